What follows belongs to an exercise in optimizing a design on an open flow for a short achievable clock period; a production flow would make more cautious choices.
At most, simulation tests tie the RTL to the original design; equivalence was not proved.
Runs are listed by start time; runs that overlapped did not see each other's results, and the first one shown may already differ from the original design.
Some runs may be left out. An edit can pass the tests and still lose a function that they never use.
The RTL of runs 2 to 9, 11 to 13, 15, 16, 18 to 21 and 24 was laid out without a check of its function.
Power figures rest on the tool's default switching activity, not on a simulated workload.

--- flow/constraint.sdc ---
create_clock -name core_clock -period 5.6 [get_ports {clk}]
set_input_delay 1.1200 -clock core_clock [delete_from_list [all_inputs] [get_ports {clk}]]
set_output_delay 1.1200 -clock core_clock [all_outputs]
set_load 0.01 [all_outputs]
--- flow/config.mk ---
export PLATFORM = sky130hd
export DESIGN_NAME = cf_checker_top
export DESIGN_NICKNAME = cf_checker_top
export VERILOG_FILES = /design/flow/design.v
export SDC_FILE = /design/flow/constraint.sdc
export NUM_CORES = 4
export LEC_CHECK = 0
export CAP_MARGIN = 20
export CORE_MARGIN = 2
export CORE_UTILIZATION = 40
export SETUP_SLACK_MARGIN = 1.5
export SLEW_MARGIN = 20
--- flow/run.sh ---
#!/bin/bash
# synth_recipe.tcl (not shown) runs the flow's synth.tcl, then flattens the netlist and writes it again
# the make line also repeats each setting of config.mk as NAME=value (left out here)
make -C /OpenROAD-flow-scripts/flow DESIGN_CONFIG=/design/flow/config.mk WORK_HOME=/design/flow/orfs CLKGATE_MAP_FILE= SYNTH_SCRIPT=/design/flow/synth_recipe.tcl finish
--- flow/design.v ---
`timescale 1ns/1ns
`default_nettype none
package cf_pkg;
   localparam int num_slots   = 2;
   localparam int instr_w     = 32;
   localparam int addr_w      = 32;
   localparam int reg_addr_w  = 5;
   localparam int queue_depth = 4;
   localparam int ptr_w       = 3;    
   localparam int wb_delay    = 2;    
   typedef logic [instr_w-1:0]    instr_t;
   typedef logic [addr_w-1:0]     addr_t;
   typedef logic [reg_addr_w-1:0] reg_addr_t;
   typedef logic [2:0]            isize_t;    
   typedef struct packed {
      instr_t instr;
      addr_t  pc;
      addr_t  next_pc;
      logic   next_pc_valid;    
      logic   taken;
      isize_t isize;
   } cf_entry_t;
   typedef struct packed {
      logic      check;
      reg_addr_t rd;
      addr_t     link;    
   } link_job_t;
   function automatic logic is_branch(input instr_t instr);
      is_branch = instr[6:0] == 7'b1100011;
   endfunction
   function automatic logic is_jal(input instr_t instr);
      is_jal = instr[6:0] == 7'b1101111;
   endfunction
   function automatic logic is_jalr(input instr_t instr);
      is_jalr = instr[6:0] == 7'b1100111;
   endfunction
   function automatic logic is_cf(input instr_t instr);
      is_cf = (instr[6:0] == 7'b1100011) || (instr[6:0] == 7'b1101111) ||
              (instr[6:0] == 7'b1100111);
   endfunction
   function automatic reg_addr_t get_rd(input instr_t instr);
      get_rd = instr[11:7];
   endfunction
   function automatic addr_t dest_offset(input addr_t  pc,
                                         input addr_t  dest,
                                         input instr_t instr,
                                         input logic   taken,
                                         input isize_t isize);
      addr_t offset;
      offset = dest - pc;
      if ((instr[6:0] == 7'b1100011) && !taken)
         offset = offset - addr_t'(isize);
      dest_offset = offset;
   endfunction
endpackage
`default_nettype wire
`timescale 1ns/1ns
`default_nettype none
module cf_commit_select (
   input  logic                 cf_enable,
   input  logic   [cf_pkg::num_slots:1] commit,
   input  cf_pkg::instr_t [cf_pkg::num_slots:1] slot_instr,
   input  cf_pkg::addr_t  [cf_pkg::num_slots:1] slot_pc,
   input  cf_pkg::isize_t [cf_pkg::num_slots:1] slot_isize,
   input  logic   [cf_pkg::num_slots:1] slot_taken,
   input  logic   [cf_pkg::num_slots:1] slot_is_dup,
   input  logic   [cf_pkg::num_slots:1] slot_received_kill,
   input  logic                 dut_branch_taken,
   output logic                 ev_push_orig,        
   output logic                 ev_save_dup,         
   output logic                 ev_any_commit,
   output cf_pkg::instr_t               ev_instr,
   output cf_pkg::addr_t                ev_pc,
   output cf_pkg::isize_t               ev_isize,
   output logic                 ev_taken,
   output cf_pkg::addr_t                ev_same_next_pc,     
   output logic                 ev_same_next_valid,
   output cf_pkg::addr_t                ev_first_pc          
);
   int   sel;       
   logic found;
   logic is_dup;
   always_comb begin
      sel   = 1;
      found = 1'b0;
      for (int i = cf_pkg::num_slots; i >= 1; i--) begin
         if (commit[i] && cf_pkg::is_cf(slot_instr[i])) begin
            sel   = i;
            found = 1'b1;
         end
      end
   end
   assign is_dup = slot_is_dup[sel];
   assign ev_any_commit = |commit;
   assign ev_push_orig  = cf_enable && found && !is_dup;
   assign ev_save_dup   = cf_enable && found && is_dup;
   assign ev_instr      = slot_instr[sel];
   assign ev_pc         = slot_pc[sel];
   assign ev_isize      = slot_isize[sel];
   assign ev_first_pc   = slot_pc[1];
   assign ev_taken = is_dup ? (dut_branch_taken || slot_received_kill[sel])
                            : slot_taken[sel];
   always_comb begin
      ev_same_next_valid = 1'b0;
      ev_same_next_pc    = '0;
      for (int i = 1; i < cf_pkg::num_slots; i++) begin
         if (found && sel == i && commit[i+1]) begin
            ev_same_next_valid = 1'b1;
            ev_same_next_pc    = slot_pc[i+1];
         end
      end
   end
endmodule
`default_nettype wire
`timescale 1ns/1ns
`default_nettype none
module cf_orig_queue (
   input  logic      clk,
   input  logic      reset_,
   input  logic      ev_push_orig,
   input  logic      ev_any_commit,
   input  cf_pkg::instr_t    ev_instr,
   input  cf_pkg::addr_t     ev_pc,
   input  cf_pkg::isize_t    ev_isize,
   input  logic      ev_taken,
   input  cf_pkg::addr_t     ev_same_next_pc,
   input  logic      ev_same_next_valid,
   input  cf_pkg::addr_t     ev_first_pc,
   input  logic      pop,
   output cf_pkg::cf_entry_t head,
   output logic      empty
);
   localparam int depth = cf_pkg::queue_depth;
   cf_pkg::instr_t           mem_instr         [0:depth-1];
   cf_pkg::addr_t            mem_pc            [0:depth-1];
   cf_pkg::addr_t            mem_next_pc       [0:depth-1];
   logic             mem_next_pc_valid [0:depth-1];
   logic             mem_taken         [0:depth-1];
   cf_pkg::isize_t           mem_isize         [0:depth-1];
   logic [cf_pkg::ptr_w-1:0] head_ptr;
   logic [cf_pkg::ptr_w-1:0] tail_ptr;
   logic [cf_pkg::ptr_w-1:0] newest_ptr;    
   logic             patch;
   assign empty      = head_ptr == tail_ptr;
   assign newest_ptr = tail_ptr - 1'b1;
   assign head.instr         = mem_instr[head_ptr[cf_pkg::ptr_w-2:0]];
   assign head.pc            = mem_pc[head_ptr[cf_pkg::ptr_w-2:0]];
   assign head.next_pc       = mem_next_pc[head_ptr[cf_pkg::ptr_w-2:0]];
   assign head.next_pc_valid = mem_next_pc_valid[head_ptr[cf_pkg::ptr_w-2:0]];
   assign head.taken         = mem_taken[head_ptr[cf_pkg::ptr_w-2:0]];
   assign head.isize         = mem_isize[head_ptr[cf_pkg::ptr_w-2:0]];
   assign patch = ev_any_commit && !empty &&
                  !mem_next_pc_valid[newest_ptr[cf_pkg::ptr_w-2:0]];
   always_ff @(posedge clk) begin
      for (int i = 0; i < cf_pkg::queue_depth; i++) begin
         if (ev_push_orig && tail_ptr[cf_pkg::ptr_w-2:0] == 2'(i)) begin
            mem_instr[i]         <= ev_instr;
            mem_pc[i]            <= ev_pc;
            mem_next_pc[i]       <= ev_same_next_pc;
            mem_next_pc_valid[i] <= ev_same_next_valid;
            mem_taken[i]         <= ev_taken;
            mem_isize[i]         <= ev_isize;
         end
         if (patch && newest_ptr[cf_pkg::ptr_w-2:0] == 2'(i)) begin    
            mem_next_pc[i]       <= ev_first_pc;
            mem_next_pc_valid[i] <= 1'b1;
         end
      end
   end
   always_ff @(posedge clk) begin
      if (!reset_) begin
         tail_ptr <= '0;
      end else if (ev_push_orig) begin
         tail_ptr <= tail_ptr + 1'b1;
      end
   end
   always_ff @(posedge clk) begin
      if (!reset_) begin
         head_ptr <= '0;
      end else if (pop) begin    
         head_ptr <= head_ptr + 1'b1;
      end
   end
endmodule
`default_nettype wire
`timescale 1ns/1ns
`default_nettype none
module cf_dup_fsm (
   input  logic      clk,
   input  logic      reset_,
   input  logic      ev_save_dup,
   input  logic      ev_any_commit,
   input  cf_pkg::instr_t    ev_instr,
   input  cf_pkg::addr_t     ev_pc,
   input  cf_pkg::isize_t    ev_isize,
   input  logic      ev_taken,
   input  cf_pkg::addr_t     ev_first_pc,
   input  cf_pkg::cf_entry_t head,
   input  logic      empty,
   output logic      pop,
   output logic      check_done,
   output logic      err_cf_dest,
   output logic      err_no_orig
);
   typedef enum logic {st_idle, st_held} state_t;
   state_t state;
   cf_pkg::instr_t dup_instr;
   cf_pkg::addr_t  dup_pc;
   cf_pkg::isize_t dup_isize;
   logic   dup_taken;
   logic   compare;
   logic   mismatch;
   cf_pkg::addr_t  orig_offset;
   cf_pkg::addr_t  dup_offset;
   assign compare = (state == st_held) && ev_any_commit;
   assign pop     = compare && !empty;
   assign orig_offset = cf_pkg::dest_offset(head.pc, head.next_pc, head.instr, head.taken,
                                    head.isize);
   assign dup_offset  = cf_pkg::dest_offset(dup_pc, ev_first_pc, dup_instr, dup_taken,
                                    dup_isize);
   assign mismatch = (orig_offset != dup_offset) ||
                     (head.instr != dup_instr) ||
                     (cf_pkg::is_branch(dup_instr) && (head.taken != dup_taken));
   always_ff @(posedge clk) begin
      if (!reset_) begin
         state <= st_idle;
      end else if (ev_save_dup) begin    
         state <= st_held;
      end else if (compare) begin
         state <= st_idle;
      end
   end
   always_ff @(posedge clk) begin
      if (ev_save_dup) begin
         dup_instr <= ev_instr;
         dup_pc    <= ev_pc;
         dup_isize <= ev_isize;
         dup_taken <= ev_taken;
      end
   end
   always_ff @(posedge clk) begin
      if (!reset_) begin
         check_done  <= 1'b0;
         err_cf_dest <= 1'b0;
         err_no_orig <= 1'b0;
      end else begin
         check_done  <= compare;
         err_cf_dest <= compare && !empty && mismatch;
         err_no_orig <= compare && empty;    
      end
   end
endmodule
`default_nettype wire
`timescale 1ns/1ns
`default_nettype none
module cf_link_timer (
   input  logic      clk,
   input  logic      reset_,
   input  logic      ev_push_orig,
   input  logic      ev_save_dup,
   input  cf_pkg::instr_t    ev_instr,
   input  cf_pkg::addr_t     ev_pc,
   input  cf_pkg::isize_t    ev_isize,
   input  logic      rf_write_en,
   input  cf_pkg::reg_addr_t rf_write_rd,
   input  cf_pkg::addr_t     rf_write_data,
   output logic      rf_lock,
   output logic      rf_unlock,
   output logic      err_link
);
   localparam int job_w = 1 + cf_pkg::reg_addr_w + cf_pkg::addr_w;    
   logic [cf_pkg::wb_delay-1:0][job_w-1:0] pipe;
   cf_pkg::link_job_t new_job;
   cf_pkg::link_job_t out_job;    
   cf_pkg::reg_addr_t new_rd;
   assign new_rd        = cf_pkg::get_rd(ev_instr);
   assign new_job.check = (ev_push_orig || ev_save_dup) &&
                          (cf_pkg::is_jal(ev_instr) || cf_pkg::is_jalr(ev_instr)) &&
                          (new_rd != '0);    
   assign new_job.rd    = new_rd;
   assign new_job.link  = ev_pc + cf_pkg::addr_t'(ev_isize);
   always_ff @(posedge clk) begin
      if (!reset_) begin
         for (int i = 0; i < cf_pkg::wb_delay; i++)
            pipe[i] <= '0;
      end else begin
         pipe[0] <= new_job;
         for (int i = 1; i < cf_pkg::wb_delay; i++)
            pipe[i] <= pipe[i-1];
      end
   end
   assign out_job = pipe[cf_pkg::wb_delay-1];
   assign rf_lock   = out_job.check && rf_write_en && (rf_write_rd != '0);
   assign rf_unlock = rf_write_en && !rf_lock;
   always_ff @(posedge clk) begin
      if (!reset_) begin
         err_link <= 1'b0;
      end else begin
         err_link <= out_job.check &&
                     (!rf_write_en || (rf_write_rd != out_job.rd) ||
                      (rf_write_data != out_job.link));
      end
   end
endmodule
`default_nettype wire
`timescale 1ns/1ns
`default_nettype none
module cf_checker_top (
   input  logic                 clk,
   input  logic                 reset_,
   input  logic                 cf_enable,
   input  logic   [cf_pkg::num_slots:1] commit,
   input  cf_pkg::instr_t [cf_pkg::num_slots:1] slot_instr,
   input  cf_pkg::addr_t  [cf_pkg::num_slots:1] slot_pc,
   input  cf_pkg::isize_t [cf_pkg::num_slots:1] slot_isize,
   input  logic   [cf_pkg::num_slots:1] slot_taken,           
   input  logic   [cf_pkg::num_slots:1] slot_is_dup,
   input  logic   [cf_pkg::num_slots:1] slot_received_kill,
   input  logic                 dut_branch_taken,
   input  logic                 rf_write_en,
   input  cf_pkg::reg_addr_t            rf_write_rd,
   input  cf_pkg::addr_t                rf_write_data,
   output logic                 rf_lock,
   output logic                 rf_unlock,
   output logic                 check_done,
   output logic                 err_cf_dest,
   output logic                 err_no_orig,
   output logic                 err_link
);
   cf_pkg::cf_entry_t queue_head;
   logic      queue_empty;
   logic      queue_pop;
   logic   ev_push_orig;
   logic   ev_save_dup;
   logic   ev_any_commit;
   cf_pkg::instr_t ev_instr;
   cf_pkg::addr_t  ev_pc;
   cf_pkg::isize_t ev_isize;
   logic   ev_taken;
   cf_pkg::addr_t  ev_same_next_pc;
   logic   ev_same_next_valid;
   cf_pkg::addr_t  ev_first_pc;
   cf_commit_select u_select (
      .cf_enable          (cf_enable),
      .commit             (commit),
      .slot_instr         (slot_instr),
      .slot_pc            (slot_pc),
      .slot_isize         (slot_isize),
      .slot_taken         (slot_taken),
      .slot_is_dup        (slot_is_dup),
      .slot_received_kill (slot_received_kill),
      .dut_branch_taken   (dut_branch_taken),
      .ev_push_orig       (ev_push_orig),
      .ev_save_dup        (ev_save_dup),
      .ev_any_commit      (ev_any_commit),
      .ev_instr           (ev_instr),
      .ev_pc              (ev_pc),
      .ev_isize           (ev_isize),
      .ev_taken           (ev_taken),
      .ev_same_next_pc    (ev_same_next_pc),
      .ev_same_next_valid (ev_same_next_valid),
      .ev_first_pc        (ev_first_pc)
   );
   cf_orig_queue u_queue (
      .clk    (clk),
      .reset_ (reset_),
      .ev_push_orig       (ev_push_orig),
      .ev_any_commit      (ev_any_commit),
      .ev_instr           (ev_instr),
      .ev_pc              (ev_pc),
      .ev_isize           (ev_isize),
      .ev_taken           (ev_taken),
      .ev_same_next_pc    (ev_same_next_pc),
      .ev_same_next_valid (ev_same_next_valid),
      .ev_first_pc        (ev_first_pc),
      .pop    (queue_pop),
      .head   (queue_head),
      .empty  (queue_empty)
   );
   cf_dup_fsm u_dup (
      .clk         (clk),
      .reset_      (reset_),
      .ev_save_dup   (ev_save_dup),
      .ev_any_commit (ev_any_commit),
      .ev_instr      (ev_instr),
      .ev_pc         (ev_pc),
      .ev_isize      (ev_isize),
      .ev_taken      (ev_taken),
      .ev_first_pc   (ev_first_pc),
      .head        (queue_head),
      .empty       (queue_empty),
      .pop         (queue_pop),
      .check_done  (check_done),
      .err_cf_dest (err_cf_dest),
      .err_no_orig (err_no_orig)
   );
   cf_link_timer u_link (
      .clk           (clk),
      .reset_        (reset_),
      .ev_push_orig  (ev_push_orig),
      .ev_save_dup   (ev_save_dup),
      .ev_instr      (ev_instr),
      .ev_pc         (ev_pc),
      .ev_isize      (ev_isize),
      .rf_write_en   (rf_write_en),
      .rf_write_rd   (rf_write_rd),
      .rf_write_data (rf_write_data),
      .rf_lock       (rf_lock),
      .rf_unlock     (rf_unlock),
      .err_link      (err_link)
   );
endmodule
`default_nettype wire
==> results of run 1 <==
## per-stage QoR
step | hold slack, ns | util [%] | TNS, ns | total power [mW] | setup slack, ns
after CTS | 0.433 | 51.0 | 0 | 9.27 | 0.552
after floorplan | 0.412 | - | 0 | 4.99 | 0.408
after global routing | 0.444 | 51.2 | 0 | 9.52 | 0.278
after global placement | 0.415 | 47.3 | -0.323 | 5.38 | -0.323
final | 0.428 | 51.2 | 0 | 9.25 | 0.521
after detailed placement | 0.419 | 47.3 | -0.395 | 5.39 | -0.395
## registers in the layout, summed over array words and instances, names as in the netlist, 12 cells and up
name / flops
u_queue.mem_instr: 128
u_queue.mem_next_pc: 128
u_queue.mem_pc: 128
u_link.pipe: 76
u_dup.dup_instr: 32
u_dup.dup_pc: 32
u_queue.mem_isize: 12
## area by class of cell
| cell class | count | area share [%] |
|---|---|---|
| diodes | 1 | 0.00683 |
| repair buffers | 482 | 12.0 |
| clock buffers | 79 | 4.51 |
| multi-input cells | 1839 | 35.0 |
| clock inverters | 29 | 0.858 |
| inverters | 95 | 1.04 |
| well taps | 950 | 3.25 |
| flip-flops and latches | 559 | 43.4 |
## layer usage
metal  part of all wire [%]  vias up
met3                    6.6      139
li1                       -    10600
met2                     48      879
met5                      0        -
met1                     43    11200
met4                    2.5        0
## report_power, final
part,switching (mW),internal (mW)
Combinational,0.414,0.377
Clock,1.66,2.26
Sequential,0.0154,4.52
## cell usage after synthesis, drive strengths merged, types with 10 or more instances
| cell type | n |
|---|---|
| mux2i | 32 |
| o21ai | 224 |
| xnor2 | 106 |
| inv | 94 |
| buf | 31 |
| a21o | 20 |
| mux2 | 45 |
| a211oi | 24 |
| and2 | 60 |
| ha | 81 |
| and3 | 12 |
| or2 | 13 |
| dfxtp | 91 |
| nand2 | 302 |
| edfxtp | 468 |
| nor3b | 11 |
| or3 | 11 |
| nand2b | 12 |
| nor4 | 35 |
| nand3 | 46 |
| a222oi | 96 |
| clkbuf | 102 |
| a21oi | 144 |
| nor2 | 190 |
| nor3 | 38 |
| a21boi | 10 |
| o211ai | 15 |
| nor2b | 19 |
| xor2 | 111 |
| o21a | 19 |
| nand4 | 31 |
## layout by cell type (no fill, tap or decap), types with 44 or more instances in the layout
cell type	synthesis	layout
sky130_fd_sc_hd__ha_1	81	71
sky130_fd_sc_hd__xor2_1	111	111
sky130_fd_sc_hd__nor2_1	190	180
sky130_fd_sc_hd__inv_1	93	85
sky130_fd_sc_hd__buf_4	0	265
sky130_fd_sc_hd__clkdlybuf4s50_1	0	171
sky130_fd_sc_hd__o21ai_0	217	208
sky130_fd_sc_hd__xnor2_1	106	98
sky130_fd_sc_hd__a222oi_1	96	96
sky130_fd_sc_hd__and2_1	60	55
sky130_fd_sc_hd__edfxtp_1	468	468
sky130_fd_sc_hd__dfxtp_1	91	89
sky130_fd_sc_hd__clkbuf_16	0	59
sky130_fd_sc_hd__nand2_1	302	300
sky130_fd_sc_hd__a21oi_1	144	135
sky130_fd_sc_hd__nand3_1	46	44
## cell families (layout without fill, tap and decap cells)
| group | count (synthesis) | after routing | share of synthesized area [%] |
|---|---|---|---|
| simple gates | 815 | 816 | 13.6 |
| compound gates | 638 | 638 | 14.7 |
| flops | 559 | 559 | 54.9 |
| buf+inv | 228 | 685 | 3.02 |
| xor+xnor | 222 | 222 | 6.97 |
| fa+ha+maj | 86 | 86 | 3.85 |
| mux | 77 | 77 | 2.86 |
| other cells | 0 | 1 | 0 |
## critical path, delay by kind of cell (launching register included)
family | cells | cell delay, ns
compound gates | 9 | 1.51
xor+xnor | 1 | 0.24
fa+ha+maj | 2 | 0.53
buf+inv | 7 | 1.00
flops | 1 | 0.38
simple gates | 6 | 1.22
## timing repair
| action | in CTS | in global routing |
|---|---|---|
| gates cloned | 1 | 0 |
| pin swaps | 60 | 36 |
| setup buffers | 46 | 8 |
| setup endpoints to repair | 419 | 91 |
| resized for setup | 82 | 42 |
## worst paths after layout
kind / start / cells past startpoint / slack (ns) / endpoint
setup / recovery: u_queue.head_ptr[0] / 25 / 0.52 / u_dup.err_cf_dest
hold / removal: u_link.pipe[33] / 1 / 0.43 / u_link.pipe[71]
setup reg to reg: u_queue.head_ptr[0] / 25 / 0.52 / u_dup.err_cf_dest
hold reg to reg: u_link.pipe[33] / 1 / 0.43 / u_link.pipe[71]
==> notes.md, run 1 <==
count of distinct cell types in the synthesized netlist=92; CP Capture Type=register; Detailed Place HPWL=67,900 um; most common cell type on the critical path=sky130_fd_sc_hd__buf_4; number of cells in the finished layout apart from fillers=4,034; detailed-route DRC error count=0; data arrival time of the worst path=5.56 ns; number of fill cells=6,276; largest stage delay on the critical path=0.38 ns; Post-Syn Area=28,900 um^2; synthesized area per cell=11.0 um^2; area of the die=74,400 um^2; starting density of the core=40.4%; Post-DRT Antenna Nets=0; placement-stage cell area=33,800 um^2; vias in the first global route=22,700; number of antenna violations at the first check in global routing=1; critical path startpoint category=register; biggest area consumer among synthesized cells=sky130_fd_sc_hd__edfxtp_1; final setup violation count=0; worst rel slew slack=25.2%; share of the synthesized area in the top cell type=48.6%; clk sinks=559; run status=complete, no violations; Die Height=273 um; PortBufs=189; total routing resource utilization after global routing=24.5%; Pwr Density=253 nW/um^2; Min-Delay Path Class=reg -> reg; largest net degree at the start of global routing=59; clock transition at the register clock pins on the worst setup and hold paths after CTS=0.07 ns; critical path peak fanout=9; fraction of the yosys area taken by sequential cells=54.9%; most heavily used metal layer in global routing=met2; post-layout min period=5.08 ns; aggregate routed wire length=92,900 um; via total after detailed routing=22,900; core box area=71,500 um^2; leakage=13.4 nW; RSZ-0062 raised after global routing=true; Placer Congestion=0.998; number of primary I/O pins=190; met1 Usage GRT=33.6%; Post-layout nets=3,304; Syn Nets=2,895; standard cell with the maximum stage delay on the critical path=sky130_fd_sc_hd__dfxtp_4; Max rail drop VDD=246 uV; EDFF count, synth=468; max-cap violation count=0; DR pass1 iterations=9; fraction of layout instances using a drive strength above 1=18.7%; met2 global-route usage=40.8%; quantity of hold-fixing buffers added after cts=0; final period utilization=90.7%; vias per inst=5.66; TritonCTS Buffers=57; FF+latch area=15,900 um^2; cell types occupying the most area after synthesis=sky130_fd_sc_hd__edfxtp_1 (49%), sky130_fd_sc_hd__dfxtp_1 (6.3%), sky130_fd_sc_hd__nand2_1 (3.9%); Final Hold Violating Endpoints=0; Max H-tree Level=2; cell total after placement=3,870; Setup CP Type=reg -> reg; per-cell routed wire length=23.0 um; Root Driver=sky130_fd_sc_hd__clkbuf_16; Std-Cell Rows=98; die width=273 um; worst-case clock skew=0.0419 ns; max-slew violation total from the final report=0; yosys synthesis warning count=10; multi-input gate area in the final layout=12,800 um^2; prevailing post-synth register cell=sky130_fd_sc_hd__edfxtp_1; share of flip-flops with an asynchronous set or reset=0%; clock tree from TritonCTS=built; worst-skew pair later-pin latency=0.65 ns; CTS max path bufs=3; count of state elements after synthesis=559; number of violations reported at the end of detailed-routing iteration 0=2,491; met3 demand-to-capacity share in global routing=3.45%; area overhead of the layout relative to synthesis=26.7%; total congestion overflow after global routing=0; achievable frequency=197 MHz; global-route wire length before repair=139,000 um; Data required, critical path=6.08 ns; Post-Synthesis Cells=2,625; Finished Cell Area=36,600 um^2; Tightest Pin Transition=1.12 ns
==> run 2: changes to the inputs <==
==> flow/design.v (replaced) <==
`timescale 1ns/1ns
`default_nettype none
package cf_pkg;
   localparam int num_slots   = 2;
   localparam int instr_w     = 32;
   localparam int addr_w      = 32;
   localparam int reg_addr_w  = 5;
   localparam int queue_depth = 4;
   localparam int ptr_w       = 3;    
   localparam int wb_delay    = 2;    
   typedef logic [instr_w-1:0]    instr_t;
   typedef logic [addr_w-1:0]     addr_t;
   typedef logic [reg_addr_w-1:0] reg_addr_t;
   typedef logic [2:0]            isize_t;    
   typedef struct packed {
      instr_t instr;
      addr_t  pc;
      addr_t  next_pc;
      logic   next_pc_valid;    
      logic   taken;
      isize_t isize;
   } cf_entry_t;
   typedef struct packed {
      logic      check;
      reg_addr_t rd;
      addr_t     link;    
   } link_job_t;
   function automatic logic is_branch(input instr_t instr);
      is_branch = instr[6:0] == 7'b1100011;
   endfunction
   function automatic logic is_jal(input instr_t instr);
      is_jal = instr[6:0] == 7'b1101111;
   endfunction
   function automatic logic is_jalr(input instr_t instr);
      is_jalr = instr[6:0] == 7'b1100111;
   endfunction
   function automatic logic is_cf(input instr_t instr);
      is_cf = (instr[6:0] == 7'b1100011) || (instr[6:0] == 7'b1101111) ||
              (instr[6:0] == 7'b1100111);
   endfunction
   function automatic reg_addr_t get_rd(input instr_t instr);
      get_rd = instr[11:7];
   endfunction
   function automatic addr_t dest_offset(input addr_t  pc,
                                         input addr_t  dest,
                                         input instr_t instr,
                                         input logic   taken,
                                         input isize_t isize);
      addr_t offset;
      offset = dest - pc;
      if ((instr[6:0] == 7'b1100011) && !taken)
         offset = offset - addr_t'(isize);
      dest_offset = offset;
   endfunction
endpackage
`default_nettype wire
`timescale 1ns/1ns
`default_nettype none
module cf_checker_top (
   input  logic                 clk,
   input  logic                 reset_,
   input  logic                 cf_enable,
   input  logic   [cf_pkg::num_slots:1] commit,
   input  cf_pkg::instr_t [cf_pkg::num_slots:1] slot_instr,
   input  cf_pkg::addr_t  [cf_pkg::num_slots:1] slot_pc,
   input  cf_pkg::isize_t [cf_pkg::num_slots:1] slot_isize,
   input  logic   [cf_pkg::num_slots:1] slot_taken,           
   input  logic   [cf_pkg::num_slots:1] slot_is_dup,
   input  logic   [cf_pkg::num_slots:1] slot_received_kill,
   input  logic                 dut_branch_taken,
   input  logic                 rf_write_en,
   input  cf_pkg::reg_addr_t            rf_write_rd,
   input  cf_pkg::addr_t                rf_write_data,
   output logic                 rf_lock,
   output logic                 rf_unlock,
   output logic                 check_done,
   output logic                 err_cf_dest,
   output logic                 err_no_orig,
   output logic                 err_link
);
   logic        cf1, cf2, c1, found, is_dup, any_commit;
   logic        push, save;
   logic [31:0] ev_instr, ev_pc;
   logic [2:0]  ev_isize;
   logic        ev_taken, ev_isbr, ev_islink;
   logic [2:0]  ev_adj;           
   assign cf1 = (slot_instr[1][6:0] == 7'b1100011) || (slot_instr[1][6:0] == 7'b1101111) ||
                (slot_instr[1][6:0] == 7'b1100111);
   assign cf2 = (slot_instr[2][6:0] == 7'b1100011) || (slot_instr[2][6:0] == 7'b1101111) ||
                (slot_instr[2][6:0] == 7'b1100111);
   assign c1         = commit[1] && cf1;             
   assign found      = c1 || (commit[2] && cf2);
   assign is_dup     = c1 ? slot_is_dup[1] : slot_is_dup[2];
   assign any_commit = commit[1] || commit[2];
   assign push       = cf_enable && found && !is_dup;
   assign save       = cf_enable && found && is_dup;
   assign ev_instr = c1 ? slot_instr[1] : slot_instr[2];
   assign ev_pc    = c1 ? slot_pc[1]    : slot_pc[2];
   assign ev_isize = c1 ? slot_isize[1] : slot_isize[2];
   assign ev_taken = is_dup ? (dut_branch_taken || (c1 ? slot_received_kill[1]
                                                       : slot_received_kill[2]))
                            : (c1 ? slot_taken[1] : slot_taken[2]);
   assign ev_isbr    = ev_instr[6:0] == 7'b1100011;
   assign ev_islink  = (ev_instr[6:0] == 7'b1101111) || (ev_instr[6:0] == 7'b1100111);
   assign ev_adj     = (ev_isbr && !ev_taken) ? ev_isize : 3'd0;
   logic [31:0] q_instr [0:3];
   logic [31:0] q_pc    [0:3];
   logic [31:0] q_npc   [0:3];
   logic        q_taken [0:3];
   logic [2:0]  q_adj   [0:3];
   logic [2:0]  head_ptr, tail_ptr;
   logic        need_patch;      
   logic        empty, compare, pop, patch;
   logic [1:0]  newest;
   assign empty   = head_ptr == tail_ptr;
   assign newest  = tail_ptr[1:0] - 2'd1;
   assign patch   = any_commit && need_patch;
   logic held;
   assign compare = held && any_commit;
   assign pop     = compare && !empty;
   always_ff @(posedge clk) begin
      for (int i = 0; i < 4; i++) begin
         if (push && tail_ptr[1:0] == 2'(i)) begin
            q_instr[i] <= ev_instr;
            q_pc[i]    <= ev_pc;
            q_npc[i]   <= slot_pc[2];
            q_taken[i] <= ev_taken;
            q_adj[i]   <= ev_adj;
         end
         if (patch && newest == 2'(i))
            q_npc[i] <= slot_pc[1];
      end
   end
   always_ff @(posedge clk) begin
      if (!reset_) begin
         tail_ptr   <= '0;
         head_ptr   <= '0;
         need_patch <= 1'b0;
      end else begin
         if (push) tail_ptr <= tail_ptr + 3'd1;
         if (pop)  head_ptr <= head_ptr + 3'd1;
         if (any_commit) need_patch <= push && !(c1 && commit[2]);
      end
   end
   logic [31:0] d_instr, d_pc;
   logic [2:0]  d_adj;
   logic        d_taken, d_isbr;
   always_ff @(posedge clk) begin
      if (!reset_)   held <= 1'b0;
      else if (save) held <= 1'b1;
      else if (compare) held <= 1'b0;
   end
   always_ff @(posedge clk) begin
      if (save) begin
         d_instr <= ev_instr;
         d_pc    <= ev_pc;
         d_adj   <= ev_adj;
         d_taken <= ev_taken;
         d_isbr  <= ev_isbr;
      end
   end
   logic [31:0] h_instr, h_pc, h_npc;
   logic [2:0]  h_adj;
   logic        h_taken;
   assign h_instr = q_instr[head_ptr[1:0]];
   assign h_pc    = q_pc[head_ptr[1:0]];
   assign h_npc   = q_npc[head_ptr[1:0]];
   assign h_adj   = q_adj[head_ptr[1:0]];
   assign h_taken = q_taken[head_ptr[1:0]];
   logic mism;    
   assign mism = (h_instr != d_instr) || (d_isbr && (h_taken != d_taken));
   logic [31:0] zc, a1s, a1c, a2s, a2c, fs, fc;
   logic [4:0]  zsmall;
   assign zsmall = {2'b00, h_adj} - {2'b00, d_adj} + 5'd2;
   assign zc     = {{27{zsmall[4]}}, zsmall};
   assign a1s = h_pc ^ ~h_npc ^ ~d_pc;
   assign a1c = {((h_pc & ~h_npc) | (h_pc & ~d_pc) | (~h_npc & ~d_pc)), 1'b0};
   assign a2s = a1s ^ a1c ^ zc;
   assign a2c = {((a1s & a1c) | (a1s & zc) | (a1c & zc)), 1'b0};
   assign fs  = slot_pc[1] ^ a2s ^ a2c;
   assign fc  = {((slot_pc[1] & a2s) | (slot_pc[1] & a2c) | (a2s & a2c)), 1'b0};
   logic [31:0] zbit;
   assign zbit[0] = ~(fs[0] ^ fc[0]);
   for (genvar i = 1; i < 32; i++) begin : g_zero
      assign zbit[i] = (fs[i] ^ fc[i]) == (fs[i-1] | fc[i-1]);
   end
   logic [7:0] eq_grp;
   logic       cmp_q, mism_q;
   always_ff @(posedge clk) begin
      for (int g = 0; g < 8; g++)
         eq_grp[g] <= &zbit[4*g +: 4];
      mism_q <= mism;
   end
   always_ff @(posedge clk) begin
      if (!reset_) begin
         check_done  <= 1'b0;
         err_no_orig <= 1'b0;
         cmp_q       <= 1'b0;
      end else begin
         check_done  <= compare;
         err_no_orig <= compare && empty;
         cmp_q       <= pop;
      end
   end
   assign err_cf_dest = cmp_q && (mism_q || !(&eq_grp));
   logic        j0_v, j1_v;
   logic [4:0]  j0_rd, j1_rd;
   logic [31:0] j0_pc, j1_link;
   logic [2:0]  j0_isize;
   always_ff @(posedge clk) begin
      if (!reset_) begin
         j0_v <= 1'b0;
         j1_v <= 1'b0;
      end else begin
         j0_v <= (push || save) && ev_islink && (ev_instr[11:7] != 5'd0);
         j1_v <= j0_v;
      end
   end
   always_ff @(posedge clk) begin
      j0_rd    <= ev_instr[11:7];
      j0_pc    <= ev_pc;
      j0_isize <= ev_isize;
      j1_rd    <= j0_rd;
      j1_link  <= j0_pc + {29'd0, j0_isize};
   end
   assign rf_lock   = j1_v && rf_write_en && (rf_write_rd != 5'd0);
   assign rf_unlock = rf_write_en && !rf_lock;
   always_ff @(posedge clk) begin
      if (!reset_)
         err_link <= 1'b0;
      else
         err_link <= j1_v && (!rf_write_en || (rf_write_rd != j1_rd) ||
                              (rf_write_data != j1_link));
   end
endmodule
`default_nettype wire
==> run 2 against run 1 <==
Against the previous run: final cell count decreased by 25%; global-route usage decreased by 5.3 points; register-to-register slack gained 0.58 ns; worst hold slack worse by 0.10 ns; power rose by 1.1%; first-iteration DRC count down 50%; utilization shrank 2.0 points; critical path type unchanged; largest cell class unchanged.
==> notes.md, run 2 <==
vias per inst=5.23 (-7.7%); r2r startpoint=head_ptr[0]; list of cells traversed by the critical path=inv_4 -> ha_4 -> a222oi_1 -> nand2_1 -> o21ai_2 -> ha_2 -> fa_1 -> inv_2 -> a221o_1 -> a211oi_4 -> buf_4 -> buf_4 -> buf_6 -> buf_12 -> fa_1 -> inv_1 -> fa_1 -> ha_1 -> xnor2_1 -> nor4_1; count of distinct cell types in the synthesized netlist=52 (-43%); RSZ-0062 raised after global routing=true; endpoint of the most critical register-to-register path=eq_grp[4]; Final Hold Violating Endpoints=0 (unchanged); critical path startpoint category=register; Crit path max-delay family=adder cells; final total negative setup slack=0 ns (unchanged); worst-case clock skew=0.0165 ns (-0.0254 ns); yosys synthesis warning count=6 (-4); area of the die=66,100 um^2 (-11%); number of fill cells=5,427 (-14%); via total after detailed routing=15,700 (-31%); count leader, synth=sky130_fd_sc_hd__edfxtp_1; most common cell type on the critical path=sky130_fd_sc_hd__fa_1; Pwr Density=300 nW/um^2 (+19%); vias in the first global route=16,200 (-28%); clk sinks=569 (+1.8%); origin of the worst min-delay path=j0_rd[0]; number of violations reported at the end of detailed-routing iteration 0=1,253 (-50%); clock transition at the register clock pins on the worst setup and hold paths after CTS=0.06 ns (about the same); Critical path buffers and inverters=7 (unchanged); worst rel slew slack=39.7% (+15 points); Die Height=257 um (-5.7%); leading cell types in the layout, fill and taps excluded=sky130_fd_sc_hd__edfxtp_1 (469), sky130_fd_sc_hd__clkdlybuf4s50_1 (188), sky130_fd_sc_hd__nand2_1 (182); number of cells in the finished layout apart from fillers=3,009 (-25%); total routing resource utilization after global routing=19.2% (-5.3 points); detailed-route DRC error count=0 (unchanged); final setup violation count=0 (unchanged); core occupancy in the finished layout=49.2% (-2.0 points); Hold Path Sink=j1_rd[0]; Syn Nets=2,213 (-24%); per-cell routed wire length=21.3 um (-7.3%); Std-Cell Rows=92 (-6.1%); fraction of the yosys area taken by sequential cells=62.8% (+7.8 points); share of the synthesized area in the top cell type=55.0% (+6.3 points); final worst hold slack=0.326 ns (-0.102 ns); Max H-tree Level=2 (unchanged); number of primary I/O pins=190 (unchanged); Setup CP Type=reg -> reg; post-placement worst setup slack=0.760 ns (+1.16 ns); clock tree from TritonCTS=built; depth of the most critical reg-to-reg path=20 (-20%); count of state elements after synthesis=569 (+1.8%); EDFF count, synth=469 (+0.21%); CP Capture Type=register; post-layout min period=4.50 ns (-0.577 ns); die width=257 um (-5.7%); min setup slack post-route=1.10 ns (+0.577 ns); Placer Congestion=0.811 (-19%); quantity of hold-fixing buffers added after cts=0 (unchanged); leakage=11.3 nW (-16%); achievable frequency=222 MHz (+13%); most common library cell in the layout ignoring fill and taps=sky130_fd_sc_hd__edfxtp_1; number of antenna violations at the first check in global routing=7 (+6); PortBufs=189 (unchanged); starting density of the core=40.5% (+0.12 points); largest registers=q_instr (128), q_npc (128), q_pc (128); synthesized area per cell=13.6 um^2 (+23%); cell count of the worst hold path=0 (-1); standard cell with the maximum stage delay on the critical path=sky130_fd_sc_hd__fa_1; Max rail drop VDD=251 uV (+1.8%); Detailed Place HPWL=40,800 um (-40%); core box area=63,200 um^2 (-12%); Min-Delay Path Class=reg -> reg; CTS max path bufs=3 (unchanged); worst-skew pair later-pin latency=0.63 ns (-0.02 ns); total congestion overflow after global routing=0 (unchanged); cell types occupying the most area after synthesis=sky130_fd_sc_hd__edfxtp_1 (55%), sky130_fd_sc_hd__dfxtp_1 (7.8%), sky130_fd_sc_hd__fa_1 (7.3%); data arrival time of the worst path=5.04 ns (-0.52 ns); critical path peak fanout=8 (-1); biggest area consumer among synthesized cells=sky130_fd_sc_hd__edfxtp_1; global-route wire length before repair=96,600 um (-30%); Root Driver=sky130_fd_sc_hd__clkbuf_16; top cell types by occurrence after synthesis=sky130_fd_sc_hd__edfxtp_1 (469), sky130_fd_sc_hd__nand2_1 (186), sky130_fd_sc_hd__inv_1 (165); largest stage delay on the critical path=0.52 ns (+0.14 ns); cell total after placement=2,873 (-26%); Tightest Pin Transition=0.904 ns (-0.218 ns); run status=complete, no violations; fraction of layout instances using a drive strength above 1=12.5% (-6.2 points); max-cap violation count=0 (unchanged); Post-DRT Antenna Nets=0 (unchanged); share of flip-flops with an asynchronous set or reset=0% (unchanged); final period utilization=80.4% (-10 points); Post-Syn Area=25,600 um^2 (-11%); aggregate routed wire length=64,200 um (-31%); Post-layout nets=2,436 (-26%); max-slew violation total from the final report=0 (unchanged); TritonCTS Buffers=60 (+5.3%); prevailing post-synth register cell=sky130_fd_sc_hd__edfxtp_1; largest net degree at the start of global routing=73 (+24%); Register-to-Register Setup Slack=1.10 ns (+0.58 ns); DR pass1 iterations=9 (unchanged); area overhead of the layout relative to synthesis=21.5%; Post-Synthesis Cells=1,886 (-28%); Data required, critical path=6.13 ns (+0.05 ns)
run 2: cell count changes after synthesis, sizes merged, moves of 31 or more:
cell    before  now
o21ai      224  153
ha          81   50
xor2       111   54
a21oi      144   70
fa           5   93
clkbuf     102   60
inv         94  165
nand3       46    5
and2        60    7
nor2       190   52
nand2      302  188
nor3        38    7
run 2: power breakdown:
group	leakage [nW]	total (mW)	internal (mW)	switching [mW]
combinational	5.19	0.475	0.249	0.226
clock	1.06	4.21	2.53	1.68
sequential	5.05	4.66	4.62	0.0397
run 2: worst max path at each step:
stage | startpoint | to | slack [ns] | cells after the start
5_1_grt | head_ptr[0] | eq_grp[7] | 0.80 | 20
3_5_place_dp | head_ptr[0] | eq_grp[7] | 0.76 | 19
6_report | head_ptr[0] | eq_grp[4] | 1.10 | 20
3_3_place_gp | head_ptr[0] | eq_grp[7] | 0.85 | 19
4_1_cts | head_ptr[0] | eq_grp[7] | 1.03 | 20
2_1_floorplan | head_ptr[1] | eq_grp[7] | -0.11 | 23
run 2: cell families (layout without fill, tap and decap cells):
group                      Yosys count  in the layout  synth area share [%]
AOI/OAI and AO/OA                  341            341                  8.94
xor gates and xnor gates           147            147                  5.02
adders and majority gates          143            143                  9.71
buffers and inverters              252            527                  3.75
DFF                                569            569                  62.8
muxes                               76             76                  3.36
other                                0              2                     0
and+or+nand+nor                    358            358                  6.45
run 2: repair_timing:
| action | CTS | global route |
|---|---|---|
| setup endpoints to repair | 8 | 29 |
| gates resized for setup | 21 | 5 |
| gates cloned | 1 | 2 |
| pin swaps | 23 | 16 |
| setup buffers | 13 | 4 |
run 2: worst reg2reg max path, stage by stage (launching register included):
cell and delay [ns]:
sky130_fd_sc_hd__dfxtp_4 0.38, sky130_fd_sc_hd__inv_4 0.08, sky130_fd_sc_hd__ha_4 0.15, sky130_fd_sc_hd__a222oi_1 0.09
sky130_fd_sc_hd__nand2_1 0.10, sky130_fd_sc_hd__o21ai_2 0.06, sky130_fd_sc_hd__ha_2 0.19, sky130_fd_sc_hd__fa_1 0.52
sky130_fd_sc_hd__inv_2 0.04, sky130_fd_sc_hd__a221o_1 0.34, sky130_fd_sc_hd__a211oi_4 0.32, sky130_fd_sc_hd__buf_4 0.17
sky130_fd_sc_hd__buf_4 0.12, sky130_fd_sc_hd__buf_6 0.13, sky130_fd_sc_hd__buf_12 0.14, sky130_fd_sc_hd__fa_1 0.42
sky130_fd_sc_hd__inv_1 0.07, sky130_fd_sc_hd__fa_1 0.41, sky130_fd_sc_hd__ha_1 0.30, sky130_fd_sc_hd__xnor2_1 0.13
sky130_fd_sc_hd__nor4_1 0.24
run 2: per-stage QoR:
stage	instance area [um^2]	power (mW)
after floorplan	25800	4.97
after global routing	31100	9.66
final	31100	9.35
after CTS	31000	9.44
after global placement	28700	5.21
after detailed placement	28700	5.22
run 2: routing by layer:
metal  track usage (%)  part of all wire (%)
met5                 0                 0.075
met4              5.96                   2.6
met3              3.30                   5.7
met2              32.7                    50
met1              25.1                    42
run 2: area by class of cell:
| cell class | instances | area [um^2] | share of cell area [%] |
|---|---|---|---|
| sequential | 569 | 16100 | 51.7 |
| multi-input combinational | 1065 | 8720 | 28.0 |
| timing repair buffer | 246 | 2440 | 7.83 |
| clock buffer | 84 | 1800 | 5.77 |
| tap | 846 | 1060 | 3.40 |
| inverter | 165 | 642 | 2.06 |
| clock inverter | 30 | 363 | 1.17 |
| timing repair inverter | 2 | 10.0 | 0.0322 |
| antenna | 2 | 5.00 | 0.0161 |
==> run 3: changes to the inputs <==
--- a/flow/design.v
+++ b/flow/design.v
@@ -104,46 +104,50 @@
    assign ev_islink  = (ev_instr[6:0] == 7'b1101111) || (ev_instr[6:0] == 7'b1100111);
    assign ev_adj     = (ev_isbr && !ev_taken) ? ev_isize : 3'd0;
    logic [31:0] q_instr [0:3];
-   logic [31:0] q_pc    [0:3];
+   logic [31:0] q_g     [0:3];
    logic [31:0] q_npc   [0:3];
    logic        q_taken [0:3];
-   logic [2:0]  q_adj   [0:3];
-   logic [2:0]  head_ptr, tail_ptr;
+   logic [2:0]  cnt;
    logic        need_patch;      
-   logic        empty, compare, pop, patch;
-   logic [1:0]  newest;
-   assign empty   = head_ptr == tail_ptr;
-   assign newest  = tail_ptr[1:0] - 2'd1;
-   assign patch   = any_commit && need_patch;
-   logic held;
+   logic        held, empty, compare, pop, patch;
+   logic [2:0]  wpos, ppos;
+   logic [31:0] ev_g;
+   assign empty   = cnt == 3'd0;
    assign compare = held && any_commit;
    assign pop     = compare && !empty;
+   assign patch   = any_commit && need_patch;
+   assign wpos    = cnt - {2'b00, pop};
+   assign ppos    = cnt - 3'd1 - {2'b00, pop};
+   assign ev_g    = ev_pc + {29'd0, ev_adj};
    always_ff @(posedge clk) begin
       for (int i = 0; i < 4; i++) begin
-         if (push && tail_ptr[1:0] == 2'(i)) begin
+         if (push && wpos == 3'(i)) begin
             q_instr[i] <= ev_instr;
-            q_pc[i]    <= ev_pc;
+            q_g[i]     <= ev_g;
             q_npc[i]   <= slot_pc[2];
             q_taken[i] <= ev_taken;
-            q_adj[i]   <= ev_adj;
+         end else begin
+            if (pop && i < 3) begin
+               q_instr[i] <= q_instr[i+1];
+               q_g[i]     <= q_g[i+1];
+               q_npc[i]   <= q_npc[i+1];
+               q_taken[i] <= q_taken[i+1];
+            end
+            if (patch && ppos == 3'(i))
+               q_npc[i] <= slot_pc[1];
          end
-         if (patch && newest == 2'(i))
-            q_npc[i] <= slot_pc[1];
       end
    end
    always_ff @(posedge clk) begin
       if (!reset_) begin
-         tail_ptr   <= '0;
-         head_ptr   <= '0;
+         cnt        <= '0;
          need_patch <= 1'b0;
       end else begin
-         if (push) tail_ptr <= tail_ptr + 3'd1;
-         if (pop)  head_ptr <= head_ptr + 3'd1;
+         cnt <= cnt + {2'b00, push} - {2'b00, pop};
          if (any_commit) need_patch <= push && !(c1 && commit[2]);
       end
    end
-   logic [31:0] d_instr, d_pc;
-   logic [2:0]  d_adj;
+   logic [31:0] d_instr, d_sum;
    logic        d_taken, d_isbr;
    always_ff @(posedge clk) begin
       if (!reset_)   held <= 1'b0;
@@ -153,56 +157,35 @@
    always_ff @(posedge clk) begin
       if (save) begin
          d_instr <= ev_instr;
-         d_pc    <= ev_pc;
-         d_adj   <= ev_adj;
+         d_sum   <= ev_pc + {29'd0, ev_adj} + 32'd1;
          d_taken <= ev_taken;
          d_isbr  <= ev_isbr;
       end
    end
-   logic [31:0] h_instr, h_pc, h_npc;
-   logic [2:0]  h_adj;
-   logic        h_taken;
-   assign h_instr = q_instr[head_ptr[1:0]];
-   assign h_pc    = q_pc[head_ptr[1:0]];
-   assign h_npc   = q_npc[head_ptr[1:0]];
-   assign h_adj   = q_adj[head_ptr[1:0]];
-   assign h_taken = q_taken[head_ptr[1:0]];
    logic mism;    
-   assign mism = (h_instr != d_instr) || (d_isbr && (h_taken != d_taken));
-   logic [31:0] zc, a1s, a1c, a2s, a2c, fs, fc;
-   logic [4:0]  zsmall;
-   assign zsmall = {2'b00, h_adj} - {2'b00, d_adj} + 5'd2;
-   assign zc     = {{27{zsmall[4]}}, zsmall};
-   assign a1s = h_pc ^ ~h_npc ^ ~d_pc;
-   assign a1c = {((h_pc & ~h_npc) | (h_pc & ~d_pc) | (~h_npc & ~d_pc)), 1'b0};
-   assign a2s = a1s ^ a1c ^ zc;
-   assign a2c = {((a1s & a1c) | (a1s & zc) | (a1c & zc)), 1'b0};
-   assign fs  = slot_pc[1] ^ a2s ^ a2c;
-   assign fc  = {((slot_pc[1] & a2s) | (slot_pc[1] & a2c) | (a2s & a2c)), 1'b0};
-   logic [31:0] zbit;
-   assign zbit[0] = ~(fs[0] ^ fc[0]);
-   for (genvar i = 1; i < 32; i++) begin : g_zero
-      assign zbit[i] = (fs[i] ^ fc[i]) == (fs[i-1] | fc[i-1]);
-   end
-   logic [7:0] eq_grp;
-   logic       cmp_q, mism_q;
-   always_ff @(posedge clk) begin
-      for (int g = 0; g < 8; g++)
-         eq_grp[g] <= &zbit[4*g +: 4];
-      mism_q <= mism;
+   assign mism = (q_instr[0] != d_instr) || (d_isbr && (q_taken[0] != d_taken));
+   logic [31:0] ps, pc2, px, cin_need, cout;
+   logic [31:0] ok;
+   assign ps  = q_npc[0] ^ ~q_g[0] ^ d_sum;
+   assign pc2 = {((q_npc[0] & ~q_g[0]) | (q_npc[0] & d_sum) | (~q_g[0] & d_sum)), 1'b0};
+   assign px  = ps ^ pc2;
+   assign cin_need = px ^ slot_pc[1];
+   assign cout     = (ps & pc2) | (px & ~slot_pc[1]);
+   assign ok[0]    = ~cin_need[0];
+   for (genvar i = 1; i < 32; i++) begin : g_ok
+      assign ok[i] = cin_need[i] == cout[i-1];
    end
    always_ff @(posedge clk) begin
       if (!reset_) begin
          check_done  <= 1'b0;
          err_no_orig <= 1'b0;
-         cmp_q       <= 1'b0;
+         err_cf_dest <= 1'b0;
       end else begin
          check_done  <= compare;
          err_no_orig <= compare && empty;
-         cmp_q       <= pop;
-      end
-   end
-   assign err_cf_dest = cmp_q && (mism_q || !(&eq_grp));
+         err_cf_dest <= pop && (mism || !(&ok));
+      end
+   end
    logic        j0_v, j1_v;
    logic [4:0]  j0_rd, j1_rd;
    logic [31:0] j0_pc, j1_link;
--- a/flow/config.mk
+++ b/flow/config.mk
@@ -8,5 +8,5 @@
 export CAP_MARGIN = 20
 export CORE_MARGIN = 2
 export CORE_UTILIZATION = 40
-export SETUP_SLACK_MARGIN = 1.5
+export SETUP_SLACK_MARGIN = 3.0
 export SLEW_MARGIN = 20
==> run 3 against run 2 <==
Against the previous run: critical endpoint is now d_sum[27]; clock power decreased by 6.7%; critical path type is now in -> reg; maximum frequency decreased by 17%; largest cell class unchanged; clock skew increased by 0.018 ns; highest routed layer is now met4; sequential power decreased by 5.6%; power decreased by 3.4%.
==> notes.md, run 3 <==
Pwr Density=257 nW/um^2 (-14%); number of antenna violations at the first check in global routing=2 (-5); starting density of the core=40.6% (about the same); Finished Cell Area=35,100 um^2 (+13%); achievable frequency=184 MHz (-17%); max-cap violation count=0 (unchanged); most common library cell in the layout ignoring fill and taps=sky130_fd_sc_hd__edfxtp_1; data arrival time of the worst path=5.84 ns (+0.80 ns); Critical path buffers and inverters=5 (-2); count of distinct cell types in the synthesized netlist=85 (+63%); prevailing post-synth register cell=sky130_fd_sc_hd__edfxtp_1; area overhead of the layout relative to synthesis=31.2%; placement-stage cell area=31,400 um^2 (+9.4%); FF+latch area=15,400 um^2 (-4.3%); synthesized area per cell=11.6 um^2 (-15%); critical path startpoint category=input pin; Tightest Pin Transition=0.908 ns (+0.00454 ns); Placer Congestion=0.963 (+19%); Syn Nets=2,579 (+17%); DR pass1 iterations=6 (-3); worst rel slew slack=37.7% (-2.0 points); final setup violation count=0 (unchanged); yosys synthesis warning count=5 (-1); worst-case clock skew=0.0349 ns (+0.0184 ns); share of the synthesized area in the top cell type=50.9% (-4.1 points); vias in the first global route=18,900 (+16%); Detailed Place HPWL=59,500 um (+46%); aggregate routed wire length=84,600 um (+32%); Root Driver=sky130_fd_sc_hd__clkbuf_16; share of flip-flops with an asynchronous set or reset=0% (unchanged); clk sinks=542 (-4.7%); clock transition at the register clock pins on the worst setup and hold paths after CTS=0.06 ns (about the same); Post-Synthesis Cells=2,317 (+23%); vias per inst=5.35 (+2.4%); min setup slack post-route=0.155 ns (-0.944 ns); core box area=66,000 um^2 (+4.4%); die width=263 um (+2.2%); count of state elements after synthesis=542 (-4.7%); Std-Cell Rows=94 (+2.2%); CTS max path bufs=3 (unchanged); cell total after placement=3,431 (+19%); multi-input gate area in the final layout=11,400 um^2 (+31%); Max rail drop VDD=206 uV (-18%); largest net degree at the start of global routing=115 (+58%); RSZ-0062 raised after global routing=true; PortBufs=189 (unchanged); total routing resource utilization after global routing=23.3% (+4.1 points); list of cells traversed by the critical path=clkdlybuf4s50_1 -> nand2b_4 -> nand2_4 -> a2111oi_4 -> and3_1 -> ha_2 -> inv_2 -> fa_2 -> and2b_2 -> buf_6 -> buf_6 -> o21ai_2 -> a2bb2oi_2 -> o221ai_1 -> nand4_1 -> or4_4 -> or4_4 -> buf_12 -> nor3_4 -> xnor2_1; biggest area consumer among synthesized cells=sky130_fd_sc_hd__edfxtp_1; run status=complete, no violations; core occupancy in the finished layout=53.2% (+4.0 points); max-slew violation total from the final report=0 (unchanged); total congestion overflow after global routing=0 (unchanged); Post-layout nets=2,978 (+22%); Post-Syn Area=26,800 um^2 (+4.5%); number of primary I/O pins=190 (unchanged); fraction of the yosys area taken by sequential cells=57.5% (-5.3 points); Die Height=263 um (+2.2%); final period utilization=97.2% (+17 points); Final Hold Violating Endpoints=0 (unchanged); number of cells in the finished layout apart from fillers=3,630 (+21%); per-cell routed wire length=23.3 um (+9.2%); total power of the final layout=9.03 mW (-3.4%); Setup CP Type=in -> reg; worst-skew pair later-pin latency=0.64 ns (about the same); global-route wire length before repair=121,000 um (+25%); area of the die=69,000 um^2 (+4.4%); clock tree from TritonCTS=built; TritonCTS Buffers=58 (-3.3%); Data required, critical path=5.99 ns (-0.14 ns); critical path peak fanout=4 (-4); post-placement worst setup slack=-0.937 ns (-1.70 ns); Max H-tree Level=2 (unchanged); EDFF count, synth=454 (-3.2%); largest registers=q_g (128), q_instr (128), q_npc (128); Post-DRT Antenna Nets=0 (unchanged); standard cell with the maximum stage delay on the critical path=sky130_fd_sc_hd__clkdlybuf4s50_1; via total after detailed routing=19,400 (+23%); top cell types by occurrence after synthesis=sky130_fd_sc_hd__edfxtp_1 (454), sky130_fd_sc_hd__nand2_1 (377), sky130_fd_sc_hd__o21ai_0 (231); number of violations reported at the end of detailed-routing iteration 0=1,865 (+49%); post-layout min period=5.45 ns (+0.944 ns); count leader, synth=sky130_fd_sc_hd__edfxtp_1; detailed-route DRC error count=0 (unchanged); fraction of layout instances using a drive strength above 1=22.0% (+9.5 points); Crit path max-delay family=simple AND/OR/NAND/NOR gates; cell types occupying the most area after synthesis=sky130_fd_sc_hd__edfxtp_1 (51%), sky130_fd_sc_hd__dfxtp_1 (6.6%), sky130_fd_sc_hd__mux2i_1 (5.3%); number of fill cells=5,571 (+2.7%); largest stage delay on the critical path=0.64 ns (+0.12 ns); Min-Delay Path Class=reg -> reg; leading cell types in the layout, fill and taps excluded=sky130_fd_sc_hd__edfxtp_1 (454), sky130_fd_sc_hd__nand2_1 (357), sky130_fd_sc_hd__o21ai_0 (198); CP Capture Type=register; leakage=13.6 nW (+20%)
-- run 3: changes by cell type after synthesis, moves of 34 or more --
cell                       delta
sky130_fd_sc_hd__nand3_1     +34
sky130_fd_sc_hd__a222oi_1    -98
sky130_fd_sc_hd__nand2_1    +191
sky130_fd_sc_hd__o21ai_0     +79
sky130_fd_sc_hd__mux2i_1    +141
sky130_fd_sc_hd__ha_1        -36
sky130_fd_sc_hd__clkbuf_1    +38
-- run 3: layout make-up --
class                   instances  share of cell area, %
multi-input cells            1463                   32.5
clock inverters                39                   1.06
well taps                     864                   3.08
repair buffers                458                   13.0
clock buffers                  70                   4.52
flip-flops and latches        542                   43.8
inverters                     193                   2.06
diodes                          1                0.00712
-- run 3: logic make-up after synthesis --
group	Yosys count	synth area share, %
xor gates and xnor gates	173	5.74
AOI/OAI and AO/OA	353	7.62
and+or+nand+nor	668	11.7
muxes	191	7.41
adders and majority gates	78	5.44
DFF	542	57.5
buffers and inverters	312	4.59
-- run 3: what timing repair did --
action | in CTS | in global routing
endpoints found under the setup margin | 937 | 918
pin swaps | 25 | 64
resized for setup | 100 | 177
gates cloned | 0 | 7
hold buffers | 0 | 0
setup buffers | 19 | 63
-- run 3: report_power, final --
part           switching, mW  total (mW)  internal (mW)
clock                   1.67        3.93           2.26
combinational          0.376       0.704          0.328
sequential            0.0260        4.40           4.37
-- run 3: worst paths after layout --
kind	startpoint	endpoint	slack, ns	depth (start not counted)
min reg2reg	j0_rd[1]	j1_rd[1]	0.33	0
max	slot_instr[32]	d_sum[27]	0.15	20
max reg2reg	d_sum[3]	err_cf_dest	2.20	9
min	j0_rd[1]	j1_rd[1]	0.33	0
-- run 3: routing by layer --
metal | GRT usage (%) | part of all wire [%] | wire, um | vias up
li1 | - | - | - | 8900
met2 | 35.9 | 46 | 38600 | 789
met5 | 0 | 0 | 0 | -
met4 | 7.91 | 3.3 | 2770 | 0
met3 | 4.04 | 7.9 | 6690 | 124
met1 | 33.4 | 43 | 36600 | 9616
-- run 3: through the flow --
stage	setup TNS, ns	hold WS, ns
after floorplan	-3.93	0.310
after global placement	-15.42	0.319
after detailed placement	-18.67	0.315
after CTS	0	0.331
after global routing	-0.00651	0.332
final	0	0.327
==> run 4: changes to the inputs <==
--- a/flow/config.mk
+++ b/flow/config.mk
@@ -8,5 +8,5 @@
 export CAP_MARGIN = 20
 export CORE_MARGIN = 2
 export CORE_UTILIZATION = 40
-export SETUP_SLACK_MARGIN = 3.0
+export SETUP_SLACK_MARGIN = 5.0
 export SLEW_MARGIN = 20
==> run 4 against run 3 <==
Against the previous run: via count unchanged; design area unchanged; synthesized cell count unchanged; clock power about the same; combinational power about the same; utilization unchanged; sequential cell count unchanged; first-iteration DRC count unchanged; largest cell class unchanged; die area unchanged; largest power group unchanged; sequential share of layout area unchanged.
==> notes.md, run 4 <==
run status=complete, no violations; prevailing post-synth register cell=sky130_fd_sc_hd__edfxtp_1; mux contribution to synthesized area=7.41% (unchanged); Syn Nets=2,579 (unchanged); Finished Cell Area=35,100 um^2 (unchanged); worst-case clock skew=0.0349 ns (unchanged); core box area=66,000 um^2 (unchanged); dominant combinational cell family by area after synthesis=simple AND/OR/NAND/NOR gates; achievable frequency=184 MHz (unchanged); max-cap violation count=0 (unchanged); CP Capture Type=register; CTS max path bufs=3 (unchanged); data arrival time of the worst path=5.84 ns (about the same); via total after detailed routing=19,400 (unchanged); die width=263 um (unchanged); final total negative setup slack=0 ns (unchanged); Std-Cell Rows=94 (unchanged); Die Height=263 um (unchanged); quantity of hold-fixing buffers added after cts=0 (unchanged); Post-Syn Area=26,800 um^2 (unchanged); leakage=13.6 nW (unchanged); Detailed Place HPWL=59,500 um (unchanged); synthesized area per cell=11.6 um^2 (unchanged); xor/xnor cell area share of the yosys netlist=5.74% (unchanged); number of primary I/O pins=190 (unchanged); global-route wire length before repair=121,000 um (unchanged); DR pass1 iterations=6 (unchanged); area of the die=69,000 um^2 (unchanged); Pwr Density=257 nW/um^2 (unchanged); Post-Synthesis Cells=2,317 (unchanged); number of cells in the finished layout apart from fillers=3,630 (unchanged); Max H-tree Level=2 (unchanged); top cell types by occurrence after synthesis=sky130_fd_sc_hd__edfxtp_1 (454), sky130_fd_sc_hd__nand2_1 (377), sky130_fd_sc_hd__o21ai_0 (231); critical path startpoint category=input pin; share of synthesized cell area in and, or, nand and nor gates=11.7% (unchanged); max-slew violation total from the final report=0 (unchanged); RSZ-0062 raised after global routing=true; Data required, critical path=5.99 ns (about the same); count leader, synth=sky130_fd_sc_hd__edfxtp_1; leading cell types in the layout, fill and taps excluded=sky130_fd_sc_hd__edfxtp_1 (454), sky130_fd_sc_hd__nand2_1 (357), sky130_fd_sc_hd__o21ai_0 (198); cell types occupying the most area after synthesis=sky130_fd_sc_hd__edfxtp_1 (51%), sky130_fd_sc_hd__dfxtp_1 (6.6%), sky130_fd_sc_hd__mux2i_1 (5.3%); PortBufs=189 (unchanged); worst-skew pair later-pin latency=0.64 ns (about the same); area overhead of the layout relative to synthesis=31.2% (unchanged); number of antenna violations at the first check in global routing=2 (unchanged); post-placement worst setup slack=-0.937 ns (unchanged); vias per inst=5.35 (unchanged); post-layout min period=5.45 ns (unchanged); Max rail drop VDD=206 uV (unchanged); total routing resource utilization after global routing=23.3% (unchanged); Post-layout nets=2,978 (unchanged); final setup violation count=0 (unchanged); share of flip-flops with an asynchronous set or reset=0% (unchanged); yosys synthesis warning count=5 (unchanged); Min-Delay Path Class=reg -> reg; Setup CP Type=in -> reg; EDFF count, synth=454 (unchanged); biggest area consumer among synthesized cells=sky130_fd_sc_hd__edfxtp_1; detailed-route DRC error count=0 (unchanged); starting density of the core=40.6% (unchanged); number of violations reported at the end of detailed-routing iteration 0=1,865 (unchanged); vias in the first global route=18,900 (unchanged); clk sinks=542 (unchanged); core occupancy in the finished layout=53.2% (unchanged); total power of the final layout=9.03 mW (unchanged); Tightest Pin Transition=0.908 ns (unchanged); worst rel slew slack=37.7% (unchanged); fraction of layout instances using a drive strength above 1=22.0% (unchanged); largest registers=q_g (128), q_instr (128), q_npc (128); Placer Congestion=0.963 (unchanged); total congestion overflow after global routing=0 (unchanged); aggregate routed wire length=84,600 um (unchanged); fraction of the yosys area taken by sequential cells=57.5% (unchanged); clock transition at the register clock pins on the worst setup and hold paths after CTS=0.06 ns (about the same); TritonCTS Buffers=58 (unchanged); adder-cell area share of the yosys netlist=5.44% (unchanged); largest net degree at the start of global routing=115 (unchanged); count of distinct cell types in the synthesized netlist=85 (unchanged); most common library cell in the layout ignoring fill and taps=sky130_fd_sc_hd__edfxtp_1; Post-DRT Antenna Nets=0 (unchanged); count of state elements after synthesis=542 (unchanged); critical path peak fanout=4 (unchanged); min setup slack post-route=0.155 ns (unchanged); final period utilization=97.2% (unchanged); placement-stage cell area=31,400 um^2 (unchanged); clock tree from TritonCTS=built; Root Driver=sky130_fd_sc_hd__clkbuf_16; final worst hold slack=0.327 ns (unchanged); per-cell routed wire length=23.3 um (unchanged); cell total after placement=3,431 (unchanged); share of the synthesized area in the top cell type=50.9% (unchanged); Final Hold Violating Endpoints=0 (unchanged); area fraction in compound gates after synthesis=7.62% (unchanged)
-- run 4: cell families after synthesis --
group,after synthesis
adders and majority gates,78
AOI/OAI and AO/OA,353
and+or+nand+nor,668
buffers and inverters,312
xor gates and xnor gates,173
DFF,542
muxes,191
-- run 4: final timing paths --
check	startpoint	endpoint	slack, ns	cells after the start
setup reg to reg	d_sum[3]	err_cf_dest	2.20	9
hold reg to reg	j0_rd[1]	j1_rd[1]	0.33	0
setup / recovery	slot_instr[32]	d_sum[27]	0.15	20
hold / removal	j0_rd[1]	j1_rd[1]	0.33	0
-- run 4: repair_timing --
| action | in CTS | in global routing |
|---|---|---|
| setup endpoints to repair | 997 | 997 |
| resized for setup | 100 | 177 |
| gates cloned | 0 | 7 |
| pin swaps | 25 | 64 |
| setup buffers | 19 | 63 |
-- run 4: final cells by class --
type                    instances  area [um^2]
multi-input cells            1463        11400
inverters                     193          724
diodes                          1         2.50
clock inverters                39          372
well taps                     864         1080
repair buffers                458         4550
fillers                      5571        30900
flip-flops and latches        542        15400
clock buffers                  70         1590
-- run 4: per-layer routing --
| metal | track usage (%) | wire, um | vias up |
|---|---|---|---|
| met5 | 0 | 0 | - |
| met4 | 7.91 | 2770 | 0 |
| met2 | 35.9 | 38600 | 789 |
| li1 | - | - | 8900 |
| met3 | 4.04 | 6690 | 124 |
| met1 | 33.4 | 36600 | 9616 |
-- run 4: power by group --
group	internal (mW)	leakage [nW]	switching, mW	total (mW)
Clock	2.26	0.978	1.67	3.93
Combinational	0.328	7.81	0.376	0.704
Sequential	4.37	4.82	0.0260	4.40
Total	6.96	13.6	2.07	9.03
-- run 4: worst max-delay path: stages --
cell	delay (ns)
sky130_fd_sc_hd__clkdlybuf4s50_1	0.64
sky130_fd_sc_hd__nand2b_4	0.21
sky130_fd_sc_hd__nand2_4	0.06
sky130_fd_sc_hd__a2111oi_4	0.35
sky130_fd_sc_hd__and3_1	0.23
sky130_fd_sc_hd__ha_2	0.19
sky130_fd_sc_hd__inv_2	0.04
sky130_fd_sc_hd__fa_2	0.37
sky130_fd_sc_hd__and2b_2	0.26
sky130_fd_sc_hd__buf_6	0.10
sky130_fd_sc_hd__buf_6	0.11
sky130_fd_sc_hd__o21ai_2	0.05
sky130_fd_sc_hd__a2bb2oi_2	0.14
sky130_fd_sc_hd__o221ai_1	0.20
sky130_fd_sc_hd__nand4_1	0.24
sky130_fd_sc_hd__or4_4	0.58
sky130_fd_sc_hd__or4_4	0.59
sky130_fd_sc_hd__buf_12	0.16
sky130_fd_sc_hd__nor3_4	0.11
sky130_fd_sc_hd__xnor2_1	0.07
==> run 5: changes to the inputs <==
--- a/flow/design.v
+++ b/flow/design.v
@@ -53,6 +53,27 @@
       dest_offset = offset;
    endfunction
 endpackage
+`default_nettype wire
+`timescale 1ns/1ns
+`default_nettype none
+module cf_add_small #(
+   parameter int low = 4
+) (
+   input  logic [31:0]    a,
+   input  logic [low-1:0] b,
+   output logic [31:0]    s
+);
+   logic [low:0] lo;
+   assign lo       = {1'b0, a[low-1:0]} + {1'b0, b};
+   assign s[low-1:0] = lo[low-1:0];
+   for (genvar i = low; i < 32; i++) begin : g_up
+      if (i == low) begin : g_first
+         assign s[i] = a[i] ^ lo[low];
+      end else begin : g_rest
+         assign s[i] = a[i] ^ (lo[low] & (&a[i-1:low]));
+      end
+   end
+endmodule
 `default_nettype wire
 `timescale 1ns/1ns
 `default_nettype none
@@ -118,7 +139,9 @@
    assign patch   = any_commit && need_patch;
    assign wpos    = cnt - {2'b00, pop};
    assign ppos    = cnt - 3'd1 - {2'b00, pop};
-   assign ev_g    = ev_pc + {29'd0, ev_adj};
+   logic [31:0] ev_dsum;
+   cf_add_small #(.low(3)) u_add_g (.a(ev_pc), .b(ev_adj), .s(ev_g));
+   cf_add_small #(.low(4)) u_add_d (.a(ev_pc), .b({1'b0, ev_adj} + 4'd1), .s(ev_dsum));
    always_ff @(posedge clk) begin
       for (int i = 0; i < 4; i++) begin
          if (push && wpos == 3'(i)) begin
@@ -157,7 +180,7 @@
    always_ff @(posedge clk) begin
       if (save) begin
          d_instr <= ev_instr;
-         d_sum   <= ev_pc + {29'd0, ev_adj} + 32'd1;
+         d_sum   <= ev_dsum;
          d_taken <= ev_taken;
          d_isbr  <= ev_isbr;
       end
@@ -190,6 +213,8 @@
    logic [4:0]  j0_rd, j1_rd;
    logic [31:0] j0_pc, j1_link;
    logic [2:0]  j0_isize;
+   logic [31:0] j0_link;
+   cf_add_small #(.low(3)) u_add_link (.a(j0_pc), .b(j0_isize), .s(j0_link));
    always_ff @(posedge clk) begin
       if (!reset_) begin
          j0_v <= 1'b0;
@@ -204,7 +229,7 @@
       j0_pc    <= ev_pc;
       j0_isize <= ev_isize;
       j1_rd    <= j0_rd;
-      j1_link  <= j0_pc + {29'd0, j0_isize};
+      j1_link  <= j0_link;
    end
    assign rf_lock   = j1_v && rf_write_en && (rf_write_rd != 5'd0);
    assign rf_unlock = rf_write_en && !rf_lock;
==> run 5 against run 4 <==
Against the previous run: final cell count increased by 1.9%; power increased by 2.1%; sequential cell count unchanged; non-clock buffer count increased by 137; count of clock-buffer cells in the layout increased by 13; clock power increased by 3%; still clean; largest cell class unchanged; die area decreased by 2.0%.
==> notes.md, run 5 <==
final total negative setup slack=0 ns (unchanged); Pwr Density=226 nW/um^2 (-12%); worst-skew pair later-pin latency=0.65 ns (about the same); per-cell routed wire length=31.8 um (+36%); endpoint of the most critical register-to-register path=err_cf_dest; core box area=64,600 um^2 (-2.1%); Syn Nets=2,487 (-3.6%); fraction of the yosys area taken by sequential cells=58.7% (+1.2 points); Max rail drop VDD=231 uV (+12%); aggregate routed wire length=118,000 um (+39%); starting density of the core=40.6% (about the same); Data required, critical path=5.94 ns (-0.05 ns); total congestion overflow after global routing=0 (unchanged); achievable frequency=246 MHz (+34%); vias per inst=6.03 (+13%); number of violations reported at the end of detailed-routing iteration 0=2,963 (+59%); biggest area consumer among synthesized cells=sky130_fd_sc_hd__edfxtp_1; post-layout min period=4.06 ns (-1.39 ns); cell count of the worst hold path=0 (unchanged); global-route wire length before repair=150,000 um (+24%); worst rel slew slack=30.5% (-7.3 points); leading cell types in the layout, fill and taps excluded=sky130_fd_sc_hd__edfxtp_1 (454), sky130_fd_sc_hd__nand2_1 (191), sky130_fd_sc_hd__inv_1 (157); share of flip-flops with an asynchronous set or reset=0% (unchanged); clock tree from TritonCTS=built; detailed-route DRC error count=0 (unchanged); core occupancy in the finished layout=63.3% (+10 points); CP Capture Type=register; count of distinct cell types in the synthesized netlist=80 (-5.9%); Final Hold Violating Endpoints=0 (unchanged); Critical path origin=slot_instr[1]; synthesized area per cell=11.8 um^2 (+2.2%); final period utilization=72.5% (-25 points); largest registers=q_g (128), q_instr (128), q_npc (128); area overhead of the layout relative to synthesis=55.8%; Post-Syn Area=26,200 um^2 (-2.1%); largest net degree at the start of global routing=49 (-57%); number of primary I/O pins=190 (unchanged); Max H-tree Level=2 (unchanged); post-placement worst setup slack=0.254 ns (+1.19 ns); Root Driver=sky130_fd_sc_hd__clkbuf_16; Post-DRT Antenna Nets=0 (unchanged); clk sinks=542 (unchanged); data arrival time of the worst path=4.39 ns (-1.45 ns); run status=complete, no violations; Die Height=260 um (-1.0%); total routing resource utilization after global routing=31.4% (+8.0 points); Setup CP Type=in -> reg; cell types occupying the most area after synthesis=sky130_fd_sc_hd__edfxtp_1 (52%), sky130_fd_sc_hd__dfxtp_1 (6.7%), sky130_fd_sc_hd__mux2i_1 (5.5%); most common library cell in the layout ignoring fill and taps=sky130_fd_sc_hd__edfxtp_1; via total after detailed routing=22,300 (+15%); origin of the worst min-delay path=j0_rd[4]; Hold Path Sink=j1_rd[4]; Std-Cell Rows=93 (-1.1%); leakage=15.9 nW (+17%); Placer Congestion=0.994 (+3.2%); Register-to-Register Setup Slack=2.14 ns (-0.06 ns); worst-case clock skew=0.0159 ns (-0.0189 ns); critical path peak fanout=5 (+1); top cell types by occurrence after synthesis=sky130_fd_sc_hd__edfxtp_1 (454), sky130_fd_sc_hd__nand2_1 (277), sky130_fd_sc_hd__inv_1 (200); number of antenna violations at the first check in global routing=3 (+1); min setup slack post-route=1.54 ns (+1.39 ns); final worst hold slack=0.333 ns (+0.00641 ns); PortBufs=189 (unchanged); count leader, synth=sky130_fd_sc_hd__edfxtp_1; yosys synthesis warning count=5 (unchanged); final setup violation count=0 (unchanged); Tightest Pin Transition=1.04 ns (+0.135 ns); Min-Delay Path Class=reg -> reg; max-cap violation count=0 (unchanged); Post-Synthesis Cells=2,221 (-4.1%); TritonCTS Buffers=60 (+3.4%); prevailing post-synth register cell=sky130_fd_sc_hd__edfxtp_1; Post-layout nets=3,057 (+2.7%); count of state elements after synthesis=542 (unchanged); vias in the first global route=20,900 (+10%); Detailed Place HPWL=55,300 um (-7.0%); critical path startpoint category=input pin; share of the synthesized area in the top cell type=52.0% (+1.1 points); area of the die=67,600 um^2 (-2.0%); max-slew violation total from the final report=0 (unchanged); die width=260 um (-1.0%); CTS max path bufs=3 (unchanged); r2r startpoint=q_g[0][11]; quantity of hold-fixing buffers added after cts=0 (unchanged); depth of the most critical reg-to-reg path=11 (+2); clock transition at the register clock pins on the worst setup and hold paths after CTS=0.06 ns (about the same); fraction of layout instances using a drive strength above 1=39.9% (+18 points); DR pass1 iterations=8 (+2); RSZ-0062 raised after global routing=true; EDFF count, synth=454 (unchanged)
run 5: cells by family after synthesis:
logic type	after synthesis	share of synthesized area [%]
AOI/OAI and AO/OA	361	7.89
xor gates and xnor gates	149	4.98
adders and majority gates	82	5.77
buffers and inverters	305	4.66
DFF	542	58.7
muxes	185	7.30
and+or+nand+nor	597	10.7
run 5: cell type report:
type	instances	area, um^2
Fill cell	4660	23700
Antenna cell	4	10.0
Sequential cell	542	15400
Clock inverter	29	304
Inverter	200	771
Tap cell	855	1070
Clock buffer	83	1680
Multi-Input combinational cell	1392	13300
Timing Repair Buffer	595	8330
run 5: worst max path at each step:
stage | endpoint | slack [ns]
floorplan | q_g[0][23] | 1.20
global placement | q_g[2][27] | 0.31
detailed placement | d_sum[31] | 0.25
CTS | q_g[2][24] | 1.86
global route | q_g[2][21] | 1.49
finish | q_g[0][15] | 1.54
run 5: what timing repair did:
item                       4_1_cts  5_1_grt
pin swaps                      103      131
cloned                          92       37
gates resized for setup        629      500
setup endpoints to repair      997      997
setup buffers                  153      103
run 5: critical path, stage by stage:
cell	delay, ns
sky130_fd_sc_hd__buf_8	0.11
sky130_fd_sc_hd__and4b_2	0.27
sky130_fd_sc_hd__nand3_4	0.17
sky130_fd_sc_hd__mux2i_4	0.28
sky130_fd_sc_hd__inv_2	0.10
sky130_fd_sc_hd__a211oi_4	0.32
sky130_fd_sc_hd__nand2_2	0.14
sky130_fd_sc_hd__a21oi_4	0.24
sky130_fd_sc_hd__ha_4	0.26
sky130_fd_sc_hd__a21o_1	0.20
sky130_fd_sc_hd__a21oi_4	0.33
sky130_fd_sc_hd__buf_4	0.20
sky130_fd_sc_hd__nor3_4	0.06
sky130_fd_sc_hd__and3b_1	0.24
sky130_fd_sc_hd__o21ai_2	0.18
sky130_fd_sc_hd__o221ai_1	0.14
run 5: stage by stage:
stage          area [um^2]  total power, mW  cells
2_1_floorplan        27700             4.73   2221
3_3_place_gp         30100             5.07   3199
3_5_place_dp         30100             5.07   3199
4_1_cts              37400             9.12   3556
5_1_grt              40900             9.41   3696
6_report             40900             9.22   3700
run 5: power breakdown:
part           internal (mW)  total [mW]  leakage [nW]  switching [mW]
clock network           2.33        4.05         0.972            1.72
registers               4.37        4.41          4.82          0.0337
logic                  0.333       0.759          10.2           0.426
total                   7.04        9.22          15.9            2.18
run 5: routing by layer:
layer / GRT usage (%) / part of all wire [%] / vias to the layer above
met5: 0 / 0 / -
met4: 16.6 / 8.0 / 0
met3: 7.38 / 13 / 536
met2: 49.4 / 44 / 1770
met1: 40.3 / 35 / 11000
li1: - / - / 9039
==> run 6: changes to the inputs <==
--- a/flow/design.v
+++ b/flow/design.v
@@ -104,7 +104,6 @@
    logic [31:0] ev_instr, ev_pc;
    logic [2:0]  ev_isize;
    logic        ev_taken, ev_isbr, ev_islink;
-   logic [2:0]  ev_adj;           
    assign cf1 = (slot_instr[1][6:0] == 7'b1100011) || (slot_instr[1][6:0] == 7'b1101111) ||
                 (slot_instr[1][6:0] == 7'b1100111);
    assign cf2 = (slot_instr[2][6:0] == 7'b1100011) || (slot_instr[2][6:0] == 7'b1101111) ||
@@ -123,7 +122,6 @@
                             : (c1 ? slot_taken[1] : slot_taken[2]);
    assign ev_isbr    = ev_instr[6:0] == 7'b1100011;
    assign ev_islink  = (ev_instr[6:0] == 7'b1101111) || (ev_instr[6:0] == 7'b1100111);
-   assign ev_adj     = (ev_isbr && !ev_taken) ? ev_isize : 3'd0;
    logic [31:0] q_instr [0:3];
    logic [31:0] q_g     [0:3];
    logic [31:0] q_npc   [0:3];
@@ -139,9 +137,10 @@
    assign patch   = any_commit && need_patch;
    assign wpos    = cnt - {2'b00, pop};
    assign ppos    = cnt - 3'd1 - {2'b00, pop};
-   logic [31:0] ev_dsum;
-   cf_add_small #(.low(3)) u_add_g (.a(ev_pc), .b(ev_adj), .s(ev_g));
-   cf_add_small #(.low(4)) u_add_d (.a(ev_pc), .b({1'b0, ev_adj} + 4'd1), .s(ev_dsum));
+   logic [31:0] pcs1, pcs2;
+   cf_add_small #(.low(3)) u_add_1 (.a(slot_pc[1]), .b(slot_isize[1]), .s(pcs1));
+   cf_add_small #(.low(3)) u_add_2 (.a(slot_pc[2]), .b(slot_isize[2]), .s(pcs2));
+   assign ev_g = (ev_isbr && !ev_taken) ? (c1 ? pcs1 : pcs2) : ev_pc;
    always_ff @(posedge clk) begin
       for (int i = 0; i < 4; i++) begin
          if (push && wpos == 3'(i)) begin
@@ -170,7 +169,7 @@
          if (any_commit) need_patch <= push && !(c1 && commit[2]);
       end
    end
-   logic [31:0] d_instr, d_sum;
+   logic [31:0] d_instr, d_g;
    logic        d_taken, d_isbr;
    always_ff @(posedge clk) begin
       if (!reset_)   held <= 1'b0;
@@ -180,7 +179,7 @@
    always_ff @(posedge clk) begin
       if (save) begin
          d_instr <= ev_instr;
-         d_sum   <= ev_dsum;
+         d_g     <= ev_g;
          d_taken <= ev_taken;
          d_isbr  <= ev_isbr;
       end
@@ -189,8 +188,8 @@
    assign mism = (q_instr[0] != d_instr) || (d_isbr && (q_taken[0] != d_taken));
    logic [31:0] ps, pc2, px, cin_need, cout;
    logic [31:0] ok;
-   assign ps  = q_npc[0] ^ ~q_g[0] ^ d_sum;
-   assign pc2 = {((q_npc[0] & ~q_g[0]) | (q_npc[0] & d_sum) | (~q_g[0] & d_sum)), 1'b0};
+   assign ps  = q_npc[0] ^ ~q_g[0] ^ d_g;
+   assign pc2 = {((q_npc[0] & ~q_g[0]) | (q_npc[0] & d_g) | (~q_g[0] & d_g)), 1'b1};
    assign px  = ps ^ pc2;
    assign cin_need = px ^ slot_pc[1];
    assign cout     = (ps & pc2) | (px & ~slot_pc[1]);
==> flow/flow/run.sh (new file) <==
#!/bin/bash
# Standard ORFS layout with faster port buffers and unrestricted timing repair.
# Each tool's full output stays in orfs/logs; this script's own log is flow_run.log.
set -uo pipefail
exec > flow_run.log 2>&1
bash standard.sh \
   BUFFER_PORTS_ARGS="-buffer_cell sky130_fd_sc_hd__buf_4" \
   MATCH_CELL_FOOTPRINT=0 \
   finish
==> flow/standard.sh (new file) <==
#!/bin/bash
# synth_recipe.tcl (not shown) runs the flow's synth.tcl, then flattens the netlist and writes it again
# the make line also repeats each setting of config.mk as NAME=value (left out here)
make -C /OpenROAD-flow-scripts/flow DESIGN_CONFIG=/design/flow/config.mk WORK_HOME=/design/flow/orfs CLKGATE_MAP_FILE= SYNTH_SCRIPT=/design/flow/synth_recipe.tcl "${@:-finish}"
--- a/flow/config.mk
+++ b/flow/config.mk
@@ -10,3 +10,4 @@
 export CORE_UTILIZATION = 40
 export SETUP_SLACK_MARGIN = 5.0
 export SLEW_MARGIN = 20
+export TNS_END_PERCENT = 5
removed: flow/run.sh
==> run 6 against run 5 <==
Against the previous run: critical path type is now reg -> reg; global-route usage is 7.4 points lower; largest power group unchanged; still clean on timing, DRC and antenna; largest cell class unchanged; sequential power hardly changed; critical endpoint is now err_cf_dest; highest routed layer unchanged; final cell count is 4.8% lower.
==> notes.md, run 6 <==
area fraction in compound gates after synthesis=8.18% (+0.29 points); Detailed Place HPWL=54,700 um (-1.0%); detailed-route DRC error count=0 (unchanged); Final Hold Violating Endpoints=0 (unchanged); Post-layout nets=2,868 (-6.2%); share of synthesized cell area in and, or, nand and nor gates=11.6% (+0.94 points); standard cell with the maximum stage delay on the critical path=sky130_fd_sc_hd__fa_1; synthesized area per cell=11.6 um^2 (-2.0%); total congestion overflow after global routing=0 (unchanged); share of flip-flops with an asynchronous set or reset=0% (unchanged); largest net degree at the start of global routing=104 (+110%); via total after detailed routing=20,100 (-10%); Post-Synthesis Cells=2,330 (+4.9%); total power of the final layout=8.96 mW (-2.8%); number of cells in the finished layout apart from fillers=3,522 (-4.8%); xor/xnor cell area share of the yosys netlist=5.59% (+0.61 points); final setup violation count=0 (unchanged); vias in the first global route=19,300 (-7.6%); mux contribution to synthesized area=7.07% (-0.24 points); fraction of the yosys area taken by sequential cells=57.1% (-1.6 points); RSZ-0062 raised after global routing=true; Top Layer Used=met4; total routing resource utilization after global routing=24.0% (-7.4 points); Max H-tree Level=2 (unchanged); critical path peak fanout=1 (-4); list of cells traversed by the critical path=fa_1 -> inv_1 -> fa_1 -> xor2_2 -> nand4_1 -> nor4_4 -> nand4_1 -> nor3_1 -> a211oi_1; amount of wire on met3 after detailed routing=7470 um (-51%); most common library cell in the layout ignoring fill and taps=sky130_fd_sc_hd__edfxtp_1; cell total after placement=3,278 (+2.5%); max-cap violation count=0 (unchanged); EDFF count, synth=454 (unchanged); worst-skew pair later-pin latency=0.65 ns (about the same); area of the die=69,500 um^2 (+2.8%); dominant combinational cell family by area after synthesis=simple AND/OR/NAND/NOR gates; Post-Syn Area=27,000 um^2 (+2.8%); PortBufs=189 (unchanged); total routed wire length on the met1 layer=36,500 um (-11%); count leader, synth=sky130_fd_sc_hd__edfxtp_1; per-cell routed wire length=26.5 um (-17%); post-layout min period=3.29 ns (-0.769 ns); prevailing post-synth register cell=sky130_fd_sc_hd__edfxtp_1; Min-Delay Path Class=reg -> reg; Std-Cell Rows=95 (+2.2%); cell types occupying the most area after synthesis=sky130_fd_sc_hd__edfxtp_1 (51%), sky130_fd_sc_hd__dfxtp_1 (6.5%), sky130_fd_sc_hd__mux2i_1 (5.3%); run status=complete, no violations; clock transition at the register clock pins on the worst setup and hold paths after CTS=0.06 ns (about the same); leakage=13.3 nW (-17%); global-route wire length before repair=124,000 um (-17%); fraction of layout instances using a drive strength above 1=23.6% (-16 points); Setup CP Type=reg -> reg; Pwr Density=264 nW/um^2 (+17%); core box area=66,900 um^2 (+3.6%); number of violations reported at the end of detailed-routing iteration 0=2,141 (-28%); yosys synthesis warning count=5 (unchanged); Max rail drop VDD=240 uV (+3.8%); Tightest Pin Transition=0.719 ns (-0.324 ns); area overhead of the layout relative to synthesis=25.8%; largest registers=q_g (128), q_instr (128), q_npc (128); leading cell types in the layout, fill and taps excluded=sky130_fd_sc_hd__edfxtp_1 (454), sky130_fd_sc_hd__nand2_1 (317), sky130_fd_sc_hd__buf_4 (261); Die Height=264 um (+1.4%); number of primary I/O pins=190 (unchanged); worst rel slew slack=52.0% (+22 points); Root Driver=sky130_fd_sc_hd__clkbuf_16; max-slew violation total from the final report=0 (unchanged); critical path startpoint category=register; Placer Congestion=0.912 (-8.3%); clock tree from TritonCTS=built; vias per inst=5.71 (-5.4%); data arrival time of the worst path=3.76 ns (-0.63 ns); starting density of the core=40.3% (-0.31 points); count of state elements after synthesis=542 (unchanged); clk sinks=542 (unchanged); number of fill cells=5,758 (+24%); final period utilization=58.7% (-14 points); met2 wire length=44,700 um (-14%); TritonCTS Buffers=56 (-6.7%); share of the synthesized area in the top cell type=50.6% (-1.4 points); die width=264 um (+1.4%); achievable frequency=304 MHz (+23%); DR pass1 iterations=6 (-2); aggregate routed wire length=93,200 um (-21%); largest stage delay on the critical path=0.56 ns (+0.23 ns); Post-DRT Antenna Nets=0 (unchanged); Data required, critical path=6.07 ns (+0.13 ns); CP Capture Type=register; worst-case clock skew=0.0333 ns (+0.0174 ns); final total negative setup slack=0 ns (unchanged); CTS max path bufs=3 (unchanged); biggest area consumer among synthesized cells=sky130_fd_sc_hd__edfxtp_1; count of distinct cell types in the synthesized netlist=74 (-7.5%); Syn Nets=2,598 (+4.5%); top cell types by occurrence after synthesis=sky130_fd_sc_hd__edfxtp_1 (454), sky130_fd_sc_hd__nand2_1 (331), sky130_fd_sc_hd__inv_1 (174); number of antenna violations at the first check in global routing=2 (-1); adder-cell area share of the yosys netlist=5.71% (-0.066 points)
run 6: power by group:
part | total, mW | switching [mW] | internal [mW]
combinational | 0.584 | 0.349 | 0.235
clock | 3.97 | 1.66 | 2.31
sequential | 4.40 | 0.0276 | 4.37
total | 8.96 | 2.04 | 6.92
run 6: layout make-up:
| class | count | area (um^2) | area share (%) |
|---|---|---|---|
| Sequential cell | 542 | 15400 | 45.4 |
| Timing Repair Buffer | 358 | 3720 | 11.0 |
| Clock buffer | 81 | 1670 | 4.92 |
| Clock inverter | 24 | 308 | 0.907 |
| Multi-Input combinational cell | 1467 | 11100 | 32.7 |
| Tap cell | 873 | 1090 | 3.22 |
| Inverter | 175 | 662 | 1.95 |
| Antenna cell | 2 | 5.00 | 0.0147 |
run 6: routing by layer:
layer | vias up | GRT usage (%)
li1 | 8756 | -
met1 | 10100 | 31.4
met2 | 1045 | 40.2
met3 | 221 | 3.34
met4 | 0 | 10.1
met5 | - | 0
run 6: worst paths after layout:
path	start	endpoint	slack, ns	depth (start not counted)
setup / recovery	d_g[22]	err_cf_dest	2.31	9
hold / removal	j0_rd[3]	j1_rd[3]	0.33	0
setup reg to reg	d_g[22]	err_cf_dest	2.31	9
hold reg to reg	j0_rd[3]	j1_rd[3]	0.33	0
run 6: logic make-up (layout without fill, tap and decap cells):
kind of cell | after synthesis | in the layout
simple gates | 663 | 670
flops | 542 | 542
compound gates | 356 | 356
buf+inv | 328 | 638
mux | 185 | 185
xor+xnor | 172 | 172
fa+ha+maj | 84 | 84
other cells | 0 | 2
run 6: metrics by stage:
stage	hold WS (ns)	util, %	setup slack (ns)	cell area, um^2
after floorplan	0.310	-	1.62	27100
after detailed placement	0.320	43.9	1.14	29400
after CTS	0.335	48.6	2.32	32500
after global placement	0.322	43.9	1.20	29400
final	0.330	50.7	2.31	33900
after global routing	0.341	50.7	2.29	33900
run 6: timing repair:
action,4_1_cts,5_1_grt
hold buffers,0,0
pin swaps,26,16
resized for setup,114,103
gates cloned,15,30
setup buffers,49,43
setup endpoints to repair,997,997
run 6: worst max-delay path: cells and delay by family (launching register included):
| family | cells | cell delay (ns) |
|---|---|---|
| AOI/OAI and AO/OA | 1 | 0.16 |
| xor gates and xnor gates | 1 | 0.28 |
| adders and majority gates | 2 | 1.08 |
| buffers and inverters | 1 | 0.05 |
| DFF | 1 | 0.42 |
| and+or+nand+nor | 4 | 1.10 |
==> run 7: changes to the inputs <==
--- a/flow/design.v
+++ b/flow/design.v
@@ -137,10 +137,21 @@
    assign patch   = any_commit && need_patch;
    assign wpos    = cnt - {2'b00, pop};
    assign ppos    = cnt - 3'd1 - {2'b00, pop};
-   logic [31:0] pcs1, pcs2;
-   cf_add_small #(.low(3)) u_add_1 (.a(slot_pc[1]), .b(slot_isize[1]), .s(pcs1));
-   cf_add_small #(.low(3)) u_add_2 (.a(slot_pc[2]), .b(slot_isize[2]), .s(pcs2));
-   assign ev_g = (ev_isbr && !ev_taken) ? (c1 ? pcs1 : pcs2) : ev_pc;
+   logic [3:0]  lo1, lo2;
+   logic [31:3] inc1, inc2;
+   logic        fall, bump;
+   assign lo1 = {1'b0, slot_pc[1][2:0]} + {1'b0, slot_isize[1]};
+   assign lo2 = {1'b0, slot_pc[2][2:0]} + {1'b0, slot_isize[2]};
+   assign inc1[3] = ~slot_pc[1][3];
+   assign inc2[3] = ~slot_pc[2][3];
+   for (genvar i = 4; i < 32; i++) begin : g_inc
+      assign inc1[i] = slot_pc[1][i] ^ (&slot_pc[1][i-1:3]);
+      assign inc2[i] = slot_pc[2][i] ^ (&slot_pc[2][i-1:3]);
+   end
+   assign fall = ev_isbr && !ev_taken;
+   assign bump = fall && (c1 ? lo1[3] : lo2[3]);
+   assign ev_g[2:0]  = fall ? (c1 ? lo1[2:0] : lo2[2:0]) : ev_pc[2:0];
+   assign ev_g[31:3] = bump ? (c1 ? inc1 : inc2) : ev_pc[31:3];
    always_ff @(posedge clk) begin
       for (int i = 0; i < 4; i++) begin
          if (push && wpos == 3'(i)) begin
@@ -197,17 +208,26 @@
    for (genvar i = 1; i < 32; i++) begin : g_ok
       assign ok[i] = cin_need[i] == cout[i-1];
    end
+   logic e_mism, e_pop;
+   logic [1:0] e_off_ne;
    always_ff @(posedge clk) begin
       if (!reset_) begin
          check_done  <= 1'b0;
          err_no_orig <= 1'b0;
-         err_cf_dest <= 1'b0;
+         e_mism      <= 1'b0;
+         e_pop       <= 1'b0;
       end else begin
          check_done  <= compare;
          err_no_orig <= compare && empty;
-         err_cf_dest <= pop && (mism || !(&ok));
-      end
-   end
+         e_mism      <= pop && mism;
+         e_pop       <= pop;
+      end
+   end
+   always_ff @(posedge clk) begin
+      e_off_ne[0] <= !(&ok[15:0]);
+      e_off_ne[1] <= !(&ok[31:16]);
+   end
+   assign err_cf_dest = e_mism || (e_pop && (e_off_ne[0] || e_off_ne[1]));
    logic        j0_v, j1_v;
    logic [4:0]  j0_rd, j1_rd;
    logic [31:0] j0_pc, j1_link;
==> run 7 against run 6 <==
Against the previous run: still clean on timing, DRC and antenna; sequential share of layout area grew 1.0 points; count of clock-buffer cells in the layout rose by 6; wire length shrank 6.4%; first-iteration DRC count unchanged; power rose by 0.29%; synthesized cell count shrank 0.30%; register-to-register slack gained 0.17 ns; via count decreased by 4.8%; final cell count shrank 0.68%; maximum frequency grew 1.6%; global-route usage is 0.57 points higher; critical endpoint is now rf_unlock; largest power group unchanged.
==> notes.md, run 7 <==
achievable frequency=309 MHz (+1.6%); max-cap violation count=0 (unchanged); Post-layout nets=2,857 (-0.38%); share of the synthesized area in the top cell type=51.5% (+0.96 points); Finished Cell Area=33,300 um^2 (-1.7%); final setup violation count=0 (unchanged); largest stage delay on the critical path=0.36 ns (-0.20 ns); count of state elements after synthesis=545 (+0.55%); aggregate routed wire length=87,200 um (-6.4%); share of flip-flops with an asynchronous set or reset=0% (unchanged); Pwr Density=269 nW/um^2 (+2.1%); total routing resource utilization after global routing=24.6% (+0.57 points); Max rail drop VDD=219 uV (-8.8%); number of antenna violations at the first check in global routing=2 (unchanged); critical path startpoint category=input pin; Min-Delay Path Class=reg -> reg; Post-DRT Antenna Nets=0 (unchanged); number of fill cells=5,632 (-2.2%); Die Height=261 um (-0.92%); final total negative setup slack=0 ns (unchanged); standard cell with the maximum stage delay on the critical path=sky130_fd_sc_hd__or3_1; Max H-tree Level=2 (unchanged); Std-Cell Rows=94 (-1.1%); Tightest Pin Transition=0.850 ns (+0.130 ns); count of distinct cell types in the synthesized netlist=58 (-22%); run status=complete, no violations; prevailing post-synth register cell=sky130_fd_sc_hd__edfxtp_1; Data required, critical path=4.48 ns (-1.59 ns); clock transition at the register clock pins on the worst setup and hold paths after CTS=0.07 ns (about the same); clock tree from TritonCTS=built; Root Driver=sky130_fd_sc_hd__clkbuf_16; fraction of the yosys area taken by sequential cells=58.4% (+1.3 points); list of cells traversed by the critical path=buf_6 -> or3_1 -> o311a_1 -> nor2b_1 -> buf_4; worst-case clock skew=0.0172 ns (-0.0161 ns); fraction of layout instances using a drive strength above 1=21.3% (-2.3 points); vias per inst=5.47 (-4.1%); critical path peak fanout=2 (+1); data arrival time of the worst path=2.12 ns (-1.64 ns); area fraction in compound gates after synthesis=6.23% (-2.0 points); area overhead of the layout relative to synthesis=26.0%; yosys synthesis warning count=5 (unchanged); Post-Synthesis Cells=2,323 (-0.30%); global-route wire length before repair=123,000 um (-1.1%); number of violations reported at the end of detailed-routing iteration 0=2,141 (unchanged); Critical path origin=rf_write_rd[0]; leading cell types in the layout, fill and taps excluded=sky130_fd_sc_hd__edfxtp_1 (454), sky130_fd_sc_hd__nand2_1 (393), sky130_fd_sc_hd__buf_4 (243); most common library cell in the layout ignoring fill and taps=sky130_fd_sc_hd__edfxtp_1; vias in the first global route=18,900 (-1.9%); final period utilization=57.8% (-0.92 points); quantity of hold-fixing buffers added after cts=0 (unchanged); Placer Congestion=0.857 (-6.0%); endpoint of the most critical register-to-register path=q_npc[0][10]; EDFF count, synth=454 (unchanged); depth of the most critical reg-to-reg path=14 (+5); Syn Nets=2,599 (+0.038%); worst-skew pair later-pin latency=0.64 ns (about the same); starting density of the core=40.3% (about the same); per-cell routed wire length=24.9 um (-5.8%); PortBufs=189 (unchanged); multi-input gate area in the final layout=10,600 um^2 (-4.1%); die width=261 um (-0.92%); core box area=65,600 um^2 (-1.9%); adder-cell area share of the yosys netlist=6.19% (+0.49 points); Register-to-Register Setup Slack=2.48 ns (+0.17 ns); mux contribution to synthesized area=6.27% (-0.79 points); total power of the final layout=8.98 mW (+0.29%); cell total after placement=3,257 (-0.64%); largest registers=q_g (128), q_instr (128), q_npc (128); CP Capture Type=output port; Post-Syn Area=26,500 um^2 (-1.9%); xor/xnor cell area share of the yosys netlist=6.19% (+0.60 points); area of the die=68,200 um^2 (-1.8%); FF+latch area=15,500 um^2 (+0.42%); worst rel slew slack=42.8% (-9.3 points); number of cells in the finished layout apart from fillers=3,498 (-0.68%); Setup CP Type=in -> out; Final Hold Violating Endpoints=0 (unchanged); CTS max path bufs=3 (unchanged); end point of the critical path=rf_unlock; largest net degree at the start of global routing=83 (-20%); total congestion overflow after global routing=0 (unchanged); leakage=13.4 nW (+0.41%); post-layout min period=3.24 ns (-0.0516 ns); share of synthesized cell area in and, or, nand and nor gates=12.1% (+0.49 points); TritonCTS Buffers=58 (+3.6%); clk sinks=545 (+0.55%); via total after detailed routing=19,100 (-4.8%); max-slew violation total from the final report=0 (unchanged); synthesized area per cell=11.4 um^2 (-1.6%); top cell types by occurrence after synthesis=sky130_fd_sc_hd__edfxtp_1 (454), sky130_fd_sc_hd__nand2_1 (400), sky130_fd_sc_hd__inv_1 (165); placement-stage cell area=28,800 um^2 (-1.9%); cell types occupying the most area after synthesis=sky130_fd_sc_hd__edfxtp_1 (52%), sky130_fd_sc_hd__dfxtp_1 (6.9%), sky130_fd_sc_hd__nand2_1 (5.7%); Detailed Place HPWL=48,300 um (-12%); r2r startpoint=cnt[1]; detailed-route DRC error count=0 (unchanged); number of primary I/O pins=190 (unchanged); RSZ-0062 raised after global routing=true; count leader, synth=sky130_fd_sc_hd__edfxtp_1; dominant combinational cell family by area after synthesis=simple AND/OR/NAND/NOR gates; biggest area consumer among synthesized cells=sky130_fd_sc_hd__edfxtp_1; DR pass1 iterations=5 (-1)
run 7: timing repair:
item / in CTS / in global routing
pin swaps: 36 / 24
gates cloned: 29 / 12
endpoints found under the setup margin: 1000 / 1000
setup buffers: 59 / 28
hold endpoints to repair: 0 / 0
gates resized for setup: 127 / 80
run 7: power breakdown:
part | leakage (nW) | total [mW] | switching (mW) | internal, mW
logic | 7.54 | 0.530 | 0.307 | 0.223
registers | 4.84 | 4.43 | 0.0318 | 4.39
clock network | 0.971 | 4.03 | 1.68 | 2.35
run 7: how the worst min path moves through the flow:
stage               cells past startpoint       end      from  slack [ns]
detailed placement                      0  j1_rd[4]  j0_rd[4]        0.32
global route                            0  j1_rd[1]  j0_rd[1]        0.32
finish                                  0  j1_rd[1]  j0_rd[1]        0.32
floorplan                               0  j1_rd[0]  j0_rd[0]        0.31
CTS                                     0  j1_rd[1]  j0_rd[1]        0.32
global placement                        0  j1_rd[4]  j0_rd[4]        0.32
run 7: cell families after synthesis:
| kind of cell | Yosys count |
|---|---|
| simple gates | 715 |
| flops | 545 |
| buf+inv | 317 |
| compound gates | 307 |
| xor+xnor | 187 |
| mux | 160 |
| fa+ha+maj | 92 |
run 7: layout make-up:
| type | instances | share of cell area (%) |
|---|---|---|
| flip-flops and latches | 545 | 46.4 |
| multi-input cells | 1474 | 31.9 |
| repair buffers | 333 | 10.6 |
| clock buffers | 87 | 5.00 |
| well taps | 864 | 3.24 |
| inverters | 169 | 1.98 |
| clock inverters | 23 | 0.938 |
| diodes | 3 | 0.0225 |
run 7: per-layer routing:
metal	global-route usage (%)	up-vias	wire length [um]
met4	9.53	0	3430
met3	4.47	184	8360
li1	-	8517	-
met1	33.3	9459	34800
met2	39.4	971	40600
met5	0	-	0
run 7: worst max-delay path, delay by kind of cell:
kind	cells	cell delay [ns]
and+or+nand+nor	2	0.48
AOI/OAI and AO/OA	1	0.31
buffers and inverters	2	0.22
run 7: through the flow:
step / util [%] / hold slack, ns / setup WS (ns)
6_report: 50.8 / 0.320 / 2.36
5_1_grt: 50.8 / 0.324 / 2.30
4_1_cts: 49.5 / 0.319 / 2.33
3_5_place_dp: 44.0 / 0.316 / 0.944
3_3_place_gp: 44.0 / 0.319 / 1.04
2_1_floorplan: - / 0.310 / 1.44
==> run 8: changes to the inputs <==
--- a/flow/config.mk
+++ b/flow/config.mk
@@ -8,6 +8,6 @@
 export CAP_MARGIN = 20
 export CORE_MARGIN = 2
 export CORE_UTILIZATION = 40
-export SETUP_SLACK_MARGIN = 5.0
+export SETUP_SLACK_MARGIN = 3.0
 export SLEW_MARGIN = 20
 export TNS_END_PERCENT = 5
==> run 8 against run 7 <==
Against the previous run: critical path depth is the same; combinational power about the same; largest power group unchanged; critical path type unchanged; worst hold slack improved by 0.0014 ns; die area unchanged; count of clock-buffer cells in the layout is the same; global-route usage about the same; design area shrank 0.33%; synthesized cell count unchanged; non-clock buffer count decreased by 5.
==> notes.md, run 8 <==
clk sinks=545 (unchanged); final period utilization=58.3% (+0.46 points); relative contribution of the clock network to total power=44.9% (about the same); relative contribution of combinational cells to total power=5.9% (about the same); Seq pwr share=49.2% (about the same); Max H-tree Level=2 (unchanged); DR pass1 iterations=5 (unchanged); area fraction in compound gates after synthesis=6.23% (unchanged); xor/xnor cell area share of the yosys netlist=6.19% (unchanged); number of antenna violations at the first check in global routing=1 (-1); post-layout min period=3.26 ns (+0.0259 ns); starting density of the core=40.3% (unchanged); count leader, synth=sky130_fd_sc_hd__edfxtp_1; CTS max path bufs=3 (unchanged); internal power summed over all cells=6.96 mW (about the same); critical path peak fanout=2 (unchanged); Post-DRT Antenna Nets=0 (unchanged); EDFF count, synth=454 (unchanged); Data required, critical path=4.48 ns (about the same); number of fill cells=5,657 (+0.44%); placement-stage cell area=28,800 um^2 (unchanged); Detailed Place HPWL=48,300 um (unchanged); total congestion overflow after global routing=0 (unchanged); switch share=22.5% (+0.049 points); via total after detailed routing=19,000 (-0.45%); Std-Cell Rows=94 (unchanged); clock transition at the register clock pins on the worst setup and hold paths after CTS=0.06 ns (about the same); number of primary I/O pins=190 (unchanged); Post-Synthesis Cells=2,323 (unchanged); yosys synthesis warning count=5 (unchanged); cell total after placement=3,257 (unchanged); Post-Syn Area=26,500 um^2 (unchanged); share of the synthesized area in the top cell type=51.5% (unchanged); final total negative setup slack=0 ns (unchanged); area overhead of the layout relative to synthesis=25.6%; largest net degree at the start of global routing=83 (unchanged); RSZ-0062 raised after global routing=true; most heavily used metal layer in global routing=met2; max-cap violation count=0 (unchanged); critical path startpoint category=input pin; adder-cell area share of the yosys netlist=6.19% (unchanged); met1 Usage GRT=33.1% (-0.15 points); leakage=13.3 nW (-0.38%); cell types occupying the most area after synthesis=sky130_fd_sc_hd__edfxtp_1 (52%), sky130_fd_sc_hd__dfxtp_1 (6.9%), sky130_fd_sc_hd__nand2_1 (5.7%); Max rail drop VDD=220 uV (+0.53%); count of distinct cell types in the synthesized netlist=58 (unchanged); TritonCTS Buffers=58 (unchanged); vias per inst=5.45 (-0.28%); share of synthesized cell area in and, or, nand and nor gates=12.1% (unchanged); prevailing post-synth register cell=sky130_fd_sc_hd__edfxtp_1; area of the die=68,200 um^2 (unchanged); final setup violation count=0 (unchanged); largest registers=q_g (128), q_instr (128), q_npc (128); clock tree from TritonCTS=built; max-slew violation total from the final report=0 (unchanged); quantity of hold-fixing buffers added after cts=0 (unchanged); synthesized area per cell=11.4 um^2 (unchanged); post-placement worst setup slack=0.944 ns (unchanged); CP Capture Type=output port; biggest area consumer among synthesized cells=sky130_fd_sc_hd__edfxtp_1; leading cell types in the layout, fill and taps excluded=sky130_fd_sc_hd__edfxtp_1 (454), sky130_fd_sc_hd__nand2_1 (394), sky130_fd_sc_hd__buf_4 (246); Setup CP Type=in -> out; count of state elements after synthesis=545 (unchanged); share of flip-flops with an asynchronous set or reset=0% (unchanged); Die Height=261 um (unchanged); worst rel slew slack=45.3% (+2.6 points); core occupancy in the finished layout=50.6% (-0.17 points); met3 demand-to-capacity share in global routing=4.45% (-0.019 points); Tightest Pin Transition=0.811 ns (-0.0384 ns); PortBufs=189 (unchanged); Post-layout nets=2,852 (-0.18%); total routing resource utilization after global routing=24.6% (-0.036 points); met2 global-route usage=39.6% (+0.17 points); detailed-route DRC error count=0 (unchanged); Finished Cell Area=33,200 um^2 (-0.33%); Placer Congestion=0.857 (unchanged); total power of the final layout=8.99 mW (about the same); vias in the first global route=18,900 (-0.048%); most common library cell in the layout ignoring fill and taps=sky130_fd_sc_hd__edfxtp_1; Pwr Density=271 nW/um^2 (+0.40%); top cell types by occurrence after synthesis=sky130_fd_sc_hd__edfxtp_1 (454), sky130_fd_sc_hd__nand2_1 (400), sky130_fd_sc_hd__inv_1 (165); mux contribution to synthesized area=6.27% (unchanged); final worst hold slack=0.322 ns (+0.00142 ns); Net Switching=2.03 mW (+0.28%); achievable frequency=306 MHz (-0.79%); die width=261 um (unchanged); worst-case clock skew=0.0162 ns (-0.00102 ns); data arrival time of the worst path=2.14 ns (+0.02 ns); global-route wire length before repair=123,000 um (-0.10%); min setup slack post-route=2.34 ns (-0.0259 ns); Final Hold Violating Endpoints=0 (unchanged); fraction of layout instances using a drive strength above 1=21.0% (-0.34 points); aggregate routed wire length=86,700 um (-0.56%); per-cell routed wire length=24.8 um (-0.39%); fraction of the yosys area taken by sequential cells=58.4% (unchanged); dominant combinational cell family by area after synthesis=simple AND/OR/NAND/NOR gates; core box area=65,600 um^2 (unchanged); worst-skew pair later-pin latency=0.64 ns (about the same); Min-Delay Path Class=reg -> reg; run status=complete, no violations; Syn Nets=2,599 (unchanged); number of cells in the finished layout apart from fillers=3,492 (-0.17%); Root Driver=sky130_fd_sc_hd__clkbuf_16; number of violations reported at the end of detailed-routing iteration 0=2,060 (-3.8%)
[run 8: cell counts after synthesis]
Identical to the previous run, type by type.
[run 8: routing by layer]
metal / vias to the layer above / part of all wire [%]
met5: - / 0
met1: 9437 / 40
met2: 932 / 47
met3: 162 / 9.1
li1: 8514 / -
met4: 0 / 3.5
[run 8: cell families after synthesis]
| logic type | count (synthesis) |
|---|---|
| simple gates | 715 |
| flops | 545 |
| buf+inv | 317 |
| compound gates | 307 |
| xor+xnor | 187 |
| mux | 160 |
| fa+ha+maj | 92 |
[run 8: final cells by class]
class | count | area (um^2) | area share (%)
multi-input combinational | 1474 | 10600 | 31.9
sequential | 545 | 15500 | 46.5
antenna | 2 | 5.00 | 0.0151
clock buffer | 87 | 1670 | 5.02
clock inverter | 23 | 313 | 0.941
inverter | 169 | 659 | 1.98
timing repair buffer | 328 | 3440 | 10.4
tap | 864 | 1080 | 3.25
[run 8: path summary, 6_finish.rpt]
path,start,endpoint,slack [ns],cells after the start
worst min-delay path,j0_rd[1],j1_rd[1],0.32,0
worst max register to register,cnt[1],q_npc[2][27],2.51,14
worst max-delay path,rf_write_rd[0],rf_unlock,2.34,5
worst min register to register,j0_rd[1],j1_rd[1],0.32,0
[run 8: critical path, cell delays in order]
cell	delay [ns]
sky130_fd_sc_hd__buf_4	0.11
sky130_fd_sc_hd__or3_1	0.36
sky130_fd_sc_hd__o311a_1	0.31
sky130_fd_sc_hd__nor2b_1	0.12
sky130_fd_sc_hd__buf_4	0.13
[run 8: repair_timing]
item	CTS	global route
pin swaps	36	21
hold endpoints to repair	0	0
endpoints found under the setup margin	805	847
setup buffers	59	26
gates cloned	27	11
resized for setup	127	71
[run 8: power groups by stage]
stage	clock network (mW)	logic [mW]	registers, mW
after floorplan	0	0.236	4.50
after global placement	0	0.471	4.51
after detailed placement	0	0.479	4.51
after CTS	4.07	0.509	4.43
after global routing	4.22	0.569	4.43
final	4.03	0.529	4.43
==> run 9: changes to the inputs <==
--- a/flow/design.v
+++ b/flow/design.v
@@ -126,17 +126,23 @@
    logic [31:0] q_g     [0:3];
    logic [31:0] q_npc   [0:3];
    logic        q_taken [0:3];
-   logic [2:0]  cnt;
+   logic [4:0]  occ;             
    logic        need_patch;      
    logic        held, empty, compare, pop, patch;
-   logic [2:0]  wpos, ppos;
+   logic [3:0]  wsel, psel;      
    logic [31:0] ev_g;
-   assign empty   = cnt == 3'd0;
+   assign empty   = occ[0];
    assign compare = held && any_commit;
    assign pop     = compare && !empty;
    assign patch   = any_commit && need_patch;
-   assign wpos    = cnt - {2'b00, pop};
-   assign ppos    = cnt - 3'd1 - {2'b00, pop};
+   for (genvar i = 0; i < 4; i++) begin : g_sel
+      assign wsel[i] = push  && (pop ? occ[i+1] : occ[i]);
+      if (i < 3) begin : g_p
+         assign psel[i] = patch && (pop ? occ[i+2] : occ[i+1]);
+      end else begin : g_p3
+         assign psel[i] = patch && !pop && occ[4];
+      end
+   end
    logic [3:0]  lo1, lo2;
    logic [31:3] inc1, inc2;
    logic        fall, bump;
@@ -154,7 +160,7 @@
    assign ev_g[31:3] = bump ? (c1 ? inc1 : inc2) : ev_pc[31:3];
    always_ff @(posedge clk) begin
       for (int i = 0; i < 4; i++) begin
-         if (push && wpos == 3'(i)) begin
+         if (wsel[i]) begin
             q_instr[i] <= ev_instr;
             q_g[i]     <= ev_g;
             q_npc[i]   <= slot_pc[2];
@@ -166,17 +172,18 @@
                q_npc[i]   <= q_npc[i+1];
                q_taken[i] <= q_taken[i+1];
             end
-            if (patch && ppos == 3'(i))
+            if (psel[i])
                q_npc[i] <= slot_pc[1];
          end
       end
    end
    always_ff @(posedge clk) begin
       if (!reset_) begin
-         cnt        <= '0;
+         occ        <= 5'b00001;
          need_patch <= 1'b0;
       end else begin
-         cnt <= cnt + {2'b00, push} - {2'b00, pop};
+         if (push && !pop)      occ <= {occ[3:0], 1'b0};
+         else if (pop && !push) occ <= {1'b0, occ[4:1]};
          if (any_commit) need_patch <= push && !(c1 && commit[2]);
       end
    end
--- a/flow/config.mk
+++ b/flow/config.mk
@@ -8,6 +8,6 @@
 export CAP_MARGIN = 20
 export CORE_MARGIN = 2
 export CORE_UTILIZATION = 40
-export SETUP_SLACK_MARGIN = 3.0
+export SETUP_SLACK_MARGIN = 5.0
 export SLEW_MARGIN = 20
 export TNS_END_PERCENT = 5
==> run 9 against run 8 <==
Against the previous run: still clean; largest power group unchanged; sequential power about the same; global-route usage is 2.0 points lower; maximum frequency about the same.
==> notes.md, run 9 <==
critical path startpoint category=input pin; share of the synthesized area in the top cell type=51.0% (-0.54 points); Data required, critical path=4.48 ns (about the same); Critical path buffers and inverters=2 (unchanged); PortBufs=189 (unchanged); Finished Cell Area=33,500 um^2 (+0.73%); most common library cell in the layout ignoring fill and taps=sky130_fd_sc_hd__edfxtp_1; Pwr Density=271 nW/um^2 (+0.11%); final total negative setup slack=0 ns (unchanged); global-route wire length before repair=116,000 um (-5.6%); number of antenna violations at the first check in global routing=2 (+1); share of flip-flops with an asynchronous set or reset=0% (unchanged); count leader, synth=sky130_fd_sc_hd__edfxtp_1; number of violations reported at the end of detailed-routing iteration 0=1,871 (-9.2%); Placer Congestion=0.866 (+1.1%); EDFF count, synth=454 (unchanged); leakage=12.6 nW (-5.0%); area overhead of the layout relative to synthesis=25.2%; via total after detailed routing=18,400 (-3.3%); Post-Synthesis Cells=2,209 (-4.9%); Tightest Pin Transition=0.862 ns (+0.0504 ns); quantity of hold-fixing buffers added after cts=0 (unchanged); Post-DRT Antenna Nets=0 (unchanged); multi-input gate area in the final layout=11,100 um^2 (+5.1%); Syn Nets=2,479 (-4.6%); top cell types by occurrence after synthesis=sky130_fd_sc_hd__edfxtp_1 (454), sky130_fd_sc_hd__nand2_1 (304), sky130_fd_sc_hd__o21ai_0 (172); largest registers=q_g (128), q_instr (128), q_npc (128); clock tree from TritonCTS=built; Final Hold Violating Endpoints=0 (unchanged); Post-layout nets=2,730 (-4.3%); worst-skew pair later-pin latency=0.66 ns (+0.02 ns); max-cap violation count=0 (unchanged); list of cells traversed by the critical path=buf_6 -> or3_1 -> o311a_1 -> nor2b_1 -> buf_4; Max H-tree Level=2 (unchanged); largest stage delay on the critical path=0.36 ns (about the same); fraction of layout instances using a drive strength above 1=24.9% (+4.0 points); biggest area consumer among synthesized cells=sky130_fd_sc_hd__edfxtp_1; placement-stage cell area=29,100 um^2 (+0.89%); Die Height=263 um (+0.51%); area of the die=68,900 um^2 (+1.0%); Root Driver=sky130_fd_sc_hd__clkbuf_16; Detailed Place HPWL=47,700 um (-1.2%); TritonCTS Buffers=60 (+3.4%); post-placement worst setup slack=1.09 ns (+0.142 ns); min setup slack post-route=2.34 ns (+0.000570 ns); data arrival time of the worst path=2.14 ns (about the same); Min-Delay Path Class=reg -> reg; largest net degree at the start of global routing=90 (+8.4%); DR pass1 iterations=5 (unchanged); starting density of the core=40.5% (+0.21 points); standard cell with the maximum stage delay on the critical path=sky130_fd_sc_hd__or3_1; RSZ-0062 raised after global routing=true; final setup violation count=0 (unchanged); post-layout min period=3.26 ns (-0.000570 ns); CTS max path bufs=3 (unchanged); yosys synthesis warning count=5 (unchanged); CP Capture Type=output port; vias per inst=5.46 (about the same); total routing resource utilization after global routing=22.5% (-2.0 points); clk sinks=547 (+0.37%); final period utilization=58.3% (about the same); prevailing post-synth register cell=sky130_fd_sc_hd__edfxtp_1; worst rel slew slack=42.4% (-2.9 points); count of distinct cell types in the synthesized netlist=54 (-6.9%); achievable frequency=306 MHz (about the same); Max rail drop VDD=229 uV (+4.0%); number of fill cells=5,593 (-1.1%); number of primary I/O pins=190 (unchanged); leading cell types in the layout, fill and taps excluded=sky130_fd_sc_hd__edfxtp_1 (454), sky130_fd_sc_hd__nand2_1 (299), sky130_fd_sc_hd__buf_4 (247); Crit path max-delay family=simple AND/OR/NAND/NOR gates; per-cell routed wire length=24.2 um (-2.4%); cell types occupying the most area after synthesis=sky130_fd_sc_hd__edfxtp_1 (51%), sky130_fd_sc_hd__dfxtp_1 (7.0%), sky130_fd_sc_hd__mux2i_1 (5.8%); max-slew violation total from the final report=0 (unchanged); detailed-route DRC error count=0 (unchanged); worst-case clock skew=0.0396 ns (+0.0234 ns); FF+latch area=15,500 um^2 (+0.23%); count of state elements after synthesis=547 (+0.37%); Std-Cell Rows=94 (unchanged); die width=263 um (+0.51%); Setup CP Type=in -> out; fraction of the yosys area taken by sequential cells=57.9% (-0.46 points); synthesized area per cell=12.1 um^2 (+6.3%); run status=complete, no violations; cell total after placement=3,150 (-3.3%); Post-Syn Area=26,700 um^2 (+1.0%); aggregate routed wire length=81,800 um (-5.7%); vias in the first global route=18,100 (-4.3%); final worst hold slack=0.330 ns (+0.00851 ns); critical path peak fanout=2 (unchanged); core box area=66,000 um^2 (+0.54%); total congestion overflow after global routing=0 (unchanged); clock transition at the register clock pins on the worst setup and hold paths after CTS=0.05 ns (about the same); number of cells in the finished layout apart from fillers=3,375 (-3.4%)
[run 9: cell count changes after synthesis, sizes merged, moves of 12 or more]
cell,delta
buf,+30
nand4,+14
xor2,-14
a21oi,-66
nor2,-69
o21ai,+29
mux2,+75
nand2,-96
mux2i,+17
nor4,+26
clkbuf,-39
o221ai,-12
[run 9: power breakdown]
part | switching (mW) | total [mW] | internal [mW]
Sequential | 0.0291 | 4.44 | 4.41
Clock | 1.71 | 3.97 | 2.27
Combinational | 0.378 | 0.653 | 0.275
[run 9: logic make-up after synthesis]
| logic type | synth area share [%] |
|---|---|
| adders and majority gates | 5.82 |
| DFF | 57.9 |
| and+or+nand+nor | 10.7 |
| muxes | 9.91 |
| xor gates and xnor gates | 5.90 |
| buffers and inverters | 4.44 |
| AOI/OAI and AO/OA | 5.30 |
[run 9: worst paths after layout]
kind                  startpoint           to  slack (ns)  cells after the start
setup / recovery  rf_write_rd[0]    rf_unlock        2.34                      5
hold / removal          j0_rd[2]     j1_rd[2]        0.33                      0
setup reg to reg            held  q_npc[2][2]        2.91                      8
hold reg to reg         j0_rd[2]     j1_rd[2]        0.33                      0
[run 9: layout make-up]
| type | instances | area share (%) |
|---|---|---|
| diodes | 1 | 0.00748 |
| clock buffers | 78 | 4.90 |
| clock inverters | 34 | 1.06 |
| inverters | 160 | 1.93 |
| multi-input cells | 1369 | 33.3 |
| flip-flops and latches | 547 | 46.3 |
| well taps | 864 | 3.23 |
| repair buffers | 321 | 9.27 |
| repair inverters | 1 | 0.0336 |
[run 9: timing repair]
action / CTS / global route
cloned: 15 / 7
gates resized for setup: 84 / 165
endpoints found under the setup margin: 1002 / 1002
pin swaps: 10 / 52
endpoints found under the hold margin: 0 / 0
setup buffers: 39 / 51
[run 9: through the flow]
stage / power (mW) / utilization, %
after global routing: 9.32 / 50.7
after floorplan: 4.76 / -
after global placement: 5.03 / 44.1
after CTS: 9.02 / 48.5
final: 9.06 / 50.7
after detailed placement: 5.03 / 44.1
[run 9: metal layers]
metal / up-vias / wire length [um] / track usage [%]
met5: - / 0 / 0
met4: 0 / 3230 / 9.06
met3: 172 / 7040 / 4.91
met2: 861 / 37800 / 35.3
met1: 9106 / 33700 / 30.5
li1: 8280 / - / -
==> run 10: changes to the inputs <==
--- a/flow/design.v
+++ b/flow/design.v
@@ -73,6 +73,16 @@
          assign s[i] = a[i] ^ (lo[low] & (&a[i-1:low]));
       end
    end
+endmodule
+`default_nettype wire
+`default_nettype none
+module cf_rd_zero (
+   input  logic [4:0] rd,
+   output logic       z_lo,
+   output logic       z_hi
+);
+   assign z_lo = rd[2:0] == 3'd0;
+   assign z_hi = rd[4:3] == 2'd0;
 endmodule
 `default_nettype wire
 `timescale 1ns/1ns
@@ -257,7 +267,9 @@
       j1_rd    <= j0_rd;
       j1_link  <= j0_link;
    end
-   assign rf_lock   = j1_v && rf_write_en && (rf_write_rd != 5'd0);
+   logic rd_z_lo, rd_z_hi;
+   cf_rd_zero u_rd_zero (.rd(rf_write_rd), .z_lo(rd_z_lo), .z_hi(rd_z_hi));
+   assign rf_lock   = j1_v && rf_write_en && !(rd_z_lo && rd_z_hi);
    assign rf_unlock = rf_write_en && !rf_lock;
    always_ff @(posedge clk) begin
       if (!reset_)
--- a/flow/config.mk
+++ b/flow/config.mk
@@ -10,4 +10,6 @@
 export CORE_UTILIZATION = 40
 export SETUP_SLACK_MARGIN = 5.0
 export SLEW_MARGIN = 20
+export SYNTH_HIERARCHICAL = 1
+export SYNTH_MINIMUM_KEEP_SIZE = 0
 export TNS_END_PERCENT = 5
==> run 10 against run 9 <==
Against the previous run: via count rose by 9.7%; wire length rose by 6.6%; global-route usage rose by 1.3 points; first-iteration DRC count rose by 13%; maximum frequency rose by 9.9%; critical path depth rose by 4; final cell count rose by 5.1%; non-clock buffer count rose by 41; clock skew fell by 0.0069 ns; sequential share of layout area fell by 2.0 points; worst hold slack got worse by 0.00067 ns; sequential cell count did not move; highest routed layer is now met5; largest cell class unchanged; still clean on timing, DRC and antenna.
==> notes.md, run 10 <==
clock tree from TritonCTS=built; top cell types by occurrence after synthesis=sky130_fd_sc_hd__edfxtp_1 (454), sky130_fd_sc_hd__nand2_1 (379), sky130_fd_sc_hd__o21ai_0 (215); worst rel slew slack=34.2% (-8.3 points); area overhead of the layout relative to synthesis=28.5%; final setup violation count=0 (unchanged); max-cap violation count=0 (unchanged); post-placement worst setup slack=1.17 ns (+0.0797 ns); CP Capture Type=register; number of violations reported at the end of detailed-routing iteration 0=2,123 (+13%); final period utilization=53.0% (-5.2 points); die width=265 um (+0.87%); aggregate routed wire length=87,200 um (+6.6%); Post-Synthesis Cells=2,345 (+6.2%); Post-Syn Area=27,200 um^2 (+1.8%); fraction of the yosys area taken by sequential cells=56.9% (-1.0 points); max-slew violation total from the final report=0 (unchanged); TritonCTS Buffers=58 (-3.3%); Data required, critical path=5.95 ns (+1.47 ns); fraction of layout instances using a drive strength above 1=27.0% (+2.1 points); starting density of the core=40.5% (-0.074 points); Detailed Place HPWL=50,600 um (+6.1%); per-cell routed wire length=24.6 um (+1.4%); achievable frequency=337 MHz (+9.9%); share of the synthesized area in the top cell type=50.1% (-0.89 points); Tightest Pin Transition=0.987 ns (+0.126 ns); share of flip-flops with an asynchronous set or reset=0% (unchanged); DR pass1 iterations=6 (+1); yosys synthesis warning count=11 (+6); leakage=12.9 nW (+2.4%); count of distinct cell types in the synthesized netlist=74 (+37%); CTS max path bufs=3 (unchanged); worst-case clock skew=0.0327 ns (-0.00687 ns); quantity of hold-fixing buffers added after cts=0 (unchanged); clock transition at the register clock pins on the worst setup and hold paths after CTS=0.06 ns (about the same); critical path peak fanout=5 (+3); Pwr Density=262 nW/um^2 (-3.2%); total congestion overflow after global routing=0 (unchanged); Placer Congestion=0.865 (-0.12%); Final Hold Violating Endpoints=0 (unchanged); Die Height=265 um (+0.87%); Max H-tree Level=2 (unchanged); RSZ-0062 raised after global routing=true; Std-Cell Rows=95 (+1.1%); post-layout min period=2.97 ns (-0.293 ns); number of primary I/O pins=190 (unchanged); number of antenna violations at the first check in global routing=6 (+4); number of cells in the finished layout apart from fillers=3,548 (+5.1%); cell types occupying the most area after synthesis=sky130_fd_sc_hd__edfxtp_1 (50%), sky130_fd_sc_hd__dfxtp_1 (6.8%), sky130_fd_sc_hd__nand2_1 (5.2%); total routing resource utilization after global routing=23.8% (+1.3 points); largest registers=q_g (128), q_instr (128), q_npc (128); Setup CP Type=in -> reg; largest net degree at the start of global routing=71 (-21%); run status=complete, no violations; worst-skew pair later-pin latency=0.62 ns (-0.04 ns); vias in the first global route=19,900 (+10%); count leader, synth=sky130_fd_sc_hd__edfxtp_1; min setup slack post-route=2.63 ns (+0.293 ns); clk sinks=547 (unchanged); synthesized area per cell=11.6 um^2 (-4.1%); Post-layout nets=2,895 (+6.0%); count of state elements after synthesis=547 (unchanged); critical path startpoint category=input pin; Root Driver=sky130_fd_sc_hd__clkbuf_16; via total after detailed routing=20,200 (+9.7%); global-route wire length before repair=126,000 um (+8.8%); biggest area consumer among synthesized cells=sky130_fd_sc_hd__edfxtp_1; vias per inst=5.69 (+4.3%); Post-DRT Antenna Nets=0 (unchanged); Max rail drop VDD=204 uV (-11%); PortBufs=189 (unchanged); prevailing post-synth register cell=sky130_fd_sc_hd__edfxtp_1; final total negative setup slack=0 ns (unchanged); cell total after placement=3,285 (+4.3%); EDFF count, synth=454 (unchanged); area of the die=70,100 um^2 (+1.8%); most common library cell in the layout ignoring fill and taps=sky130_fd_sc_hd__edfxtp_1; detailed-route DRC error count=0 (unchanged); final worst hold slack=0.329 ns (-0.000670 ns); Min-Delay Path Class=reg -> reg; Syn Nets=2,615 (+5.5%); core box area=67,300 um^2 (+2.0%); leading cell types in the layout, fill and taps excluded=sky130_fd_sc_hd__edfxtp_1 (454), sky130_fd_sc_hd__nand2_1 (357), sky130_fd_sc_hd__buf_4 (258); data arrival time of the worst path=3.32 ns (+1.18 ns)
[run 10: cell count changes after synthesis, moves of 16 or more]
| cell | delta |
|---|---|
| sky130_fd_sc_hd__nand4_1 | -20 |
| sky130_fd_sc_hd__nor3_2 | +16 |
| sky130_fd_sc_hd__mux2_1 | -17 |
| sky130_fd_sc_hd__nor4_1 | +29 |
| sky130_fd_sc_hd__xnor2_1 | -28 |
| sky130_fd_sc_hd__o21ai_0 | +43 |
| sky130_fd_sc_hd__o31ai_1 | +66 |
| sky130_fd_sc_hd__o21ai_1 | -21 |
| sky130_fd_sc_hd__nand2_1 | +75 |
| sky130_fd_sc_hd__mux2i_1 | -17 |
| sky130_fd_sc_hd__mux2_2 | -35 |
| sky130_fd_sc_hd__nor4_2 | -23 |
| sky130_fd_sc_hd__o31a_1 | +32 |
| sky130_fd_sc_hd__a21oi_1 | -33 |
[run 10: final timing paths]
kind	from	endpoint	slack (ns)	cells past startpoint
worst max-delay path	slot_instr[4]	q_g[3][30]	2.63	9
worst max register to register	d_g[27]	e_off_ne[1]	2.85	6
worst min-delay path	j0_rd[0]	j1_rd[0]	0.33	0
worst min register to register	j0_rd[0]	j1_rd[0]	0.33	0
[run 10: metrics by stage]
stage	power (mW)	area [um^2]	util [%]
global placement	5.05	29600	43.9
detailed placement	5.06	29600	43.9
CTS	9.17	33800	50.3
global route	9.41	35000	52.0
floorplan	4.78	27400	-
finish	9.16	35000	52.0
[run 10: timing repair]
action / CTS / global route
cloned: 29 / 11
setup buffers: 81 / 32
pin swaps: 89 / 48
gates resized for setup: 261 / 125
endpoints found under the hold margin: 0 / 0
setup endpoints to repair: 1002 / 1002
[run 10: area by class of cell]
| class | count | area [um^2] |
|---|---|---|
| fill | 5699 | 32300 |
| antenna | 3 | 7.51 |
| clock inverter | 23 | 275 |
| timing repair buffer | 362 | 3700 |
| multi-input combinational | 1498 | 12100 |
| inverter | 158 | 597 |
| tap | 873 | 1090 |
| clock buffer | 84 | 1740 |
| sequential | 547 | 15500 |
[run 10: cell families after synthesis]
kind of cell / synth area share [%]
multiplexers: 6.85
flip-flops: 56.9
AND/OR/NAND/NOR: 12.8
adder cells (fa/ha/maj): 5.72
AO/OA/AOI/OAI: 8.47
XOR/XNOR: 4.47
buffers and inverters: 4.74
[run 10: power by group]
| part | switching, mW | total [mW] | internal, mW |
|---|---|---|---|
| registers | 0.0308 | 4.44 | 4.41 |
| clock network | 1.62 | 4.05 | 2.43 |
| logic | 0.389 | 0.673 | 0.285 |
[run 10: per-module statistics from Yosys (local to each module, per instance), excerpt]
module          area (um^2)  copies in the design
cf_rd_zero             13.8                     1
cf_checker_top        26500                     1
[run 10: worst max-delay path: stages]
cell and delay (ns):
sky130_fd_sc_hd__buf_6 0.09, sky130_fd_sc_hd__nand4b_4 0.26, sky130_fd_sc_hd__nor4_4 0.36, sky130_fd_sc_hd__buf_6 0.19, sky130_fd_sc_hd__o221ai_4 0.15, sky130_fd_sc_hd__buf_6 0.20
sky130_fd_sc_hd__o41a_1 0.54, sky130_fd_sc_hd__a211oi_2 0.28, sky130_fd_sc_hd__a21oi_1 0.11
[run 10: per-layer routing]
layer  GRT usage [%]  vias to the layer above  wire [um]
met5               0                        -         10
met4            8.66                        2       3330
met3            4.16                      215       7430
met2            38.3                     1018      41100
met1            32.4                    10000      35300
li1                -                     8926          -
==> run 11: changes to the inputs <==
--- a/flow/design.v
+++ b/flow/design.v
@@ -109,17 +109,33 @@
    output logic                 err_no_orig,
    output logic                 err_link
 );
-   logic        cf1, cf2, c1, found, is_dup, any_commit;
+   logic        c1, found, is_dup, any_commit;
    logic        push, save;
    logic [31:0] ev_instr, ev_pc;
    logic [2:0]  ev_isize;
-   logic        ev_taken, ev_isbr, ev_islink;
-   assign cf1 = (slot_instr[1][6:0] == 7'b1100011) || (slot_instr[1][6:0] == 7'b1101111) ||
-                (slot_instr[1][6:0] == 7'b1100111);
-   assign cf2 = (slot_instr[2][6:0] == 7'b1100011) || (slot_instr[2][6:0] == 7'b1101111) ||
-                (slot_instr[2][6:0] == 7'b1100111);
-   assign c1         = commit[1] && cf1;             
-   assign found      = c1 || (commit[2] && cf2);
+   logic        ev_taken, ev_isbr;
+   logic [2:1]        br, lk, cf, tk, fall, link;
+   logic [2:1][3:0]   lo;
+   logic [2:1][31:3]  inc;
+   logic [2:1][31:0]  g;
+   for (genvar s = 1; s <= 2; s++) begin : g_slot
+      assign br[s]   = slot_instr[s][6:0] == 7'b1100011;
+      assign lk[s]   = (slot_instr[s][6:0] == 7'b1101111) || (slot_instr[s][6:0] == 7'b1100111);
+      assign cf[s]   = br[s] || lk[s];
+      assign tk[s]   = slot_is_dup[s] ? (dut_branch_taken || slot_received_kill[s])
+                                      : slot_taken[s];
+      assign fall[s] = br[s] && !tk[s];
+      assign link[s] = lk[s] && (slot_instr[s][11:7] != 5'd0);
+      assign lo[s]   = {1'b0, slot_pc[s][2:0]} + {1'b0, slot_isize[s]};
+      assign inc[s][3] = ~slot_pc[s][3];
+      for (genvar i = 4; i < 32; i++) begin : g_inc
+         assign inc[s][i] = slot_pc[s][i] ^ (&slot_pc[s][i-1:3]);
+      end
+      assign g[s][2:0]  = fall[s] ? lo[s][2:0] : slot_pc[s][2:0];
+      assign g[s][31:3] = (fall[s] && lo[s][3]) ? inc[s] : slot_pc[s][31:3];
+   end
+   assign c1         = commit[1] && cf[1];           
+   assign found      = c1 || (commit[2] && cf[2]);
    assign is_dup     = c1 ? slot_is_dup[1] : slot_is_dup[2];
    assign any_commit = commit[1] || commit[2];
    assign push       = cf_enable && found && !is_dup;
@@ -127,11 +143,8 @@
    assign ev_instr = c1 ? slot_instr[1] : slot_instr[2];
    assign ev_pc    = c1 ? slot_pc[1]    : slot_pc[2];
    assign ev_isize = c1 ? slot_isize[1] : slot_isize[2];
-   assign ev_taken = is_dup ? (dut_branch_taken || (c1 ? slot_received_kill[1]
-                                                       : slot_received_kill[2]))
-                            : (c1 ? slot_taken[1] : slot_taken[2]);
-   assign ev_isbr    = ev_instr[6:0] == 7'b1100011;
-   assign ev_islink  = (ev_instr[6:0] == 7'b1101111) || (ev_instr[6:0] == 7'b1100111);
+   assign ev_taken = c1 ? tk[1] : tk[2];
+   assign ev_isbr  = c1 ? br[1] : br[2];
    logic [31:0] q_instr [0:3];
    logic [31:0] q_g     [0:3];
    logic [31:0] q_npc   [0:3];
@@ -153,21 +166,7 @@
          assign psel[i] = patch && !pop && occ[4];
       end
    end
-   logic [3:0]  lo1, lo2;
-   logic [31:3] inc1, inc2;
-   logic        fall, bump;
-   assign lo1 = {1'b0, slot_pc[1][2:0]} + {1'b0, slot_isize[1]};
-   assign lo2 = {1'b0, slot_pc[2][2:0]} + {1'b0, slot_isize[2]};
-   assign inc1[3] = ~slot_pc[1][3];
-   assign inc2[3] = ~slot_pc[2][3];
-   for (genvar i = 4; i < 32; i++) begin : g_inc
-      assign inc1[i] = slot_pc[1][i] ^ (&slot_pc[1][i-1:3]);
-      assign inc2[i] = slot_pc[2][i] ^ (&slot_pc[2][i-1:3]);
-   end
-   assign fall = ev_isbr && !ev_taken;
-   assign bump = fall && (c1 ? lo1[3] : lo2[3]);
-   assign ev_g[2:0]  = fall ? (c1 ? lo1[2:0] : lo2[2:0]) : ev_pc[2:0];
-   assign ev_g[31:3] = bump ? (c1 ? inc1 : inc2) : ev_pc[31:3];
+   assign ev_g = c1 ? g[1] : g[2];
    always_ff @(posedge clk) begin
       for (int i = 0; i < 4; i++) begin
          if (wsel[i]) begin
@@ -256,7 +255,7 @@
          j0_v <= 1'b0;
          j1_v <= 1'b0;
       end else begin
-         j0_v <= (push || save) && ev_islink && (ev_instr[11:7] != 5'd0);
+         j0_v <= cf_enable && (c1 ? link[1] : (commit[2] && link[2]));
          j1_v <= j0_v;
       end
    end
==> run 11 against run 10 <==
Against the previous run: via count decreased by 5.6%; final cell count decreased by 1.4%; wire length decreased by 6.8%; worst setup slack improved by 0.0075 ns; first-iteration DRC count decreased by 19%; still clean; utilization decreased by 2.0 points; critical path depth unchanged; critical path type unchanged; sequential cell count unchanged; register-to-register slack got worse by 0.09 ns; global-route usage decreased by 1.7 points; power decreased by 3.6%.
==> notes.md, run 11 <==
run status=complete, no violations; clock transition at the register clock pins on the worst setup and hold paths after CTS=0.06 ns (about the same); cell total after placement=3,277 (-0.24%); Post-layout nets=2,847 (-1.7%); Max H-tree Level=2 (unchanged); leading cell types in the layout, fill and taps excluded=sky130_fd_sc_hd__nand2_1 (595), sky130_fd_sc_hd__edfxtp_1 (454), sky130_fd_sc_hd__buf_4 (254); origin of the worst min-delay path=j0_pc[31]; Post-DRT Antenna Nets=0 (unchanged); clk sinks=547 (unchanged); per-cell routed wire length=23.2 um (-5.4%); fraction of layout instances using a drive strength above 1=25.4% (-1.6 points); Detailed Place HPWL=47,900 um (-5.2%); met3 demand-to-capacity share in global routing=3.99% (-0.17 points); vias per inst=5.45 (-4.3%); most common library cell in the layout ignoring fill and taps=sky130_fd_sc_hd__nand2_1; worst-case clock skew=0.0283 ns (-0.00441 ns); RSZ-0062 raised after global routing=true; Std-Cell Rows=95 (unchanged); standard cell with the maximum stage delay on the critical path=sky130_fd_sc_hd__or4_4; max-slew violation total from the final report=0 (unchanged); achievable frequency=338 MHz (+0.25%); number of violations reported at the end of detailed-routing iteration 0=1,728 (-19%); fraction of the yosys area taken by sequential cells=57.1% (+0.14 points); starting density of the core=40.4% (about the same); r2r startpoint=d_g[25]; critical path peak fanout=8 (+3); Root Driver=sky130_fd_sc_hd__clkbuf_16; Tightest Pin Transition=1.03 ns (+0.0452 ns); Syn Nets=2,610 (-0.19%); worst-skew pair later-pin latency=0.62 ns (about the same); EDFF count, synth=454 (unchanged); Placer Congestion=0.863 (-0.29%); Final Hold Violating Endpoints=0 (unchanged); aggregate routed wire length=81,300 um (-6.8%); Pwr Density=263 nW/um^2 (+0.42%); area overhead of the layout relative to synthesis=23.7%; largest stage delay on the critical path=0.62 ns (+0.08 ns); final worst hold slack=0.436 ns (+0.107 ns); final total negative setup slack=0 ns (unchanged); top cell types by occurrence after synthesis=sky130_fd_sc_hd__nand2_1 (600), sky130_fd_sc_hd__edfxtp_1 (454), sky130_fd_sc_hd__mux2i_1 (141); count leader, synth=sky130_fd_sc_hd__nand2_1; area fraction in compound gates after synthesis=4.30% (-4.2 points); total routing resource utilization after global routing=22.1% (-1.7 points); xor/xnor cell area share of the yosys netlist=5.19% (+0.72 points); clock tree from TritonCTS=built; number of primary I/O pins=190 (unchanged); TritonCTS Buffers=57 (-1.7%); total congestion overflow after global routing=0 (unchanged); most common cell type on the critical path=sky130_fd_sc_hd__buf_6; prevailing post-synth register cell=sky130_fd_sc_hd__edfxtp_1; final setup violation count=0 (unchanged); adder-cell area share of the yosys netlist=5.73% (+0.014 points); max-cap violation count=0 (unchanged); Ant. Diodes=0 (-3); largest registers=q_g (128), q_instr (128), q_npc (128); global-route wire length before repair=116,000 um (-8.5%); DR pass1 iterations=5 (-1); Crit path max-delay family=simple AND/OR/NAND/NOR gates; synthesized area per cell=11.6 um^2 (about the same); largest net degree at the start of global routing=70 (-1.4%); critical path startpoint category=input pin; CP Capture Type=register; leakage=12.4 nW (-4.5%); final period utilization=52.9% (-0.13 points); met1 Usage GRT=28.2% (-4.3 points); via total after detailed routing=19,100 (-5.6%); detailed-route DRC error count=0 (unchanged); die width=265 um (-0.12%); share of flip-flops with an asynchronous set or reset=0% (unchanged); list of cells traversed by the critical path=buf_6 -> nand3b_4 -> or4_4 -> or4_4 -> buf_6 -> nor4_4 -> nor3_4 -> buf_6 -> o31ai_4; Critical path buffers and inverters=3 (unchanged); worst rel slew slack=31.0% (-3.2 points); cell types occupying the most area after synthesis=sky130_fd_sc_hd__edfxtp_1 (50%), sky130_fd_sc_hd__nand2_1 (8.3%), sky130_fd_sc_hd__dfxtp_1 (6.9%); count of distinct cell types in the synthesized netlist=61 (-18%); data arrival time of the worst path=3.42 ns (+0.10 ns); PortBufs=189 (unchanged); Critical path origin=slot_instr[36]; yosys synthesis warning count=11 (unchanged); vias in the first global route=18,600 (-6.7%); count of state elements after synthesis=547 (unchanged); Max rail drop VDD=217 uV (+6.4%); mux contribution to synthesized area=9.18% (+2.3 points); Post-Syn Area=27,100 um^2 (-0.25%); dominant combinational cell family by area after synthesis=simple AND/OR/NAND/NOR gates; Post-Synthesis Cells=2,340 (-0.21%); core box area=67,200 um^2 (-0.18%); min setup slack post-route=2.64 ns (+0.00752 ns); area of the die=70,000 um^2 (-0.25%); share of synthesized cell area in and, or, nand and nor gates=14.7% (+1.9 points); post-placement worst setup slack=1.15 ns (-0.0143 ns); Die Height=265 um (-0.12%); Data required, critical path=6.05 ns (+0.10 ns); Setup CP Type=in -> reg; met2 global-route usage=37.1% (-1.2 points); post-layout min period=2.96 ns (-0.00752 ns); biggest area consumer among synthesized cells=sky130_fd_sc_hd__edfxtp_1; share of the synthesized area in the top cell type=50.2% (+0.12 points); Min-Delay Path Class=reg -> reg; CTS max path bufs=3 (unchanged); number of antenna violations at the first check in global routing=8 (+2); most heavily used metal layer in global routing=met2; number of cells in the finished layout apart from fillers=3,498 (-1.4%)
==> run 11: changes by cell type in the layout (fill, tap and decap cells not counted), sizes merged, moves of 11 or more <==
cell / before / now
buf: 341 / 300
clkbuf: 105 / 90
inv: 158 / 110
mux2: 42 / 96
nand2: 384 / 604
nand3: 38 / 26
nor2: 61 / 30
nor4: 61 / 50
o21ai: 221 / 108
o31a: 33 / 13
o31ai: 70 / 34
xnor2: 76 / 100
==> run 11: metrics by stage <==
stage | area, um^2 | power, mW | util [%]
3_5_place_dp | 29500 | 5.03 | 43.9
3_3_place_gp | 29500 | 5.02 | 43.9
6_report | 33600 | 8.84 | 50.0
4_1_cts | 32500 | 8.85 | 48.4
2_1_floorplan | 27400 | 4.76 | -
5_1_grt | 33600 | 9.09 | 50.0
==> run 11: logic make-up after synthesis <==
kind of cell	count (synthesis)
mux	237
xor+xnor	160
fa+ha+maj	86
simple gates	864
buf+inv	256
flops	547
compound gates	190
==> run 11: modules after synthesis, one instance, submodules excluded, a selection <==
module | flops+latches | area, um^2 | times used
cf_rd_zero | 0 | 13.8 | 1
cf_checker_top | 547 | 26500 | 1
==> run 11: repair_timing <==
| item | CTS | global route |
|---|---|---|
| gates resized for setup | 147 | 106 |
| hold endpoints to repair | 0 | 0 |
| endpoints found under the setup margin | 1002 | 1002 |
| gates cloned | 23 | 10 |
| hold buffers | 0 | 0 |
| pin swaps | 24 | 31 |
| setup buffers | 34 | 47 |
==> run 11: area by class of cell <==
cell class              instances  area, um^2
fillers                      5772       33600
multi-input cells            1552       11800
clock buffers                  79        1630
flip-flops and latches        547       15500
repair buffers                311        2920
clock inverters                28         263
well taps                     873        1090
inverters                     108         409
==> run 11: final timing paths <==
path                                    end  slack [ns]  depth (start not counted)
worst max register to register  e_off_ne[1]        2.76                          7
worst min register to register  j1_link[31]        0.44                          1
worst min-delay path            j1_link[31]        0.44                          1
worst max-delay path             q_g[1][27]        2.64                          9
==> run 11: routing by layer <==
layer  routed length, um  vias to the layer above
met5                  93                        -
met4                3440                       14
met3                5780                      167
met2               39100                      744
met1               32900                     9450
li1                    -                     8684
==> run 11: power breakdown <==
part / switching (mW) / internal, mW
clock network: 1.61 / 2.22
registers: 0.0307 / 4.41
logic: 0.331 / 0.242
total: 1.97 / 6.87
==> run 12: changes to the inputs <==
--- a/flow/config.mk
+++ b/flow/config.mk
@@ -8,7 +8,7 @@
 export CAP_MARGIN = 20
 export CORE_MARGIN = 2
 export CORE_UTILIZATION = 40
-export SETUP_SLACK_MARGIN = 5.0
+export SETUP_SLACK_MARGIN = 2.9
 export SLEW_MARGIN = 20
 export SYNTH_HIERARCHICAL = 1
 export SYNTH_MINIMUM_KEEP_SIZE = 0
==> run 12 against run 11 <==
Against the previous run: still clean on timing, DRC and antenna; global-route usage shrank 0.64 points; sequential share of layout area rose by 0.73 points; first-iteration DRC count down 5.5%; wire length is 2.9% lower; register-to-register slack better by 0.06 ns; critical path depth stayed put; worst setup slack improved by 0.0097 ns; combinational power is 3% lower; sequential cell count did not move; critical path type unchanged; critical endpoint unchanged.
==> notes.md, run 12 <==
run status=complete, no violations; biggest area consumer among synthesized cells=sky130_fd_sc_hd__edfxtp_1; number of violations reported at the end of detailed-routing iteration 0=1,633 (-5.5%); r2r startpoint=d_g[27]; largest net degree at the start of global routing=70 (unchanged); global-route wire length before repair=113,000 um (-2.3%); yosys synthesis warning count=11 (unchanged); Syn Nets=2,610 (unchanged); Critical path buffers and inverters=3 (unchanged); aggregate routed wire length=79,000 um (-2.9%); count of state elements after synthesis=547 (unchanged); synthesized area per cell=11.6 um^2 (unchanged); worst-skew pair later-pin latency=0.62 ns (about the same); met3 demand-to-capacity share in global routing=3.67% (-0.33 points); Min-Delay Path Class=reg -> reg; met2 global-route usage=37.0% (-0.10 points); largest registers=q_g (128), q_instr (128), q_npc (128); quantity of hold-fixing buffers added after cts=0 (unchanged); Net Switching=1.96 mW (-0.66%); achievable frequency=339 MHz (+0.33%); DR pass1 iterations=5 (unchanged); Crit path max-delay family=simple AND/OR/NAND/NOR gates; total routing resource utilization after global routing=21.4% (-0.64 points); number of cells in the finished layout apart from fillers=3,475 (-0.66%); most heavily used metal layer in global routing=met2; TritonCTS Buffers=57 (unchanged); post-layout min period=2.95 ns (-0.00975 ns); count of distinct cell types in the synthesized netlist=61 (unchanged); worst rel slew slack=33.6% (+2.6 points); relative contribution of combinational cells to total power=6.3% (-0.2 points); Post-Synthesis Cells=2,340 (unchanged); max-slew violation total from the final report=0 (unchanged); die width=265 um (unchanged); fraction of the yosys area taken by sequential cells=57.1% (unchanged); clock transition at the register clock pins on the worst setup and hold paths after CTS=0.06 ns (about the same); switch share=22.2% (-0.092 points); max-cap violation count=0 (unchanged); Root Driver=sky130_fd_sc_hd__clkbuf_16; top cell types by occurrence after synthesis=sky130_fd_sc_hd__nand2_1 (600), sky130_fd_sc_hd__edfxtp_1 (454), sky130_fd_sc_hd__mux2i_1 (141); Placer Congestion=0.863 (unchanged); met1 Usage GRT=27.0% (-1.2 points); clk sinks=547 (unchanged); leakage=12.1 nW (-1.8%); Setup CP Type=in -> reg; leading cell types in the layout, fill and taps excluded=sky130_fd_sc_hd__nand2_1 (595), sky130_fd_sc_hd__edfxtp_1 (454), sky130_fd_sc_hd__buf_4 (249); list of cells traversed by the critical path=buf_6 -> nand3b_4 -> or4_4 -> or4_4 -> buf_6 -> nor4_4 -> nor3_4 -> buf_6 -> o31ai_4; cell types occupying the most area after synthesis=sky130_fd_sc_hd__edfxtp_1 (50%), sky130_fd_sc_hd__nand2_1 (8.3%), sky130_fd_sc_hd__dfxtp_1 (6.9%); data arrival time of the worst path=3.41 ns (about the same); origin of the worst min-delay path=j0_pc[31]; Post-DRT Antenna Nets=0 (unchanged); min setup slack post-route=2.65 ns (+0.00975 ns); cell total after placement=3,277 (unchanged); detailed-route DRC error count=0 (unchanged); area of the die=70,000 um^2 (unchanged); CP Capture Type=register; critical path startpoint category=input pin; Max H-tree Level=2 (unchanged); count leader, synth=sky130_fd_sc_hd__nand2_1; EDFF count, synth=454 (unchanged); Die Height=265 um (unchanged); Seq pwr share=50.4% (+0.2 points); starting density of the core=40.4% (unchanged); most common library cell in the layout ignoring fill and taps=sky130_fd_sc_hd__nand2_1; area overhead of the layout relative to synthesis=21.8%; Pwr Density=267 nW/um^2 (+1.3%); Max rail drop VDD=231 uV (+6.4%); number of antenna violations at the first check in global routing=8 (unchanged); standard cell with the maximum stage delay on the critical path=sky130_fd_sc_hd__or4_4; clock tree from TritonCTS=built; Tightest Pin Transition=0.989 ns (-0.0433 ns); share of flip-flops with an asynchronous set or reset=0% (unchanged); Final Hold Violating Endpoints=0 (unchanged); final period utilization=52.7% (-0.17 points); final setup violation count=0 (unchanged); share of the synthesized area in the top cell type=50.2% (unchanged); vias per inst=5.42 (-0.44%); via total after detailed routing=18,900 (-1.1%); Post-Syn Area=27,100 um^2 (unchanged); number of primary I/O pins=190 (unchanged); per-cell routed wire length=22.7 um (-2.2%); critical path peak fanout=8 (unchanged); internal power summed over all cells=6.86 mW (-0.13%); Std-Cell Rows=95 (unchanged); PortBufs=189 (unchanged); most common cell type on the critical path=sky130_fd_sc_hd__buf_6; total congestion overflow after global routing=0 (unchanged); final total negative setup slack=0 ns (unchanged); prevailing post-synth register cell=sky130_fd_sc_hd__edfxtp_1; CTS max path bufs=3 (unchanged); vias in the first global route=18,400 (-1.4%); relative contribution of the clock network to total power=43.4% (about the same); core box area=67,200 um^2 (unchanged); fraction of layout instances using a drive strength above 1=24.1% (-1.3 points); Post-layout nets=2,823 (-0.84%); Detailed Place HPWL=47,900 um (unchanged); worst-case clock skew=0.0327 ns (+0.00439 ns); RSZ-0062 raised after global routing=true; post-placement worst setup slack=1.15 ns (unchanged); Critical path origin=slot_instr[36]; largest stage delay on the critical path=0.62 ns (about the same); Data required, critical path=6.06 ns (about the same)
==> run 12: cell counts after synthesis <==
No cell type changed its count.
==> run 12: timing repair <==
item                                    4_1_cts  5_1_grt
pin swaps                                    19       32
gates resized for setup                      93       82
setup buffers                                23       43
hold endpoints to repair                      0        0
endpoints found under the setup margin      783      767
gates cloned                                 14       10
==> run 12: layer usage <==
layer | part of all wire (%) | vias to the layer above | wire (um)
met2 | 49 | 670 | 38800
met4 | 3.6 | 14 | 2870
met3 | 6.4 | 154 | 5050
met1 | 41 | 9387 | 32100
met5 | 0.12 | - | 92
li1 | - | 8626 | -
==> run 12: worst paths after layout <==
check | to | slack, ns | depth (start not counted)
worst max-delay path | q_g[1][27] | 2.65 | 9
worst max register to register | e_off_ne[1] | 2.82 | 7
worst min register to register | j1_link[31] | 0.44 | 1
worst min-delay path | j1_link[31] | 0.44 | 1
==> run 12: per-module statistics from Yosys (local to each module, per instance), a selection <==
module / flops+latches / cells inside
cf_rd_zero: 0 / 2
cf_checker_top: 547 / 2255
==> run 12: cell type report <==
cell class                      count  area [um^2]
Antenna cell                        1         2.50
Clock buffer                       79         1630
Clock inverter                     28          263
Fill cell                        5835        34100
Inverter                          108          409
Multi-Input combinational cell   1552        11600
Sequential cell                   547        15500
Tap cell                          873         1090
Timing Repair Buffer              287         2530
==> run 12: stage by stage <==
stage               power, mW  instance area [um^2]  utilization, %  hold slack [ns]
global route             9.07                 33100            49.2            0.453
floorplan                4.76                 27400               -            0.310
global placement         5.02                 29500            43.9            0.431
CTS                      8.85                 32100            47.8            0.446
detailed placement       5.03                 29500            43.9            0.431
finish                   8.82                 33100            49.2            0.436
==> run 12: power groups by stage <==
| stage | clock [mW] | sequential [mW] | combinational (mW) |
|---|---|---|---|
| final | 3.82 | 4.44 | 0.555 |
| after global routing | 4.04 | 4.44 | 0.597 |
| after CTS | 3.89 | 4.44 | 0.519 |
| after detailed placement | 0 | 4.53 | 0.500 |
| after global placement | 0 | 4.53 | 0.493 |
| after floorplan | 0 | 4.51 | 0.247 |
==> run 12: cells by family (layout without fill, tap and decap cells) <==
| family | count (synthesis) | after routing | synth area share (%) |
|---|---|---|---|
| simple gates | 864 | 877 | 14.7 |
| flops | 547 | 547 | 57.1 |
| buf+inv | 256 | 502 | 3.82 |
| mux | 237 | 237 | 9.18 |
| compound gates | 190 | 192 | 4.30 |
| xor+xnor | 160 | 160 | 5.19 |
| fa+ha+maj | 86 | 86 | 5.73 |
| other cells | 0 | 1 | 0 |
==> run 13: changes to the inputs <==
--- a/flow/config.mk
+++ b/flow/config.mk
@@ -12,4 +12,4 @@
 export SLEW_MARGIN = 20
 export SYNTH_HIERARCHICAL = 1
 export SYNTH_MINIMUM_KEEP_SIZE = 0
-export TNS_END_PERCENT = 5
+export TNS_END_PERCENT = 30
==> run 13 against run 12 <==
Against the previous run: largest power group unchanged; sequential cell count unchanged; power increased by 0.67%; register-to-register slack improved by 0.05 ns; combinational power increased by about 10%; non-clock buffer count increased by 74; still clean; final cell count increased by 2.3%.
==> notes.md, run 13 <==
run status=complete, no violations; leading cell types in the layout, fill and taps excluded=sky130_fd_sc_hd__nand2_1 (595), sky130_fd_sc_hd__edfxtp_1 (454), sky130_fd_sc_hd__buf_4 (266); count of state elements after synthesis=547 (unchanged); via total after detailed routing=20,000 (+6.1%); fraction of layout instances using a drive strength above 1=27.4% (+3.2 points); share of flip-flops with an asynchronous set or reset=0% (unchanged); area of the die=70,000 um^2 (unchanged); max-slew violation total from the final report=0 (unchanged); Post-layout nets=2,904 (+2.9%); starting density of the core=40.4% (unchanged); EDFF count, synth=454 (unchanged); area overhead of the layout relative to synthesis=28.5%; Min-Delay Path Class=reg -> reg; detailed-route DRC error count=0 (unchanged); max-cap violation count=0 (unchanged); share of the synthesized area in the top cell type=50.2% (unchanged); endpoint of the most critical register-to-register path=e_off_ne[1]; RSZ-0062 raised after global routing=true; final period utilization=52.6% (-0.14 points); Placer Congestion=0.855 (-0.93%); largest registers=q_g (128), q_instr (128), q_npc (128); number of fill cells=5,594 (-4.1%); Net Switching=1.99 mW (+2.0%); Final Hold Violating Endpoints=0 (unchanged); Data required, critical path=5.94 ns (-0.12 ns); Post-Synthesis Cells=2,340 (unchanged); number of violations reported at the end of detailed-routing iteration 0=1,993 (+22%); Max H-tree Level=2 (unchanged); most common library cell in the layout ignoring fill and taps=sky130_fd_sc_hd__nand2_1; Tightest Pin Transition=0.958 ns (-0.0311 ns); critical path startpoint category=input pin; Setup CP Type=in -> reg; worst-case clock skew=0.0328 ns (+0.0000714 ns); prevailing post-synth register cell=sky130_fd_sc_hd__edfxtp_1; vias per inst=5.63 (+3.7%); Post-Syn Area=27,100 um^2 (unchanged); number of primary I/O pins=190 (unchanged); leakage=13.0 nW (+7.3%); post-layout min period=2.95 ns (-0.00778 ns); Std-Cell Rows=95 (unchanged); biggest area consumer among synthesized cells=sky130_fd_sc_hd__edfxtp_1; switch share=22.5% (+0.30 points); PortBufs=189 (unchanged); worst-skew pair later-pin latency=0.62 ns (about the same); Max rail drop VDD=252 uV (+9.2%); depth of the most critical reg-to-reg path=7 (unchanged); total routing resource utilization after global routing=23.4% (+2.0 points); largest net degree at the start of global routing=58 (-17%); worst rel slew slack=35.5% (+1.9 points); placement-stage cell area=29,500 um^2 (+0.15%); core box area=67,200 um^2 (unchanged); die width=265 um (unchanged); Post-DRT Antenna Nets=0 (unchanged); DR pass1 iterations=6 (+1); synthesized area per cell=11.6 um^2 (unchanged); aggregate routed wire length=87,800 um (+11%); clock transition at the register clock pins on the worst setup and hold paths after CTS=0.06 ns (about the same); Seq pwr share=50.0% (-0.4 points); final setup violation count=0 (unchanged); Syn Nets=2,610 (unchanged); Detailed Place HPWL=48,300 um (+0.83%); final total negative setup slack=0 ns (unchanged); total congestion overflow after global routing=0 (unchanged); quantity of hold-fixing buffers added after cts=0 (unchanged); core occupancy in the finished layout=51.9% (+2.7 points); count leader, synth=sky130_fd_sc_hd__nand2_1; fraction of the yosys area taken by sequential cells=57.1% (unchanged); post-placement worst setup slack=1.18 ns (+0.0291 ns); count of distinct cell types in the synthesized netlist=61 (unchanged); clk sinks=547 (unchanged); end point of the critical path=d_g[27]; critical path peak fanout=6 (-2); min setup slack post-route=2.65 ns (+0.00778 ns); CP Capture Type=register; top cell types by occurrence after synthesis=sky130_fd_sc_hd__nand2_1 (600), sky130_fd_sc_hd__edfxtp_1 (454), sky130_fd_sc_hd__mux2i_1 (141); CTS max path bufs=3 (unchanged); TritonCTS Buffers=56 (-1.8%); relative contribution of the clock network to total power=43.1% (-0.3 points); internal power summed over all cells=6.88 mW (+0.29%); relative contribution of combinational cells to total power=6.9% (+0.6 points); achievable frequency=340 MHz (+0.26%); vias in the first global route=19,500 (+6.1%); number of antenna violations at the first check in global routing=2 (-6); Critical path origin=slot_instr[36]; global-route wire length before repair=123,000 um (+9.2%); clock tree from TritonCTS=built; per-cell routed wire length=24.7 um (+8.8%); Register-to-Register Setup Slack=2.87 ns (+0.05 ns); yosys synthesis warning count=11 (unchanged); r2r startpoint=q_npc[0][27]; cell types occupying the most area after synthesis=sky130_fd_sc_hd__edfxtp_1 (50%), sky130_fd_sc_hd__nand2_1 (8.3%), sky130_fd_sc_hd__dfxtp_1 (6.9%); Root Driver=sky130_fd_sc_hd__clkbuf_16; Pwr Density=254 nW/um^2 (-4.6%); Die Height=265 um (unchanged); Finished Cell Area=34,900 um^2 (+5.5%); data arrival time of the worst path=3.29 ns (-0.12 ns)
## run 13: cell types whose count changed in the layout (fill, tap and decap cells not counted), sizes merged
cell	change
clkbuf	+21
bufinv	-1
or3	+3
buf	+57
nand2	+4
and3	-1
nor2	+1
clkinvlp	-3
clkinv	-1
inv	-2
nor3	+1
## run 13: cell families after synthesis
kind of cell	count (synthesis)	share of synthesized area, %
mux	237	9.18
fa+ha+maj	86	5.73
flops	547	57.1
xor+xnor	160	5.19
buf+inv	256	3.82
compound gates	190	4.30
simple gates	864	14.7
## run 13: per-layer routing
metal	routed length [um]	GRT usage (%)	part of all wire, %	up-vias
li1	-	-	-	8809
met1	35100	31.2	40	10000
met2	41700	38.9	48	933
met3	7200	3.30	8.2	204
met4	3810	9.15	4.3	4
met5	33	0	0.038	-
## run 13: worst max-delay path, cell delays in order
cell	delay, ns
sky130_fd_sc_hd__buf_6	0.09
sky130_fd_sc_hd__nand3b_4	0.18
sky130_fd_sc_hd__or4_4	0.54
sky130_fd_sc_hd__or4_4	0.64
sky130_fd_sc_hd__o31a_1	0.34
sky130_fd_sc_hd__nor3_4	0.25
sky130_fd_sc_hd__nor2_1	0.10
## run 13: power by group through the flow
stage          combinational [mW]  sequential (mW)  clock (mW)
2_1_floorplan               0.247             4.51           0
6_report                    0.613             4.44        3.82
4_1_cts                     0.560             4.44        3.86
3_3_place_gp                0.489             4.53           0
3_5_place_dp                0.497             4.53           0
5_1_grt                     0.652             4.44        4.02
## run 13: how the worst min path moves through the flow
stage          startpoint  endpoint  cells past startpoint
2_1_floorplan    j0_rd[0]  j1_rd[0]                      0
3_3_place_gp     j0_rd[1]  j1_rd[1]                      0
3_5_place_dp     j0_rd[1]  j1_rd[1]                      0
4_1_cts          j0_rd[1]  j1_rd[1]                      0
5_1_grt          j0_rd[1]  j1_rd[1]                      0
6_report         j0_rd[1]  j1_rd[1]                      0
## run 13: area by class of cell
| cell class | count | area (um^2) | share of cell area, % |
|---|---|---|---|
| Clock buffer | 83 | 1670 | 4.80 |
| Clock inverter | 21 | 200 | 0.574 |
| Inverter | 108 | 409 | 1.17 |
| Antenna cell | 1 | 2.50 | 0.00717 |
| Tap cell | 873 | 1090 | 3.13 |
| Sequential cell | 547 | 15500 | 44.4 |
| Timing Repair Buffer | 361 | 3680 | 10.6 |
| Multi-Input combinational cell | 1560 | 12300 | 35.3 |
## run 13: what timing repair did
action	in CTS	in global routing
gates resized for setup	196	150
pin swaps	51	31
setup buffers	78	39
setup endpoints to repair	851	717
cloned	38	17
## run 13: stage by stage
stage               cells  hold WS [ns]  power [mW]
floorplan            2340         0.310        4.76
global placement     3277         0.426        5.01
detailed placement   3277         0.418        5.02
CTS                  3497         0.422        8.86
global route         3553         0.430        9.11
finish               3554         0.423        8.88
## run 13: Yosys stat by module (local to each module, per instance), a selection
module          flip-flops and latches  times used  cells inside  area (um^2)
cf_checker_top                     547           1          2255        26500
cf_rd_zero                           0           1             2         13.8
==> run 14: changes to the inputs <==
--- a/flow/design.v
+++ b/flow/design.v
@@ -225,7 +225,7 @@
       assign ok[i] = cin_need[i] == cout[i-1];
    end
    logic e_mism, e_pop;
-   logic [1:0] e_off_ne;
+   logic [3:0] e_off_ne;
    always_ff @(posedge clk) begin
       if (!reset_) begin
          check_done  <= 1'b0;
@@ -240,10 +240,10 @@
       end
    end
    always_ff @(posedge clk) begin
-      e_off_ne[0] <= !(&ok[15:0]);
-      e_off_ne[1] <= !(&ok[31:16]);
-   end
-   assign err_cf_dest = e_mism || (e_pop && (e_off_ne[0] || e_off_ne[1]));
+      for (int q = 0; q < 4; q++)
+         e_off_ne[q] <= !(&ok[8*q +: 8]);
+   end
+   assign err_cf_dest = e_mism || (e_pop && (|e_off_ne));
    logic        j0_v, j1_v;
    logic [4:0]  j0_rd, j1_rd;
    logic [31:0] j0_pc, j1_link;
==> run 14 against run 13 <==
Against the previous run: sequential share of layout area up 2.4 points; global-route usage decreased by 1.1 points; synthesized cell count shrank 3.8%; sequential cell count grew 2; via count down 6.9%; combinational power down 9.0%; die area is 0.31% higher.
==> notes.md, run 14 <==
total congestion overflow after global routing=0 (unchanged); CTS max path bufs=3 (unchanged); worst rel slew slack=35.8% (+0.28 points); Die Height=265 um (+0.16%); relative contribution of the clock network to total power=43.5% (+0.4 points); Pwr Density=267 nW/um^2 (+5.1%); final total negative setup slack=0 ns (unchanged); Tightest Pin Transition=0.963 ns (+0.00466 ns); most heavily used metal layer in global routing=met2; Post-Synthesis Cells=2,250 (-3.8%); worst-skew pair later-pin latency=0.65 ns (+0.03 ns); RSZ-0062 raised after global routing=true; Max rail drop VDD=242 uV (-4.0%); final period utilization=50.9% (-1.6 points); Net Switching=2.07 mW (+3.6%); cell types occupying the most area after synthesis=sky130_fd_sc_hd__edfxtp_1 (50%), sky130_fd_sc_hd__dfxtp_1 (7.0%), sky130_fd_sc_hd__mux2_2 (6.0%); largest net degree at the start of global routing=68 (+17%); TritonCTS Buffers=59 (+5.4%); achievable frequency=350 MHz (+3.2%); post-layout min period=2.85 ns (-0.0922 ns); Post-DRT Antenna Nets=0 (unchanged); per-cell routed wire length=24.2 um (-2.2%); met2 global-route usage=36.5% (-2.4 points); run status=complete, no violations; Data required, critical path=4.48 ns (-1.46 ns); leakage=12.3 nW (-6.0%); count of state elements after synthesis=549 (+0.37%); EDFF count, synth=454 (unchanged); via total after detailed routing=18,600 (-6.9%); clk sinks=549 (+0.37%); worst-case clock skew=0.0625 ns (+0.0297 ns); top cell types by occurrence after synthesis=sky130_fd_sc_hd__edfxtp_1 (454), sky130_fd_sc_hd__nand2_1 (377), sky130_fd_sc_hd__mux2_2 (145); total routing resource utilization after global routing=22.3% (-1.1 points); number of antenna violations at the first check in global routing=5 (+3); die width=265 um (+0.16%); CP Capture Type=output port; fraction of layout instances using a drive strength above 1=27.0% (-0.33 points); largest registers=q_g (128), q_instr (128), q_npc (128); relative contribution of combinational cells to total power=6.3% (-0.6 points); met1 Usage GRT=29.8% (-1.4 points); count leader, synth=sky130_fd_sc_hd__edfxtp_1; Final Hold Violating Endpoints=0 (unchanged); Post-Syn Area=27,200 um^2 (+0.32%); starting density of the core=40.5% (+0.057 points); Setup CP Type=in -> out; biggest area consumer among synthesized cells=sky130_fd_sc_hd__edfxtp_1; max-cap violation count=0 (unchanged); Syn Nets=2,520 (-3.4%); fraction of the yosys area taken by sequential cells=57.0% (about the same); Max H-tree Level=2 (unchanged); clock transition at the register clock pins on the worst setup and hold paths after CTS=0.06 ns (about the same); data arrival time of the worst path=1.73 ns (-1.56 ns); Std-Cell Rows=95 (unchanged); number of violations reported at the end of detailed-routing iteration 0=1,785 (-10%); switch share=23.3% (+0.82 points); prevailing post-synth register cell=sky130_fd_sc_hd__edfxtp_1; area overhead of the layout relative to synthesis=21.9%; Root Driver=sky130_fd_sc_hd__clkbuf_16; Detailed Place HPWL=49,400 um (+2.3%); core box area=67,300 um^2 (+0.18%); DR pass1 iterations=5 (-1); synthesized area per cell=12.1 um^2 (+4.3%); clock tree from TritonCTS=built; share of the synthesized area in the top cell type=50.1% (-0.16 points); PortBufs=189 (unchanged); final setup violation count=0 (unchanged); global-route wire length before repair=116,000 um (-5.6%); area of the die=70,200 um^2 (+0.31%); vias in the first global route=18,000 (-7.4%); Min-Delay Path Class=reg -> reg; Post-layout nets=2,738 (-5.7%); most common library cell in the layout ignoring fill and taps=sky130_fd_sc_hd__edfxtp_1; Seq pwr share=50.2% (+0.2 points); Placer Congestion=0.863 (+1.0%); core occupancy in the finished layout=49.3% (-2.6 points); share of flip-flops with an asynchronous set or reset=0% (unchanged); internal power summed over all cells=6.81 mW (-1.1%); vias per inst=5.48 (-2.5%); critical path peak fanout=2 (-4); number of primary I/O pins=190 (unchanged); leading cell types in the layout, fill and taps excluded=sky130_fd_sc_hd__edfxtp_1 (454), sky130_fd_sc_hd__nand2_1 (369), sky130_fd_sc_hd__buf_4 (236); count of distinct cell types in the synthesized netlist=67 (+9.8%); detailed-route DRC error count=0 (unchanged); max-slew violation total from the final report=0 (unchanged); critical path startpoint category=input pin; yosys synthesis warning count=11 (unchanged); met3 demand-to-capacity share in global routing=4.13% (+0.84 points); aggregate routed wire length=82,000 um (-6.6%)
==> run 14: changes by cell type after synthesis, moves of 6 or more <==
cell,before,now
sky130_fd_sc_hd__a21oi_1,10,76
sky130_fd_sc_hd__buf_2,46,38
sky130_fd_sc_hd__buf_4,1,7
sky130_fd_sc_hd__clkbuf_1,90,76
sky130_fd_sc_hd__mux2_2,96,145
sky130_fd_sc_hd__nand2_1,600,377
sky130_fd_sc_hd__nand2b_1,17,24
sky130_fd_sc_hd__nand3_1,21,31
sky130_fd_sc_hd__nor2_1,27,95
sky130_fd_sc_hd__o21ai_0,105,45
sky130_fd_sc_hd__o31ai_1,34,41
sky130_fd_sc_hd__xnor2_1,99,92
==> run 14: critical path, stage by stage <==
cell and delay (ns):
sky130_fd_sc_hd__buf_8 0.10, sky130_fd_sc_hd__nor3_4 0.17, sky130_fd_sc_hd__a21oi_2 0.08, sky130_fd_sc_hd__nor2b_1 0.13, sky130_fd_sc_hd__buf_4 0.14
==> run 14: power by group through the flow <==
stage               combinational, mW  sequential [mW]  clock [mW]
detailed placement              0.496             4.54           0
global route                    0.599             4.46        4.08
floorplan                       0.249             4.53           0
global placement                0.486             4.54           0
CTS                             0.518             4.45        3.92
finish                          0.558             4.45        3.86
==> run 14: path summary, 6_finish.rpt <==
check	start	to	slack (ns)	depth (start not counted)
hold / removal	j0_rd[3]	j1_rd[3]	0.43	0
hold reg to reg	j0_rd[3]	j1_rd[3]	0.43	0
setup reg to reg	held	q_npc[3][6]	3.17	8
setup / recovery	rf_write_rd[2]	rf_unlock	2.75	5
==> run 14: cells by family (layout without fill, tap and decap cells) <==
logic type | Yosys count | count (layout) | synth area share, %
xor gates and xnor gates | 158 | 158 | 5.11
muxes | 282 | 282 | 11.0
adders and majority gates | 86 | 86 | 5.71
AOI/OAI and AO/OA | 201 | 201 | 4.56
buffers and inverters | 253 | 512 | 3.83
and+or+nand+nor | 721 | 729 | 12.7
other | 0 | 4 | 0
DFF | 549 | 549 | 57.0
==> run 14: modules after synthesis, one instance, submodules excluded, excerpt <==
module          copies in the design  cells
cf_rd_zero                         1      2
cf_checker_top                     1   2165
==> run 14: layout make-up <==
type | count | area, um^2
sequential | 549 | 15500
fill | 5861 | 34100
clock buffer | 83 | 1700
timing repair buffer | 288 | 2650
antenna | 4 | 10.0
multi-input combinational | 1456 | 11500
clock inverter | 27 | 218
timing repair inverter | 1 | 7.51
tap | 873 | 1090
inverter | 113 | 430
==> run 14: timing repair <==
item,CTS,global route
hold endpoints to repair,0,0
setup buffers,25,31
resized for setup,80,120
endpoints found under the setup margin,836,473
pin swaps,16,26
hold buffers,0,0
gates cloned,14,8
==> run 14: through the flow <==
stage	instance area, um^2	setup slack, ns	std cells	power, mW	hold slack, ns
after floorplan	27400	1.96	2250	4.78	0.310
after detailed placement	29600	1.41	3202	5.04	0.438
after global routing	33200	2.72	3392	9.13	0.417
final	33200	2.75	3394	8.87	0.434
after global placement	29600	1.53	3202	5.03	0.428
after CTS	32200	2.76	3351	8.89	0.405
==> run 14: per-layer routing <==
layer / vias to the layer above / routed length (um)
met2: 805 / 38900
met4: 2 / 2650
met3: 168 / 6890
li1: 8421 / -
met5: - / 16
met1: 9213 / 33600
==> run 15: changes to the inputs <==
--- a/flow/design.v
+++ b/flow/design.v
@@ -56,6 +56,38 @@
 `default_nettype wire
 `timescale 1ns/1ns
 `default_nettype none
+module cf_slot_decode (
+   input  logic [31:0] instr,
+   input  logic        is_dup,
+   input  logic        taken,
+   input  logic        received_kill,
+   input  logic        dut_branch_taken,
+   output logic        br,       
+   output logic        cf,       
+   output logic        tk,       
+   output logic        fall,     
+   output logic        link      
+);
+   logic lk;
+   assign br   = instr[6:0] == 7'b1100011;
+   assign lk   = (instr[6:0] == 7'b1101111) || (instr[6:0] == 7'b1100111);
+   assign cf   = br || lk;
+   assign tk   = is_dup ? (dut_branch_taken || received_kill) : taken;
+   assign fall = br && !tk;
+   assign link = lk && (instr[11:7] != 5'd0);
+endmodule
+module cf_inc_hi (
+   input  logic [31:3] a,
+   output logic [31:3] s
+);
+   assign s[3] = ~a[3];
+   for (genvar i = 4; i < 32; i++) begin : g_inc
+      assign s[i] = a[i] ^ (&a[i-1:3]);
+   end
+endmodule
+`default_nettype wire
+`timescale 1ns/1ns
+`default_nettype none
 module cf_add_small #(
    parameter int low = 4
 ) (
@@ -114,23 +146,25 @@
    logic [31:0] ev_instr, ev_pc;
    logic [2:0]  ev_isize;
    logic        ev_taken, ev_isbr;
-   logic [2:1]        br, lk, cf, tk, fall, link;
+   logic [2:1]        br, cf, tk, fall, link;
    logic [2:1][3:0]   lo;
    logic [2:1][31:3]  inc;
    logic [2:1][31:0]  g;
    for (genvar s = 1; s <= 2; s++) begin : g_slot
-      assign br[s]   = slot_instr[s][6:0] == 7'b1100011;
-      assign lk[s]   = (slot_instr[s][6:0] == 7'b1101111) || (slot_instr[s][6:0] == 7'b1100111);
-      assign cf[s]   = br[s] || lk[s];
-      assign tk[s]   = slot_is_dup[s] ? (dut_branch_taken || slot_received_kill[s])
-                                      : slot_taken[s];
-      assign fall[s] = br[s] && !tk[s];
-      assign link[s] = lk[s] && (slot_instr[s][11:7] != 5'd0);
-      assign lo[s]   = {1'b0, slot_pc[s][2:0]} + {1'b0, slot_isize[s]};
-      assign inc[s][3] = ~slot_pc[s][3];
-      for (genvar i = 4; i < 32; i++) begin : g_inc
-         assign inc[s][i] = slot_pc[s][i] ^ (&slot_pc[s][i-1:3]);
-      end
+      cf_slot_decode u_dec (
+         .instr            (slot_instr[s]),
+         .is_dup           (slot_is_dup[s]),
+         .taken            (slot_taken[s]),
+         .received_kill    (slot_received_kill[s]),
+         .dut_branch_taken (dut_branch_taken),
+         .br               (br[s]),
+         .cf               (cf[s]),
+         .tk               (tk[s]),
+         .fall             (fall[s]),
+         .link             (link[s])
+      );
+      cf_inc_hi u_inc (.a(slot_pc[s][31:3]), .s(inc[s]));
+      assign lo[s]      = {1'b0, slot_pc[s][2:0]} + {1'b0, slot_isize[s]};
       assign g[s][2:0]  = fall[s] ? lo[s][2:0] : slot_pc[s][2:0];
       assign g[s][31:3] = (fall[s] && lo[s][3]) ? inc[s] : slot_pc[s][31:3];
    end
==> run 15 against run 14 <==
Against the previous run: first-iteration DRC count up 11%; largest cell class unchanged; design area down 0.14%; sequential share of layout area up 0.064 points; maximum frequency down 1.8%; count of clock-buffer cells in the layout down 6; sequential power about the same; critical path type is now reg -> out.
==> notes.md, run 15 <==
final worst hold slack=0.325 ns (-0.108 ns); number of cells in the finished layout apart from fillers=3,566 (+5.1%); Placer Congestion=0.816 (-5.5%); Post-layout nets=2,913 (+6.4%); cell total after placement=3,357 (+4.8%); largest stage delay on the critical path=0.42 ns (+0.25 ns); largest registers=q_g (128), q_instr (128), q_npc (128); total power of the final layout=8.92 mW (+0.55%); starting density of the core=40.4% (-0.077 points); core box area=67,200 um^2 (-0.18%); yosys synthesis warning count=11 (unchanged); cell types occupying the most area after synthesis=sky130_fd_sc_hd__edfxtp_1 (50%), sky130_fd_sc_hd__dfxtp_1 (7.0%), sky130_fd_sc_hd__nand2_1 (6.4%); biggest area consumer among synthesized cells=sky130_fd_sc_hd__edfxtp_1; Detailed Place HPWL=49,000 um (-0.91%); depth of the most critical reg-to-reg path=5 (-3); clock transition at the register clock pins on the worst setup and hold paths after CTS=0.07 ns (about the same); final setup violation count=0 (unchanged); vias per inst=5.43 (-0.95%); area of the die=69,900 um^2 (-0.36%); total congestion overflow after global routing=0 (unchanged); area overhead of the layout relative to synthesis=22.2%; quantity of hold-fixing buffers added after cts=0 (unchanged); aggregate routed wire length=83,600 um (+1.9%); leakage=13.3 nW (+8.8%); data arrival time of the worst path=1.79 ns (+0.06 ns); DR pass1 iterations=6 (+1); fraction of the yosys area taken by sequential cells=57.2% (+0.21 points); count leader, synth=sky130_fd_sc_hd__nand2_1; share of flip-flops with an asynchronous set or reset=0% (unchanged); Root Driver=sky130_fd_sc_hd__clkbuf_16; number of primary I/O pins=190 (unchanged); Setup CP Type=reg -> out; count of state elements after synthesis=549 (unchanged); per-cell routed wire length=23.4 um (-3.0%); Critical path origin=e_off_ne[1]; clock tree from TritonCTS=built; number of violations reported at the end of detailed-routing iteration 0=1,975 (+11%); die width=264 um (-0.18%); detailed-route DRC error count=0 (unchanged); Pwr Density=269 nW/um^2 (+0.69%); prevailing post-synth register cell=sky130_fd_sc_hd__edfxtp_1; largest net degree at the start of global routing=103 (+51%); Tightest Pin Transition=0.903 ns (-0.0592 ns); via total after detailed routing=19,400 (+4.1%); list of cells traversed by the critical path=o41ai_4 -> nand2b_1 -> buf_6; run status=complete, no violations; leading cell types in the layout, fill and taps excluded=sky130_fd_sc_hd__edfxtp_1 (454), sky130_fd_sc_hd__nand2_1 (444), sky130_fd_sc_hd__buf_4 (239); CP Capture Type=output port; most common library cell in the layout ignoring fill and taps=sky130_fd_sc_hd__edfxtp_1; Post-DRT Antenna Nets=0 (unchanged); Die Height=264 um (-0.18%); worst rel slew slack=39.2% (+3.4 points); CTS max path bufs=3 (unchanged); total routing resource utilization after global routing=22.0% (-0.29 points); EDFF count, synth=454 (unchanged); share of the synthesized area in the top cell type=50.2% (+0.18 points); achievable frequency=344 MHz (-1.8%); vias in the first global route=18,900 (+4.6%); number of fill cells=5,834 (-0.46%); Min-Delay Path Class=reg -> reg; post-layout min period=2.91 ns (+0.0528 ns); worst-skew pair later-pin latency=0.64 ns (about the same); clk sinks=549 (unchanged); Register-to-Register Setup Slack=3.17 ns (about the same); count of distinct cell types in the synthesized netlist=71 (+6.0%); RSZ-0062 raised after global routing=true; fraction of layout instances using a drive strength above 1=21.1% (-5.9 points); max-slew violation total from the final report=0 (unchanged); number of antenna violations at the first check in global routing=3 (-2); synthesized area per cell=11.4 um^2 (-6.0%); r2r startpoint=j1_rd[0]; end point of the critical path=err_cf_dest; Post-Synthesis Cells=2,385 (+6.0%); TritonCTS Buffers=57 (-3.4%); critical path startpoint category=register; core occupancy in the finished layout=49.4% (about the same); Final Hold Violating Endpoints=0 (unchanged); Data required, critical path=4.48 ns (about the same); Max H-tree Level=2 (unchanged); global-route wire length before repair=117,000 um (+0.12%); top cell types by occurrence after synthesis=sky130_fd_sc_hd__nand2_1 (463), sky130_fd_sc_hd__edfxtp_1 (454), sky130_fd_sc_hd__o21ai_0 (240); critical path peak fanout=1 (-1); final total negative setup slack=0 ns (unchanged); Post-Syn Area=27,100 um^2 (-0.37%); Std-Cell Rows=95 (unchanged); PortBufs=189 (unchanged); endpoint of the most critical register-to-register path=err_link; Syn Nets=2,655 (+5.4%); Max rail drop VDD=264 uV (+9.3%); max-cap violation count=0 (unchanged); final period utilization=51.9% (+0.94 points); worst-case clock skew=0.0318 ns (-0.0307 ns); standard cell with the maximum stage delay on the critical path=sky130_fd_sc_hd__o41ai_4
[run 15: changes by cell type after synthesis, sizes merged, moves of 30 or more]
cell / delta
nand2: +87
o31ai: -41
inv: +77
mux2: -113
nor4: -30
o21ai: +196
[run 15: area by class of cell]
| type | count | area, um^2 | share of cell area, % |
|---|---|---|---|
| multi-input combinational | 1535 | 10900 | 32.8 |
| clock buffer | 77 | 1700 | 5.13 |
| inverter | 191 | 733 | 2.21 |
| tap | 873 | 1090 | 3.30 |
| antenna | 1 | 2.50 | 0.00755 |
| clock inverter | 31 | 243 | 0.732 |
| sequential | 549 | 15500 | 46.9 |
| timing repair buffer | 308 | 2970 | 8.96 |
| timing repair inverter | 1 | 7.51 | 0.0226 |
[run 15: stage by stage]
| step | setup slack [ns] | cell area, um^2 |
|---|---|---|
| final | 2.69 | 33100 |
| after global routing | 2.67 | 33100 |
| after CTS | 2.69 | 32300 |
| after detailed placement | 1.26 | 29500 |
| after global placement | 1.40 | 29500 |
| after floorplan | 1.93 | 27200 |
[run 15: logic make-up after synthesis]
| family | after synthesis | share of synthesized area, % |
|---|---|---|
| xor gates and xnor gates | 174 | 5.64 |
| adders and majority gates | 86 | 5.74 |
| DFF | 549 | 57.2 |
| buffers and inverters | 308 | 4.74 |
| AOI/OAI and AO/OA | 405 | 8.38 |
| muxes | 169 | 6.81 |
| and+or+nand+nor | 694 | 11.4 |
[run 15: worst max-delay path, delay by kind of cell, from the launching register on]
kind            cells  cell delay (ns)
flops               1             0.33
buf+inv             1             0.18
compound gates      1             0.42
simple gates        1             0.24
[run 15: report_power, final]
part	internal [mW]	total, mW	switching (mW)
logic	0.235	0.555	0.319
clock network	2.23	3.91	1.68
registers	4.42	4.45	0.0302
[run 15: timing repair]
action,4_1_cts,5_1_grt
resized for setup,91,153
setup buffers,43,26
endpoints found under the setup margin,784,682
cloned,13,18
pin swaps,23,50
[run 15: worst min path at each step]
stage	from	endpoint	slack (ns)	cells after the start
detailed placement	j0_rd[3]	j1_rd[3]	0.31	0
CTS	j0_rd[3]	j1_rd[3]	0.33	0
global route	j0_rd[3]	j1_rd[3]	0.33	0
floorplan	j0_rd[0]	j1_rd[0]	0.31	0
global placement	j0_rd[3]	j1_rd[3]	0.31	0
finish	j0_rd[2]	j1_rd[2]	0.33	0
[run 15: layer usage]
| metal | track usage (%) | vias to the layer above | wire length, um |
|---|---|---|---|
| li1 | - | 8803 | - |
| met1 | 30.6 | 9649 | 35400 |
| met2 | 36.6 | 799 | 39700 |
| met3 | 3.28 | 113 | 6640 |
| met4 | 4.96 | 2 | 1890 |
| met5 | 0 | - | 13 |
[run 15: modules after synthesis, one instance, submodules excluded, a selection]
| module | copies in the design | cell area [um^2] | cells |
|---|---|---|---|
| cf_inc_hi | 2 | 512 | 67 |
| cf_slot_decode | 2 | 61.3 | 12 |
| cf_rd_zero | 1 | 13.8 | 2 |
| cf_checker_top | 1 | 25300 | 2142 |
==> run 16: changes to the inputs <==
--- a/flow/config.mk
+++ b/flow/config.mk
@@ -8,8 +8,8 @@
 export CAP_MARGIN = 20
 export CORE_MARGIN = 2
 export CORE_UTILIZATION = 40
-export SETUP_SLACK_MARGIN = 2.9
+export SETUP_SLACK_MARGIN = 5.0
 export SLEW_MARGIN = 20
 export SYNTH_HIERARCHICAL = 1
 export SYNTH_MINIMUM_KEEP_SIZE = 0
-export TNS_END_PERCENT = 30
+export TNS_END_PERCENT = 5
==> run 16 against run 15 <==
Against the previous run: clock skew is 0.0067 ns lower; worst setup slack worse by 0.024 ns; synthesized cell count stayed put; final cell count is 0.76% higher; die area stayed put; area after synthesis stayed put; register-to-register slack worse by 0.09 ns; utilization is 1.8 points higher; worst hold slack better by 0.0016 ns.
==> notes.md, run 16 <==
CP Capture Type=output port; leading cell types in the layout, fill and taps excluded=sky130_fd_sc_hd__edfxtp_1 (454), sky130_fd_sc_hd__nand2_1 (413), sky130_fd_sc_hd__buf_4 (219); max-cap violation count=0 (unchanged); area of the die=69,900 um^2 (unchanged); leakage=13.7 nW (+3.0%); Max rail drop VDD=245 uV (-7.3%); FF+latch area=15,500 um^2 (about the same); Setup CP Type=reg -> out; worst-case clock skew=0.0251 ns (-0.00671 ns); number of cells in the finished layout apart from fillers=3,593 (+0.76%); biggest area consumer among synthesized cells=sky130_fd_sc_hd__edfxtp_1; Pwr Density=264 nW/um^2 (-2.1%); quantity of hold-fixing buffers added after cts=0 (unchanged); prevailing post-synth register cell=sky130_fd_sc_hd__edfxtp_1; adder-cell area share of the yosys netlist=5.74% (unchanged); final setup violation count=0 (unchanged); dominant combinational cell family by area after synthesis=simple AND/OR/NAND/NOR gates; worst rel slew slack=46.8% (+7.6 points); r2r startpoint=occ[0]; fraction of the yosys area taken by sequential cells=57.2% (unchanged); total congestion overflow after global routing=0 (unchanged); clock tree from TritonCTS=built; CTS max path bufs=3 (unchanged); count of state elements after synthesis=549 (unchanged); per-cell routed wire length=27.1 um (+16%); share of flip-flops with an asynchronous set or reset=0% (unchanged); Hold Path Sink=j1_rd[3]; fraction of layout instances using a drive strength above 1=23.6% (+2.5 points); Syn Nets=2,655 (unchanged); Std-Cell Rows=95 (unchanged); Final Hold Violating Endpoints=0 (unchanged); cell count of the worst hold path=0 (unchanged); critical path peak fanout=1 (unchanged); max-slew violation total from the final report=0 (unchanged); die width=264 um (unchanged); clk sinks=549 (unchanged); yosys synthesis warning count=11 (unchanged); final total negative setup slack=0 ns (unchanged); origin of the worst min-delay path=j0_rd[3]; Min-Delay Path Class=reg -> reg; Post-layout nets=2,941 (+0.96%); cell total after placement=3,355 (-0.060%); most common library cell in the layout ignoring fill and taps=sky130_fd_sc_hd__edfxtp_1; Post-Syn Area=27,100 um^2 (unchanged); Root Driver=sky130_fd_sc_hd__clkbuf_16; run status=complete, no violations; via total after detailed routing=20,600 (+6.3%); count of distinct cell types in the synthesized netlist=71 (unchanged); data arrival time of the worst path=1.81 ns (+0.02 ns); share of synthesized cell area in and, or, nand and nor gates=11.4% (unchanged); number of antenna violations at the first check in global routing=7 (+4); Post-DRT Antenna Nets=0 (unchanged); mux contribution to synthesized area=6.81% (unchanged); share of the synthesized area in the top cell type=50.2% (unchanged); Register-to-Register Setup Slack=3.08 ns (-0.09 ns); area fraction in compound gates after synthesis=8.38% (unchanged); top cell types by occurrence after synthesis=sky130_fd_sc_hd__nand2_1 (463), sky130_fd_sc_hd__edfxtp_1 (454), sky130_fd_sc_hd__o21ai_0 (240); xor/xnor cell area share of the yosys netlist=5.64% (unchanged); post-layout min period=2.93 ns (+0.0243 ns); post-placement worst setup slack=0.966 ns (-0.296 ns); vias per inst=5.73 (+5.5%); EDFF count, synth=454 (unchanged); DR pass1 iterations=6 (unchanged); detailed-route DRC error count=0 (unchanged); Placer Congestion=0.820 (+0.47%); count leader, synth=sky130_fd_sc_hd__nand2_1; largest registers=q_g (128), q_instr (128), q_npc (128); min setup slack post-route=2.67 ns (-0.0243 ns); depth of the most critical reg-to-reg path=7 (+2); critical path startpoint category=register; number of violations reported at the end of detailed-routing iteration 0=2,559 (+30%); achievable frequency=341 MHz (-0.83%); clock transition at the register clock pins on the worst setup and hold paths after CTS=0.06 ns (about the same); multi-input gate area in the final layout=11,300 um^2 (+3.9%); synthesized area per cell=11.4 um^2 (unchanged); TritonCTS Buffers=57 (unchanged); Die Height=264 um (unchanged); final period utilization=52.3% (+0.43 points); Tightest Pin Transition=0.798 ns (-0.106 ns); Max H-tree Level=2 (unchanged); vias in the first global route=19,300 (+2.3%); aggregate routed wire length=97,400 um (+17%); largest net degree at the start of global routing=101 (-1.9%); area overhead of the layout relative to synthesis=26.6%; worst-skew pair later-pin latency=0.66 ns (+0.02 ns); starting density of the core=40.4% (unchanged); cell types occupying the most area after synthesis=sky130_fd_sc_hd__edfxtp_1 (50%), sky130_fd_sc_hd__dfxtp_1 (7.0%), sky130_fd_sc_hd__nand2_1 (6.4%); number of fill cells=5,696 (-2.4%); endpoint of the most critical register-to-register path=q_npc[3][0]; Post-Synthesis Cells=2,385 (unchanged); global-route wire length before repair=118,000 um (+1.6%); Data required, critical path=4.48 ns (about the same); total routing resource utilization after global routing=22.3% (+0.34 points); PortBufs=189 (unchanged); core box area=67,200 um^2 (unchanged); Detailed Place HPWL=48,400 um (-1.1%); RSZ-0062 raised after global routing=true; number of primary I/O pins=190 (unchanged)
[run 16: worst max path at each step]
stage,from,to,slack [ns],cells after the start
floorplan,slot_instr[1],q_g[3][0],1.92,10
detailed placement,slot_instr[4],q_instr[3][16],0.97,10
CTS,e_off_ne[0],err_cf_dest,2.65,3
finish,e_off_ne[2],err_cf_dest,2.67,3
global placement,slot_instr[4],q_instr[3][14],1.06,10
global route,slot_instr[33],q_g[3][15],2.65,12
[run 16: through the flow]
step                hold WS [ns]  cell area (um^2)  total power [mW]  utilization, %
floorplan                  0.310             27200              4.76               -
global placement           0.314             29500              5.05            43.9
detailed placement         0.312             29500              5.06            43.9
CTS                        0.327             32200              9.04            47.9
global route               0.335             34300              9.28            51.1
finish                     0.327             34300              9.05            51.1
[run 16: kinds of logic (layout without fill, tap and decap cells)]
group                      Yosys count  count (layout)
adders and majority gates           86              86
AOI/OAI and AO/OA                  405             413
muxes                              169             169
other                                0               1
buffers and inverters              308             628
and+or+nand+nor                    694             700
DFF                                549             549
xor gates and xnor gates           174             174
[run 16: what timing repair did]
| action | in CTS | in global routing |
|---|---|---|
| cloned | 18 | 56 |
| pin swaps | 14 | 79 |
| resized for setup | 63 | 297 |
| setup buffers | 27 | 29 |
| setup endpoints to repair | 1004 | 1004 |
[run 16: final cells by class]
cell class	instances	share of cell area (%)
Inverter	191	2.11
Clock inverter	36	1.36
Sequential cell	549	45.2
Clock buffer	71	4.36
Multi-Input combinational cell	1542	32.9
Tap cell	873	3.18
Timing Repair Buffer	329	10.9
Antenna cell	1	0.00729
Timing Repair inverter	1	0.0219
[run 16: modules after synthesis (local to each module, per instance), excerpt]
module / cells inside / copies in the design / flops+latches / cell area (um^2)
cf_slot_decode: 12 / 2 / 0 / 61.3
cf_checker_top: 2142 / 1 / 549 / 25300
cf_rd_zero: 2 / 1 / 0 / 13.8
cf_inc_hi: 67 / 2 / 0 / 512
[run 16: metal layers]
metal | up-vias | wire, um | GRT usage [%]
met5 | - | 62 | 0
met4 | 8 | 4840 | 6.74
li1 | 8916 | - | -
met2 | 1220 | 45100 | 38.2
met1 | 10200 | 36400 | 29.3
met3 | 292 | 11000 | 3.43
[run 16: worst max-delay path: stages, from the launching register on]
cell and delay [ns]:
sky130_fd_sc_hd__dfxtp_2 0.32, sky130_fd_sc_hd__o41ai_4 0.44, sky130_fd_sc_hd__nand2b_1 0.23, sky130_fd_sc_hd__buf_6 0.18
[run 16: power breakdown]
group	leakage, nW	total (mW)	internal (mW)	switching, mW
Clock	0.937	4.04	2.33	1.71
Combinational	7.91	0.563	0.236	0.326
Sequential	4.87	4.45	4.42	0.0325
Total	13.7	9.05	6.99	2.07
==> run 17: changes to the inputs <==
==> flow/design.v: back to that of run 14 <==
==> run 17 against run 16 <==
Against the previous run: clock skew increased by 0.014 ns; combinational power increased by 3.9%; utilization decreased by 0.69 points; wire length decreased by 14%; power decreased by 1.5%; final cell count decreased by 4.5%; critical path type is now in -> out; critical endpoint is now rf_unlock; largest cell class unchanged; highest routed layer unchanged.
==> notes.md, run 17 <==
worst rel slew slack=44.4% (-2.5 points); die width=265 um (+0.18%); via total after detailed routing=18,900 (-8.2%); Pwr Density=263 nW/um^2 (-0.34%); count of state elements after synthesis=549 (unchanged); DR pass1 iterations=6 (unchanged); Final Hold Violating Endpoints=0 (unchanged); yosys synthesis warning count=11 (unchanged); Setup CP Type=in -> out; most heavily used metal layer in global routing=met2; clk sinks=549 (unchanged); largest registers=q_g (128), q_instr (128), q_npc (128); area overhead of the layout relative to synthesis=24.6%; Max rail drop VDD=204 uV (-17%); met1 Usage GRT=29.5% (+0.20 points); PortBufs=189 (unchanged); worst-skew pair later-pin latency=0.65 ns (about the same); Syn Nets=2,520 (-5.1%); count of distinct cell types in the synthesized netlist=67 (-5.6%); CP Capture Type=output port; most common library cell in the layout ignoring fill and taps=sky130_fd_sc_hd__edfxtp_1; per-cell routed wire length=24.3 um (-10%); largest net degree at the start of global routing=91 (-9.9%); met3 demand-to-capacity share in global routing=4.33% (+0.90 points); max-cap violation count=0 (unchanged); detailed-route DRC error count=0 (unchanged); Data required, critical path=4.48 ns (about the same); aggregate routed wire length=83,500 um (-14%); data arrival time of the worst path=1.73 ns (-0.08 ns); critical path peak fanout=2 (+1); clock tree from TritonCTS=built; endpoint of the most critical register-to-register path=q_npc[2][30]; core box area=67,300 um^2 (+0.18%); worst-case clock skew=0.0391 ns (+0.0140 ns); final setup violation count=0 (unchanged); Post-DRT Antenna Nets=0 (unchanged); TritonCTS Buffers=59 (+3.5%); total power of the final layout=8.92 mW (-1.5%); Post-layout nets=2,772 (-5.7%); run status=complete, no violations; post-placement worst setup slack=1.25 ns (+0.280 ns); achievable frequency=351 MHz (+2.9%); count leader, synth=sky130_fd_sc_hd__edfxtp_1; area of the die=70,200 um^2 (+0.36%); end point of the critical path=rf_unlock; total routing resource utilization after global routing=22.3% (-0.059 points); leakage=12.6 nW (-8.0%); Post-Syn Area=27,200 um^2 (+0.37%); depth of the most critical reg-to-reg path=8 (+1); final worst hold slack=0.425 ns (+0.0979 ns); final total negative setup slack=0 ns (unchanged); synthesized area per cell=12.1 um^2 (+6.4%); min setup slack post-route=2.75 ns (+0.0822 ns); Tightest Pin Transition=0.829 ns (+0.0312 ns); vias in the first global route=18,400 (-4.6%); Std-Cell Rows=95 (unchanged); Detailed Place HPWL=48,500 um (+0.24%); r2r startpoint=held; met2 global-route usage=36.5% (-1.8 points); vias per inst=5.51 (-3.9%); share of flip-flops with an asynchronous set or reset=0% (unchanged); number of cells in the finished layout apart from fillers=3,430 (-4.5%); number of primary I/O pins=190 (unchanged); biggest area consumer among synthesized cells=sky130_fd_sc_hd__edfxtp_1; cell types occupying the most area after synthesis=sky130_fd_sc_hd__edfxtp_1 (50%), sky130_fd_sc_hd__dfxtp_1 (7.0%), sky130_fd_sc_hd__mux2_2 (6.0%); prevailing post-synth register cell=sky130_fd_sc_hd__edfxtp_1; CTS max path bufs=3 (unchanged); clock transition at the register clock pins on the worst setup and hold paths after CTS=0.06 ns (about the same); top cell types by occurrence after synthesis=sky130_fd_sc_hd__edfxtp_1 (454), sky130_fd_sc_hd__nand2_1 (377), sky130_fd_sc_hd__mux2_2 (145); Critical path origin=rf_write_rd[2]; critical path startpoint category=input pin; starting density of the core=40.5% (+0.077 points); fraction of the yosys area taken by sequential cells=57.0% (-0.21 points); cell total after placement=3,202 (-4.6%); global-route wire length before repair=117,000 um (-1.1%); leading cell types in the layout, fill and taps excluded=sky130_fd_sc_hd__edfxtp_1 (454), sky130_fd_sc_hd__nand2_1 (368), sky130_fd_sc_hd__buf_4 (244); max-slew violation total from the final report=0 (unchanged); Min-Delay Path Class=reg -> reg; number of violations reported at the end of detailed-routing iteration 0=1,993 (-22%); fraction of layout instances using a drive strength above 1=28.4% (+4.8 points); total congestion overflow after global routing=0 (unchanged); Root Driver=sky130_fd_sc_hd__clkbuf_16; final period utilization=50.9% (-1.5 points); RSZ-0062 raised after global routing=true; Max H-tree Level=2 (unchanged); number of antenna violations at the first check in global routing=10 (+3); Placer Congestion=0.863 (+5.2%); post-layout min period=2.85 ns (-0.0822 ns); Die Height=265 um (+0.18%); Register-to-Register Setup Slack=3.12 ns (+0.04 ns); share of the synthesized area in the top cell type=50.1% (-0.18 points); Post-Synthesis Cells=2,250 (-5.7%); EDFF count, synth=454 (unchanged)
-- run 17: changes by cell type after synthesis, sizes merged, moves of 28 or more --
cell,before,now
xnor2,121,93
nor4,20,50
a21oi,105,77
inv,190,113
o31ai,0,41
o21ai,242,46
mux2,32,145
nand2,465,378
a32o,29,0
-- run 17: critical path: stages --
cell,delay [ns]
sky130_fd_sc_hd__buf_8,0.10
sky130_fd_sc_hd__nor3_4,0.17
sky130_fd_sc_hd__a21oi_2,0.08
sky130_fd_sc_hd__nor2b_1,0.12
sky130_fd_sc_hd__buf_4,0.13
-- run 17: modules after synthesis (local to each module, per instance), a selection --
module / flip-flops and latches / cells inside
cf_rd_zero: 0 / 2
cf_checker_top: 549 / 2165
-- run 17: report_power, final --
| group | internal (mW) | total, mW | switching [mW] |
|---|---|---|---|
| combinational | 0.255 | 0.585 | 0.330 |
| clock | 2.17 | 3.88 | 1.71 |
| sequential | 4.42 | 4.45 | 0.0313 |
-- run 17: worst min-delay path by stage --
| stage | startpoint | to | cells after the start |
|---|---|---|---|
| 5_1_grt | j0_pc[31] | j1_link[31] | 1 |
| 3_5_place_dp | j0_pc[31] | j1_link[31] | 1 |
| 4_1_cts | j0_pc[31] | j1_link[31] | 1 |
| 6_report | j0_pc[31] | j1_link[31] | 1 |
| 2_1_floorplan | j0_rd[0] | j1_rd[0] | 0 |
| 3_3_place_gp | j0_pc[31] | j1_link[31] | 1 |
-- run 17: stage by stage --
stage | util (%) | area (um^2)
floorplan | - | 27300
global placement | 43.9 | 29500
detailed placement | 43.9 | 29500
CTS | 48.2 | 32400
global route | 50.4 | 33900
finish | 50.5 | 33900
-- run 17: per-layer routing --
| metal | vias up | part of all wire, % | routed length, um |
|---|---|---|---|
| li1 | 8505 | - | - |
| met1 | 9354 | 41 | 34100 |
| met2 | 833 | 47 | 39100 |
| met3 | 194 | 8.0 | 6680 |
| met4 | 4 | 4.2 | 3520 |
| met5 | - | 0.030 | 25 |
-- run 17: area by class of cell --
| type | count | area [um^2] |
|---|---|---|
| Antenna cell | 5 | 12.5 |
| Clock buffer | 81 | 1690 |
| Clock inverter | 30 | 240 |
| Fill cell | 5805 | 33300 |
| Inverter | 113 | 443 |
| Multi-Input combinational cell | 1460 | 11800 |
| Sequential cell | 549 | 15500 |
| Tap cell | 873 | 1090 |
| Timing Repair Buffer | 319 | 3130 |
-- run 17: cell families after synthesis --
kind of cell	synth area share, %
simple gates	12.7
flops	57.0
mux	11.0
buf+inv	3.83
compound gates	4.56
xor+xnor	5.11
fa+ha+maj	5.71
-- run 17: timing repair --
item / 4_1_cts / 5_1_grt
setup buffers: 42 / 44
gates resized for setup: 97 / 195
endpoints found under the setup margin: 1004 / 1006
cloned: 16 / 10
pin swaps: 20 / 52
hold buffers: 0 / 0
==> run 18: changes to the inputs <==
--- a/flow/design.v
+++ b/flow/design.v
@@ -56,6 +56,38 @@
 `default_nettype wire
 `timescale 1ns/1ns
 `default_nettype none
+module cf_slot_decode (
+   input  logic [31:0] instr,
+   input  logic        is_dup,
+   input  logic        taken,
+   input  logic        received_kill,
+   input  logic        dut_branch_taken,
+   output logic        br,       
+   output logic        cf,       
+   output logic        tk,       
+   output logic        fall,     
+   output logic        link      
+);
+   logic lk;
+   assign br   = instr[6:0] == 7'b1100011;
+   assign lk   = (instr[6:0] == 7'b1101111) || (instr[6:0] == 7'b1100111);
+   assign cf   = br || lk;
+   assign tk   = is_dup ? (dut_branch_taken || received_kill) : taken;
+   assign fall = br && !tk;
+   assign link = lk && (instr[11:7] != 5'd0);
+endmodule
+module cf_inc_hi (
+   input  logic [31:3] a,
+   output logic [31:3] s
+);
+   assign s[3] = ~a[3];
+   for (genvar i = 4; i < 32; i++) begin : g_inc
+      assign s[i] = a[i] ^ (&a[i-1:3]);
+   end
+endmodule
+`default_nettype wire
+`timescale 1ns/1ns
+`default_nettype none
 module cf_add_small #(
    parameter int low = 4
 ) (
@@ -114,23 +146,25 @@
    logic [31:0] ev_instr, ev_pc;
    logic [2:0]  ev_isize;
    logic        ev_taken, ev_isbr;
-   logic [2:1]        br, lk, cf, tk, fall, link;
+   logic [2:1]        br, cf, tk, fall, link;
    logic [2:1][3:0]   lo;
    logic [2:1][31:3]  inc;
    logic [2:1][31:0]  g;
    for (genvar s = 1; s <= 2; s++) begin : g_slot
-      assign br[s]   = slot_instr[s][6:0] == 7'b1100011;
-      assign lk[s]   = (slot_instr[s][6:0] == 7'b1101111) || (slot_instr[s][6:0] == 7'b1100111);
-      assign cf[s]   = br[s] || lk[s];
-      assign tk[s]   = slot_is_dup[s] ? (dut_branch_taken || slot_received_kill[s])
-                                      : slot_taken[s];
-      assign fall[s] = br[s] && !tk[s];
-      assign link[s] = lk[s] && (slot_instr[s][11:7] != 5'd0);
-      assign lo[s]   = {1'b0, slot_pc[s][2:0]} + {1'b0, slot_isize[s]};
-      assign inc[s][3] = ~slot_pc[s][3];
-      for (genvar i = 4; i < 32; i++) begin : g_inc
-         assign inc[s][i] = slot_pc[s][i] ^ (&slot_pc[s][i-1:3]);
-      end
+      cf_slot_decode u_dec (
+         .instr            (slot_instr[s]),
+         .is_dup           (slot_is_dup[s]),
+         .taken            (slot_taken[s]),
+         .received_kill    (slot_received_kill[s]),
+         .dut_branch_taken (dut_branch_taken),
+         .br               (br[s]),
+         .cf               (cf[s]),
+         .tk               (tk[s]),
+         .fall             (fall[s]),
+         .link             (link[s])
+      );
+      cf_inc_hi u_inc (.a(slot_pc[s][31:3]), .s(inc[s]));
+      assign lo[s]      = {1'b0, slot_pc[s][2:0]} + {1'b0, slot_isize[s]};
       assign g[s][2:0]  = fall[s] ? lo[s][2:0] : slot_pc[s][2:0];
       assign g[s][31:3] = (fall[s] && lo[s][3]) ? inc[s] : slot_pc[s][31:3];
    end
@@ -224,26 +258,23 @@
    for (genvar i = 1; i < 32; i++) begin : g_ok
       assign ok[i] = cin_need[i] == cout[i-1];
    end
-   logic e_mism, e_pop;
-   logic [3:0] e_off_ne;
+   logic       e_mism;
+   logic [3:0] e_off;
    always_ff @(posedge clk) begin
       if (!reset_) begin
          check_done  <= 1'b0;
          err_no_orig <= 1'b0;
          e_mism      <= 1'b0;
-         e_pop       <= 1'b0;
+         e_off       <= '0;
       end else begin
          check_done  <= compare;
          err_no_orig <= compare && empty;
          e_mism      <= pop && mism;
-         e_pop       <= pop;
-      end
-   end
-   always_ff @(posedge clk) begin
-      for (int q = 0; q < 4; q++)
-         e_off_ne[q] <= !(&ok[8*q +: 8]);
-   end
-   assign err_cf_dest = e_mism || (e_pop && (|e_off_ne));
+         for (int q = 0; q < 4; q++)
+            e_off[q] <= pop && !(&ok[8*q +: 8]);
+      end
+   end
+   assign err_cf_dest = e_mism || (|e_off);
    logic        j0_v, j1_v;
    logic [4:0]  j0_rd, j1_rd;
    logic [31:0] j0_pc, j1_link;
==> run 18 against run 17 <==
Against the previous run: design area decreased by 1.8%; synthesized cell count grew 5.4%; power shrank 1.2%; critical path type is now in -> reg; critical endpoint is now q_npc[0][27]; largest cell class unchanged.
==> notes.md, run 18 <==
core box area=67,200 um^2 (-0.18%); via total after detailed routing=19,400 (+2.7%); count of distinct cell types in the synthesized netlist=67 (unchanged); count of state elements after synthesis=548 (-0.18%); aggregate routed wire length=82,400 um (-1.3%); cell types occupying the most area after synthesis=sky130_fd_sc_hd__edfxtp_1 (50%), sky130_fd_sc_hd__dfxtp_1 (6.9%), sky130_fd_sc_hd__nand2_1 (6.3%); vias in the first global route=18,700 (+1.4%); run status=complete, no violations; FF+latch area=15,500 um^2 (-0.14%); achievable frequency=350 MHz (-0.23%); Post-layout nets=2,907 (+4.9%); CTS max path bufs=3 (unchanged); Max H-tree Level=2 (unchanged); Tightest Pin Transition=0.834 ns (+0.00556 ns); Data required, critical path=5.98 ns (+1.50 ns); multi-input gate area in the final layout=10,800 um^2 (-8.5%); final period utilization=51.0% (+0.12 points); Detailed Place HPWL=48,100 um (-0.92%); count leader, synth=sky130_fd_sc_hd__nand2_1; area fraction in compound gates after synthesis=8.28% (+3.7 points); Seq pwr share=50.4% (+0.4 points); clock transition at the register clock pins on the worst setup and hold paths after CTS=0.06 ns (about the same); worst rel slew slack=44.2% (-0.19 points); final total negative setup slack=0 ns (unchanged); Root Driver=sky130_fd_sc_hd__clkbuf_16; Die Height=264 um (-0.20%); xor/xnor cell area share of the yosys netlist=5.90% (+0.80 points); dominant combinational cell family by area after synthesis=simple AND/OR/NAND/NOR gates; post-placement worst setup slack=1.30 ns (+0.0563 ns); starting density of the core=40.4% (-0.096 points); number of antenna violations at the first check in global routing=4 (-6); share of flip-flops with an asynchronous set or reset=0% (unchanged); yosys synthesis warning count=11 (unchanged); detailed-route DRC error count=0 (unchanged); Post-DRT Antenna Nets=0 (unchanged); Ant. Diodes=0 (-5); biggest area consumer among synthesized cells=sky130_fd_sc_hd__edfxtp_1; Post-Syn Area=27,100 um^2 (-0.41%); area of the die=69,900 um^2 (-0.41%); critical path startpoint category=input pin; number of primary I/O pins=190 (unchanged); number of violations reported at the end of detailed-routing iteration 0=2,033 (+2.0%); share of synthesized cell area in and, or, nand and nor gates=11.3% (-1.4 points); DR pass1 iterations=5 (-1); total routing resource utilization after global routing=21.6% (-0.66 points); relative contribution of the clock network to total power=43.3% (-0.2 points); Final Hold Violating Endpoints=0 (unchanged); adder-cell area share of the yosys netlist=5.74% (+0.024 points); data arrival time of the worst path=3.23 ns (+1.50 ns); Max rail drop VDD=237 uV (+16%); worst-skew pair later-pin latency=0.65 ns (about the same); worst-case clock skew=0.0303 ns (-0.00879 ns); core occupancy in the finished layout=49.7% (-0.80 points); PortBufs=189 (unchanged); standard cell with the maximum stage delay on the critical path=sky130_fd_sc_hd__o21a_4; critical path peak fanout=25 (+23); synthesized area per cell=11.4 um^2 (-5.5%); largest net degree at the start of global routing=99 (+8.8%); quantity of hold-fixing buffers added after cts=0 (unchanged); prevailing post-synth register cell=sky130_fd_sc_hd__edfxtp_1; total congestion overflow after global routing=0 (unchanged); RSZ-0062 raised after global routing=true; Crit path max-delay family=compound AO/OA/AOI/OAI gates; final setup violation count=0 (unchanged); global-route wire length before repair=115,000 um (-1.7%); leading cell types in the layout, fill and taps excluded=sky130_fd_sc_hd__edfxtp_1 (454), sky130_fd_sc_hd__nand2_1 (440), sky130_fd_sc_hd__buf_4 (230); largest stage delay on the critical path=0.57 ns (+0.40 ns); Placer Congestion=0.847 (-1.8%); clk sinks=548 (-0.18%); fraction of layout instances using a drive strength above 1=20.7% (-7.7 points); most common library cell in the layout ignoring fill and taps=sky130_fd_sc_hd__edfxtp_1; post-layout min period=2.85 ns (+0.00649 ns); share of the synthesized area in the top cell type=50.3% (+0.21 points); Pwr Density=264 nW/um^2 (+0.59%); per-cell routed wire length=23.1 um (-5.0%); Post-Synthesis Cells=2,371 (+5.4%); top cell types by occurrence after synthesis=sky130_fd_sc_hd__nand2_1 (456), sky130_fd_sc_hd__edfxtp_1 (454), sky130_fd_sc_hd__o21ai_0 (242); EDFF count, synth=454 (unchanged); switch share=23.2% (-0.048 points); number of fill cells=5,825 (+0.34%); Syn Nets=2,641 (+4.8%); vias per inst=5.45 (-1.1%); Std-Cell Rows=95 (unchanged); die width=264 um (-0.20%); Net Switching=2.04 mW (-1.4%); largest registers=q_g (128), q_instr (128), q_npc (128); CP Capture Type=register; relative contribution of combinational cells to total power=6.2% (-0.4 points); mux contribution to synthesized area=6.82% (-4.2 points); clock tree from TritonCTS=built; Critical path buffers and inverters=2 (unchanged); Setup CP Type=in -> reg; Min-Delay Path Class=reg -> reg; min setup slack post-route=2.75 ns (-0.00649 ns); list of cells traversed by the critical path=buf_4 -> o21a_4 -> a21oi_1 -> o21a_4 -> buf_4 -> mux2i_1 -> o21ai_0; area overhead of the layout relative to synthesis=22.9%; leakage=13.2 nW (+4.8%); max-cap violation count=0 (unchanged); max-slew violation total from the final report=0 (unchanged); internal power summed over all cells=6.77 mW (-1.1%); TritonCTS Buffers=58 (-1.7%); fraction of the yosys area taken by sequential cells=57.2% (+0.16 points)
-- run 18: cell count changes in the layout (fill, tap and decap cells not counted), moves of 17 or more --
cell and change:
sky130_fd_sc_hd__o21ai_0 +164, sky130_fd_sc_hd__a32o_1 +17, sky130_fd_sc_hd__nor4_1 -24, sky130_fd_sc_hd__nand2_1 +72, sky130_fd_sc_hd__nand2b_1 -21, sky130_fd_sc_hd__o21ai_1 +27
sky130_fd_sc_hd__o31ai_1 -36, sky130_fd_sc_hd__mux2_2 -129, sky130_fd_sc_hd__inv_1 +72, sky130_fd_sc_hd__xnor2_1 +45, sky130_fd_sc_hd__a21oi_1 +28, sky130_fd_sc_hd__xor2_1 -18
-- run 18: modules after synthesis, one instance, submodules excluded, a selection --
module / flip-flops and latches / cell area [um^2] / copies in the design
cf_checker_top: 548 / 25300 / 1
cf_rd_zero: 0 / 13.8 / 1
cf_inc_hi: 0 / 512 / 2
cf_slot_decode: 0 / 61.3 / 2
-- run 18: cell type report --
class / instances / share of cell area, %
repair buffers: 317 / 10.1
clock inverters: 39 / 1.17
clock buffers: 71 / 4.50
inverters: 180 / 2.05
well taps: 873 / 3.28
multi-input cells: 1532 / 32.4
flip-flops and latches: 548 / 46.5
-- run 18: logic make-up after synthesis --
logic type                 Yosys count
adders and majority gates           86
xor gates and xnor gates           182
muxes                              169
and+or+nand+nor                    685
AOI/OAI and AO/OA                  404
buffers and inverters              297
DFF                                548
-- run 18: through the flow --
stage,power (mW),hold slack [ns],instance area [um^2],std cells
after floorplan,4.75,0.310,27200,2371
after global placement,5.03,0.312,29400,3343
after detailed placement,5.04,0.312,29400,3344
after CTS,8.87,0.322,32500,3511
after global routing,9.08,0.331,33300,3560
final,8.81,0.326,33300,3560
-- run 18: repair_timing --
action                     4_1_cts  5_1_grt
resized for setup              167       58
setup endpoints to repair     1003     1003
pin swaps                       53       14
setup buffers                   38       24
gates cloned                    19       25
-- run 18: path summary, 6_finish.rpt --
kind	from	to	slack (ns)	depth (start not counted)
worst max-delay path	commit[1]	q_npc[0][27]	2.75	7
worst min register to register	j0_rd[2]	j1_rd[2]	0.33	0
worst max register to register	d_g[29]	e_off[3]	2.95	7
worst min-delay path	j0_rd[2]	j1_rd[2]	0.33	0
-- run 18: routing by layer --
metal	GRT usage [%]	share of wire (%)	vias up
met1	30.2	41	9508
li1	-	-	8777
met3	4.03	10	155
met4	5.97	2.8	6
met5	0	0.052	-
met2	34.6	46	952
-- run 18: power groups by stage --
stage	registers, mW	logic (mW)	clock network, mW
final	4.45	0.549	3.82
after global routing	4.45	0.592	4.04
after CTS	4.45	0.535	3.89
after detailed placement	4.53	0.510	0
after global placement	4.53	0.499	0
after floorplan	4.52	0.231	0
==> run 19: changes to the inputs <==
--- a/flow/design.v
+++ b/flow/design.v
@@ -56,38 +56,6 @@
 `default_nettype wire
 `timescale 1ns/1ns
 `default_nettype none
-module cf_slot_decode (
-   input  logic [31:0] instr,
-   input  logic        is_dup,
-   input  logic        taken,
-   input  logic        received_kill,
-   input  logic        dut_branch_taken,
-   output logic        br,       
-   output logic        cf,       
-   output logic        tk,       
-   output logic        fall,     
-   output logic        link      
-);
-   logic lk;
-   assign br   = instr[6:0] == 7'b1100011;
-   assign lk   = (instr[6:0] == 7'b1101111) || (instr[6:0] == 7'b1100111);
-   assign cf   = br || lk;
-   assign tk   = is_dup ? (dut_branch_taken || received_kill) : taken;
-   assign fall = br && !tk;
-   assign link = lk && (instr[11:7] != 5'd0);
-endmodule
-module cf_inc_hi (
-   input  logic [31:3] a,
-   output logic [31:3] s
-);
-   assign s[3] = ~a[3];
-   for (genvar i = 4; i < 32; i++) begin : g_inc
-      assign s[i] = a[i] ^ (&a[i-1:3]);
-   end
-endmodule
-`default_nettype wire
-`timescale 1ns/1ns
-`default_nettype none
 module cf_add_small #(
    parameter int low = 4
 ) (
@@ -146,25 +114,23 @@
    logic [31:0] ev_instr, ev_pc;
    logic [2:0]  ev_isize;
    logic        ev_taken, ev_isbr;
-   logic [2:1]        br, cf, tk, fall, link;
+   logic [2:1]        br, lk, cf, tk, fall, link;
    logic [2:1][3:0]   lo;
    logic [2:1][31:3]  inc;
    logic [2:1][31:0]  g;
    for (genvar s = 1; s <= 2; s++) begin : g_slot
-      cf_slot_decode u_dec (
-         .instr            (slot_instr[s]),
-         .is_dup           (slot_is_dup[s]),
-         .taken            (slot_taken[s]),
-         .received_kill    (slot_received_kill[s]),
-         .dut_branch_taken (dut_branch_taken),
-         .br               (br[s]),
-         .cf               (cf[s]),
-         .tk               (tk[s]),
-         .fall             (fall[s]),
-         .link             (link[s])
-      );
-      cf_inc_hi u_inc (.a(slot_pc[s][31:3]), .s(inc[s]));
-      assign lo[s]      = {1'b0, slot_pc[s][2:0]} + {1'b0, slot_isize[s]};
+      assign br[s]   = slot_instr[s][6:0] == 7'b1100011;
+      assign lk[s]   = (slot_instr[s][6:0] == 7'b1101111) || (slot_instr[s][6:0] == 7'b1100111);
+      assign cf[s]   = br[s] || lk[s];
+      assign tk[s]   = slot_is_dup[s] ? (dut_branch_taken || slot_received_kill[s])
+                                      : slot_taken[s];
+      assign fall[s] = br[s] && !tk[s];
+      assign link[s] = lk[s] && (slot_instr[s][11:7] != 5'd0);
+      assign lo[s]   = {1'b0, slot_pc[s][2:0]} + {1'b0, slot_isize[s]};
+      assign inc[s][3] = ~slot_pc[s][3];
+      for (genvar i = 4; i < 32; i++) begin : g_inc
+         assign inc[s][i] = slot_pc[s][i] ^ (&slot_pc[s][i-1:3]);
+      end
       assign g[s][2:0]  = fall[s] ? lo[s][2:0] : slot_pc[s][2:0];
       assign g[s][31:3] = (fall[s] && lo[s][3]) ? inc[s] : slot_pc[s][31:3];
    end
==> run 19 against run 18 <==
Against the previous run: die area is 0.33% lower; still clean on timing, DRC and antenna; wire length is 11% higher; worst hold slack gained 0.11 ns; register-to-register slack worse by 0.18 ns; final cell count down 0.90%; largest power group unchanged; non-clock buffer count rose by 17; count of clock-buffer cells in the layout grew 2; via count increased by 2.6%.
==> notes.md, run 19 <==
Hold Path Sink=j1_link[31]; Setup CP Type=in -> reg; CTS max path bufs=3 (unchanged); Syn Nets=2,599 (-1.6%); top cell types by occurrence after synthesis=sky130_fd_sc_hd__nand2_1 (545), sky130_fd_sc_hd__edfxtp_1 (454), sky130_fd_sc_hd__o21ai_0 (135); critical path startpoint category=input pin; cell types occupying the most area after synthesis=sky130_fd_sc_hd__edfxtp_1 (50%), sky130_fd_sc_hd__nand2_1 (7.6%), sky130_fd_sc_hd__dfxtp_1 (7.0%); via total after detailed routing=19,900 (+2.6%); final setup violation count=0 (unchanged); Net Switching=2.01 mW (-1.4%); placement-stage cell area=29,400 um^2 (+0.14%); Std-Cell Rows=95 (unchanged); number of primary I/O pins=190 (unchanged); count of state elements after synthesis=548 (unchanged); area overhead of the layout relative to synthesis=28.0%; Pwr Density=257 nW/um^2 (-2.7%); share of flip-flops with an asynchronous set or reset=0% (unchanged); final total negative setup slack=0 ns (unchanged); endpoint of the most critical register-to-register path=e_off[3]; RSZ-0062 raised after global routing=true; r2r startpoint=d_g[29]; max-cap violation count=0 (unchanged); Detailed Place HPWL=49,700 um (+3.4%); vias per inst=5.64 (+3.6%); Max H-tree Level=2 (unchanged); worst rel slew slack=39.6% (-4.6 points); Die Height=264 um (-0.16%); final period utilization=52.4% (+1.5 points); total congestion overflow after global routing=0 (unchanged); fraction of the yosys area taken by sequential cells=57.4% (+0.19 points); number of violations reported at the end of detailed-routing iteration 0=2,196 (+8.0%); prevailing post-synth register cell=sky130_fd_sc_hd__edfxtp_1; Max rail drop VDD=223 uV (-6.0%); achievable frequency=341 MHz (-2.8%); quantity of hold-fixing buffers added after cts=0 (unchanged); core occupancy in the finished layout=51.6% (+2.0 points); starting density of the core=40.3% (-0.063 points); clk sinks=548 (unchanged); per-cell routed wire length=26.0 um (+12%); post-layout min period=2.94 ns (+0.0814 ns); max-slew violation total from the final report=0 (unchanged); EDFF count, synth=454 (unchanged); origin of the worst min-delay path=j0_pc[31]; vias in the first global route=19,600 (+4.8%); most common library cell in the layout ignoring fill and taps=sky130_fd_sc_hd__nand2_1; count of distinct cell types in the synthesized netlist=62 (-7.5%); Finished Cell Area=34,600 um^2 (+3.7%); leading cell types in the layout, fill and taps excluded=sky130_fd_sc_hd__nand2_1 (518), sky130_fd_sc_hd__edfxtp_1 (454), sky130_fd_sc_hd__buf_4 (247); Register-to-Register Setup Slack=2.77 ns (-0.18 ns); Post-layout nets=2,875 (-1.1%); worst-skew pair later-pin latency=0.62 ns (-0.03 ns); biggest area consumer among synthesized cells=sky130_fd_sc_hd__edfxtp_1; global-route wire length before repair=128,000 um (+12%); switch share=22.6% (-0.55 points); data arrival time of the worst path=3.28 ns (+0.05 ns); depth of the most critical reg-to-reg path=7 (unchanged); yosys synthesis warning count=11 (unchanged); Post-Syn Area=27,000 um^2 (-0.33%); detailed-route DRC error count=0 (unchanged); Post-DRT Antenna Nets=0 (unchanged); DR pass1 iterations=5 (unchanged); largest registers=q_g (128), q_instr (128), q_npc (128); PortBufs=189 (unchanged); largest net degree at the start of global routing=63 (-36%); leakage=12.8 nW (-3.5%); cell count of the worst hold path=1 (+1); Placer Congestion=0.876 (+3.4%); Final Hold Violating Endpoints=0 (unchanged); Seq pwr share=50.0% (-0.4 points); internal power summed over all cells=6.89 mW (+1.7%); relative contribution of combinational cells to total power=6.4% (+0.2 points); total routing resource utilization after global routing=24.9% (+3.3 points); synthesized area per cell=11.6 um^2 (+1.5%); die width=264 um (-0.16%); clock tree from TritonCTS=built; clock transition at the register clock pins on the worst setup and hold paths after CTS=0.06 ns (about the same); TritonCTS Buffers=57 (-1.7%); core box area=67,000 um^2 (-0.18%); relative contribution of the clock network to total power=43.6% (+0.3 points); Root Driver=sky130_fd_sc_hd__clkbuf_16; fraction of layout instances using a drive strength above 1=27.6% (+6.8 points); run status=complete, no violations; CP Capture Type=register; number of antenna violations at the first check in global routing=5 (+1); Min-Delay Path Class=reg -> reg; share of the synthesized area in the top cell type=50.4% (+0.17 points); area of the die=69,700 um^2 (-0.33%); worst-case clock skew=0.0250 ns (-0.00531 ns); critical path peak fanout=8 (-68%); Tightest Pin Transition=0.905 ns (+0.0711 ns); Data required, critical path=5.95 ns (-0.03 ns); FF+latch area=15,500 um^2 (unchanged); Post-Synthesis Cells=2,329 (-1.8%); multi-input gate area in the final layout=12,100 um^2 (+12%); number of fill cells=5,730 (-1.6%); aggregate routed wire length=91,700 um (+11%); count leader, synth=sky130_fd_sc_hd__nand2_1
## run 19: cell count changes in the layout (fill, tap and decap cells not counted), sizes merged, moves of 30 or more
cell | before | now
mux2 | 32 | 101
xnor2 | 136 | 93
a21oi | 110 | 12
nor2 | 85 | 37
o21ai | 244 | 136
o31ai | 0 | 42
inv | 180 | 119
nand2 | 461 | 564
nor3 | 18 | 48
## run 19: power groups by stage
| stage | combinational (mW) | sequential (mW) | clock [mW] |
|---|---|---|---|
| after global placement | 0.494 | 4.53 | 0 |
| after floorplan | 0.251 | 4.52 | 0 |
| final | 0.568 | 4.45 | 3.88 |
| after CTS | 0.536 | 4.45 | 3.92 |
| after detailed placement | 0.505 | 4.53 | 0 |
| after global routing | 0.606 | 4.45 | 4.07 |
## run 19: worst max-delay path, stage by stage
cell                        delay, ns
sky130_fd_sc_hd__buf_4           0.14
sky130_fd_sc_hd__ha_1            0.18
sky130_fd_sc_hd__and3_2          0.23
sky130_fd_sc_hd__o2111ai_2       0.35
sky130_fd_sc_hd__or4_4           0.60
sky130_fd_sc_hd__o21a_1          0.25
sky130_fd_sc_hd__nor3_4          0.17
sky130_fd_sc_hd__buf_6           0.16
sky130_fd_sc_hd__o31ai_4         0.06
## run 19: repair_timing
action | in CTS | in global routing
setup buffers | 36 | 44
pin swaps | 52 | 37
gates resized for setup | 183 | 130
setup endpoints to repair | 1003 | 1003
gates cloned | 49 | 16
## run 19: through the flow
step	total power, mW	std cells	hold WS [ns]	setup slack (ns)
after CTS	8.90	3465	0.440	2.76
after global placement	5.03	3274	0.432	1.45
final	8.90	3528	0.434	2.66
after detailed placement	5.04	3274	0.436	1.33
after floorplan	4.77	2329	0.310	2.31
after global routing	9.12	3526	0.445	2.63
## run 19: per-module statistics from Yosys, one instance, submodules excluded, excerpt
module          times used  cells  area (um^2)
cf_checker_top           1   2244        26400
cf_rd_zero               1      2         13.8
## run 19: cell type report
cell class / instances / area share (%)
Sequential cell: 548 / 44.8
Multi-Input combinational cell: 1551 / 35.0
Timing Repair Buffer: 334 / 10.2
Clock buffer: 73 / 4.79
Tap cell: 873 / 3.16
Inverter: 113 / 1.24
Clock inverter: 33 / 0.731
Antenna cell: 3 / 0.0217
## run 19: worst max path at each step
stage	endpoint	startpoint	slack, ns
detailed placement	q_g[0][26]	slot_instr[6]	1.33
global placement	q_g[0][26]	slot_instr[6]	1.45
finish	q_g[1][18]	slot_pc[3]	2.66
floorplan	q_g[2][0]	slot_instr[4]	2.31
CTS	rf_unlock	rf_write_rd[2]	2.76
global route	q_g[0][18]	slot_pc[3]	2.63
## run 19: cell families after synthesis
group	count (synthesis)	share of synthesized area, %
AOI/OAI and AO/OA	230	5.12
adders and majority gates	86	5.76
buffers and inverters	258	3.74
xor gates and xnor gates	156	5.08
DFF	548	57.4
and+or+nand+nor	822	14.0
muxes	229	8.95
## run 19: routing by layer
metal	wire, um	vias up	share of wire (%)	global-route usage [%]
met4	3660	2	4.0	9.20
met3	7370	186	8.0	3.97
li1	-	8773	-	-
met1	37500	10000	41	33.6
met5	13	-	0.014	0
met2	43200	919	47	40.6
==> run 20: changes to the inputs <==
--- a/flow/config.mk
+++ b/flow/config.mk
@@ -5,11 +5,11 @@
 export SDC_FILE = /design/flow/constraint.sdc
 export NUM_CORES = 4
 export LEC_CHECK = 0
-export CAP_MARGIN = 20
+export CAP_MARGIN = 50
 export CORE_MARGIN = 2
 export CORE_UTILIZATION = 40
 export SETUP_SLACK_MARGIN = 5.0
-export SLEW_MARGIN = 20
+export SLEW_MARGIN = 70
 export SYNTH_HIERARCHICAL = 1
 export SYNTH_MINIMUM_KEEP_SIZE = 0
 export TNS_END_PERCENT = 5
==> run 20 against run 19 <==
Against the previous run: sequential power about the same; combinational power up 5.1%; final cell count up 1.2%; design area up 2.7%; worst hold slack worse by 0.0031 ns; count of clock-buffer cells in the layout up 8; area after synthesis unchanged; register-to-register slack better by 0.32 ns; largest cell class unchanged.
==> notes.md, run 20 <==
Pwr Density=252 nW/um^2 (-2.2%); post-layout min period=2.90 ns (-0.0354 ns); Post-DRT Antenna Nets=0 (unchanged); min setup slack post-route=2.70 ns (+0.0354 ns); max-slew violation total from the final report=0 (unchanged); cell types occupying the most area after synthesis=sky130_fd_sc_hd__edfxtp_1 (50%), sky130_fd_sc_hd__nand2_1 (7.6%), sky130_fd_sc_hd__dfxtp_1 (7.0%); origin of the worst min-delay path=j0_pc[31]; share of flip-flops with an asynchronous set or reset=0% (unchanged); top cell types by occurrence after synthesis=sky130_fd_sc_hd__nand2_1 (545), sky130_fd_sc_hd__edfxtp_1 (454), sky130_fd_sc_hd__o21ai_0 (135); relative contribution of combinational cells to total power=6.7% (+0.3 points); PortBufs=189 (unchanged); r2r startpoint=held; per-cell routed wire length=24.9 um (-4.1%); CP Capture Type=register; share of the synthesized area in the top cell type=50.4% (unchanged); clk sinks=548 (unchanged); data arrival time of the worst path=3.34 ns (+0.06 ns); total power of the final layout=8.94 mW (+0.45%); cell count of the worst hold path=1 (unchanged); Root Driver=sky130_fd_sc_hd__clkbuf_16; core box area=67,000 um^2 (unchanged); Detailed Place HPWL=52,400 um (+5.3%); Seq pwr share=49.8% (-0.2 points); post-placement worst setup slack=1.38 ns (+0.0581 ns); worst-case clock skew=0.0169 ns (-0.00805 ns); largest net degree at the start of global routing=56 (-11%); number of fill cells=5,605 (-2.2%); most common library cell in the layout ignoring fill and taps=sky130_fd_sc_hd__nand2_1; Net Switching=2.01 mW (-0.35%); fraction of layout instances using a drive strength above 1=29.5% (+1.9 points); core occupancy in the finished layout=53.0% (+1.4 points); Critical path buffers and inverters=3 (+1); aggregate routed wire length=89,000 um (-3.0%); achievable frequency=345 MHz (+1.2%); critical path peak fanout=7 (-1); fraction of the yosys area taken by sequential cells=57.4% (unchanged); Data required, critical path=6.04 ns (+0.09 ns); final period utilization=51.8% (-0.63 points); CTS max path bufs=3 (unchanged); biggest area consumer among synthesized cells=sky130_fd_sc_hd__edfxtp_1; count of state elements after synthesis=548 (unchanged); worst-skew pair later-pin latency=0.62 ns (about the same); count leader, synth=sky130_fd_sc_hd__nand2_1; largest stage delay on the critical path=0.55 ns (-0.05 ns); number of violations reported at the end of detailed-routing iteration 0=1,980 (-9.8%); starting density of the core=40.3% (unchanged); TritonCTS Buffers=58 (+1.8%); Post-layout nets=2,916 (+1.4%); depth of the most critical reg-to-reg path=9 (+2); final total negative setup slack=0 ns (unchanged); area overhead of the layout relative to synthesis=31.4%; final worst hold slack=0.431 ns (-0.00311 ns); RSZ-0062 raised after global routing=true; endpoint of the most critical register-to-register path=q_npc[2][24]; largest registers=q_g (128), q_instr (128), q_npc (128); vias in the first global route=19,500 (-0.12%); die width=264 um (unchanged); Post-Synthesis Cells=2,329 (unchanged); FF+latch area=15,500 um^2 (unchanged); Setup CP Type=in -> reg; synthesized area per cell=11.6 um^2 (unchanged); multi-input gate area in the final layout=12,000 um^2 (-1.2%); Syn Nets=2,599 (unchanged); clock tree from TritonCTS=built; switch share=22.4% (-0.18 points); number of primary I/O pins=190 (unchanged); relative contribution of the clock network to total power=43.6% (about the same); Max rail drop VDD=220 uV (-1.5%); final setup violation count=0 (unchanged); total congestion overflow after global routing=0 (unchanged); leading cell types in the layout, fill and taps excluded=sky130_fd_sc_hd__nand2_1 (513), sky130_fd_sc_hd__edfxtp_1 (454), sky130_fd_sc_hd__buf_4 (252); cell total after placement=3,301 (+0.82%); run status=complete, no violations; clock transition at the register clock pins on the worst setup and hold paths after CTS=0.06 ns (about the same); Register-to-Register Setup Slack=3.09 ns (+0.32 ns); via total after detailed routing=20,000 (+0.35%); worst rel slew slack=65.8% (+26 points); DR pass1 iterations=5 (unchanged); Critical path origin=slot_instr[3]; number of antenna violations at the first check in global routing=3 (-2); quantity of hold-fixing buffers added after cts=0 (unchanged); EDFF count, synth=454 (unchanged); Placer Congestion=0.876 (unchanged); global-route wire length before repair=122,000 um (-4.8%); vias per inst=5.60 (-0.80%); Hold Path Sink=j1_link[31]; Post-Syn Area=27,000 um^2 (unchanged); placement-stage cell area=30,200 um^2 (+2.6%); internal power summed over all cells=6.93 mW (+0.69%); Die Height=264 um (unchanged); number of cells in the finished layout apart from fillers=3,569 (+1.2%); Min-Delay Path Class=reg -> reg; max-cap violation count=0 (unchanged); count of distinct cell types in the synthesized netlist=62 (unchanged); leakage=13.1 nW (+2.6%); critical path startpoint category=input pin; list of cells traversed by the critical path=buf_6 -> nor2b_4 -> nor4b_4 -> buf_4 -> mux2_4 -> or3_4 -> clkbuf_16 -> o31ai_2; Max H-tree Level=2 (unchanged); prevailing post-synth register cell=sky130_fd_sc_hd__edfxtp_1; detailed-route DRC error count=0 (unchanged); Finished Cell Area=35,500 um^2 (+2.7%); standard cell with the maximum stage delay on the critical path=sky130_fd_sc_hd__or3_4; Tightest Pin Transition=0.513 ns (-0.392 ns); yosys synthesis warning count=11 (unchanged); Final Hold Violating Endpoints=0 (unchanged); Std-Cell Rows=95 (unchanged); total routing resource utilization after global routing=23.3% (-1.6 points); area of the die=69,700 um^2 (unchanged); Crit path max-delay family=simple AND/OR/NAND/NOR gates
==> run 20: cell type report <==
class                      count  area share, %
multi-input combinational   1530           33.7
clock inverter                28          0.630
timing repair buffer         395           12.9
inverter                     113           1.20
sequential                   548           43.7
clock buffer                  81           4.80
tap                          873           3.07
antenna                        1        0.00704
==> run 20: kinds of logic (layout without fill, tap and decap cells) <==
logic type	Yosys count	in the layout	share of synthesized area [%]
flip-flops	548	548	57.4
other	0	1	0
XOR/XNOR	156	156	5.08
AO/OA/AOI/OAI	230	230	5.12
AND/OR/NAND/NOR	822	829	14.0
buffers and inverters	258	617	3.74
adder cells (fa/ha/maj)	86	86	5.76
multiplexers	229	229	8.95
==> run 20: worst max-delay path by stage <==
stage	end	slack, ns	cells after the start
after global placement	q_g[0][26]	1.45	8
after CTS	d_g[28]	2.76	8
final	q_g[2][30]	2.70	8
after floorplan	q_g[2][0]	2.31	9
after detailed placement	q_npc[3][24]	1.38	11
after global routing	q_instr[1][11]	2.66	9
==> run 20: power groups by stage <==
stage	combinational (mW)	clock, mW	sequential [mW]
global placement	0.494	0	4.53
detailed placement	0.519	0	4.53
global route	0.634	4.09	4.45
floorplan	0.251	0	4.52
CTS	0.540	3.94	4.45
finish	0.597	3.89	4.45
==> run 20: layer usage <==
| metal | wire, um | global-route usage (%) |
|---|---|---|
| met3 | 6660 | 3.40 |
| met1 | 35900 | 30.3 |
| met4 | 3940 | 9.66 |
| met2 | 42500 | 39.0 |
| met5 | 8 | 0 |
==> run 20: timing repair <==
item,in CTS,in global routing
pin swaps,20,74
hold endpoints to repair,0,0
endpoints found under the setup margin,1003,1003
resized for setup,109,194
cloned,23,34
setup buffers,56,45
==> run 20: Yosys stat by module (local to each module, per instance), a selection <==
module | area [um^2] | flops+latches
cf_checker_top | 26400 | 548
cf_rd_zero | 13.8 | 0
==> run 21: changes to the inputs <==
--- a/flow/design.v
+++ b/flow/design.v
@@ -56,6 +56,18 @@
 `default_nettype wire
 `timescale 1ns/1ns
 `default_nettype none
+module cf_inc_hi (
+   input  logic [31:3] a,
+   output logic [31:3] s
+);
+   assign s[3] = ~a[3];
+   for (genvar i = 4; i < 32; i++) begin : g_inc
+      assign s[i] = a[i] ^ (&a[i-1:3]);
+   end
+endmodule
+`default_nettype wire
+`timescale 1ns/1ns
+`default_nettype none
 module cf_add_small #(
    parameter int low = 4
 ) (
@@ -127,10 +139,7 @@
       assign fall[s] = br[s] && !tk[s];
       assign link[s] = lk[s] && (slot_instr[s][11:7] != 5'd0);
       assign lo[s]   = {1'b0, slot_pc[s][2:0]} + {1'b0, slot_isize[s]};
-      assign inc[s][3] = ~slot_pc[s][3];
-      for (genvar i = 4; i < 32; i++) begin : g_inc
-         assign inc[s][i] = slot_pc[s][i] ^ (&slot_pc[s][i-1:3]);
-      end
+      cf_inc_hi u_inc (.a(slot_pc[s][31:3]), .s(inc[s]));
       assign g[s][2:0]  = fall[s] ? lo[s][2:0] : slot_pc[s][2:0];
       assign g[s][31:3] = (fall[s] && lo[s][3]) ? inc[s] : slot_pc[s][31:3];
    end
@@ -224,23 +233,26 @@
    for (genvar i = 1; i < 32; i++) begin : g_ok
       assign ok[i] = cin_need[i] == cout[i-1];
    end
-   logic       e_mism;
-   logic [3:0] e_off;
+   logic e_mism, e_pop;
+   logic [3:0] e_off_ne;
    always_ff @(posedge clk) begin
       if (!reset_) begin
          check_done  <= 1'b0;
          err_no_orig <= 1'b0;
          e_mism      <= 1'b0;
-         e_off       <= '0;
+         e_pop       <= 1'b0;
       end else begin
          check_done  <= compare;
          err_no_orig <= compare && empty;
          e_mism      <= pop && mism;
-         for (int q = 0; q < 4; q++)
-            e_off[q] <= pop && !(&ok[8*q +: 8]);
-      end
-   end
-   assign err_cf_dest = e_mism || (|e_off);
+         e_pop       <= pop;
+      end
+   end
+   always_ff @(posedge clk) begin
+      for (int q = 0; q < 4; q++)
+         e_off_ne[q] <= !(&ok[8*q +: 8]);
+   end
+   assign err_cf_dest = e_mism || (e_pop && (|e_off_ne));
    logic        j0_v, j1_v;
    logic [4:0]  j0_rd, j1_rd;
    logic [31:0] j0_pc, j1_link;
--- a/flow/config.mk
+++ b/flow/config.mk
@@ -5,11 +5,11 @@
 export SDC_FILE = /design/flow/constraint.sdc
 export NUM_CORES = 4
 export LEC_CHECK = 0
-export CAP_MARGIN = 50
+export CAP_MARGIN = 20
 export CORE_MARGIN = 2
 export CORE_UTILIZATION = 40
 export SETUP_SLACK_MARGIN = 5.0
-export SLEW_MARGIN = 70
+export SLEW_MARGIN = 20
 export SYNTH_HIERARCHICAL = 1
 export SYNTH_MINIMUM_KEEP_SIZE = 0
 export TNS_END_PERCENT = 5
==> run 21 against run 20 <==
Against the previous run: critical path depth fell by 5; clock skew rose by 0.021 ns; utilization fell by 3.2 points; combinational power rose by 3%; first-iteration DRC count rose by 13%; largest power group unchanged.
==> notes.md, run 21 <==
final total negative setup slack=0 ns (unchanged); Detailed Place HPWL=51,000 um (-2.7%); Crit path max-delay family=compound AO/OA/AOI/OAI gates; starting density of the core=40.3% (-0.068 points); synthesized area per cell=12.2 um^2 (+5.0%); most common library cell in the layout ignoring fill and taps=sky130_fd_sc_hd__edfxtp_1; number of primary I/O pins=190 (unchanged); cell total after placement=3,369 (+2.1%); fraction of the yosys area taken by sequential cells=54.3% (-3.1 points); Placer Congestion=0.851 (-2.8%); critical path peak fanout=1 (-6); largest stage delay on the critical path=0.47 ns (-0.08 ns); achievable frequency=336 MHz (-2.5%); PortBufs=189 (unchanged); Post-layout nets=2,859 (-2.0%); multi-input gate area in the final layout=12,800 um^2 (+6.5%); worst rel slew slack=25.0% (-41 points); Post-DRT Antenna Nets=0 (unchanged); core box area=71,100 um^2 (+6.1%); number of fill cells=6,160 (+9.9%); Post-Synthesis Cells=2,350 (+0.90%); min setup slack post-route=2.63 ns (-0.0734 ns); post-layout min period=2.97 ns (+0.0734 ns); post-placement worst setup slack=0.821 ns (-0.563 ns); core occupancy in the finished layout=49.8% (-3.2 points); final worst hold slack=0.326 ns (-0.105 ns); DR pass1 iterations=6 (+1); leading cell types in the layout, fill and taps excluded=sky130_fd_sc_hd__edfxtp_1 (454), sky130_fd_sc_hd__buf_4 (235), sky130_fd_sc_hd__nand2_1 (209); final period utilization=53.1% (+1.3 points); Finished Cell Area=35,400 um^2 (-0.29%); vias per inst=5.77 (+3.1%); RSZ-0062 raised after global routing=true; clock tree from TritonCTS=built; run status=complete, no violations; clock transition at the register clock pins on the worst setup and hold paths after CTS=0.06 ns (about the same); worst-skew pair later-pin latency=0.65 ns (+0.03 ns); area overhead of the layout relative to synthesis=23.7%; leakage=12.9 nW (-1.9%); die width=272 um (+2.9%); vias in the first global route=20,400 (+4.5%); Max rail drop VDD=232 uV (+5.3%); TritonCTS Buffers=57 (-1.7%); Critical path buffers and inverters=1 (-2); placement-stage cell area=30,900 um^2 (+2.4%); clk sinks=549 (+0.18%); Pwr Density=252 nW/um^2 (+0.30%); list of cells traversed by the critical path=o41ai_4 -> nand2b_1 -> buf_6; total congestion overflow after global routing=0 (unchanged); Setup CP Type=reg -> out; number of violations reported at the end of detailed-routing iteration 0=2,238 (+13%); Final Hold Violating Endpoints=0 (unchanged); Data required, critical path=4.48 ns (-1.56 ns); number of antenna violations at the first check in global routing=1 (-2); Min-Delay Path Class=reg -> reg; count of state elements after synthesis=549 (+0.18%); largest registers=q_g (128), q_instr (128), q_npc (128); Post-Syn Area=28,600 um^2 (+5.9%); Die Height=272 um (+2.9%); standard cell with the maximum stage delay on the critical path=sky130_fd_sc_hd__o41ai_4; aggregate routed wire length=91,500 um (+2.8%); max-cap violation count=0 (unchanged); EDFF count, synth=454 (unchanged); largest net degree at the start of global routing=84 (+50%); count of distinct cell types in the synthesized netlist=66 (+6.5%); Syn Nets=2,620 (+0.81%); worst-case clock skew=0.0379 ns (+0.0210 ns); biggest area consumer among synthesized cells=sky130_fd_sc_hd__edfxtp_1; final setup violation count=0 (unchanged); total routing resource utilization after global routing=22.8% (-0.47 points); critical path startpoint category=register; Std-Cell Rows=98 (+3.2%); global-route wire length before repair=128,000 um (+4.6%); share of the synthesized area in the top cell type=47.6% (-2.8 points); Tightest Pin Transition=1.12 ns (+0.610 ns); share of flip-flops with an asynchronous set or reset=0% (unchanged); Root Driver=sky130_fd_sc_hd__clkbuf_16; number of cells in the finished layout apart from fillers=3,586 (+0.48%); CP Capture Type=output port; area of the die=73,700 um^2 (+5.8%); cell types occupying the most area after synthesis=sky130_fd_sc_hd__edfxtp_1 (48%), sky130_fd_sc_hd__dfxtp_1 (6.6%), sky130_fd_sc_hd__mux2_2 (4.8%); count leader, synth=sky130_fd_sc_hd__edfxtp_1; yosys synthesis warning count=11 (unchanged); FF+latch area=15,500 um^2 (+0.15%); top cell types by occurrence after synthesis=sky130_fd_sc_hd__edfxtp_1 (454), sky130_fd_sc_hd__nand2_1 (212), sky130_fd_sc_hd__o31ai_1 (178); CTS max path bufs=3 (unchanged); prevailing post-synth register cell=sky130_fd_sc_hd__edfxtp_1; Max H-tree Level=2 (unchanged); detailed-route DRC error count=0 (unchanged); max-slew violation total from the final report=0 (unchanged); total power of the final layout=8.94 mW (about the same); data arrival time of the worst path=1.85 ns (-1.49 ns); via total after detailed routing=20,700 (+3.6%); fraction of layout instances using a drive strength above 1=26.5% (-3.0 points); per-cell routed wire length=25.5 um (+2.3%)
[run 21: Yosys stat by module, one instance, submodules excluded, a selection]
| module | copies in the design | cells | cell area [um^2] |
|---|---|---|---|
| cf_rd_zero | 1 | 2 | 13.8 |
| cf_inc_hi | 2 | 69 | 524 |
| cf_checker_top | 1 | 2127 | 26900 |
[run 21: repair_timing]
action,in CTS,in global routing
setup buffers,36,30
pin swaps,13,31
gates cloned,22,23
setup endpoints to repair,1004,1004
hold buffers,0,0
resized for setup,91,179
[run 21: cell type report]
class / instances / area share, %
repair buffers: 328 / 10.2
flip-flops and latches: 549 / 43.9
clock buffers: 83 / 4.64
diodes: 1 / 0.00706
well taps: 950 / 3.36
clock inverters: 22 / 0.735
multi-input cells: 1542 / 36.0
inverters: 111 / 1.18
[run 21: where the power goes]
part	switching (mW)	total (mW)	leakage, nW	internal, mW
Combinational	0.362	0.616	7.06	0.254
Sequential	0.0331	4.46	4.87	4.42
Clock	1.68	3.87	0.923	2.19
Total	2.07	8.94	12.9	6.87
[run 21: routing by layer]
metal / part of all wire (%) / wire length [um] / track usage [%] / vias to the layer above
met5: 0 / 0 / 0 / -
met2: 48 / 43500 / 37.8 / 1046
li1: - / - / - / 9132
met1: 40 / 36900 / 30.4 / 10300
met3: 8.2 / 7550 / 3.79 / 175
met4: 3.8 / 3480 / 7.91 / 0
[run 21: kinds of logic (layout without fill, tap and decap cells)]
family	count (synthesis)	after routing	share of synthesized area [%]
compound gates	332	332	7.70
xor+xnor	182	182	5.59
fa+ha+maj	86	86	5.44
buf+inv	267	544	4.18
flops	549	549	54.3
mux	280	280	11.3
other cells	0	1	0
simple gates	654	662	11.5
[run 21: worst paths after layout]
check                    from           end  slack [ns]  depth (start not counted)
setup / recovery  e_off_ne[1]   err_cf_dest        2.63                          3
hold / removal       j0_rd[3]      j1_rd[3]        0.33                          0
setup reg to reg         held  q_npc[1][26]        2.95                          6
hold reg to reg      j0_rd[3]      j1_rd[3]        0.33                          0
==> run 22: changes to the inputs <==
--- a/flow/design.v
+++ b/flow/design.v
@@ -53,18 +53,6 @@
       dest_offset = offset;
    endfunction
 endpackage
-`default_nettype wire
-`timescale 1ns/1ns
-`default_nettype none
-module cf_inc_hi (
-   input  logic [31:3] a,
-   output logic [31:3] s
-);
-   assign s[3] = ~a[3];
-   for (genvar i = 4; i < 32; i++) begin : g_inc
-      assign s[i] = a[i] ^ (&a[i-1:3]);
-   end
-endmodule
 `default_nettype wire
 `timescale 1ns/1ns
 `default_nettype none
@@ -139,7 +127,10 @@
       assign fall[s] = br[s] && !tk[s];
       assign link[s] = lk[s] && (slot_instr[s][11:7] != 5'd0);
       assign lo[s]   = {1'b0, slot_pc[s][2:0]} + {1'b0, slot_isize[s]};
-      cf_inc_hi u_inc (.a(slot_pc[s][31:3]), .s(inc[s]));
+      assign inc[s][3] = ~slot_pc[s][3];
+      for (genvar i = 4; i < 32; i++) begin : g_inc
+         assign inc[s][i] = slot_pc[s][i] ^ (&slot_pc[s][i-1:3]);
+      end
       assign g[s][2:0]  = fall[s] ? lo[s][2:0] : slot_pc[s][2:0];
       assign g[s][31:3] = (fall[s] && lo[s][3]) ? inc[s] : slot_pc[s][31:3];
    end
--- a/flow/config.mk
+++ b/flow/config.mk
@@ -7,7 +7,7 @@
 export LEC_CHECK = 0
 export CAP_MARGIN = 20
 export CORE_MARGIN = 2
-export CORE_UTILIZATION = 40
+export CORE_UTILIZATION = 55
 export SETUP_SLACK_MARGIN = 5.0
 export SLEW_MARGIN = 20
 export SYNTH_HIERARCHICAL = 1
==> run 22 against run 21 <==
Against the previous run: register-to-register slack better by 0.16 ns; synthesized cell count down 4.3%; still clean on timing, DRC and antenna; largest power group unchanged; maximum frequency rose by 1.6%; critical path type is now in -> reg; highest routed layer is now met5.
==> notes.md, run 22 <==
xor/xnor cell area share of the yosys netlist=5.11% (-0.49 points); Max rail drop VDD=233 uV (+0.80%); starting density of the core=55.6% (+15 points); count of state elements after synthesis=549 (unchanged); EDFF count, synth=454 (unchanged); Final Hold Violating Endpoints=0 (unchanged); dominant combinational cell family by area after synthesis=simple AND/OR/NAND/NOR gates; worst-skew pair later-pin latency=0.64 ns (about the same); area fraction in compound gates after synthesis=4.56% (-3.1 points); global-route wire length before repair=117,000 um (-8.4%); run status=complete, no violations; share of flip-flops with an asynchronous set or reset=0% (unchanged); max-slew violation total from the final report=0 (unchanged); vias in the first global route=18,000 (-12%); critical path peak fanout=7 (+6); Detailed Place HPWL=48,000 um (-5.8%); Data required, critical path=5.98 ns (+1.50 ns); largest registers=q_g (128), q_instr (128), q_npc (128); worst-case clock skew=0.0225 ns (-0.0154 ns); via total after detailed routing=19,900 (-3.8%); achievable frequency=342 MHz (+1.6%); post-placement worst setup slack=1.28 ns (+0.457 ns); clock tree from TritonCTS=built; Min-Delay Path Class=reg -> reg; CP Capture Type=register; prevailing post-synth register cell=sky130_fd_sc_hd__edfxtp_1; Post-Synthesis Cells=2,250 (-4.3%); final setup violation count=0 (unchanged); aggregate routed wire length=89,700 um (-1.9%); TritonCTS Buffers=57 (unchanged); Die Height=227 um (-17%); leading cell types in the layout, fill and taps excluded=sky130_fd_sc_hd__edfxtp_1 (454), sky130_fd_sc_hd__nand2_1 (367), sky130_fd_sc_hd__buf_4 (265); most common library cell in the layout ignoring fill and taps=sky130_fd_sc_hd__edfxtp_1; Post-layout nets=2,814 (-1.6%); fraction of the yosys area taken by sequential cells=57.0% (+2.8 points); critical path startpoint category=input pin; total congestion overflow after global routing=0 (unchanged); Pwr Density=263 nW/um^2 (+4.2%); worst rel slew slack=30.7% (+5.7 points); Max H-tree Level=2 (unchanged); vias per inst=6.11 (+5.8%); adder-cell area share of the yosys netlist=5.71% (+0.28 points); share of the synthesized area in the top cell type=50.1% (+2.4 points); total routing resource utilization after global routing=31.6% (+8.8 points); area of the die=51,300 um^2 (-30%); max-cap violation count=0 (unchanged); PortBufs=189 (unchanged); Post-Syn Area=27,200 um^2 (-4.9%); CTS max path bufs=3 (unchanged); synthesized area per cell=12.1 um^2 (-0.64%); Tightest Pin Transition=1.04 ns (-0.0835 ns); DR pass1 iterations=6 (unchanged); Post-DRT Antenna Nets=0 (unchanged); yosys synthesis warning count=11 (unchanged); top cell types by occurrence after synthesis=sky130_fd_sc_hd__edfxtp_1 (454), sky130_fd_sc_hd__nand2_1 (377), sky130_fd_sc_hd__mux2_2 (145); area overhead of the layout relative to synthesis=26.6%; largest net degree at the start of global routing=66 (-21%); RSZ-0062 raised after global routing=true; number of primary I/O pins=190 (unchanged); detailed-route DRC error count=0 (unchanged); Std-Cell Rows=81 (-17%); Placer Congestion=0.833 (-2.1%); core box area=49,000 um^2 (-31%); quantity of hold-fixing buffers added after cts=0 (unchanged); Syn Nets=2,520 (-3.8%); leakage=12.9 nW (+0.50%); number of fill cells=3,475 (-44%); fraction of layout instances using a drive strength above 1=30.1% (+3.6 points); clock transition at the register clock pins on the worst setup and hold paths after CTS=0.06 ns (about the same); final total negative setup slack=0 ns (unchanged); min setup slack post-route=2.67 ns (+0.0458 ns); count leader, synth=sky130_fd_sc_hd__edfxtp_1; count of distinct cell types in the synthesized netlist=67 (+1.5%); clk sinks=549 (unchanged); Root Driver=sky130_fd_sc_hd__clkbuf_16; Setup CP Type=in -> reg; final period utilization=52.3% (-0.82 points); post-layout min period=2.93 ns (-0.0458 ns); mux contribution to synthesized area=11.0% (-0.30 points); die width=227 um (-17%); data arrival time of the worst path=3.31 ns (+1.46 ns); number of antenna violations at the first check in global routing=6 (+5); cell types occupying the most area after synthesis=sky130_fd_sc_hd__edfxtp_1 (50%), sky130_fd_sc_hd__dfxtp_1 (7.0%), sky130_fd_sc_hd__mux2_2 (6.0%); per-cell routed wire length=27.5 um (+7.9%); biggest area consumer among synthesized cells=sky130_fd_sc_hd__edfxtp_1; number of violations reported at the end of detailed-routing iteration 0=2,606 (+16%); share of synthesized cell area in and, or, nand and nor gates=12.7% (+1.2 points)
-- run 22: final timing paths --
path,startpoint,to,slack [ns],cells past startpoint
setup / recovery,dut_branch_taken,q_g[1][22],2.67,8
hold / removal,j0_rd[0],j1_rd[0],0.42,0
setup reg to reg,occ[0],q_npc[0][12],3.11,7
hold reg to reg,j0_rd[0],j1_rd[0],0.42,0
-- run 22: layout make-up --
class                           count  area (um^2)  share of cell area [%]
Timing Repair Buffer              360         3820                    11.1
Inverter                          113          445                    1.29
Tap cell                          664          831                    2.41
Clock inverter                     36          420                    1.22
Multi-Input combinational cell   1462        11900                    34.4
Timing Repair inverter              1         7.51                  0.0218
Clock buffer                       71         1550                    4.50
Antenna cell                        4         10.0                  0.0290
Sequential cell                   549        15500                    45.0
-- run 22: report_power, final --
part | total (mW) | internal, mW | switching, mW | leakage [nW]
registers | 4.45 | 4.42 | 0.0298 | 4.87
logic | 0.594 | 0.255 | 0.339 | 7.09
clock network | 4.02 | 2.34 | 1.67 | 0.963
total | 9.06 | 7.02 | 2.04 | 12.9
-- run 22: per-layer routing --
metal | vias to the layer above | wire length (um) | GRT usage, %
met4 | 2 | 4400 | 11.4
met2 | 1283 | 40400 | 48.9
met1 | 9763 | 35100 | 45.4
met5 | - | 19 | 0
met3 | 255 | 9810 | 5.20
li1 | 8603 | - | -
-- run 22: repair_timing --
action / CTS / global route
setup buffers: 35 / 73
gates cloned: 24 / 26
endpoints found under the setup margin: 1004 / 1005
pin swaps: 14 / 33
resized for setup: 97 / 215
-- run 22: cell families (layout without fill, tap and decap cells) --
family	Yosys count	after routing
flip-flops	549	549
multiplexers	282	282
adder cells (fa/ha/maj)	86	86
AND/OR/NAND/NOR	721	734
other	0	4
AO/OA/AOI/OAI	201	202
XOR/XNOR	158	158
buffers and inverters	253	581
-- run 22: critical path, cell delays in order --
cell	delay (ns)
sky130_fd_sc_hd__buf_8	0.10
sky130_fd_sc_hd__nor3b_4	0.46
sky130_fd_sc_hd__o211ai_4	0.26
sky130_fd_sc_hd__buf_4	0.21
sky130_fd_sc_hd__or3_4	0.44
sky130_fd_sc_hd__o31a_1	0.34
sky130_fd_sc_hd__nor3_2	0.24
sky130_fd_sc_hd__o31ai_1	0.12
-- run 22: through the flow --
step / utilization, % / std cells / hold slack [ns] / power, mW / instance area (um^2)
global placement: 59.7 / 2990 / 0.394 / 5.02 / 29200
finish: 70.5 / 3260 / 0.423 / 9.06 / 34500
detailed placement: 59.8 / 2991 / 0.394 / 5.03 / 29300
CTS: 66.1 / 3157 / 0.413 / 9.01 / 32300
floorplan: - / 2250 / 0.310 / 4.78 / 27300
global route: 70.4 / 3257 / 0.421 / 9.28 / 34500
-- run 22: modules after synthesis, one instance, submodules excluded, a selection --
| module | cells inside | flops+latches | copies in the design |
|---|---|---|---|
| cf_checker_top | 2165 | 549 | 1 |
| cf_rd_zero | 2 | 0 | 1 |
==> run 23: changes to the inputs <==
--- a/flow/config.mk
+++ b/flow/config.mk
@@ -7,7 +7,8 @@
 export LEC_CHECK = 0
 export CAP_MARGIN = 20
 export CORE_MARGIN = 2
-export CORE_UTILIZATION = 55
+export CORE_UTILIZATION = 40
+export PLACE_DENSITY = 0.75
 export SETUP_SLACK_MARGIN = 5.0
 export SLEW_MARGIN = 20
 export SYNTH_HIERARCHICAL = 1
==> run 23 against run 22 <==
Against the previous run: still clean; power down 0.67%; final cell count is 5.8% higher; global-route usage down 7.3 points; sequential cell count unchanged; critical path type unchanged; largest cell class unchanged; largest power group unchanged; highest routed layer unchanged.
==> notes.md, run 23 <==
run status=complete, no violations; core occupancy in the finished layout=51.4% (-19 points); number of primary I/O pins=190 (unchanged); relative contribution of combinational cells to total power=6.5% (about the same); Post-DRT Antenna Nets=0 (unchanged); placement-stage cell area=29,500 um^2 (+0.77%); relative contribution of the clock network to total power=44.0% (-0.3 points); global-route wire length before repair=126,000 um (+7.9%); final period utilization=51.0% (-1.3 points); synthesized area per cell=12.1 um^2 (unchanged); PortBufs=189 (unchanged); TritonCTS Buffers=57 (unchanged); final total negative setup slack=0 ns (unchanged); DR pass1 iterations=8 (+2); aggregate routed wire length=89,800 um (+0.12%); top cell types by occurrence after synthesis=sky130_fd_sc_hd__edfxtp_1 (454), sky130_fd_sc_hd__nand2_1 (377), sky130_fd_sc_hd__mux2_2 (145); Net Switching=2.08 mW (+1.7%); count of state elements after synthesis=549 (unchanged); worst rel slew slack=44.5% (+14 points); worst-case clock skew=0.0390 ns (+0.0165 ns); max-cap violation count=0 (unchanged); critical path peak fanout=20 (+13); die width=265 um (+17%); Seq pwr share=49.5% (+0.4 points); EDFF count, synth=454 (unchanged); number of fill cells=5,433 (+56%); most common library cell in the layout ignoring fill and taps=sky130_fd_sc_hd__edfxtp_1; largest net degree at the start of global routing=68 (+3.0%); Max rail drop VDD=252 uV (+8.1%); via total after detailed routing=20,100 (+0.81%); yosys synthesis warning count=11 (unchanged); Post-layout nets=2,792 (-0.78%); prevailing post-synth register cell=sky130_fd_sc_hd__edfxtp_1; Detailed Place HPWL=48,200 um (+0.24%); Data required, critical path=5.94 ns (-0.04 ns); share of flip-flops with an asynchronous set or reset=0% (unchanged); data arrival time of the worst path=3.19 ns (-0.12 ns); total routing resource utilization after global routing=24.3% (-7.3 points); Register-to-Register Setup Slack=2.97 ns (-0.14 ns); leading cell types in the layout, fill and taps excluded=sky130_fd_sc_hd__edfxtp_1 (454), sky130_fd_sc_hd__nand2_1 (362), sky130_fd_sc_hd__buf_4 (239); critical path startpoint category=input pin; count of distinct cell types in the synthesized netlist=67 (unchanged); final setup violation count=0 (unchanged); Std-Cell Rows=95 (+17%); detailed-route DRC error count=0 (unchanged); worst-skew pair later-pin latency=0.66 ns (+0.02 ns); Finished Cell Area=34,600 um^2 (+0.36%); clock tree from TritonCTS=built; largest registers=q_g (128), q_instr (128), q_npc (128); achievable frequency=350 MHz (+2.5%); Die Height=265 um (+17%); CP Capture Type=register; CTS max path bufs=3 (unchanged); count leader, synth=sky130_fd_sc_hd__edfxtp_1; cell total after placement=3,199 (+7.0%); vias in the first global route=19,400 (+8.1%); share of the synthesized area in the top cell type=50.1% (unchanged); clock transition at the register clock pins on the worst setup and hold paths after CTS=0.06 ns (about the same); fraction of layout instances using a drive strength above 1=30.2% (+0.10 points); Post-Syn Area=27,200 um^2 (unchanged); vias per inst=5.82 (-4.7%); internal power summed over all cells=6.93 mW (-1.4%); Pwr Density=260 nW/um^2 (-1.0%); Placer Congestion=0.913 (+9.6%); number of violations reported at the end of detailed-routing iteration 0=2,586 (-0.77%); Setup CP Type=in -> reg; area of the die=70,200 um^2 (+37%); total congestion overflow after global routing=0 (unchanged); per-cell routed wire length=26.0 um (-5.4%); Syn Nets=2,520 (unchanged); number of antenna violations at the first check in global routing=11 (+5); clk sinks=549 (unchanged); Min-Delay Path Class=reg -> reg; area overhead of the layout relative to synthesis=27.1%; final worst hold slack=0.447 ns (+0.0237 ns); switch share=23.1% (+0.54 points); cell types occupying the most area after synthesis=sky130_fd_sc_hd__edfxtp_1 (50%), sky130_fd_sc_hd__dfxtp_1 (7.0%), sky130_fd_sc_hd__mux2_2 (6.0%); post-layout min period=2.86 ns (-0.0707 ns); biggest area consumer among synthesized cells=sky130_fd_sc_hd__edfxtp_1; RSZ-0062 raised after global routing=true; core box area=67,300 um^2 (+37%); Tightest Pin Transition=0.827 ns (-0.213 ns); multi-input gate area in the final layout=11,900 um^2 (+0.24%); fraction of the yosys area taken by sequential cells=57.0% (unchanged); Post-Synthesis Cells=2,250 (unchanged); starting density of the core=40.5% (-15 points); FF+latch area=15,500 um^2 (about the same); Final Hold Violating Endpoints=0 (unchanged); Root Driver=sky130_fd_sc_hd__clkbuf_16; Max H-tree Level=2 (unchanged); number of cells in the finished layout apart from fillers=3,450 (+5.8%); max-slew violation total from the final report=0 (unchanged); leakage=12.9 nW (-0.20%)
[run 23: cell count changes in the layout (fill, tap and decap cells not counted), sizes merged]
cell | previous run | this run
clkinv | 22 | 20
and3 | 21 | 20
nand2 | 381 | 379
bufinv | 8 | 5
nand2b | 25 | 24
and2 | 15 | 14
nand4 | 38 | 40
o211ai | 2 | 1
diode | 4 | 7
buf | 334 | 318
clkbuf | 97 | 98
inv | 114 | 116
[run 23: power groups by stage]
stage	Combinational, mW	Clock (mW)	Sequential (mW)
global route	0.622	4.15	4.46
detailed placement	0.486	0	4.54
finish	0.586	3.96	4.45
global placement	0.474	0	4.54
CTS	0.541	3.98	4.45
floorplan	0.248	0	4.53
[run 23: repair_timing]
| item | 4_1_cts | 5_1_grt |
|---|---|---|
| hold buffers | 0 | 0 |
| hold endpoints to repair | 0 | 0 |
| setup buffers | 52 | 31 |
| endpoints found under the setup margin | 1004 | 1005 |
| gates resized for setup | 239 | 102 |
| gates cloned | 44 | 10 |
| pin swaps | 42 | 20 |
[run 23: logic make-up (layout without fill, tap and decap cells)]
| family | after synthesis | in the layout | share of synthesized area, % |
|---|---|---|---|
| AO/OA/AOI/OAI | 201 | 201 | 4.56 |
| XOR/XNOR | 158 | 158 | 5.11 |
| adder cells (fa/ha/maj) | 86 | 86 | 5.71 |
| buffers and inverters | 253 | 563 | 3.83 |
| flip-flops | 549 | 549 | 57.0 |
| multiplexers | 282 | 282 | 11.0 |
| other | 0 | 7 | 0 |
| AND/OR/NAND/NOR | 721 | 731 | 12.7 |
[run 23: final timing paths]
kind	start	end	cells past startpoint
worst min-delay path	j0_pc[31]	j1_link[31]	1
worst max-delay path	commit[1]	q_npc[0][20]	8
worst max register to register	occ[0]	q_npc[0][20]	6
worst min register to register	j0_pc[31]	j1_link[31]	1
[run 23: modules after synthesis, one instance, submodules excluded, a selection]
module / flip-flops and latches / cells inside
cf_rd_zero: 0 / 2
cf_checker_top: 549 / 2165
[run 23: critical path, cell delays in order]
cell and delay [ns]:
sky130_fd_sc_hd__buf_6 0.16, sky130_fd_sc_hd__o21ai_4 0.19, sky130_fd_sc_hd__nor2_4 0.09, sky130_fd_sc_hd__mux2i_4 0.24
sky130_fd_sc_hd__nor2_4 0.26, sky130_fd_sc_hd__buf_4 0.44, sky130_fd_sc_hd__mux2i_1 0.13, sky130_fd_sc_hd__o21ai_0 0.56
[run 23: final cells by class]
cell class	count	area share, %
sequential	549	44.9
multi-input combinational	1458	34.4
timing repair buffer	342	10.6
clock buffer	74	4.60
tap	873	3.16
inverter	113	1.26
clock inverter	33	1.06
antenna	7	0.0506
timing repair inverter	1	0.0217
[run 23: layer usage]
metal	GRT usage, %	vias up	share of wire, %
met5	0	-	0.048
met4	12.6	8	6.9
met3	6.84	351	12
met2	38.8	1402	45
met1	30.1	9772	36
li1	-	8534	-
[run 23: stage by stage]
step	total power, mW	setup WS [ns]
2_1_floorplan	4.78	1.96
3_3_place_gp	5.01	1.17
3_5_place_dp	5.03	1.08
4_1_cts	8.97	2.72
5_1_grt	9.23	2.71
6_report	9.00	2.74
==> run 24: changes to the inputs <==
--- a/flow/design.v
+++ b/flow/design.v
@@ -78,11 +78,13 @@
 `default_nettype none
 module cf_rd_zero (
    input  logic [4:0] rd,
-   output logic       z_lo,
-   output logic       z_hi
+   output logic       z01,
+   output logic       z23,
+   output logic       z4
 );
-   assign z_lo = rd[2:0] == 3'd0;
-   assign z_hi = rd[4:3] == 2'd0;
+   assign z01 = rd[1:0] == 2'd0;
+   assign z23 = rd[3:2] == 2'd0;
+   assign z4  = !rd[4];
 endmodule
 `default_nettype wire
 `timescale 1ns/1ns
@@ -266,9 +268,9 @@
       j1_rd    <= j0_rd;
       j1_link  <= j0_link;
    end
-   logic rd_z_lo, rd_z_hi;
-   cf_rd_zero u_rd_zero (.rd(rf_write_rd), .z_lo(rd_z_lo), .z_hi(rd_z_hi));
-   assign rf_lock   = j1_v && rf_write_en && !(rd_z_lo && rd_z_hi);
+   logic rd_z01, rd_z23, rd_z4;
+   cf_rd_zero u_rd_zero (.rd(rf_write_rd), .z01(rd_z01), .z23(rd_z23), .z4(rd_z4));
+   assign rf_lock   = j1_v && rf_write_en && !(rd_z01 && rd_z23 && rd_z4);
    assign rf_unlock = rf_write_en && !rf_lock;
    always_ff @(posedge clk) begin
       if (!reset_)
--- a/flow/config.mk
+++ b/flow/config.mk
@@ -8,7 +8,6 @@
 export CAP_MARGIN = 20
 export CORE_MARGIN = 2
 export CORE_UTILIZATION = 40
-export PLACE_DENSITY = 0.75
 export SETUP_SLACK_MARGIN = 5.0
 export SLEW_MARGIN = 20
 export SYNTH_HIERARCHICAL = 1
==> run 24 against run 23 <==
Against the previous run: still clean; area after synthesis grew 0.54%; sequential share of layout area up 0.14 points; design area fell by 0.33%; via count fell by 2.2%; sequential cell count did not move; first-iteration DRC count shrank 17%; worst hold slack worse by 0.013 ns; clock skew increased by 0.0053 ns; power decreased by 1.6%; combinational power decreased by 3%; global-route usage decreased by 2.7 points; wire length decreased by 1.7%; critical path type is now reg -> out; critical endpoint is now err_cf_dest; largest power group unchanged.
==> notes.md, run 24 <==
Std-Cell Rows=95 (unchanged); switch share=23.2% (+0.13 points); critical path peak fanout=1 (-95%); aggregate routed wire length=88,200 um (-1.7%); count leader, synth=sky130_fd_sc_hd__edfxtp_1; most common library cell in the layout ignoring fill and taps=sky130_fd_sc_hd__edfxtp_1; RSZ-0062 raised after global routing=true; fraction of layout instances using a drive strength above 1=28.4% (-1.8 points); prevailing post-synth register cell=sky130_fd_sc_hd__edfxtp_1; data arrival time of the worst path=1.87 ns (-1.32 ns); area overhead of the layout relative to synthesis=26.0%; Post-DRT Antenna Nets=0 (unchanged); cell types occupying the most area after synthesis=sky130_fd_sc_hd__edfxtp_1 (50%), sky130_fd_sc_hd__dfxtp_1 (6.9%), sky130_fd_sc_hd__nand2_1 (5.4%); Hold Path Sink=j1_link[31]; total congestion overflow after global routing=0 (unchanged); achievable frequency=334 MHz (-4.5%); endpoint of the most critical register-to-register path=q_g[1][14]; worst-skew pair later-pin latency=0.66 ns (about the same); share of the synthesized area in the top cell type=49.8% (-0.27 points); number of primary I/O pins=190 (unchanged); Post-Synthesis Cells=2,277 (+1.2%); Placer Congestion=0.879 (-3.7%); count of state elements after synthesis=549 (unchanged); Setup CP Type=reg -> out; largest registers=q_g (128), q_instr (128), q_npc (128); starting density of the core=40.6% (+0.076 points); vias per inst=5.64 (-3.0%); depth of the most critical reg-to-reg path=7 (+1); max-cap violation count=0 (unchanged); TritonCTS Buffers=58 (+1.8%); max-slew violation total from the final report=0 (unchanged); worst rel slew slack=40.5% (-4.0 points); global-route wire length before repair=115,000 um (-9.4%); Data required, critical path=4.48 ns (-1.46 ns); cell count of the worst hold path=1 (unchanged); area of the die=70,600 um^2 (+0.53%); clock tree from TritonCTS=built; relative contribution of combinational cells to total power=6.4% (about the same); fraction of the yosys area taken by sequential cells=56.7% (-0.31 points); final setup violation count=0 (unchanged); Pwr Density=257 nW/um^2 (-1.3%); DR pass1 iterations=6 (-2); leading cell types in the layout, fill and taps excluded=sky130_fd_sc_hd__edfxtp_1 (454), sky130_fd_sc_hd__nand2_1 (374), sky130_fd_sc_hd__buf_4 (243); Max rail drop VDD=260 uV (+3.1%); final worst hold slack=0.433 ns (-0.0135 ns); Final Hold Violating Endpoints=0 (unchanged); Register-to-Register Setup Slack=3.06 ns (+0.09 ns); number of antenna violations at the first check in global routing=4 (-7); Root Driver=sky130_fd_sc_hd__clkbuf_16; Die Height=266 um (+0.27%); clk sinks=549 (unchanged); via total after detailed routing=19,600 (-2.2%); synthesized area per cell=12.0 um^2 (-0.65%); r2r startpoint=held; total power of the final layout=8.86 mW (-1.6%); Net Switching=2.06 mW (-1.0%); top cell types by occurrence after synthesis=sky130_fd_sc_hd__edfxtp_1 (454), sky130_fd_sc_hd__nand2_1 (392), sky130_fd_sc_hd__mux2i_1 (130); post-layout min period=2.99 ns (+0.136 ns); per-cell routed wire length=25.4 um (-2.6%); Post-Syn Area=27,400 um^2 (+0.54%); number of violations reported at the end of detailed-routing iteration 0=2,150 (-17%); biggest area consumer among synthesized cells=sky130_fd_sc_hd__edfxtp_1; critical path startpoint category=register; EDFF count, synth=454 (unchanged); CTS max path bufs=3 (unchanged); Seq pwr share=50.3% (+0.8 points); core occupancy in the finished layout=51.1% (-0.35 points); share of flip-flops with an asynchronous set or reset=0% (unchanged); yosys synthesis warning count=11 (unchanged); Post-layout nets=2,825 (+1.2%); relative contribution of the clock network to total power=43.3% (-0.7 points); detailed-route DRC error count=0 (unchanged); total routing resource utilization after global routing=21.6% (-2.7 points); die width=266 um (+0.27%); leakage=13.0 nW (+0.59%); internal power summed over all cells=6.81 mW (-1.7%); CP Capture Type=output port; largest net degree at the start of global routing=75 (+10%); Syn Nets=2,547 (+1.1%); clock transition at the register clock pins on the worst setup and hold paths after CTS=0.07 ns (about the same); Min-Delay Path Class=reg -> reg; final period utilization=53.4% (+2.4 points); count of distinct cell types in the synthesized netlist=75 (+12%); origin of the worst min-delay path=j0_pc[31]; vias in the first global route=18,100 (-6.8%); Max H-tree Level=2 (unchanged); Detailed Place HPWL=47,100 um (-2.3%); final total negative setup slack=0 ns (unchanged); worst-case clock skew=0.0443 ns (+0.00529 ns); Tightest Pin Transition=0.887 ns (+0.0601 ns); core box area=67,500 um^2 (+0.35%); run status=complete, no violations; PortBufs=189 (unchanged)
## run 24: logic make-up after synthesis
kind of cell / synth area share [%]
AND/OR/NAND/NOR: 13.0
flip-flops: 56.7
buffers and inverters: 4.14
multiplexers: 10.6
AO/OA/AOI/OAI: 4.91
XOR/XNOR: 5.02
adder cells (fa/ha/maj): 5.68
## run 24: Yosys stat by module, one instance, submodules excluded, a selection
module,cells inside,flip-flops and latches
cf_rd_zero,3,0
cf_checker_top,2191,549
## run 24: through the flow
stage	setup slack, ns	instances	area [um^2]
2_1_floorplan	1.81	2277	27400
5_1_grt	2.61	3480	34500
4_1_cts	2.67	3371	32300
3_5_place_dp	1.40	3217	29500
6_report	2.61	3480	34500
3_3_place_gp	1.46	3217	29500
## run 24: worst max-delay path by stage
stage	slack, ns	start	end
CTS	2.67	e_off_ne[2]	err_cf_dest
global placement	1.46	slot_instr[36]	q_npc[1][2]
floorplan	1.81	slot_instr[4]	q_g[3][0]
detailed placement	1.40	slot_instr[36]	q_npc[1][2]
finish	2.61	e_off_ne[2]	err_cf_dest
global route	2.61	slot_instr[36]	q_npc[1][27]
## run 24: metal layers
metal / wire [um] / up-vias / global-route usage, %
li1: - / 8614 / -
met1: 35800 / 9728 / 30.6
met2: 41000 / 1095 / 34.2
met3: 8170 / 191 / 3.55
met4: 3280 / 2 / 6.35
met5: 15 / - / 0
## run 24: final cells by class
| cell class | instances | area (um^2) |
|---|---|---|
| diodes | 2 | 5.00 |
| clock buffers | 79 | 1640 |
| clock inverters | 31 | 278 |
| fillers | 5780 | 33000 |
| inverters | 117 | 454 |
| multi-input cells | 1473 | 11600 |
| flip-flops and latches | 549 | 15500 |
| well taps | 873 | 1090 |
| repair buffers | 354 | 3840 |
| repair inverters | 2 | 18.8 |
## run 24: power by group through the flow
| stage | Clock (mW) | Combinational (mW) | Sequential [mW] |
|---|---|---|---|
| after detailed placement | 0 | 0.501 | 4.54 |
| after CTS | 3.89 | 0.508 | 4.45 |
| final | 3.84 | 0.569 | 4.45 |
| after global placement | 0 | 0.490 | 4.54 |
| after floorplan | 0 | 0.262 | 4.53 |
| after global routing | 4.05 | 0.610 | 4.45 |
## run 24: repair_timing
action                                  4_1_cts  5_1_grt
endpoints found under the setup margin     1006     1006
resized for setup                            63      208
pin swaps                                    12       32
setup buffers                                27       67
gates cloned                                 17       40
hold buffers                                  0        0
## run 24: critical path, stage by stage (launching register included)
cell,delay [ns]
sky130_fd_sc_hd__dfxtp_2,0.34
sky130_fd_sc_hd__o41ai_4,0.49
sky130_fd_sc_hd__nand2b_1,0.23
sky130_fd_sc_hd__buf_4,0.20

## re-timing with driven ports
How much do the figures lean on ideal ports? The routed layouts below were timed once more, with nothing changed but the port constraints. Step 1, drivers: a clkbuf_16 drives clk and a buf_2 each remaining input, both assumed. Step 2 also shifts input and output timing later by t, the mid clock arrival at the registers, as if the neighbouring blocks saw the same clock. a / b / c = ideal ports / drivers / drivers and shift; a / b = the first two.
| run | t, ns | slack for setup (ns) | hold WS [ns] | worst register clock-pin slew, ns | cell pins on the clock port's net |
|---|---|---|---|---|---|
| run 1 | 0.688 | 0.521 / 0.521 / -0.089 | 0.428 / 0.428 / 0.428 | 0.07 / 0.07 | 1 |
| run 2 | 0.679 | 1.098 / 1.098 / 1.075 | 0.326 / 0.326 / 0.326 | 0.06 / 0.06 | 1 |
| run 3 | 0.685 | 0.155 / 0.183 / -0.502 | 0.327 / 0.327 / 0.327 | 0.07 / 0.07 | 1 |
| run 4 | 0.685 | 0.155 / 0.183 / -0.502 | 0.327 / 0.327 / 0.327 | 0.07 / 0.07 | 1 |
| run 5 | 0.702 | 1.542 / 1.550 / 0.848 | 0.333 / 0.333 / 0.333 | 0.07 / 0.07 | 1 |
| run 6 | 0.693 | 2.310 / 2.298 / 1.668 | 0.330 / 0.330 / 0.330 | 0.07 / 0.07 | 1 |
| run 7 | 0.698 | 2.362 / 2.327 / 1.717 | 0.320 / 0.320 / 0.320 | 0.07 / 0.07 | 1 |
| run 8 | 0.698 | 2.336 / 2.311 / 1.765 | 0.322 / 0.322 / 0.322 | 0.07 / 0.07 | 1 |
| run 9 | 0.698 | 2.337 / 2.297 / 1.796 | 0.330 / 0.330 / 0.330 | 0.07 / 0.07 | 1 |
| run 10 | 0.675 | 2.630 / 2.631 / 1.956 | 0.329 / 0.329 / 0.329 | 0.07 / 0.07 | 1 |
| run 11 | 0.665 | 2.637 / 2.665 / 2.000 | 0.436 / 0.436 / 0.436 | 0.07 / 0.07 | 1 |
| run 12 | 0.663 | 2.647 / 2.674 / 2.010 | 0.436 / 0.436 / 0.436 | 0.07 / 0.07 | 1 |
| run 13 | 0.668 | 2.655 / 2.668 / 2.000 | 0.423 / 0.423 / 0.423 | 0.07 / 0.07 | 1 |
| run 14 | 0.684 | 2.747 / 2.707 / 2.158 | 0.434 / 0.434 / 0.434 | 0.07 / 0.07 | 1 |
| run 15 | 0.692 | 2.694 / 2.626 / 2.023 | 0.325 / 0.325 / 0.325 | 0.07 / 0.07 | 1 |
| run 16 | 0.708 | 2.670 / 2.607 / 1.941 | 0.327 / 0.327 / 0.327 | 0.07 / 0.07 | 1 |
| run 17 | 0.687 | 2.752 / 2.712 / 2.121 | 0.425 / 0.425 / 0.425 | 0.07 / 0.07 | 1 |
| run 18 | 0.695 | 2.746 / 2.719 / 2.071 | 0.326 / 0.326 / 0.326 | 0.07 / 0.07 | 1 |
| run 19 | 0.674 | 2.664 / 2.696 / 2.022 | 0.434 / 0.434 / 0.434 | 0.07 / 0.07 | 1 |
| run 20 | 0.678 | 2.700 / 2.726 / 2.049 | 0.431 / 0.431 / 0.431 | 0.07 / 0.07 | 1 |
| run 21 | 0.698 | 2.626 / 2.560 / 1.992 | 0.326 / 0.326 / 0.326 | 0.07 / 0.07 | 1 |
| run 22 | 0.688 | 2.672 / 2.665 / 2.003 | 0.423 / 0.423 / 0.423 | 0.07 / 0.07 | 1 |
| run 23 | 0.700 | 2.743 / 2.728 / 2.071 | 0.447 / 0.447 / 0.447 | 0.07 / 0.07 | 1 |
| run 24 | 0.696 | 2.607 / 2.548 / 2.004 | 0.433 / 0.433 / 0.433 | 0.07 / 0.07 | 1 |
With both steps, setup timing fails in run 1, run 3 and run 4, where it was met with ideal ports. The setup slack of run 16, which loses most, moves by -0.063 ns with the drivers and by -0.729 ns with both steps.
